Context: an optimization exercise on an open-source flow, tuned for small area. The choices shown serve that exercise and are no tape-out recipe.
Where RTL was checked, it was by simulation tests only, not by an equivalence proof against the original.
The runs stand in the order in which they began. Some may have run side by side, so a run need not build on the results above it, and the first need not be the original design.
Not every run is shown, and edits may drop behaviour that the tests do not exercise.
The RTL of runs 3 to 5 was laid out without a check of its function. No driver is modelled on the clock port, so clocking that relies on it looks cheaper here than on a real chip.

==> flow/config.mk <==
export PLATFORM = sky130hd
export DESIGN_NAME = note_sequencer
export DESIGN_NICKNAME = note_sequencer
export VERILOG_FILES = /design/flow/design.v
export SDC_FILE = /design/flow/constraint.sdc
export NUM_CORES = 4
export LEC_CHECK = 0
export CAP_MARGIN = 40
export CORE_MARGIN = 2
export CORE_UTILIZATION = 40
export SLEW_MARGIN = 30
==> flow/constraint.sdc <==
create_clock -name core_clock -period 10.0 [get_ports {clk}]
set_input_delay 2.0000 -clock core_clock [delete_from_list [all_inputs] [get_ports {clk}]]
set_output_delay 2.0000 -clock core_clock [all_outputs]
set_load 0.01 [all_outputs]
==> flow/design.v <==
module note_ram #(
    parameter int ADDR_W = 8,
    parameter int DATA_W = 16
) (
    input  logic              clk,
    input  logic              we,
    input  logic [ADDR_W-1:0] addr,
    input  logic [DATA_W-1:0] wdata,
    output logic [DATA_W-1:0] rdata
);
    logic [DATA_W-1:0] mem [0:(1 << ADDR_W)-1];
    always_ff @(posedge clk) begin
        if (we) begin
            mem[addr] <= wdata;
        end
        rdata <= mem[addr];
    end
endmodule
module note_sequencer #(
    parameter int ADDR_W   = 8,
    parameter int DUR_W    = 10,
    parameter int TICK_DIV = 500
) (
    input  logic              clk,
    input  logic              rst,
    input  logic [2:0]        live_octave,
    input  logic [2:0]        live_note,
    input  logic              cmd_rec,
    input  logic              cmd_play,
    input  logic              cmd_stop,
    input  logic              loop_en,
    output logic [2:0]        out_octave,
    output logic [2:0]        out_note,
    output logic [1:0]        mode,
    output logic [ADDR_W:0]   rec_count,
    output logic              full
);
    localparam logic [1:0] MODE_IDLE = 2'd0;
    localparam logic [1:0] MODE_REC  = 2'd1;
    localparam logic [1:0] MODE_PLAY = 2'd2;
    localparam int OCT_W  = 3;
    localparam int NOTE_W = 3;
    localparam logic [NOTE_W-1:0] NOTE_REST = 3'd0;
    localparam logic [1:0] ST_IDLE  = 2'd0;
    localparam logic [1:0] ST_REC   = 2'd1;
    localparam logic [1:0] ST_FETCH = 2'd2;
    localparam logic [1:0] ST_PLAY  = 2'd3;
    localparam int ENTRY_W  = OCT_W + NOTE_W + DUR_W;
    localparam int NOTE_LSB = DUR_W;
    localparam int OCT_LSB  = DUR_W + NOTE_W;
    localparam int CNT_W    = ADDR_W + 1;
    localparam int DEPTH    = 1 << ADDR_W;
    localparam int PRESC_W  = (TICK_DIV > 1) ? $clog2(TICK_DIV) : 1;
    localparam logic [DUR_W-1:0]   DUR_MAX  = {DUR_W{1'b1}};
    localparam logic [PRESC_W-1:0] PRESC_TOP = PRESC_W'(TICK_DIV - 1);
    logic [1:0] state;
    logic [1:0] state_next;
    logic [PRESC_W-1:0] presc;
    logic               tick;
    logic [2:0]         cur_octave;
    logic [2:0]         cur_note;
    logic [DUR_W-1:0]   dur;
    logic [DUR_W-1:0]   rem;
    logic [ADDR_W-1:0]  rd_idx;
    logic               fetch_wait;
    logic               ram_we;
    logic [ADDR_W-1:0]  ram_addr;
    logic [ENTRY_W-1:0] ram_wdata;
    logic [ENTRY_W-1:0] ram_rdata;
    logic start_rec;
    logic start_play;
    logic advance;
    logic load_entry;
    logic live_chg;
    logic dur_sat;
    logic rec_last;
    logic play_done;
    logic has_next;
    assign tick      = (presc == PRESC_TOP);
    assign live_chg  = ({live_octave, live_note} != {cur_octave, cur_note});
    assign dur_sat   = (dur == DUR_MAX);
    assign rec_last  = (rec_count == CNT_W'(DEPTH - 1));
    assign play_done = (state == ST_PLAY) && tick && (rem <= DUR_W'(1));
    assign has_next  = (({1'b0, rd_idx} + CNT_W'(1)) < rec_count);
    assign ram_wdata = {cur_octave, cur_note, (dur == '0) ? DUR_W'(1) : dur};
    assign ram_addr  = (state == ST_REC) ? rec_count[ADDR_W-1:0] : rd_idx;
    assign mode      = (state == ST_REC) ? MODE_REC :
                       ((state == ST_FETCH) || (state == ST_PLAY)) ? MODE_PLAY : MODE_IDLE;
    note_ram #(
        .ADDR_W (ADDR_W),
        .DATA_W (ENTRY_W)
    ) u_ram (
        .clk   (clk),
        .we    (ram_we),
        .addr  (ram_addr),
        .wdata (ram_wdata),
        .rdata (ram_rdata)
    );
    always_ff @(posedge clk) begin
        if (rst) begin
            state <= ST_IDLE;
        end else begin
            state <= state_next;
        end
    end
    always_comb begin
        state_next = state;
        start_rec  = 1'b0;
        start_play = 1'b0;
        advance    = 1'b0;
        load_entry = 1'b0;
        ram_we     = 1'b0;
        case (state)
            ST_IDLE: begin
                if (cmd_stop) begin
                    state_next = ST_IDLE;
                end else if (cmd_rec) begin
                    start_rec  = 1'b1;
                    state_next = ST_REC;
                end else if (cmd_play && (rec_count != '0)) begin
                    start_play = 1'b1;
                    state_next = ST_FETCH;
                end
            end
            ST_REC: begin
                if (cmd_stop) begin
                    ram_we     = (dur != '0);
                    state_next = ST_IDLE;
                end else if (live_chg || dur_sat) begin
                    ram_we = 1'b1;
                    if (rec_last) begin
                        state_next = ST_IDLE;
                    end
                end
            end
            ST_FETCH, ST_PLAY: begin
                if (cmd_stop) begin
                    state_next = ST_IDLE;
                end else if (cmd_rec) begin
                    start_rec  = 1'b1;
                    state_next = ST_REC;
                end else if (cmd_play) begin
                    start_play = 1'b1;
                    state_next = ST_FETCH;
                end else if (state == ST_FETCH) begin
                    if (fetch_wait) begin
                        load_entry = 1'b1;
                        state_next = ST_PLAY;
                    end
                end else if (play_done) begin
                    if (has_next) begin
                        advance    = 1'b1;
                        state_next = ST_FETCH;
                    end else if (loop_en) begin
                        start_play = 1'b1;
                        state_next = ST_FETCH;
                    end else begin
                        state_next = ST_IDLE;
                    end
                end
            end
            default: state_next = ST_IDLE;
        endcase
    end
    always_ff @(posedge clk) begin
        if (rst) begin
            presc <= '0;
        end else if (start_rec || start_play || advance || tick) begin
            presc <= '0;
        end else begin
            presc <= presc + PRESC_W'(1);
        end
    end
    always_ff @(posedge clk) begin
        if (rst) begin
            cur_octave <= '0;
            cur_note   <= NOTE_REST;
            dur        <= '0;
            rec_count  <= '0;
            full       <= 1'b0;
        end else if (start_rec) begin
            cur_octave <= live_octave;
            cur_note   <= live_note;
            dur        <= '0;
            rec_count  <= '0;
            full       <= 1'b0;
        end else if (state == ST_REC) begin
            if (ram_we) begin
                rec_count  <= rec_count + CNT_W'(1);
                full       <= rec_last;
                cur_octave <= live_octave;
                cur_note   <= live_note;
                dur        <= '0;
            end else if (tick) begin
                dur <= dur + DUR_W'(1);
            end
        end
    end
    always_ff @(posedge clk) begin
        if (rst) begin
            rd_idx     <= '0;
            fetch_wait <= 1'b0;
            rem        <= '0;
        end else begin
            if (start_play) begin
                rd_idx <= '0;
            end else if (advance) begin
                rd_idx <= rd_idx + ADDR_W'(1);
            end
            if (start_play || advance) begin
                fetch_wait <= 1'b0;
            end else if (state == ST_FETCH) begin
                fetch_wait <= 1'b1;
            end
            if (load_entry) begin
                rem <= ram_rdata[DUR_W-1:0];
            end else if ((state == ST_PLAY) && tick && (rem != '0)) begin
                rem <= rem - DUR_W'(1);
            end
        end
    end
    always_ff @(posedge clk) begin
        if (rst) begin
            out_octave <= '0;
            out_note   <= NOTE_REST;
        end else if (load_entry) begin
            out_octave <= ram_rdata[OCT_LSB +: OCT_W];
            out_note   <= ram_rdata[NOTE_LSB +: NOTE_W];
        end else if ((state == ST_IDLE) || (state == ST_REC)) begin
            out_octave <= live_octave;
            out_note   <= live_note;
        end
    end
endmodule
==> flow/run.sh <==
#!/bin/bash
# synth_recipe.tcl (not shown) runs the flow's synth.tcl, then flattens the netlist and writes it again
# the make line also repeats each setting of config.mk as NAME=value (left out here)
make -C /OpenROAD-flow-scripts/flow DESIGN_CONFIG=/design/flow/config.mk WORK_HOME=/design/flow/orfs CLKGATE_MAP_FILE= SYNTH_SCRIPT=/design/flow/synth_recipe.tcl finish
==> results of run 1 <==
[worst paths after layout]
kind / endpoint / slack [ns] / from
max: u_ram.rdata[11] / 4.31 / state[1]
min: presc[0] / 0.49 / presc[0]
max reg2reg: u_ram.rdata[11] / 4.31 / state[1]
min reg2reg: presc[0] / 0.49 / presc[0]
[per-layer routing]
layer / share of wire [%] / track usage (%)
met5: 0.019 / 0
met4: 3.7 / 7.47
met3: 11 / 5.00
met2: 46 / 34.5
met1: 39 / 31.4
[cell type report]
cell class                 count  area, µm²
antenna                       23       57.6
clock buffer                 487      10600
clock inverter               253       2460
fill                       32300     208000
inverter                      29        111
multi-input combinational   4040      28000
sequential                  4174     125000
tap                         5060       6330
timing repair buffer         543       5200
[cells in the final DEF (no fill, tap or decap), types with 23 or more instances in the layout]
| master | synthesis | routed |
|---|---|---|
| a22oi_2 | 44 | 44 |
| clkdlybuf4s50_1 | 0 | 29 |
| buf_6 | 7 | 30 |
| buf_12 | 0 | 50 |
| clkinv_1 | 0 | 90 |
| a41oi_1 | 64 | 55 |
| xnor2_1 | 26 | 26 |
| nand3_1 | 25 | 25 |
| clkbuf_16 | 0 | 408 |
| o41ai_2 | 3 | 61 |
| buf_2 | 195 | 32 |
| clkinv_2 | 0 | 81 |
| a21oi_1 | 1039 | 1039 |
| o41ai_1 | 253 | 193 |
| edfxtp_1 | 4096 | 4096 |
| buf_4 | 7 | 353 |
| dfxtp_1 | 78 | 64 |
| inv_1 | 28 | 28 |
| nor2_2 | 0 | 61 |
| diode_2 | 0 | 23 |
| nor2_1 | 309 | 247 |
| clkbuf_1 | 408 | 72 |
| nand2_1 | 61 | 41 |
| bufinv_16 | 0 | 41 |
| a22oi_1 | 2004 | 2004 |
[state kept, by name (all words and copies together) (netlist names)]
name,flops
cur_note,3
cur_octave,3
dur,10
fetch_wait,1
full,1
out_note,3
out_octave,3
presc,9
rd_idx,8
rec_count,9
rem,10
state,2
u_ram.mem,4096
u_ram.rdata,16
[stage by stage]
step	area, µm²	instances	utilization [%]	worst slack [ns]	hold slack (ns)
3_3_place_gp	162000	13700	42.1	3.49	0.448
6_report	177000	14600	46.0	4.31	0.489
5_1_grt	177000	14600	46.0	4.14	0.517
4_1_cts	176000	14500	45.8	4.39	0.476
2_1_floorplan	155000	8917	-	4.14	0.437
3_5_place_dp	163000	13800	42.4	3.79	0.461
[worst max-delay path, delay by kind of cell, from the launching register on]
kind | cells | cell delay [ns]
AND/OR/NAND/NOR | 2 | 1.21
AO/OA/AOI/OAI | 4 | 1.97
buffers and inverters | 3 | 1.39
flip-flops | 1 | 0.81
[kinds of logic after synthesis]
logic type | Yosys count
DFF | 4174
AOI/OAI and AO/OA | 3473
buffers and inverters | 703
and+or+nand+nor | 490
xor gates and xnor gates | 47
adders and majority gates | 17
muxes | 13
==> results.sh, run 1 <==
export IMPL_drtIter0Drc=13700
export IMPL_worst_setup_path_end_kind="flip-flop"
export IMPL_drt_wl_total_um=454000
export IMPL_hold_violations=0
export IMPL_start_util_pct=40.1
export IMPL_synth_mux_area_share_pct=0.0842
export IMPL_fin_setup_tns_ns=0
export IMPL_grt_pass1_vias=84500
export IMPL_synth_cell_type_count=63
export IMPL_yosysMostFrequentCell="edfxtp_1"
export IMPL_worst_slew_pin_slew_ns=1.20
export IMPL_post_cts_resized=0
export IMPL_synth_top_cell_by_area="edfxtp_1"
export IMPL_first_pass_iters=9
export IMPL_antenna_found_initial=26
export IMPL_syn_area_mm2=0.155
export IMPL_clock_latency_ns=0.98
export IMPL_path_class="flip-flop to flip-flop"
export IMPL_die_area_mm2=0.391
export IMPL_die_height_um=626
export IMPL_yosys_top_cells_area="edfxtp_1 (80%), a22oi_1 (9.7%), a21oi_1 (3.4%), o41ai_1 (1.4%), dfxtp_1 (1.0%)"
export IMPL_syn_num_nets=8946
export IMPL_via_per_inst=6.14
export IMPL_worstSetupStartpointType="flip-flop"
export IMPL_synth_seq_cells=4174
export IMPL_drc=0
export IMPL_rsz0062_at_grt="no"
export IMPL_min_path_cells=1
export IMPL_critPathRequiredTime_ns=10.81
export IMPL_grt_total_usage_pct=22.4
export IMPL_die_w_um=626
export IMPL_min_period_over_period_pct=56.9
export IMPL_critical_path_max_stage_delay_ns=0.88
export IMPL_grt_overflow=0
export IMPL_fmax_mhz=176
export IMPL_area_growth_pct=14.7
export IMPL_crit_arrival_ns=6.50
export IMPL_ys_warnings_count=2
export IMPL_maxSlewHeadroom_pct=20.2
export IMPL_row_count=228
export IMPL_synth_compound_area_share_pct=15.6
export IMPL_crit_chain="nand2b_4, inv_4, a31oi_4, buf_4, buf_4, a21oi_1, o41ai_1, a41oi_1, or4_1"
export IMPL_cp_common_cell="buf_4"
export IMPL_hpwl_um=268000
export IMPL_yosysSeqAreaShare_pct=80.6
export IMPL_drive_above_1_share_pct=14.0
export IMPL_min_path_type="flip-flop to flip-flop"
export IMPL_cts_sinks=4174
export IMPL_cp_max_fo=64
export IMPL_clk_path_buf_depth=4
export IMPL_period_needed_ns=5.69
export IMPL_slew_violations=0
export IMPL_synthTopCellsByCount="edfxtp_1 (4096), a22oi_1 (2004), a21oi_1 (1039)"
export IMPL_grt_start_max_net_pins=173
export IMPL_holdBufCountCts=0
export IMPL_yosys_area_top_type_share_pct=79.6
export IMPL_cts_tree="built"
export IMPL_post_drt_wl_per_cell_um=31.1
export IMPL_synth_fa_ha_area_share_pct=0.138
export IMPL_ys_async_sr_fraction_pct=0
export IMPL_synth_edff_count=4096
export IMPL_ant_nets=0
export IMPL_cts_root_buffer="clkbuf_16"
export IMPL_synth_cells=8917
export IMPL_cp_slowest_cell="o41ai_1"
export IMPL_cts_buffers=403
export IMPL_maxCapViolations=0
export IMPL_syn_avg_cell_area_um2=17.3
export IMPL_coreArea_mm2=0.385
export IMPL_grt_pass1_wl_um=630000
export IMPL_cts_clk_slew_worst_paths_ns=0.06
export IMPL_cts_setup_buffers=0
export IMPL_nNetsFinal=9220
export IMPL_status="finished clean"
export IMPL_io_pins=30
export IMPL_synth_comb_area_leader="compound AO/OA/AOI/OAI gates"
export IMPL_place_gp_congestion=0.976
export IMPL_synth_xor_area_share_pct=0.266
export IMPL_h_tree_depth=5
export IMPL_finClkSkew_ns=0.0439
export IMPL_setup_viol=0
export IMPL_synth_flop_cell="edfxtp_1"
export IMPL_vias=89800
export IMPL_synthSimpleGateAreaFrac_pct=1.40
export IMPL_reg2regPathDepth=9
export IMPL_io_buffer_count=29
Power of run 1 is not shown: the default activity estimate is doubtful for this run.
==> run 2: changes to the inputs <==
--- a/flow/design.v
+++ b/flow/design.v
@@ -3,18 +3,84 @@
     parameter int DATA_W = 16
 ) (
     input  logic              clk,
-    input  logic              we,
-    input  logic [ADDR_W-1:0] addr,
+    input  logic              rst,
+    input  logic              clr,      
+    input  logic              we,       
+    input  logic              first,    
     input  logic [DATA_W-1:0] wdata,
-    output logic [DATA_W-1:0] rdata
+    input  logic              cap,      
+    input  logic [ADDR_W-1:0] rd_idx,   
+    output logic [DATA_W-1:0] rdata     
 );
-    logic [DATA_W-1:0] mem [0:(1 << ADDR_W)-1];
-    always_ff @(posedge clk) begin
-        if (we) begin
-            mem[addr] <= wdata;
-        end
-        rdata <= mem[addr];
-    end
+    localparam int DEPTH = 1 << ADDR_W;
+    localparam int NPORT = 16;
+    localparam int PSTEP = DEPTH / NPORT;
+    localparam int PW    = $clog2(PSTEP);
+    localparam int QLEN  = PSTEP;
+    localparam int QW    = $clog2(QLEN);
+    logic [DEPTH-1:0][DATA_W-1:0] ring;
+    logic [QLEN-1:0][DATA_W-1:0]  wq;      
+    logic [QLEN-1:0]              wv;      
+    logic [ADDR_W-1:0]            ph;
+    logic [ADDR_W-1:0]            wptr;    
+    logic [DATA_W-1:0]            e0;
+    logic [DATA_W-1:0]            nxt;
+    logic [ADDR_W-1:0]            wpos;
+    logic                         wr;
+    logic [QW-1:0]                old;
+    logic [DATA_W-1:0]            wd;
+    assign wpos = ph + ADDR_W'(1) - wptr;
+    assign wr   = (|wv) && (wpos[PW-1:0] == '0);
+    always_comb begin
+        old = '0;
+        for (int i = 0; i < QLEN; i++) begin
+            if (wv[i]) old = QW'(i);
+        end
+    end
+    assign wd = wq[old];
+    always_ff @(posedge clk) begin
+        ph <= ph + ADDR_W'(1);
+    end
+    always_ff @(posedge clk) begin
+        for (int i = 0; i < DEPTH; i++) begin
+            if ((i % PSTEP) == 0 && wr && (wpos[ADDR_W-1:PW] == (ADDR_W-PW)'(i / PSTEP))) begin
+                ring[i] <= wd;
+            end else begin
+                ring[i] <= ring[(i + DEPTH - 1) % DEPTH];
+            end
+        end
+    end
+    always_ff @(posedge clk) begin
+        wq[0] <= wdata;
+        for (int i = 1; i < QLEN; i++) begin
+            wq[i] <= wq[i-1];
+        end
+    end
+    always_ff @(posedge clk) begin
+        if (rst || clr) begin
+            wv   <= '0;
+            wptr <= '0;
+        end else begin
+            wv[0] <= we;
+            for (int i = 1; i < QLEN; i++) begin
+                wv[i] <= wv[i-1] && !(wr && (old == QW'(i-1)));
+            end
+            if (wr) begin
+                wptr <= wptr + ADDR_W'(1);
+            end
+        end
+    end
+    always_ff @(posedge clk) begin
+        if (we && first) begin
+            e0 <= wdata;
+        end
+    end
+    always_ff @(posedge clk) begin
+        if (cap && (ph == rd_idx)) begin
+            nxt <= ring[DEPTH-1];
+        end
+    end
+    assign rdata = (rd_idx == '0) ? e0 : nxt;
 endmodule
 module note_sequencer #(
     parameter int ADDR_W   = 8,
@@ -64,7 +130,6 @@
     logic [ADDR_W-1:0]  rd_idx;
     logic               fetch_wait;
     logic               ram_we;
-    logic [ADDR_W-1:0]  ram_addr;
     logic [ENTRY_W-1:0] ram_wdata;
     logic [ENTRY_W-1:0] ram_rdata;
     logic start_rec;
@@ -83,18 +148,21 @@
     assign play_done = (state == ST_PLAY) && tick && (rem <= DUR_W'(1));
     assign has_next  = (({1'b0, rd_idx} + CNT_W'(1)) < rec_count);
     assign ram_wdata = {cur_octave, cur_note, (dur == '0) ? DUR_W'(1) : dur};
-    assign ram_addr  = (state == ST_REC) ? rec_count[ADDR_W-1:0] : rd_idx;
     assign mode      = (state == ST_REC) ? MODE_REC :
                        ((state == ST_FETCH) || (state == ST_PLAY)) ? MODE_PLAY : MODE_IDLE;
     note_ram #(
         .ADDR_W (ADDR_W),
         .DATA_W (ENTRY_W)
     ) u_ram (
-        .clk   (clk),
-        .we    (ram_we),
-        .addr  (ram_addr),
-        .wdata (ram_wdata),
-        .rdata (ram_rdata)
+        .clk    (clk),
+        .rst    (rst),
+        .clr    (start_rec),
+        .we     (ram_we),
+        .first  (rec_count == '0),
+        .wdata  (ram_wdata),
+        .cap    (state == ST_PLAY),
+        .rd_idx (rd_idx),
+        .rdata  (ram_rdata)
     );
     always_ff @(posedge clk) begin
         if (rst) begin
==> results.sh, run 2 <==
export IMPL_status="finished clean"
export IMPL_die_area_mm2=0.252
export IMPL_syn_area_mm2=0.0991
export IMPL_row_count=182
export IMPL_yosysSeqAreaShare_pct=90.8
export IMPL_min_path_type="flip-flop to flip-flop"
export IMPL_synth_cell_type_count=70
export IMPL_synth_comb_area_leader="compound AO/OA/AOI/OAI gates"
export IMPL_nNetsFinal=6351
export IMPL_top_register="u_ram.ring"
export IMPL_fin_setup_tns_ns=0
export IMPL_drtIter0Drc=2363
export IMPL_min_period_over_period_pct=46.3
export IMPL_yosys_area_top_type_share_pct=89.9
export IMPL_crit_chain="nand2b_1, inv_1, clkdlybuf4s50_1"
export IMPL_synth_fa_ha_area_share_pct=0.341
export IMPL_synth_flop_cell="dfxtp_1"
export IMPL_cts_setup_buffers=0
export IMPL_clk_path_buf_depth=4
export IMPL_drive_above_1_share_pct=12.0
export IMPL_synthTopCellsByCount="dfxtp_1 (4446), a21oi_1 (323), nor2_1 (226)"
export IMPL_critPathRequiredTime_ns=8.00
export IMPL_worst_setup_path_end_kind="primary output"
export IMPL_yosys_top_cells_area="dfxtp_1 (90%), a21oi_1 (1.6%), edfxtp_1 (0.97%), nor2_1 (0.86%), mux2i_1 (0.70%)"
export IMPL_cts_sinks=4478
export IMPL_cts_buffers=394
export IMPL_finClkSkew_ns=0.0662
export IMPL_largestRegisters="u_ram.ring x4096, u_ram.wq x256"
export IMPL_worst_slew_pin_slew_ns=0.837
export IMPL_final_common_cell="dfxtp_1"
export IMPL_crit_arrival_ns=2.63
export IMPL_ys_warnings_count=2
export IMPL_io_pins=30
export IMPL_syn_avg_cell_area_um2=16.6
export IMPL_die_w_um=502
export IMPL_critical_path_max_stage_delay_ns=0.76
export IMPL_coreArea_mm2=0.246
export IMPL_ant_nets=0
export IMPL_cp_slowest_cell="dfxtp_1"
export IMPL_maxSlewHeadroom_pct=44.1
export IMPL_cp_num_buf_inv=2
export IMPL_syn_num_nets=6022
export IMPL_holdBufCountCts=0
export IMPL_synth_xor_area_share_pct=0.695
export IMPL_cts_tree="built"
export IMPL_h_tree_depth=5
export IMPL_period_needed_ns=4.63
export IMPL_cp_max_fo=21
export IMPL_via_per_inst=4.10
export IMPL_hpwl_um=81500
export IMPL_maxCapViolations=0
export IMPL_holdWs_ns=0.294
export IMPL_synth_edff_count=32
export IMPL_largest_register_ffs=4096
export IMPL_setup_viol=0
export IMPL_synthSimpleGateAreaFrac_pct=2.65
export IMPL_crit_family="flip-flops"
export IMPL_fmax_mhz=216
export IMPL_clock_latency_ns=0.94
export IMPL_area_growth_pct=17.6
export IMPL_rsz0062_at_grt="no"
export IMPL_grt_total_usage_pct=12.1
export IMPL_first_pass_iters=5
export IMPL_grt_start_max_net_pins=63
export IMPL_synth_compound_area_share_pct=3.78
export IMPL_synth_seq_cells=4478
export IMPL_worstSetupStartpointType="flip-flop"
export IMPL_post_drt_wl_per_cell_um=15.4
export IMPL_hold_violations=0
export IMPL_yosysMostFrequentCell="dfxtp_1"
export IMPL_grt_pass1_vias=41000
export IMPL_vias=40700
export IMPL_cts_clk_slew_worst_paths_ns=0.06
export IMPL_grt_overflow=0
export IMPL_ys_async_sr_fraction_pct=0
export IMPL_post_cts_resized=0
export IMPL_slew_violations=0
export IMPL_die_height_um=502
export IMPL_place_gp_congestion=0.785
export IMPL_drt_wl_total_um=153000
export IMPL_start_util_pct=40.2
export IMPL_antenna_found_initial=15
export IMPL_synth_mux_area_share_pct=0.860
export IMPL_synth_top_cell_by_area="dfxtp_1"
export IMPL_cts_root_buffer="clkbuf_16"
export IMPL_io_buffer_count=29
export IMPL_drc=0
export IMPL_synth_cells=5983
export IMPL_path_class="flip-flop to primary output"
export IMPL_final_cell_mix="dfxtp_1 (4446), clkbuf_16 (398), a21oi_1 (323), nor2_1 (223), clkbuf_8 (90)"
export IMPL_grt_pass1_wl_um=235000
==> run 2: cell count changes in the layout (fill, tap and decap cells not counted), sizes merged, moves of 105 or more <==
cell | previous run | this run
a21oi | 1039 | 364
a22oi | 2048 | 12
buf | 486 | 62
clkinv | 188 | 83
dfxtp | 78 | 4446
edfxtp | 4096 | 32
o41ai | 256 | 3
==> run 2: through the flow <==
| step | cell area (µm²) | setup slack (ns) | utilization (%) | std cells |
|---|---|---|---|---|
| global route | 116000 | 5.19 | 47.3 | 9916 |
| CTS | 116000 | 5.31 | 47.3 | 9908 |
| detailed placement | 103000 | 5.55 | 42.0 | 9221 |
| global placement | 103000 | 5.17 | 42.0 | 9210 |
| floorplan | 99100 | 5.94 | - | 5983 |
| finish | 116000 | 5.37 | 47.3 | 9919 |
==> run 2: area by class of cell <==
cell class	instances	area, µm²
antenna	4	10.0
clock buffer	554	11400
timing repair buffer	96	843
multi-input combinational	1308	8420
fill	20700	130000
sequential	4478	90000
clock inverter	133	1560
tap	3312	4140
inverter	34	128
==> run 2: final timing paths <==
path               startpoint          endpoint  slack, ns  cells after the start
max                  state[1]           mode[0]       5.37                      3
max reg2reg       u_ram.ph[0]  u_ram.ring[2818]       5.63                     12
min reg2reg  u_ram.ring[3293]  u_ram.ring[3309]       0.29                      0
min          u_ram.ring[3293]  u_ram.ring[3309]       0.29                      0
==> run 2: kinds of logic (layout without fill, tap and decap cells) <==
family	after synthesis	count (layout)
buf+inv	197	817
fa+ha+maj	27	27
xor+xnor	77	77
simple gates	517	517
mux	82	82
compound gates	605	605
flops	4478	4478
other cells	0	4
==> run 2: layer usage <==
metal	GRT usage, %	up-vias	routed length [µm]
met2	17.4	743	62900
met1	17.5	19500	78000
met5	0	-	0
li1	-	20200	-
met4	4.91	0	4860
met3	2.63	355	6890
Power of run 2 is not shown: the default activity estimate is doubtful for this run.
==> run 3: changes to the inputs <==
--- a/flow/design.v
+++ b/flow/design.v
@@ -1,6 +1,7 @@
 module note_ram #(
     parameter int ADDR_W = 8,
-    parameter int DATA_W = 16
+    parameter int DATA_W = 16,
+    parameter int DUR_W  = 10
 ) (
     input  logic              clk,
     input  logic              rst,
@@ -19,7 +20,9 @@
     localparam int QLEN  = PSTEP;
     localparam int QW    = $clog2(QLEN);
     logic [DEPTH-1:0][DATA_W-1:0] ring;
-    logic [QLEN-1:0][DATA_W-1:0]  wq;      
+    localparam int KEY_W = DATA_W - DUR_W;
+    logic [QLEN-1:0][KEY_W-1:0]   wq;      
+    logic [DUR_W-1:0]             wdur;    
     logic [QLEN-1:0]              wv;      
     logic [ADDR_W-1:0]            ph;
     logic [ADDR_W-1:0]            wptr;    
@@ -37,7 +40,7 @@
             if (wv[i]) old = QW'(i);
         end
     end
-    assign wd = wq[old];
+    assign wd = {wq[old], wdur};
     always_ff @(posedge clk) begin
         ph <= ph + ADDR_W'(1);
     end
@@ -51,7 +54,7 @@
         end
     end
     always_ff @(posedge clk) begin
-        wq[0] <= wdata;
+        wq[0] <= wdata[DATA_W-1:DUR_W];
         for (int i = 1; i < QLEN; i++) begin
             wq[i] <= wq[i-1];
         end
@@ -71,6 +74,13 @@
         end
     end
     always_ff @(posedge clk) begin
+        if (we && !(|wv)) begin
+            wdur <= wdata[DUR_W-1:0];
+        end else if (wr) begin
+            wdur <= DUR_W'(1);
+        end
+    end
+    always_ff @(posedge clk) begin
         if (we && first) begin
             e0 <= wdata;
         end
--- a/flow/config.mk
+++ b/flow/config.mk
@@ -8,4 +8,6 @@
 export CAP_MARGIN = 40
 export CORE_MARGIN = 2
 export CORE_UTILIZATION = 40
+export CTS_CLUSTER_DIAMETER = 60
+export CTS_CLUSTER_SIZE = 30
 export SLEW_MARGIN = 30
==> results.sh, run 3 <==
export IMPL_post_cts_resized=0
export IMPL_rr_endpoint="u_ram.ring[2823]"
export IMPL_clk_path_buf_depth=3
export IMPL_synth_flop_cell="dfxtp_1"
export IMPL_synth_cell_type_count=75
export IMPL_finClkSkew_ns=0.0353
export IMPL_row_count=178
export IMPL_via_per_inst=4.01
export IMPL_layout_setup_ws_ns=5.36
export IMPL_largestRegisters="u_ram.ring x4096, u_ram.wq x96"
export IMPL_holdBufCountCts=0
export IMPL_cts_tree="built"
export IMPL_maxSlewHeadroom_pct=36.5
export IMPL_holdWs_ns=0.302
export IMPL_yosysMostFrequentCell="dfxtp_1"
export IMPL_synthTopCellsByCount="dfxtp_1 (4286), nor2_1 (169), mux2_2 (144)"
export IMPL_fin_setup_tns_ns=0
export IMPL_status="finished clean"
export IMPL_setup_worst_path_start="state[1]"
export IMPL_coreArea_mm2=0.236
export IMPL_synthSimpleGateAreaFrac_pct=2.28
export IMPL_place_ws_ns=5.40
export IMPL_antenna_found_initial=18
export IMPL_rsz0062_at_grt="no"
export IMPL_path_class="flip-flop to primary output"
export IMPL_worstSetupStartpointType="flip-flop"
export IMPL_crit_arrival_ns=2.64
export IMPL_critical_path_endpoint="mode[0]"
export IMPL_area_growth_pct=10.0
export IMPL_place_gp_congestion=0.790
export IMPL_drtIter0Drc=1910
export IMPL_min_path_type="flip-flop to flip-flop"
export IMPL_yosysSeqAreaShare_pct=91.6
export IMPL_ant_nets=0
export IMPL_cts_sinks=4328
export IMPL_drc=0
export IMPL_grt_overflow=0
export IMPL_die_area_mm2=0.242
export IMPL_syn_area_mm2=0.0951
export IMPL_slew_violations=0
export IMPL_start_util_pct=40.3
export IMPL_largest_register_ffs=4096
export IMPL_cts_clk_slew_worst_paths_ns=0.11
export IMPL_synth_mux_area_share_pct=2.23
export IMPL_hpwl_um=85600
export IMPL_grt_pass1_vias=34700
export IMPL_reg2regPathDepth=11
export IMPL_yosys_top_cells_area="dfxtp_1 (90%), mux2_2 (1.7%), edfxtp_1 (1.3%), nor2_1 (0.67%), xnor2_1 (0.52%)"
export IMPL_r2r_slack_ns=5.51
export IMPL_grt_total_usage_pct=11.5
export IMPL_first_pass_iters=5
export IMPL_die_height_um=492
export IMPL_final_cell_mix="dfxtp_1 (4286), clkbuf_16 (178), nor2_1 (167), mux2_2 (144), nand2_1 (98)"
export IMPL_io_buffer_count=29
export IMPL_cts_setup_buffers=0
export IMPL_min_period_over_period_pct=46.4
export IMPL_drt_wl_total_um=140000
export IMPL_cp_max_fo=23
export IMPL_vias=35600
export IMPL_cts_buffers=175
export IMPL_synth_cells=5490
export IMPL_synth_comb_area_leader="simple AND/OR/NAND/NOR gates"
export IMPL_synth_top_cell_by_area="dfxtp_1"
export IMPL_drive_above_1_share_pct=8.31
export IMPL_period_needed_ns=4.64
export IMPL_synth_xor_area_share_pct=0.692
export IMPL_worst_slew_pin_slew_ns=0.946
export IMPL_clock_latency_ns=0.84
export IMPL_synth_fa_ha_area_share_pct=0.355
export IMPL_synth_seq_cells=4328
export IMPL_maxCapViolations=0
export IMPL_setup_viol=0
export IMPL_top_register="u_ram.ring"
export IMPL_fmax_mhz=216
export IMPL_syn_avg_cell_area_um2=17.3
export IMPL_worst_setup_path_end_kind="primary output"
export IMPL_r2r_start="u_ram.ph[0]"
export IMPL_cts_root_buffer="clkbuf_16"
export IMPL_synth_edff_count=42
export IMPL_yosys_area_top_type_share_pct=90.2
export IMPL_synth_compound_area_share_pct=2.17
export IMPL_h_tree_depth=4
export IMPL_ys_async_sr_fraction_pct=0
export IMPL_io_pins=30
export IMPL_final_common_cell="dfxtp_1"
export IMPL_syn_num_nets=5529
export IMPL_grt_start_max_net_pins=36
export IMPL_critPathRequiredTime_ns=8.00
export IMPL_hold_violations=0
export IMPL_grt_pass1_wl_um=210000
export IMPL_post_drt_wl_per_cell_um=15.8
export IMPL_nNetsFinal=5697
export IMPL_final_util_pct=44.3
export IMPL_die_w_um=492
export IMPL_ys_warnings_count=2
run 3: changes by cell type after synthesis, sizes merged, moves of 17 or more:
cell    previous run  this run
a21oi            364        90
nand2             76        98
nor3              46        21
clkbuf           124        66
nor2             226       169
dfxtp           4446      4286
inv               34        51
mux2i             69        32
mux2              13       160
run 3: worst min path at each step:
stage	startpoint	to	slack, ns	cells after the start
after floorplan	u_ram.ring[984]	u_ram.ring[1000]	0.31	0
final	u_ram.ring[810]	u_ram.ring[826]	0.30	0
after global placement	u_ram.ring[1549]	u_ram.ring[1565]	0.31	0
after CTS	u_ram.ring[309]	u_ram.ring[325]	0.30	0
after global routing	u_ram.ring[341]	u_ram.ring[357]	0.30	0
after detailed placement	u_ram.ring[1261]	u_ram.ring[1277]	0.31	0
run 3: final cells by class:
type | instances | area [µm²]
tap | 3150 | 3940
multi-input combinational | 1014 | 7420
timing repair buffer | 88 | 751
sequential | 4328 | 87100
antenna | 10 | 25.0
fill | 20300 | 131000
clock inverter | 48 | 712
clock buffer | 185 | 4500
inverter | 51 | 191
run 3: kinds of logic after synthesis:
logic type | after synthesis
flops | 4328
buf+inv | 148
fa+ha+maj | 27
compound gates | 281
mux | 192
xor+xnor | 71
simple gates | 443
run 3: stage by stage:
stage	cell area, µm²	std cells
floorplan	95100	5490
global placement	99200	8620
detailed placement	99300	8624
CTS	105000	8857
global route	105000	8866
finish	105000	8874
run 3: worst max-delay path, stage by stage (launching register included):
cell             delay, ns
dfxtp_1               0.89
nand2b_1              0.31
inv_1                 0.12
clkdlybuf4s50_1       0.49
run 3: metal layers:
metal / track usage (%) / wire, µm / vias up
li1: - / - / 17800
met1: 16.4 / 71000 / 17100
met2: 17.4 / 60200 / 442
met3: 2.21 / 5250 / 218
met4: 3.91 / 4040 / 2
met5: 0 / 13 / -
Power of run 3 is not shown: the default activity estimate is doubtful for this run.
==> run 4: changes to the inputs <==
--- a/flow/config.mk
+++ b/flow/config.mk
@@ -8,6 +8,6 @@
 export CAP_MARGIN = 40
 export CORE_MARGIN = 2
 export CORE_UTILIZATION = 40
-export CTS_CLUSTER_DIAMETER = 60
-export CTS_CLUSTER_SIZE = 30
+export CTS_CLUSTER_DIAMETER = 50
+export CTS_CLUSTER_SIZE = 24
 export SLEW_MARGIN = 30
==> results.sh, run 4 <==
export IMPL_path_class="flip-flop to primary output"
export IMPL_ant_nets=0
export IMPL_cts_sinks=4328
export IMPL_final_cell_mix="dfxtp_1 (4286), clkbuf_16 (216), nor2_1 (167), mux2_2 (144), nand2_1 (98)"
export IMPL_crit_chain="nand2b_1, inv_1, clkdlybuf4s50_1"
export IMPL_worst_setup_path_end_kind="primary output"
export IMPL_row_count=178
export IMPL_synth_flop_cell="dfxtp_1"
export IMPL_grt_pass1_vias=35300
export IMPL_die_height_um=492
export IMPL_post_cts_resized=0
export IMPL_cts_root_buffer="clkbuf_16"
export IMPL_min_period_over_period_pct=46.5
export IMPL_worstSetupStartpointType="flip-flop"
export IMPL_syn_num_nets=5529
export IMPL_crit_arrival_ns=2.65
export IMPL_final_common_cell="dfxtp_1"
export IMPL_clock_latency_ns=0.86
export IMPL_dr_wl_met2_um=61700
export IMPL_wl_met3_um=5670
export IMPL_drive_above_1_share_pct=8.99
export IMPL_reg2regPathDepth=11
export IMPL_min_path_type="flip-flop to flip-flop"
export IMPL_grt_start_max_net_pins=36
export IMPL_largestRegisters="u_ram.ring x4096, u_ram.wq x96"
export IMPL_drc=0
export IMPL_syn_avg_cell_area_um2=17.3
export IMPL_synthTopCellsByCount="dfxtp_1 (4286), nor2_1 (169), mux2_2 (144)"
export IMPL_clk_path_buf_depth=3
export IMPL_yosys_area_top_type_share_pct=90.2
export IMPL_top_register="u_ram.ring"
export IMPL_cts_buffers=214
export IMPL_yosysSeqAreaShare_pct=91.6
export IMPL_hold_violations=0
export IMPL_setup_viol=0
export IMPL_slew_violations=0
export IMPL_synth_compound_area_share_pct=2.17
export IMPL_period_needed_ns=4.65
export IMPL_drtIter0Drc=1883
export IMPL_place_gp_congestion=0.790
export IMPL_antenna_found_initial=15
export IMPL_nNetsFinal=5736
export IMPL_area_growth_pct=11.2
export IMPL_met1Wirelength_um=70400
export IMPL_drt_wl_total_um=141000
export IMPL_io_buffer_count=29
export IMPL_io_pins=30
export IMPL_min_path_cells=0
export IMPL_final_cell_area_mm2=0.106
export IMPL_ys_async_sr_fraction_pct=0
export IMPL_h_tree_depth=4
export IMPL_yosysMostFrequentCell="dfxtp_1"
export IMPL_start_util_pct=40.3
export IMPL_grt_overflow=0
export IMPL_rr_endpoint="u_ram.ring[2823]"
export IMPL_finClkSkew_ns=0.0625
export IMPL_rsz0062_at_grt="no"
export IMPL_fmax_mhz=215
export IMPL_worst_slew_pin_slew_ns=0.940
export IMPL_cts_tree="built"
export IMPL_synth_top_cell_by_area="dfxtp_1"
export IMPL_grt_total_usage_pct=11.6
export IMPL_via_per_inst=4.03
export IMPL_holdBufCountCts=0
export IMPL_synth_xor_area_share_pct=0.692
export IMPL_critical_path_endpoint="mode[0]"
export IMPL_vias=35900
export IMPL_die_w_um=492
export IMPL_r2r_start="u_ram.ph[0]"
export IMPL_fin_setup_tns_ns=0
export IMPL_maxCapViolations=0
export IMPL_first_pass_iters=5
export IMPL_cts_clk_slew_worst_paths_ns=0.09
export IMPL_top_layer_used="met4"
export IMPL_synth_comb_area_leader="simple AND/OR/NAND/NOR gates"
export IMPL_synth_seq_cells=4328
export IMPL_critPathRequiredTime_ns=8.00
export IMPL_cts_setup_buffers=0
export IMPL_synth_cell_type_count=75
export IMPL_synth_edff_count=42
export IMPL_post_drt_wl_per_cell_um=15.8
export IMPL_hpwl_um=85600
export IMPL_synth_fa_ha_area_share_pct=0.355
export IMPL_coreArea_mm2=0.236
export IMPL_r2r_slack_ns=5.44
export IMPL_largest_register_ffs=4096
export IMPL_syn_area_mm2=0.0951
export IMPL_cp_max_fo=23
export IMPL_critical_path_max_stage_delay_ns=0.88
export IMPL_setup_worst_path_start="state[1]"
export IMPL_synth_cells=5490
export IMPL_grt_pass1_wl_um=213000
export IMPL_yosys_top_cells_area="dfxtp_1 (90%), mux2_2 (1.7%), edfxtp_1 (1.3%), nor2_1 (0.67%), xnor2_1 (0.52%)"
export IMPL_synth_mux_area_share_pct=2.23
export IMPL_maxSlewHeadroom_pct=36.9
export IMPL_die_area_mm2=0.242
export IMPL_cp_slowest_cell="dfxtp_1"
export IMPL_status="finished clean"
export IMPL_synthSimpleGateAreaFrac_pct=2.28
export IMPL_postPlaceCellArea_mm2=0.0993
export IMPL_ys_warnings_count=2
-- run 4: changes by cell type in the layout (fill, tap and decap cells not counted), sizes merged --
cell and change:
diode +1, clkinv +1, clkbuf +48, clkinvlp +3
inv -5
-- run 4: how the worst min path moves through the flow --
stage / from / to
2_1_floorplan: u_ram.ring[984] / u_ram.ring[1000]
3_3_place_gp: u_ram.ring[1549] / u_ram.ring[1565]
3_5_place_dp: u_ram.ring[1261] / u_ram.ring[1277]
4_1_cts: u_ram.ring[1351] / u_ram.ring[1367]
5_1_grt: u_ram.ring[200] / u_ram.ring[216]
6_report: u_ram.ring[200] / u_ram.ring[216]
-- run 4: final cells by class --
type	count	area, µm²
multi-input combinational	1014	7420
tap	3150	3940
sequential	4328	87100
fill	20100	130000
antenna	11	27.5
clock buffer	233	5550
clock inverter	47	821
timing repair buffer	88	751
inverter	51	191
-- run 4: per-layer routing --
layer / global-route usage, % / vias to the layer above
li1: - / 18000
met1: 16.5 / 17200
met2: 17.9 / 497
met3: 2.14 / 231
met4: 3.33 / 0
met5: 0 / -
-- run 4: cell families (layout without fill, tap and decap cells) --
family | count (synthesis) | count (layout)
adder cells (fa/ha/maj) | 27 | 27
buffers and inverters | 148 | 419
other | 0 | 11
XOR/XNOR | 71 | 71
flip-flops | 4328 | 4328
AO/OA/AOI/OAI | 281 | 281
multiplexers | 192 | 192
AND/OR/NAND/NOR | 443 | 443
-- run 4: critical path: cells and delay by family (launching register included) --
| kind | cells | cell delay, ns |
|---|---|---|
| AND/OR/NAND/NOR | 1 | 0.31 |
| buffers and inverters | 2 | 0.61 |
| flip-flops | 1 | 0.88 |
-- run 4: stage by stage --
step           worst slack, ns  instances  hold WS, ns  util (%)
2_1_floorplan             6.01       5490        0.310         -
3_3_place_gp              5.32       8620        0.310      42.1
3_5_place_dp              5.40       8624        0.312      42.1
4_1_cts                   5.26       8904        0.275      44.8
5_1_grt                   5.15       8913        0.291      44.8
6_report                  5.35       8922        0.283      44.8
Power of run 4 is not shown: the default activity estimate is doubtful for this run.
==> run 5: changes to the inputs <==
--- a/flow/config.mk
+++ b/flow/config.mk
@@ -8,6 +8,6 @@
 export CAP_MARGIN = 40
 export CORE_MARGIN = 2
 export CORE_UTILIZATION = 40
-export CTS_CLUSTER_DIAMETER = 50
-export CTS_CLUSTER_SIZE = 24
+export CTS_CLUSTER_DIAMETER = 100
+export CTS_CLUSTER_SIZE = 35
 export SLEW_MARGIN = 30
==> results.sh, run 5 <==
export IMPL_status="finished clean"
export IMPL_met1_usage_pct=16.3
export IMPL_slew_violations=0
export IMPL_synth_seq_cells=4328
export IMPL_ys_async_sr_fraction_pct=0
export IMPL_row_count=178
export IMPL_yosys_area_top_type_share_pct=90.2
export IMPL_min_period_over_period_pct=46.3
export IMPL_die_area_mm2=0.242
export IMPL_worst_slew_pin_slew_ns=0.913
export IMPL_die_height_um=492
export IMPL_synth_top_cell_by_area="dfxtp_1"
export IMPL_grt_busiest_layer="met2"
export IMPL_vias=35300
export IMPL_io_pins=30
export IMPL_crit_arrival_ns=2.63
export IMPL_setup_worst_path_start="state[1]"
export IMPL_grt_pass1_vias=34400
export IMPL_cts_sinks=4328
export IMPL_ys_warnings_count=2
export IMPL_use_met3_pct=2.22
export IMPL_synth_flop_cell="dfxtp_1"
export IMPL_nNetsFinal=5665
export IMPL_dp_cells=8624
export IMPL_fmax_mhz=216
export IMPL_grt_start_max_net_pins=37
export IMPL_r2r_slack_ns=5.61
export IMPL_critPathRequiredTime_ns=8.00
export IMPL_reg2regPathDepth=11
export IMPL_synth_cells=5490
export IMPL_largestRegisters="u_ram.ring x4096, u_ram.wq x96"
export IMPL_drtIter0Drc=1767
export IMPL_coreArea_mm2=0.236
export IMPL_clock_latency_ns=0.82
export IMPL_path_class="flip-flop to primary output"
export IMPL_post_cts_resized=0
export IMPL_first_pass_iters=5
export IMPL_setup_viol=0
export IMPL_yosysSeqAreaShare_pct=91.6
export IMPL_grt_total_usage_pct=11.4
export IMPL_worst_setup_path_end_kind="primary output"
export IMPL_grt_overflow=0
export IMPL_r2r_start="u_ram.ph[0]"
export IMPL_final_common_cell="dfxtp_1"
export IMPL_largest_register_ffs=4096
export IMPL_worstSetupStartpointType="flip-flop"
export IMPL_critical_path_endpoint="mode[0]"
export IMPL_maxCapViolations=0
export IMPL_drive_above_1_share_pct=7.26
export IMPL_drc=0
export IMPL_cts_clk_slew_worst_paths_ns=0.12
export IMPL_finClkSkew_ns=0.0301
export IMPL_post_drt_wl_per_cell_um=15.9
export IMPL_cts_root_buffer="clkbuf_16"
export IMPL_syn_area_mm2=0.0951
export IMPL_grtUsageMet2_pct=17.4
export IMPL_drt_wl_total_um=140000
export IMPL_yosys_top_cells_area="dfxtp_1 (90%), mux2_2 (1.7%), edfxtp_1 (1.3%), nor2_1 (0.67%), xnor2_1 (0.52%)"
export IMPL_final_cell_mix="dfxtp_1 (4286), nor2_1 (167), clkbuf_16 (146), mux2_2 (144), nand2_1 (98)"
export IMPL_clk_path_buf_depth=3
export IMPL_io_buffer_count=29
export IMPL_cp_max_fo=23
export IMPL_syn_avg_cell_area_um2=17.3
export IMPL_die_w_um=492
export IMPL_syn_num_nets=5529
export IMPL_maxSlewHeadroom_pct=38.8
export IMPL_cts_tree="built"
export IMPL_hpwl_um=85600
export IMPL_synth_edff_count=42
export IMPL_place_gp_congestion=0.790
export IMPL_rr_endpoint="u_ram.ring[3840]"
export IMPL_rsz0062_at_grt="no"
export IMPL_synth_cell_type_count=75
export IMPL_h_tree_depth=4
export IMPL_holdBufCountCts=0
export IMPL_area_growth_pct=8.63
export IMPL_grt_pass1_wl_um=209000
export IMPL_synthTopCellsByCount="dfxtp_1 (4286), nor2_1 (169), mux2_2 (144)"
export IMPL_min_path_type="flip-flop to flip-flop"
export IMPL_start_util_pct=40.3
export IMPL_ant_nets=0
export IMPL_via_per_inst=4.01
export IMPL_cts_buffers=142
export IMPL_cts_setup_buffers=0
export IMPL_fin_setup_tns_ns=0
export IMPL_hold_violations=0
export IMPL_period_needed_ns=4.63
export IMPL_top_register="u_ram.ring"
export IMPL_antenna_found_initial=20
export IMPL_yosysMostFrequentCell="dfxtp_1"
export IMPL_final_cells=8810
[run 5: cell count changes in the layout (fill, tap and decap cells not counted), sizes merged]
cell,delta
clkinvlp,-5
buf,+1
clkbuf,-81
inv,-13
clkinv,-10
bufinv,-3
diode,-1
[run 5: cell families (layout without fill, tap and decap cells)]
family	Yosys count	after routing	synth area share, %
other	0	10	0
buffers and inverters	148	308	0.701
XOR/XNOR	71	71	0.692
AND/OR/NAND/NOR	443	443	2.28
multiplexers	192	192	2.23
adder cells (fa/ha/maj)	27	27	0.355
flip-flops	4328	4328	91.6
AO/OA/AOI/OAI	281	281	2.17
[run 5: worst max-delay path: stages (launching register included)]
cell,delay [ns]
dfxtp_1,0.89
nand2b_1,0.31
inv_1,0.12
clkdlybuf4s50_1,0.49
[run 5: cell type report]
type	count	area, µm²
fillers	20400	133000
clock buffers	152	3680
clock inverters	16	211
diodes	10	25.0
multi-input cells	1014	7420
inverters	51	191
well taps	3150	3940
flip-flops and latches	4328	87100
repair buffers	89	762
[run 5: worst min-delay path by stage]
stage | slack (ns) | start | end | cells after the start
2_1_floorplan | 0.31 | u_ram.ring[984] | u_ram.ring[1000] | 0
3_3_place_gp | 0.31 | u_ram.ring[1549] | u_ram.ring[1565] | 0
3_5_place_dp | 0.31 | u_ram.ring[1261] | u_ram.ring[1277] | 0
4_1_cts | 0.32 | u_ram.ring[3664] | u_ram.ring[3680] | 0
5_1_grt | 0.32 | u_ram.ring[1822] | u_ram.ring[1838] | 0
6_report | 0.32 | u_ram.ring[3717] | u_ram.ring[3733] | 0
[run 5: stage by stage]
stage	hold slack, ns	setup WS [ns]	instance area, µm²	utilization, %
3_3_place_gp	0.310	5.32	99200	42.1
4_1_cts	0.319	5.28	103000	43.8
5_1_grt	0.324	5.16	103000	43.8
2_1_floorplan	0.310	6.01	95100	-
3_5_place_dp	0.312	5.40	99300	42.1
6_report	0.320	5.37	103000	43.8
[run 5: per-layer routing]
layer / wire length [µm] / vias to the layer above / part of all wire, %
met5: 13 / - / 0.0093
met4: 3770 / 2 / 2.7
met3: 5190 / 193 / 3.7
met2: 60300 / 428 / 43
met1: 70400 / 17000 / 50
li1: - / 17700 / -
Power of run 5 is not shown: the default activity estimate is doubtful for this run.
==> run 6: changes to the inputs <==
--- a/flow/design.v
+++ b/flow/design.v
@@ -25,14 +25,12 @@
     logic [DUR_W-1:0]             wdur;    
     logic [QLEN-1:0]              wv;      
     logic [ADDR_W-1:0]            ph;
-    logic [ADDR_W-1:0]            wptr;    
+    logic [ADDR_W-1:0]            wpos;    
     logic [DATA_W-1:0]            e0;
     logic [DATA_W-1:0]            nxt;
-    logic [ADDR_W-1:0]            wpos;
     logic                         wr;
     logic [QW-1:0]                old;
     logic [DATA_W-1:0]            wd;
-    assign wpos = ph + ADDR_W'(1) - wptr;
     assign wr   = (|wv) && (wpos[PW-1:0] == '0);
     always_comb begin
         old = '0;
@@ -42,7 +40,15 @@
     end
     assign wd = {wq[old], wdur};
     always_ff @(posedge clk) begin
-        ph <= ph + ADDR_W'(1);
+        if (clr) begin
+            ph   <= '0;
+            wpos <= ADDR_W'(1);
+        end else begin
+            ph <= ph + ADDR_W'(1);
+            if (!wr) begin
+                wpos <= wpos + ADDR_W'(1);
+            end
+        end
     end
     always_ff @(posedge clk) begin
         for (int i = 0; i < DEPTH; i++) begin
@@ -61,16 +67,12 @@
     end
     always_ff @(posedge clk) begin
         if (rst || clr) begin
-            wv   <= '0;
-            wptr <= '0;
+            wv <= '0;
         end else begin
             wv[0] <= we;
             for (int i = 1; i < QLEN; i++) begin
                 wv[i] <= wv[i-1] && !(wr && (old == QW'(i-1)));
             end
-            if (wr) begin
-                wptr <= wptr + ADDR_W'(1);
-            end
         end
     end
     always_ff @(posedge clk) begin
@@ -156,7 +158,8 @@
     assign dur_sat   = (dur == DUR_MAX);
     assign rec_last  = (rec_count == CNT_W'(DEPTH - 1));
     assign play_done = (state == ST_PLAY) && tick && (rem <= DUR_W'(1));
-    assign has_next  = (({1'b0, rd_idx} + CNT_W'(1)) < rec_count);
+    assign has_next  = (({1'b0, rd_idx} + CNT_W'(1)) != rec_count);
+    assign rem       = dur;
     assign ram_wdata = {cur_octave, cur_note, (dur == '0) ? DUR_W'(1) : dur};
     assign mode      = (state == ST_REC) ? MODE_REC :
                        ((state == ST_FETCH) || (state == ST_PLAY)) ? MODE_PLAY : MODE_IDLE;
@@ -253,13 +256,11 @@
         if (rst) begin
             cur_octave <= '0;
             cur_note   <= NOTE_REST;
-            dur        <= '0;
             rec_count  <= '0;
             full       <= 1'b0;
         end else if (start_rec) begin
             cur_octave <= live_octave;
             cur_note   <= live_note;
-            dur        <= '0;
             rec_count  <= '0;
             full       <= 1'b0;
         end else if (state == ST_REC) begin
@@ -268,17 +269,28 @@
                 full       <= rec_last;
                 cur_octave <= live_octave;
                 cur_note   <= live_note;
-                dur        <= '0;
+            end
+        end
+    end
+    always_ff @(posedge clk) begin
+        if (rst || start_rec) begin
+            dur <= '0;
+        end else if (state == ST_REC) begin
+            if (ram_we) begin
+                dur <= '0;
             end else if (tick) begin
                 dur <= dur + DUR_W'(1);
             end
+        end else if (load_entry) begin
+            dur <= ram_rdata[DUR_W-1:0];
+        end else if ((state == ST_PLAY) && tick && (rem != '0)) begin
+            dur <= rem - DUR_W'(1);
         end
     end
     always_ff @(posedge clk) begin
         if (rst) begin
             rd_idx     <= '0;
             fetch_wait <= 1'b0;
-            rem        <= '0;
         end else begin
             if (start_play) begin
                 rd_idx <= '0;
@@ -290,11 +302,6 @@
             end else if (state == ST_FETCH) begin
                 fetch_wait <= 1'b1;
             end
-            if (load_entry) begin
-                rem <= ram_rdata[DUR_W-1:0];
-            end else if ((state == ST_PLAY) && tick && (rem != '0)) begin
-                rem <= rem - DUR_W'(1);
-            end
         end
     end
     always_ff @(posedge clk) begin
--- a/flow/config.mk
+++ b/flow/config.mk
@@ -9,5 +9,5 @@
 export CORE_MARGIN = 2
 export CORE_UTILIZATION = 40
 export CTS_CLUSTER_DIAMETER = 100
-export CTS_CLUSTER_SIZE = 35
+export CTS_CLUSTER_SIZE = 30
 export SLEW_MARGIN = 30
==> results.sh, run 6 <==
export IMPL_crit_arrival_ns=3.46
export IMPL_maxSlewHeadroom_pct=44.3
export IMPL_cts_buffers=163
export IMPL_synth_flop_cell="dfxtp_1"
export IMPL_fill_cells=20400
export IMPL_cts_root_buffer="clkbuf_16"
export IMPL_min_path_type="flip-flop to flip-flop"
export IMPL_multi_input_area_mm2=0.00714
export IMPL_period_needed_ns=5.46
export IMPL_syn_num_nets=5538
export IMPL_post_drt_wl_per_cell_um=14.9
export IMPL_status="finished clean"
export IMPL_first_pass_iters=5
export IMPL_cts_sinks=4318
export IMPL_finClkSkew_ns=0.0420
export IMPL_drtIter0Drc=1781
export IMPL_final_cell_mix="dfxtp_1 (4276), nand2_1 (317), clkbuf_16 (168), mux2_2 (128), nor2_1 (114)"
export IMPL_cts_tree="built"
export IMPL_ant_nets=0
export IMPL_holdBufCountCts=0
export IMPL_syn_avg_cell_area_um2=17.1
export IMPL_synth_top_cell_by_area="dfxtp_1"
export IMPL_grt_total_usage_pct=10.9
export IMPL_die_height_um=490
export IMPL_synth_cell_type_count=70
export IMPL_antenna_found_initial=14
export IMPL_io_pins=30
export IMPL_die_w_um=490
export IMPL_place_gp_congestion=0.766
export IMPL_coreArea_mm2=0.235
export IMPL_grt_start_max_net_pins=34
export IMPL_grt_pass1_vias=34500
export IMPL_setup_viol=0
export IMPL_ys_warnings_count=2
export IMPL_io_buffer_count=29
export IMPL_nNetsFinal=5672
export IMPL_worst_setup_path_end_kind="primary output"
export IMPL_min_period_over_period_pct=54.6
export IMPL_maxCapViolations=0
export IMPL_final_common_cell="dfxtp_1"
export IMPL_worstHoldStart="u_ram.ring[648]"
export IMPL_hold_end="u_ram.ring[664]"
export IMPL_drt_wl_total_um=132000
export IMPL_area_growth_pct=9.22
export IMPL_hpwl_um=76000
export IMPL_slew_violations=0
export IMPL_row_count=178
export IMPL_rr_endpoint="u_ram.ring[781]"
export IMPL_grt_pass1_wl_um=201000
export IMPL_ys_async_sr_fraction_pct=0
export IMPL_yosysSeqAreaShare_pct=92.0
export IMPL_yosysMostFrequentCell="dfxtp_1"
export IMPL_r2r_slack_ns=6.19
export IMPL_yosys_area_top_type_share_pct=90.7
export IMPL_grt_overflow=0
export IMPL_top_register="u_ram.ring"
export IMPL_via_per_inst=4.00
export IMPL_cts_clk_slew_worst_paths_ns=0.12
export IMPL_fin_setup_tns_ns=0
export IMPL_post_cts_resized=0
export IMPL_cts_setup_buffers=0
export IMPL_rsz0062_at_grt="no"
export IMPL_die_area_mm2=0.240
export IMPL_reg2regPathDepth=7
export IMPL_synth_edff_count=42
export IMPL_yosys_top_cells_area="dfxtp_1 (91%), mux2_2 (1.5%), edfxtp_1 (1.3%), nand2_1 (1.3%), mux2i_1 (0.52%)"
export IMPL_vias=35300
export IMPL_regArea_mm2=0.0869
export IMPL_r2r_start="u_ram.wv[9]"
export IMPL_drive_above_1_share_pct=7.21
export IMPL_largestRegisters="u_ram.ring x4096, u_ram.wq x96"
export IMPL_fmax_mhz=183
export IMPL_worst_slew_pin_slew_ns=0.832
export IMPL_synthTopCellsByCount="dfxtp_1 (4276), nand2_1 (317), mux2_2 (128)"
export IMPL_worstSetupStartpointType="flip-flop"
export IMPL_largest_register_ffs=4096
export IMPL_path_class="flip-flop to primary output"
export IMPL_cp_max_fo=23
export IMPL_start_util_pct=40.2
export IMPL_synth_seq_cells=4318
export IMPL_clock_latency_ns=0.84
export IMPL_h_tree_depth=4
export IMPL_drc=0
export IMPL_hold_violations=0
export IMPL_min_path_cells=0
export IMPL_clk_path_buf_depth=3
export IMPL_syn_area_mm2=0.0944
export IMPL_critPathRequiredTime_ns=8.00
export IMPL_synth_cells=5514
[run 6: changes by cell type after synthesis, moves of 16 or more]
cell and change:
nand2_1 +219, a31oi_1 -60, nor2_1 -54, inv_1 -35, a21oi_1 -33, mux2i_1 +17
mux2_2 -16, nand4_1 -16, xnor2_1 -16
[run 6: worst max-delay path by stage]
stage	from	end	slack, ns	cells after the start
after floorplan	live_octave[2]	dur[2]	6.09	8
after global placement	cmd_stop	dur[9]	4.96	6
after detailed placement	live_note[0]	dur[3]	5.18	9
after CTS	state[1]	mode[0]	4.38	3
after global routing	state[1]	mode[0]	4.30	3
final	state[1]	mode[0]	4.54	3
[run 6: cell type report]
class | instances | share of cell area, %
diodes | 7 | 0.0170
clock buffers | 174 | 4.10
clock inverters | 13 | 0.193
inverters | 17 | 0.0619
multi-input cells | 1071 | 6.92
flip-flops and latches | 4318 | 84.2
well taps | 3150 | 3.82
repair buffers | 77 | 0.659
[run 6: critical path: stages (launching register included)]
cell             delay [ns]
dfxtp_1                0.80
nand2b_1               0.40
clkinv_1               0.52
clkdlybuf4s50_1        0.87
[run 6: cells by family (layout without fill, tap and decap cells)]
| group | after synthesis | in the layout | share of synthesized area (%) |
|---|---|---|---|
| flip-flops | 4318 | 4318 | 92.0 |
| AND/OR/NAND/NOR | 611 | 611 | 2.99 |
| multiplexers | 194 | 194 | 2.31 |
| AO/OA/AOI/OAI | 188 | 188 | 1.37 |
| buffers and inverters | 125 | 281 | 0.568 |
| XOR/XNOR | 66 | 66 | 0.612 |
| adder cells (fa/ha/maj) | 12 | 12 | 0.159 |
| other | 0 | 7 | 0 |
[run 6: per-stage QoR]
| step | hold WS, ns | utilization (%) | area [µm²] | instances | worst slack [ns] |
|---|---|---|---|---|---|
| global route | 0.292 | 43.9 | 103000 | 8820 | 4.30 |
| detailed placement | 0.312 | 42.0 | 98700 | 8633 | 5.18 |
| CTS | 0.284 | 43.9 | 103000 | 8820 | 4.38 |
| global placement | 0.310 | 41.9 | 98600 | 8621 | 4.96 |
| finish | 0.289 | 43.9 | 103000 | 8827 | 4.54 |
| floorplan | 0.310 | - | 94400 | 5514 | 6.09 |
[run 6: routing by layer]
layer	share of wire [%]	GRT usage (%)	vias up
met5	0	0	-
met4	2.4	3.31	0
met3	3.6	2.10	220
met2	41	15.8	443
met1	53	16.4	17000
li1	-	-	17600
Power of run 6 is not shown: the default activity estimate is doubtful for this run.
==> run 7: changes to the inputs <==
--- a/flow/config.mk
+++ b/flow/config.mk
@@ -5,9 +5,9 @@
 export SDC_FILE = /design/flow/constraint.sdc
 export NUM_CORES = 4
 export LEC_CHECK = 0
-export CAP_MARGIN = 40
+export CAP_MARGIN = 0
 export CORE_MARGIN = 2
 export CORE_UTILIZATION = 40
 export CTS_CLUSTER_DIAMETER = 100
 export CTS_CLUSTER_SIZE = 30
-export SLEW_MARGIN = 30
+export SLEW_MARGIN = 0
==> results.sh, run 7 <==
export IMPL_vias=35200
export IMPL_start_util_pct=40.2
export IMPL_place_gp_congestion=0.766
export IMPL_fin_setup_tns_ns=0
export IMPL_ant_nets=0
export IMPL_yosys_top_cells_area="dfxtp_1 (91%), mux2_2 (1.5%), edfxtp_1 (1.3%), nand2_1 (1.3%), mux2i_1 (0.52%)"
export IMPL_syn_area_mm2=0.0944
export IMPL_cts_tree="built"
export IMPL_worstHoldStart="u_ram.ring[3600]"
export IMPL_maxCapViolations=0
export IMPL_status="finished clean"
export IMPL_rsz0062_at_grt="no"
export IMPL_finClkSkew_ns=0.0561
export IMPL_min_path_type="flip-flop to flip-flop"
export IMPL_grt_pass1_wl_um=202000
export IMPL_worst_setup_path_end_kind="primary output"
export IMPL_path_class="flip-flop to primary output"
export IMPL_synth_flop_cell="dfxtp_1"
export IMPL_yosys_area_top_type_share_pct=90.7
export IMPL_io_buffer_count=29
export IMPL_die_area_mm2=0.240
export IMPL_antenna_found_initial=12
export IMPL_yosysMostFrequentCell="dfxtp_1"
export IMPL_min_path_cells=0
export IMPL_worstSetupStartpointType="flip-flop"
export IMPL_slew_violations=0
export IMPL_synthTopCellsByCount="dfxtp_1 (4276), nand2_1 (317), mux2_2 (128)"
export IMPL_synth_seq_cells=4318
export IMPL_cts_buffers=164
export IMPL_largest_register_ffs=4096
export IMPL_setup_viol=0
export IMPL_cts_clk_slew_worst_paths_ns=0.12
export IMPL_top_register="u_ram.ring"
export IMPL_syn_avg_cell_area_um2=17.1
export IMPL_hold_end="u_ram.ring[3616]"
export IMPL_syn_num_nets=5538
export IMPL_reg2regPathDepth=7
export IMPL_die_height_um=490
export IMPL_cts_sinks=4318
export IMPL_coreArea_mm2=0.235
export IMPL_final_common_cell="dfxtp_1"
export IMPL_critPathRequiredTime_ns=8.00
export IMPL_critical_path_max_stage_delay_ns=0.86
export IMPL_final_cell_mix="dfxtp_1 (4276), nand2_1 (317), clkbuf_16 (166), mux2_2 (128), nor2_1 (114)"
export IMPL_area_growth_pct=9.15
export IMPL_period_needed_ns=5.50
export IMPL_crit_chain="nand2b_1, clkinv_1, clkdlybuf4s50_1"
export IMPL_grt_start_max_net_pins=34
export IMPL_yosysSeqAreaShare_pct=92.0
export IMPL_ys_async_sr_fraction_pct=0
export IMPL_drc=0
export IMPL_r2r_slack_ns=6.09
export IMPL_maxSlewHeadroom_pct=19.6
export IMPL_cp_slowest_cell="clkdlybuf4s50_1"
export IMPL_cp_max_fo=23
export IMPL_hold_violations=0
export IMPL_h_tree_depth=4
export IMPL_r2r_start="u_ram.wv[9]"
export IMPL_holdWs_ns=0.294
export IMPL_grt_total_usage_pct=10.9
export IMPL_holdBufCountCts=0
export IMPL_synth_edff_count=42
export IMPL_post_cts_resized=0
export IMPL_rr_endpoint="u_ram.ring[781]"
export IMPL_ys_warnings_count=2
export IMPL_first_pass_iters=6
export IMPL_grt_overflow=0
export IMPL_synth_cells=5514
export IMPL_drt_wl_total_um=132000
export IMPL_clock_latency_ns=0.84
export IMPL_grt_pass1_vias=34500
export IMPL_clk_path_buf_depth=3
export IMPL_drtIter0Drc=1934
export IMPL_fmax_mhz=182
export IMPL_synth_cell_type_count=70
export IMPL_cts_setup_buffers=0
export IMPL_die_w_um=490
export IMPL_synth_top_cell_by_area="dfxtp_1"
export IMPL_crit_arrival_ns=3.50
export IMPL_io_pins=30
export IMPL_cts_root_buffer="clkbuf_16"
export IMPL_largestRegisters="u_ram.ring x4096, u_ram.wq x96"
export IMPL_via_per_inst=3.99
export IMPL_drive_above_1_share_pct=6.98
export IMPL_hpwl_um=75500
export IMPL_worst_slew_pin_slew_ns=1.20
export IMPL_nNetsFinal=5661
export IMPL_fill_cells=20400
export IMPL_post_drt_wl_per_cell_um=15.0
export IMPL_min_period_over_period_pct=55.0
export IMPL_row_count=178
## run 7: cell type report
type | instances | area (µm²) | share of cell area [%]
multi-input cells | 1071 | 7130 | 6.91
clock inverters | 18 | 323 | 0.313
well taps | 3150 | 3940 | 3.82
diodes | 3 | 7.51 | 0.00728
flip-flops and latches | 4318 | 86900 | 84.3
inverters | 17 | 63.8 | 0.0619
clock buffers | 173 | 4180 | 4.06
repair buffers | 65 | 561 | 0.544
## run 7: through the flow
| stage | worst slack (ns) | area (µm²) | util [%] | instances |
|---|---|---|---|---|
| after floorplan | 6.09 | 94400 | - | 5514 |
| after global placement | 4.96 | 98600 | 41.9 | 8621 |
| after detailed placement | 4.83 | 98600 | 41.9 | 8621 |
| after CTS | 4.38 | 103000 | 43.9 | 8812 |
| after global routing | 4.32 | 103000 | 43.9 | 8812 |
| final | 4.50 | 103000 | 43.9 | 8815 |
## run 7: critical path, delay by kind of cell, from the launching register on
family | cells | cell delay, ns
buffers and inverters | 2 | 1.42
flip-flops | 1 | 0.80
AND/OR/NAND/NOR | 1 | 0.42
## run 7: worst max-delay path by stage
stage | start | end | slack [ns]
after CTS | state[1] | mode[0] | 4.38
after detailed placement | cmd_stop | dur[3] | 4.83
after floorplan | live_octave[2] | dur[2] | 6.09
after global placement | cmd_stop | dur[9] | 4.96
final | state[1] | mode[0] | 4.50
after global routing | state[1] | mode[0] | 4.32
## run 7: cell families after synthesis
logic type | after synthesis | synth area share [%]
XOR/XNOR | 66 | 0.612
AND/OR/NAND/NOR | 611 | 2.99
AO/OA/AOI/OAI | 188 | 1.37
multiplexers | 194 | 2.31
adder cells (fa/ha/maj) | 12 | 0.159
flip-flops | 4318 | 92.0
buffers and inverters | 125 | 0.568
## run 7: metal layers
layer | wire (µm) | vias to the layer above | global-route usage (%)
met1 | 70100 | 16900 | 16.4
met2 | 53800 | 475 | 15.8
met5 | 0 | - | 0
met4 | 2940 | 0 | 3.04
li1 | - | 17600 | -
met3 | 5120 | 213 | 2.23
Power of run 7 is not shown: the default activity estimate is doubtful for this run.
==> run 8: changes to the inputs <==
--- a/flow/design.v
+++ b/flow/design.v
@@ -13,25 +13,25 @@
     input  logic [ADDR_W-1:0] rd_idx,   
     output logic [DATA_W-1:0] rdata     
 );
-    localparam int DEPTH = 1 << ADDR_W;
-    localparam int NPORT = 16;
-    localparam int PSTEP = DEPTH / NPORT;
-    localparam int PW    = $clog2(PSTEP);
+    localparam int NSLOT = (1 << ADDR_W) - 1;
+    localparam int PW    = 4;
+    localparam int PSTEP = 1 << PW;
     localparam int QLEN  = PSTEP;
-    localparam int QW    = $clog2(QLEN);
-    logic [DEPTH-1:0][DATA_W-1:0] ring;
+    localparam int QW    = PW;
     localparam int KEY_W = DATA_W - DUR_W;
+    localparam logic [ADDR_W-1:0] LAST = ADDR_W'(NSLOT - 1);
+    logic [NSLOT-1:0][DATA_W-1:0] ring;
     logic [QLEN-1:0][KEY_W-1:0]   wq;      
-    logic [DUR_W-1:0]             wdur;    
     logic [QLEN-1:0]              wv;      
-    logic [ADDR_W-1:0]            ph;
+    logic [DUR_W-1:0]             wdur;    
+    logic [ADDR_W-1:0]            ph;      
     logic [ADDR_W-1:0]            wpos;    
     logic [DATA_W-1:0]            e0;
     logic [DATA_W-1:0]            nxt;
     logic                         wr;
     logic [QW-1:0]                old;
     logic [DATA_W-1:0]            wd;
-    assign wr   = (|wv) && (wpos[PW-1:0] == '0);
+    assign wr = (|wv) && (wpos[PW-1:0] == '0);
     always_comb begin
         old = '0;
         for (int i = 0; i < QLEN; i++) begin
@@ -42,20 +42,20 @@
     always_ff @(posedge clk) begin
         if (clr) begin
             ph   <= '0;
-            wpos <= ADDR_W'(1);
+            wpos <= '0;
         end else begin
-            ph <= ph + ADDR_W'(1);
+            ph <= (ph == LAST) ? '0 : ph + ADDR_W'(1);
             if (!wr) begin
-                wpos <= wpos + ADDR_W'(1);
+                wpos <= (wpos == LAST) ? '0 : wpos + ADDR_W'(1);
             end
         end
     end
     always_ff @(posedge clk) begin
-        for (int i = 0; i < DEPTH; i++) begin
+        for (int i = 0; i < NSLOT; i++) begin
             if ((i % PSTEP) == 0 && wr && (wpos[ADDR_W-1:PW] == (ADDR_W-PW)'(i / PSTEP))) begin
                 ring[i] <= wd;
             end else begin
-                ring[i] <= ring[(i + DEPTH - 1) % DEPTH];
+                ring[i] <= ring[(i + NSLOT - 1) % NSLOT];
             end
         end
     end
@@ -69,7 +69,7 @@
         if (rst || clr) begin
             wv <= '0;
         end else begin
-            wv[0] <= we;
+            wv[0] <= we && !first;
             for (int i = 1; i < QLEN; i++) begin
                 wv[i] <= wv[i-1] && !(wr && (old == QW'(i-1)));
             end
@@ -89,7 +89,7 @@
     end
     always_ff @(posedge clk) begin
         if (cap && (ph == rd_idx)) begin
-            nxt <= ring[DEPTH-1];
+            nxt <= ring[NSLOT-1];
         end
     end
     assign rdata = (rd_idx == '0) ? e0 : nxt;
--- a/flow/config.mk
+++ b/flow/config.mk
@@ -5,9 +5,9 @@
 export SDC_FILE = /design/flow/constraint.sdc
 export NUM_CORES = 4
 export LEC_CHECK = 0
-export CAP_MARGIN = 0
+export CAP_MARGIN = 20
 export CORE_MARGIN = 2
 export CORE_UTILIZATION = 40
 export CTS_CLUSTER_DIAMETER = 100
 export CTS_CLUSTER_SIZE = 30
-export SLEW_MARGIN = 0
+export SLEW_MARGIN = 20
==> results.sh, run 8 <==
export IMPL_synth_comb_area_leader="simple AND/OR/NAND/NOR gates"
export IMPL_die_height_um=492
export IMPL_yosysSeqAreaShare_pct=90.9
export IMPL_min_path_type="flip-flop to flip-flop"
export IMPL_antenna_found_initial=3
export IMPL_top_register="u_ram.ring"
export IMPL_synth_fa_ha_area_share_pct=0.184
export IMPL_clock_latency_ns=0.83
export IMPL_fill_cells=20800
export IMPL_area_growth_pct=8.96
export IMPL_final_cell_mix="dfxtp_1 (4260), nand2_1 (554), nor2_1 (238), clkbuf_16 (167), nand3_1 (59)"
export IMPL_setup_viol=0
export IMPL_critPathRequiredTime_ns=8.00
export IMPL_postPlaceCellArea_mm2=0.0992
export IMPL_status="finished clean"
export IMPL_synth_seq_cells=4302
export IMPL_dr_wl_met2_um=57400
export IMPL_finClkSkew_ns=0.0352
export IMPL_cts_sinks=4302
export IMPL_synth_cell_type_count=78
export IMPL_ant_nets=0
export IMPL_cp_max_fo=23
export IMPL_wl_met3_um=5210
export IMPL_ys_async_sr_fraction_pct=0
export IMPL_coreArea_mm2=0.237
export IMPL_crit_family="buffers and inverters"
export IMPL_grt_overflow=0
export IMPL_critical_path_endpoint="mode[0]"
export IMPL_synth_mux_area_share_pct=0.390
export IMPL_yosysMostFrequentCell="dfxtp_1"
export IMPL_rr_endpoint="dur[3]"
export IMPL_nNetsFinal=6007
export IMPL_worstSetupStartpointType="flip-flop"
export IMPL_drc=0
export IMPL_cp_slowest_cell="dfxtp_1"
export IMPL_final_common_cell="dfxtp_1"
export IMPL_critical_path_max_stage_delay_ns=0.85
export IMPL_synthSimpleGateAreaFrac_pct=4.78
export IMPL_met1Wirelength_um=73400
export IMPL_setup_worst_path_start="state[1]"
export IMPL_cp_depth=3
export IMPL_syn_num_nets=5914
export IMPL_largestRegisters="u_ram.ring x4080, u_ram.wq x96"
export IMPL_grt_total_usage_pct=11.5
export IMPL_post_drt_wl_per_cell_um=15.2
export IMPL_path_class="flip-flop to primary output"
export IMPL_worst_setup_path_end_kind="primary output"
export IMPL_die_w_um=492
export IMPL_crit_arrival_ns=3.27
export IMPL_final_cells=9177
export IMPL_worst_slew_pin_slew_ns=1.13
export IMPL_synth_edff_count=42
export IMPL_syn_area_mm2=0.0952
export IMPL_cts_setup_buffers=0
export IMPL_yosys_top_cells_area="dfxtp_1 (90%), nand2_1 (2.2%), edfxtp_1 (1.3%), nor2_1 (0.95%), a31oi_4 (0.38%)"
export IMPL_place_gp_congestion=0.737
export IMPL_synth_top_cell_by_area="dfxtp_1"
export IMPL_first_pass_iters=5
export IMPL_period_needed_ns=5.27
export IMPL_fin_setup_tns_ns=0
export IMPL_final_cell_area_mm2=0.104
export IMPL_fmax_mhz=190
export IMPL_via_per_inst=4.05
export IMPL_maxSlewHeadroom_pct=24.7
export IMPL_holdBufCountCts=0
export IMPL_drtIter0Drc=2124
export IMPL_syn_avg_cell_area_um2=16.2
export IMPL_hpwl_um=80700
export IMPL_synth_xor_area_share_pct=0.561
export IMPL_h_tree_depth=4
export IMPL_dp_cells=8982
export IMPL_maxCapViolations=0
export IMPL_row_count=179
export IMPL_hold_violations=0
export IMPL_post_cts_resized=0
export IMPL_die_area_mm2=0.242
export IMPL_grt_start_max_net_pins=33
export IMPL_crit_chain="nand2b_1, clkinv_1, clkdlybuf4s50_1"
export IMPL_cts_root_buffer="clkbuf_16"
export IMPL_largest_register_ffs=4080
export IMPL_synth_flop_cell="dfxtp_1"
export IMPL_yosys_area_top_type_share_pct=89.6
export IMPL_ys_warnings_count=2
export IMPL_rsz0062_at_grt="no"
export IMPL_start_util_pct=40.1
export IMPL_slew_violations=0
export IMPL_io_buffer_count=29
export IMPL_synth_cells=5888
export IMPL_io_pins=30
export IMPL_drt_wl_total_um=139000
export IMPL_grt_pass1_wl_um=217000
export IMPL_top_layer_used="met4"
export IMPL_cp_num_buf_inv=2
export IMPL_synthTopCellsByCount="dfxtp_1 (4260), nand2_1 (554), nor2_1 (240)"
export IMPL_clk_path_buf_depth=3
export IMPL_cts_clk_slew_worst_paths_ns=0.11
export IMPL_reg2regPathDepth=6
export IMPL_cts_buffers=163
export IMPL_r2r_start="state[1]"
export IMPL_synth_compound_area_share_pct=2.40
export IMPL_grt_pass1_vias=36700
export IMPL_drive_above_1_share_pct=5.73
export IMPL_min_period_over_period_pct=52.7
export IMPL_vias=37100
export IMPL_r2r_slack_ns=6.51
export IMPL_cts_tree="built"
run 8: changes by cell type after synthesis, sizes merged, moves of 16 or more:
cell / previous run / this run
nand3: 33 / 62
nor4: 19 / 38
nor2: 115 / 248
nand2: 317 / 555
o21ai: 28 / 52
a31oi: 4 / 75
buf: 29 / 73
dfxtp: 4276 / 4260
mux2: 145 / 1
run 8: per-layer routing:
metal | vias to the layer above | GRT usage (%)
met5 | - | 0
met4 | 0 | 3.57
met3 | 207 | 2.15
met2 | 454 | 16.7
met1 | 17800 | 17.3
li1 | 18600 | -
run 8: kinds of logic after synthesis:
kind of cell	Yosys count
flip-flops	4302
AND/OR/NAND/NOR	1031
AO/OA/AOI/OAI	280
buffers and inverters	163
XOR/XNOR	61
multiplexers	37
adder cells (fa/ha/maj)	14
run 8: per-stage QoR:
stage	hold WS (ns)	utilization (%)	setup WS, ns
after floorplan	0.310	-	6.21
after global placement	0.310	41.8	4.72
after detailed placement	0.312	41.8	4.74
after CTS	0.299	43.7	4.65
after global routing	0.310	43.7	4.48
final	0.305	43.7	4.73
run 8: how the worst min path moves through the flow:
stage	from	to	slack [ns]	cells after the start
final	u_ram.ring[914]	u_ram.ring[930]	0.30	0
after global routing	u_ram.ring[2337]	u_ram.ring[2353]	0.31	0
after CTS	u_ram.ring[914]	u_ram.ring[930]	0.30	0
after detailed placement	u_ram.ring[1371]	u_ram.ring[1387]	0.31	0
after global placement	u_ram.ring[1348]	u_ram.ring[1364]	0.31	0
after floorplan	u_ram.ring[984]	u_ram.ring[1000]	0.31	0
run 8: area by class of cell:
type	instances	area [µm²]	area share, %
Sequential cell	4302	86500	83.4
Multi-Input combinational cell	1423	8010	7.72
Clock buffer	174	4210	4.05
Tap cell	3167	3960	3.82
Timing Repair Buffer	74	632	0.609
Clock inverter	18	322	0.310
Inverter	17	63.8	0.0615
Antenna cell	2	5.00	0.00482
Power of run 8 is not shown: the default activity estimate is doubtful for this run.
==> run 9: changes to the inputs <==
--- a/flow/design.v
+++ b/flow/design.v
@@ -16,29 +16,41 @@
     localparam int NSLOT = (1 << ADDR_W) - 1;
     localparam int PW    = 4;
     localparam int PSTEP = 1 << PW;
+    localparam int NPORT = 16;
     localparam int QLEN  = PSTEP;
     localparam int QW    = PW;
     localparam int KEY_W = DATA_W - DUR_W;
     localparam logic [ADDR_W-1:0] LAST = ADDR_W'(NSLOT - 1);
+    localparam int DPORT0 = 8;
+    localparam int DPORT1 = 136;
     logic [NSLOT-1:0][DATA_W-1:0] ring;
     logic [QLEN-1:0][KEY_W-1:0]   wq;      
     logic [QLEN-1:0]              wv;      
     logic [DUR_W-1:0]             wdur;    
+    logic                         dpend;   
+    logic                         dkw;     
+    logic [ADDR_W-1:0]            dpos;    
     logic [ADDR_W-1:0]            ph;      
     logic [ADDR_W-1:0]            wpos;    
     logic [DATA_W-1:0]            e0;
     logic [DATA_W-1:0]            nxt;
     logic                         wr;
     logic [QW-1:0]                old;
-    logic [DATA_W-1:0]            wd;
-    assign wr = (|wv) && (wpos[PW-1:0] == '0);
+    logic [KEY_W-1:0]             wkey;
+    logic [ADDR_W-1:0]            wpos_inc;
+    logic                         dwr;
+    logic                         dlong;
+    assign wr       = (|wv) && (wpos[PW-1:0] == '0);
+    assign wpos_inc = (wpos == LAST) ? '0 : wpos + ADDR_W'(1);
+    assign dwr      = dpend && dkw && (dpos[ADDR_W-2:0] == (ADDR_W-1)'(DPORT0));
+    assign dlong    = we && !first && (wdata[DUR_W-1:1] != '0);
     always_comb begin
         old = '0;
         for (int i = 0; i < QLEN; i++) begin
             if (wv[i]) old = QW'(i);
         end
     end
-    assign wd = {wq[old], wdur};
+    assign wkey = wq[old];
     always_ff @(posedge clk) begin
         if (clr) begin
             ph   <= '0;
@@ -46,14 +58,24 @@
         end else begin
             ph <= (ph == LAST) ? '0 : ph + ADDR_W'(1);
             if (!wr) begin
-                wpos <= (wpos == LAST) ? '0 : wpos + ADDR_W'(1);
+                wpos <= wpos_inc;
             end
         end
     end
     always_ff @(posedge clk) begin
         for (int i = 0; i < NSLOT; i++) begin
-            if ((i % PSTEP) == 0 && wr && (wpos[ADDR_W-1:PW] == (ADDR_W-PW)'(i / PSTEP))) begin
-                ring[i] <= wd;
+            if ((i % PSTEP) == 0) begin
+                if (wr && (wpos[ADDR_W-1:PW] == (ADDR_W-PW)'(i / PSTEP))) begin
+                    ring[i] <= {wkey, DUR_W'(1)} ^ {DATA_W{((i / PSTEP) % 2) == 0}};
+                end else begin
+                    ring[i] <= ~ring[(i + NSLOT - 1) % NSLOT];
+                end
+            end else if (i == DPORT0 || i == DPORT1) begin
+                if (dwr && (dpos[ADDR_W-1] == (i == DPORT1))) begin
+                    ring[i] <= (ring[i-1] & {{KEY_W{1'b1}}, {DUR_W{1'b0}}}) | {{KEY_W{1'b0}}, ~wdur};
+                end else begin
+                    ring[i] <= ring[i-1];
+                end
             end else begin
                 ring[i] <= ring[(i + NSLOT - 1) % NSLOT];
             end
@@ -76,10 +98,27 @@
         end
     end
     always_ff @(posedge clk) begin
-        if (we && !(|wv)) begin
+        if (rst || clr) begin
+            dpend <= 1'b0;
+            dkw   <= 1'b0;
+        end else if (dlong) begin
+            dpend <= 1'b1;
+            dkw   <= 1'b0;
+        end else begin
+            if (wr) begin
+                dkw <= 1'b1;
+            end
+            if (dwr) begin
+                dpend <= 1'b0;
+            end
+        end
+    end
+    always_ff @(posedge clk) begin
+        if (dlong) begin
             wdur <= wdata[DUR_W-1:0];
-        end else if (wr) begin
-            wdur <= DUR_W'(1);
+            dpos <= wpos_inc;
+        end else begin
+            dpos <= (dpos == LAST) ? '0 : dpos + ADDR_W'(1);
         end
     end
     always_ff @(posedge clk) begin
--- a/flow/config.mk
+++ b/flow/config.mk
@@ -8,6 +8,7 @@
 export CAP_MARGIN = 20
 export CORE_MARGIN = 2
 export CORE_UTILIZATION = 40
+export CTS_BUF_LIST = sky130_fd_sc_hd__clkbuf_4 sky130_fd_sc_hd__clkbuf_8 sky130_fd_sc_hd__clkbuf_16
 export CTS_CLUSTER_DIAMETER = 100
 export CTS_CLUSTER_SIZE = 30
 export SLEW_MARGIN = 20
==> results.sh, run 9 <==
export IMPL_fin_setup_tns_ns=0
export IMPL_place_gp_congestion=0.761
export IMPL_coreArea_mm2=0.232
export IMPL_drtIter0Drc=1735
export IMPL_grt_start_max_net_pins=35
export IMPL_syn_avg_cell_area_um2=17.3
export IMPL_hpwl_um=71800
export IMPL_row_count=177
export IMPL_place_ws_ns=5.03
export IMPL_slew_violations=0
export IMPL_grt_pass1_vias=33900
export IMPL_synth_cell_type_count=76
export IMPL_fmax_mhz=202
export IMPL_clk_path_buf_depth=3
export IMPL_critPathRequiredTime_ns=8.00
export IMPL_holdWs_ns=0.306
export IMPL_final_common_cell="dfxtp_1"
export IMPL_nNetsFinal=5547
export IMPL_top_register="u_ram.ring"
export IMPL_grtUsageMet2_pct=14.5
export IMPL_grt_overflow=0
export IMPL_synth_seq_cells=4312
export IMPL_multi_input_area_mm2=0.00621
export IMPL_met1_usage_pct=15.9
export IMPL_status="finished clean"
export IMPL_cts_clk_slew_worst_paths_ns=0.11
export IMPL_setup_viol=0
export IMPL_critical_path_max_stage_delay_ns=0.64
export IMPL_yosys_top_cells_area="dfxtp_1 (92%), mux2i_1 (1.5%), edfxtp_1 (1.4%), nor2_1 (0.68%), nand2_1 (0.66%)"
export IMPL_drt_wl_total_um=122000
export IMPL_die_height_um=487
export IMPL_use_met3_pct=2.10
export IMPL_clock_latency_ns=0.82
export IMPL_start_util_pct=40.2
export IMPL_maxCapViolations=0
export IMPL_layout_setup_ws_ns=5.06
export IMPL_crit_arrival_ns=2.94
export IMPL_syn_num_nets=5415
export IMPL_cts_tree="built"
export IMPL_yosys_area_top_type_share_pct=91.6
export IMPL_area_growth_pct=9.01
export IMPL_ant_nets=0
export IMPL_synth_flop_cell="dfxtp_1"
export IMPL_synth_top_cell_by_area="dfxtp_1"
export IMPL_cts_sinks=4312
export IMPL_via_per_inst=3.99
export IMPL_cp_num_buf_inv=3
export IMPL_yosysMostFrequentCell="dfxtp_1"
export IMPL_die_w_um=487
export IMPL_largestRegisters="u_ram.ring x4080, u_ram.wq x96"
export IMPL_vias=34300
export IMPL_finClkSkew_ns=0.0338
export IMPL_grt_pass1_wl_um=191000
export IMPL_crit_family="buffers and inverters"
export IMPL_worst_setup_path_end_kind="primary output"
export IMPL_min_period_over_period_pct=49.4
export IMPL_cp_slowest_cell="clkdlybuf4s50_1"
export IMPL_cts_setup_buffers=0
export IMPL_maxSlewHeadroom_pct=26.3
export IMPL_drc=0
export IMPL_largest_register_ffs=4080
export IMPL_post_cts_resized=0
export IMPL_drive_above_1_share_pct=4.75
export IMPL_final_cell_mix="dfxtp_1 (4270), nor2_1 (168), clkbuf_16 (165), nand2_1 (163), mux2i_1 (138)"
export IMPL_path_class="flip-flop to primary output"
export IMPL_ys_async_sr_fraction_pct=0
export IMPL_die_area_mm2=0.237
export IMPL_regArea_mm2=0.0867
export IMPL_synthTopCellsByCount="dfxtp_1 (4270), nor2_1 (170), nand2_1 (163)"
export IMPL_crit_chain="buf_4, nand2b_1, inv_1, clkdlybuf4s50_1"
export IMPL_io_buffer_count=29
export IMPL_min_path_type="flip-flop to flip-flop"
export IMPL_yosysSeqAreaShare_pct=92.9
export IMPL_cts_root_buffer="clkbuf_16"
export IMPL_fill_cells=20100
export IMPL_io_pins=30
export IMPL_period_needed_ns=4.94
export IMPL_rsz0062_at_grt="no"
export IMPL_synth_cells=5386
export IMPL_grt_total_usage_pct=10.3
export IMPL_hold_violations=0
export IMPL_worst_slew_pin_slew_ns=1.10
export IMPL_syn_area_mm2=0.0934
export IMPL_cts_buffers=163
export IMPL_antenna_found_initial=10
export IMPL_synth_edff_count=42
export IMPL_h_tree_depth=4
export IMPL_grt_busiest_layer="met1"
export IMPL_post_drt_wl_per_cell_um=14.3
export IMPL_ys_warnings_count=2
export IMPL_cp_max_fo=23
export IMPL_first_pass_iters=7
export IMPL_holdBufCountCts=0
export IMPL_worstSetupStartpointType="flip-flop"
[run 9: cell types whose count changed in the layout (fill, tap and decap cells not counted), moves of 11 or more]
cell	delta
mux2i_1	+102
or3_1	-13
nand3_1	-11
a31oi_4	-17
or4_1	+13
a31oi_1	-38
a21oi_2	-29
buf_4	-19
nor4_1	-12
nand2_1	-391
o22ai_1	+13
and3_1	-11
nor2_1	-70
[run 9: layout make-up]
type / instances / share of cell area (%)
flip-flops and latches: 4312 / 85.2
multi-input cells: 962 / 6.10
clock buffers: 173 / 4.12
well taps: 3043 / 3.74
repair buffers: 55 / 0.481
clock inverters: 15 / 0.226
inverters: 24 / 0.0885
diodes: 2 / 0.00492
[run 9: cell families (layout without fill, tap and decap cells)]
kind of cell,after synthesis,in the layout,synth area share (%)
adder cells (fa/ha/maj),17,17,0.228
multiplexers,140,140,1.50
buffers and inverters,112,267,0.521
AND/OR/NAND/NOR,538,538,2.77
other,0,2,0
AO/OA/AOI/OAI,199,199,1.42
XOR/XNOR,68,68,0.638
flip-flops,4312,4312,92.9
[run 9: layer usage]
layer | up-vias | wire length [µm]
li1 | 17200 | -
met1 | 16500 | 66500
met2 | 397 | 48800
met3 | 194 | 4480
met4 | 0 | 2720
met5 | - | 0
[run 9: stage by stage]
step / std cells / utilization [%] / cell area, µm²
after CTS: 8583 / 43.8 / 102000
final: 8586 / 43.8 / 102000
after detailed placement: 8395 / 41.9 / 97300
after global placement: 8395 / 41.9 / 97300
after floorplan: 5386 / - / 93400
after global routing: 8585 / 43.8 / 102000
[run 9: final timing paths]
| check | start | to | slack, ns | cells after the start |
|---|---|---|---|---|
| worst max register to register | u_ram.wv[15] | u_ram.ring[524] | 5.98 | 7 |
| worst min-delay path | u_ram.ring[82] | u_ram.ring[98] | 0.31 | 0 |
| worst max-delay path | state[1] | mode[0] | 5.06 | 4 |
| worst min register to register | u_ram.ring[82] | u_ram.ring[98] | 0.31 | 0 |
Power of run 9 is not shown: the default activity estimate is doubtful for this run.
==> run 10: changes to the inputs <==
--- a/flow/config.mk
+++ b/flow/config.mk
@@ -8,7 +8,6 @@
 export CAP_MARGIN = 20
 export CORE_MARGIN = 2
 export CORE_UTILIZATION = 40
-export CTS_BUF_LIST = sky130_fd_sc_hd__clkbuf_4 sky130_fd_sc_hd__clkbuf_8 sky130_fd_sc_hd__clkbuf_16
 export CTS_CLUSTER_DIAMETER = 100
 export CTS_CLUSTER_SIZE = 30
 export SLEW_MARGIN = 20
==> results.sh, run 10 <==
export IMPL_maxSlewHeadroom_pct=26.6
export IMPL_ys_warnings_count=2
export IMPL_post_cts_resized=0
export IMPL_cts_setup_buffers=0
export IMPL_cts_buffers=163
export IMPL_hold_violations=0
export IMPL_post_drt_wl_per_cell_um=14.3
export IMPL_largest_register_ffs=4080
export IMPL_crit_family="buffers and inverters"
export IMPL_final_common_cell="dfxtp_1"
export IMPL_h_tree_depth=4
export IMPL_fin_setup_tns_ns=0
export IMPL_drtIter0Drc=1763
export IMPL_status="finished clean"
export IMPL_largestRegisters="u_ram.ring x4080, u_ram.wq x96"
export IMPL_cts_root_buffer="clkbuf_16"
export IMPL_hpwl_um=71800
export IMPL_fmax_mhz=201
export IMPL_vias=34400
export IMPL_die_height_um=487
export IMPL_cp_slowest_cell="clkdlybuf4s50_1"
export IMPL_synth_top_cell_by_area="dfxtp_1"
export IMPL_worst_slew_pin_slew_ns=1.09
export IMPL_yosysMostFrequentCell="dfxtp_1"
export IMPL_worst_setup_path_end_kind="primary output"
export IMPL_cts_clk_slew_worst_paths_ns=0.11
export IMPL_area_growth_pct=8.98
export IMPL_grt_start_max_net_pins=35
export IMPL_maxCapViolations=0
export IMPL_critical_path_max_stage_delay_ns=0.64
export IMPL_top_register="u_ram.ring"
export IMPL_place_gp_congestion=0.761
export IMPL_clk_path_buf_depth=3
export IMPL_cp_max_fo=23
export IMPL_syn_num_nets=5415
export IMPL_cp_num_buf_inv=3
export IMPL_nNetsFinal=5547
export IMPL_die_w_um=487
export IMPL_holdBufCountCts=0
export IMPL_io_pins=30
export IMPL_first_pass_iters=5
export IMPL_slew_violations=0
export IMPL_min_path_type="flip-flop to flip-flop"
export IMPL_io_buffer_count=29
export IMPL_setup_viol=0
export IMPL_start_util_pct=40.2
export IMPL_grt_pass1_vias=33900
export IMPL_min_period_over_period_pct=49.7
export IMPL_row_count=177
export IMPL_grt_total_usage_pct=10.3
export IMPL_ys_async_sr_fraction_pct=0
export IMPL_crit_arrival_ns=2.97
export IMPL_drive_above_1_share_pct=4.60
export IMPL_path_class="flip-flop to primary output"
export IMPL_antenna_found_initial=10
export IMPL_coreArea_mm2=0.232
export IMPL_final_cell_mix="dfxtp_1 (4270), nor2_1 (168), clkbuf_16 (165), nand2_1 (163), mux2i_1 (138)"
export IMPL_yosysSeqAreaShare_pct=92.9
export IMPL_cts_tree="built"
export IMPL_yosys_area_top_type_share_pct=91.6
export IMPL_drc=0
export IMPL_drt_wl_total_um=123000
export IMPL_grt_overflow=0
export IMPL_cts_sinks=4312
export IMPL_period_needed_ns=4.97
export IMPL_yosys_top_cells_area="dfxtp_1 (92%), mux2i_1 (1.5%), edfxtp_1 (1.4%), nor2_1 (0.68%), nand2_1 (0.66%)"
export IMPL_syn_avg_cell_area_um2=17.3
export IMPL_grt_pass1_wl_um=191000
export IMPL_synth_cell_type_count=76
export IMPL_crit_chain="buf_4, nand2b_1, inv_1, clkdlybuf4s50_1"
export IMPL_rsz0062_at_grt="no"
export IMPL_synth_flop_cell="dfxtp_1"
export IMPL_die_area_mm2=0.237
export IMPL_worstSetupStartpointType="flip-flop"
export IMPL_synthTopCellsByCount="dfxtp_1 (4270), nor2_1 (170), nand2_1 (163)"
export IMPL_syn_area_mm2=0.0934
export IMPL_via_per_inst=4.00
export IMPL_ant_nets=0
export IMPL_clock_latency_ns=0.82
export IMPL_critPathRequiredTime_ns=8.00
export IMPL_synth_seq_cells=4312
export IMPL_synth_cells=5386
export IMPL_finClkSkew_ns=0.0363
export IMPL_synth_edff_count=42
==> run 10: cell counts after synthesis <==
No cell type changed its count.
==> run 10: final cells by class <==
type                    count  area, µm²
repair buffers             55        489
multi-input cells         962       6210
flip-flops and latches   4312      86700
diodes                      2       5.00
well taps                3043       3810
clock buffers             173       4160
inverters                  24       90.1
fillers                 20100     131000
clock inverters            15        230
==> run 10: kinds of logic (layout without fill, tap and decap cells) <==
kind of cell / Yosys count / count (layout) / share of synthesized area (%)
other: 0 / 2 / 0
flip-flops: 4312 / 4312 / 92.9
multiplexers: 140 / 140 / 1.50
buffers and inverters: 112 / 267 / 0.521
AND/OR/NAND/NOR: 538 / 538 / 2.77
adder cells (fa/ha/maj): 17 / 17 / 0.228
AO/OA/AOI/OAI: 199 / 199 / 1.42
XOR/XNOR: 68 / 68 / 0.638
==> run 10: final timing paths <==
kind	startpoint	to	slack [ns]	cells after the start
max	state[1]	mode[0]	5.03	4
min	u_ram.ring[82]	u_ram.ring[98]	0.31	0
max reg2reg	u_ram.wv[13]	u_ram.ring[524]	5.99	7
min reg2reg	u_ram.ring[82]	u_ram.ring[98]	0.31	0
==> run 10: stage by stage <==
step / utilization, % / worst slack, ns / instances / hold slack, ns / area [µm²]
4_1_cts: 43.8 / 5.00 / 8583 / 0.301 / 102000
6_report: 43.8 / 5.03 / 8586 / 0.306 / 102000
5_1_grt: 43.8 / 4.87 / 8585 / 0.315 / 102000
2_1_floorplan: - / 5.98 / 5386 / 0.310 / 93400
3_5_place_dp: 41.9 / 5.03 / 8395 / 0.312 / 97300
3_3_place_gp: 41.9 / 4.69 / 8395 / 0.310 / 97300
==> run 10: metal layers <==
| layer | GRT usage, % | vias up | share of wire, % |
|---|---|---|---|
| met2 | 14.5 | 390 | 40 |
| li1 | - | 17200 | - |
| met4 | 2.88 | 0 | 2.2 |
| met1 | 15.9 | 16600 | 54 |
| met5 | 0 | - | 0 |
| met3 | 2.10 | 192 | 3.5 |
Power of run 10 is not shown: the default activity estimate is doubtful for this run.
==> run 11: changes to the inputs <==
--- a/flow/config.mk
+++ b/flow/config.mk
@@ -11,3 +11,4 @@
 export CTS_CLUSTER_DIAMETER = 100
 export CTS_CLUSTER_SIZE = 30
 export SLEW_MARGIN = 20
+export SYNTH_HIERARCHICAL = 1
==> results.sh, run 11 <==
export IMPL_largestRegisters="u_ram.ring x4080, u_ram.wq x96"
export IMPL_path_class="flip-flop to primary output"
export IMPL_synthTopCellsByCount="dfxtp_1 (4270), nor2_1 (186), nand2_1 (150)"
export IMPL_post_cts_resized=0
export IMPL_maxCapViolations=0
export IMPL_min_path_type="flip-flop to flip-flop"
export IMPL_ys_warnings_count=8
export IMPL_cts_setup_buffers=0
export IMPL_syn_avg_cell_area_um2=17.1
export IMPL_cts_clk_slew_worst_paths_ns=0.11
export IMPL_synth_seq_cells=4312
export IMPL_reg2regPathDepth=6
export IMPL_crit_arrival_ns=3.49
export IMPL_grt_start_max_net_pins=32
export IMPL_via_per_inst=4.04
export IMPL_ys_async_sr_fraction_pct=0
export IMPL_hpwl_um=79300
export IMPL_final_util_pct=43.7
export IMPL_finClkSkew_ns=0.0374
export IMPL_ant_nets=0
export IMPL_clk_path_buf_depth=3
export IMPL_yosysSeqAreaShare_pct=92.1
export IMPL_grt_overflow=0
export IMPL_top_register="u_ram.ring"
export IMPL_first_pass_iters=5
export IMPL_drive_above_1_share_pct=5.10
export IMPL_grt_pass1_wl_um=203000
export IMPL_drc=0
export IMPL_syn_area_mm2=0.0942
export IMPL_post_drt_wl_per_cell_um=14.9
export IMPL_rr_endpoint="dur[5]"
export IMPL_yosys_top_cells_area="dfxtp_1 (91%), edfxtp_1 (1.3%), mux2i_1 (0.74%), nor2_1 (0.74%), nand2_1 (0.60%)"
export IMPL_area_growth_pct=8.99
export IMPL_nNetsFinal=5651
export IMPL_io_pins=30
export IMPL_row_count=178
export IMPL_io_buffer_count=29
export IMPL_maxSlewHeadroom_pct=29.2
export IMPL_regArea_mm2=0.0867
export IMPL_critical_path_max_stage_delay_ns=0.81
export IMPL_drt_wl_total_um=131000
export IMPL_synth_cells=5507
export IMPL_worstSetupStartpointType="flip-flop"
export IMPL_layout_setup_ws_ns=4.51
export IMPL_cts_sinks=4312
export IMPL_hold_violations=0
export IMPL_cp_slowest_cell="dfxtp_1"
export IMPL_status="finished clean"
export IMPL_vias=35500
export IMPL_min_path_cells=0
export IMPL_critPathRequiredTime_ns=8.00
export IMPL_final_cell_mix="dfxtp_1 (4270), nor2_1 (185), clkbuf_16 (169), nand2_1 (150), mux2i_1 (70)"
export IMPL_synth_top_cell_by_area="dfxtp_1"
export IMPL_clock_latency_ns=0.83
export IMPL_cp_max_fo=21
export IMPL_min_period_over_period_pct=54.9
export IMPL_worst_setup_path_end_kind="primary output"
export IMPL_die_w_um=489
export IMPL_fill_cells=20600
export IMPL_die_area_mm2=0.239
export IMPL_antenna_found_initial=13
export IMPL_fin_setup_tns_ns=0
export IMPL_worst_slew_pin_slew_ns=1.06
export IMPL_start_util_pct=40.1
export IMPL_place_ws_ns=5.21
export IMPL_syn_num_nets=5535
export IMPL_grt_total_usage_pct=11.0
export IMPL_yosysMostFrequentCell="dfxtp_1"
export IMPL_die_height_um=489
export IMPL_final_common_cell="dfxtp_1"
export IMPL_synth_cell_type_count=99
export IMPL_r2r_start="state[1]"
export IMPL_synth_flop_cell="dfxtp_1"
export IMPL_coreArea_mm2=0.235
export IMPL_cts_tree="built"
export IMPL_cts_root_buffer="clkbuf_16"
export IMPL_hold_end="u_ram.ring[2954]"
export IMPL_period_needed_ns=5.49
export IMPL_fmax_mhz=182
export IMPL_rsz0062_at_grt="no"
export IMPL_crit_chain="nand2b_1, clkinv_1, clkdlybuf4s50_1"
export IMPL_grt_pass1_vias=35200
export IMPL_r2r_slack_ns=6.12
export IMPL_multi_input_area_mm2=0.00685
export IMPL_largest_register_ffs=4080
export IMPL_synth_edff_count=42
export IMPL_yosys_area_top_type_share_pct=90.8
export IMPL_cts_buffers=164
export IMPL_place_gp_congestion=0.788
export IMPL_h_tree_depth=4
export IMPL_worstHoldStart="u_ram.ring[2938]"
export IMPL_holdBufCountCts=0
export IMPL_drtIter0Drc=1818
export IMPL_setup_viol=0
export IMPL_slew_violations=0
-- run 11: cell type report --
class	instances	share of cell area, %
Inverter	31	0.113
Antenna cell	4	0.00975
Clock buffer	178	4.16
Timing Repair Buffer	52	0.451
Clock inverter	17	0.223
Sequential cell	4312	84.5
Multi-Input combinational cell	1062	6.68
Tap cell	3150	3.84
-- run 11: worst max-delay path by stage --
stage,from,end,slack [ns],depth (start not counted)
after floorplan,cmd_stop,u_ram.dpos[4],5.67,10
after global placement,cmd_stop,dur[0],5.20,6
after detailed placement,cmd_stop,dur[0],5.21,6
after CTS,state[1],mode[0],4.38,3
after global routing,state[1],mode[0],4.19,3
final,state[1],mode[0],4.51,3
-- run 11: logic make-up (layout without fill, tap and decap cells) --
family	count (synthesis)	in the layout	synth area share [%]
other cells	0	4	0
xor+xnor	61	61	0.582
flops	4312	4312	92.1
buf+inv	133	278	0.654
fa+ha+maj	16	16	0.213
simple gates	588	588	3.14
compound gates	308	308	2.32
mux	89	89	0.971
-- run 11: metrics by stage --
step	std cells	hold WS, ns	cell area, µm²
after floorplan	5507	0.310	94200
after global placement	8607	0.310	98100
after detailed placement	8607	0.312	98100
after CTS	8802	0.317	103000
after global routing	8803	0.318	103000
final	8806	0.316	103000
-- run 11: layer usage --
layer	global-route usage [%]	vias up	wire length, µm
met1	16.1	17100	68000
met2	16.3	461	54700
li1	-	17800	-
met3	2.06	207	4950
met4	3.66	0	3410
met5	0	-	0
-- run 11: worst max-delay path: cells and delay by family, from the launching register on --
| kind | cells | cell delay (ns) |
|---|---|---|
| and+or+nand+nor | 1 | 0.73 |
| DFF | 1 | 0.81 |
| buffers and inverters | 2 | 1.12 |
Power of run 11 is not shown: the default activity estimate is doubtful for this run.
==> run 12: changes to the inputs <==
--- a/flow/design.v
+++ b/flow/design.v
@@ -4,7 +4,6 @@
     parameter int DUR_W  = 10
 ) (
     input  logic              clk,
-    input  logic              rst,
     input  logic              clr,      
     input  logic              we,       
     input  logic              first,    
@@ -88,7 +87,7 @@
         end
     end
     always_ff @(posedge clk) begin
-        if (rst || clr) begin
+        if (clr) begin
             wv <= '0;
         end else begin
             wv[0] <= we && !first;
@@ -98,7 +97,7 @@
         end
     end
     always_ff @(posedge clk) begin
-        if (rst || clr) begin
+        if (clr) begin
             dpend <= 1'b0;
             dkw   <= 1'b0;
         end else if (dlong) begin
@@ -179,7 +178,7 @@
     logic [DUR_W-1:0]   dur;
     logic [DUR_W-1:0]   rem;
     logic [ADDR_W-1:0]  rd_idx;
-    logic               fetch_wait;
+    logic               fetch_wait;    
     logic               ram_we;
     logic [ENTRY_W-1:0] ram_wdata;
     logic [ENTRY_W-1:0] ram_rdata;
@@ -193,6 +192,7 @@
     logic play_done;
     logic has_next;
     assign tick      = (presc == PRESC_TOP);
+    assign fetch_wait = presc[0];
     assign live_chg  = ({live_octave, live_note} != {cur_octave, cur_note});
     assign dur_sat   = (dur == DUR_MAX);
     assign rec_last  = (rec_count == CNT_W'(DEPTH - 1));
@@ -207,7 +207,6 @@
         .DATA_W (ENTRY_W)
     ) u_ram (
         .clk    (clk),
-        .rst    (rst),
         .clr    (start_rec),
         .we     (ram_we),
         .first  (rec_count == '0),
@@ -283,36 +282,29 @@
         endcase
     end
     always_ff @(posedge clk) begin
-        if (rst) begin
-            presc <= '0;
-        end else if (start_rec || start_play || advance || tick) begin
+        if (start_rec || start_play || advance || tick) begin
             presc <= '0;
         end else begin
             presc <= presc + PRESC_W'(1);
         end
     end
     always_ff @(posedge clk) begin
-        if (rst) begin
-            cur_octave <= '0;
-            cur_note   <= NOTE_REST;
-            rec_count  <= '0;
-            full       <= 1'b0;
-        end else if (start_rec) begin
+        if (rst || start_rec) begin
+            rec_count <= '0;
+            full      <= 1'b0;
+        end else if ((state == ST_REC) && ram_we) begin
+            rec_count <= rec_count + CNT_W'(1);
+            full      <= rec_last;
+        end
+    end
+    always_ff @(posedge clk) begin
+        if (start_rec || ((state == ST_REC) && ram_we)) begin
             cur_octave <= live_octave;
             cur_note   <= live_note;
-            rec_count  <= '0;
-            full       <= 1'b0;
-        end else if (state == ST_REC) begin
-            if (ram_we) begin
-                rec_count  <= rec_count + CNT_W'(1);
-                full       <= rec_last;
-                cur_octave <= live_octave;
-                cur_note   <= live_note;
-            end
         end
     end
     always_ff @(posedge clk) begin
-        if (rst || start_rec) begin
+        if (start_rec) begin
             dur <= '0;
         end else if (state == ST_REC) begin
             if (ram_we) begin
@@ -327,20 +319,10 @@
         end
     end
     always_ff @(posedge clk) begin
-        if (rst) begin
-            rd_idx     <= '0;
-            fetch_wait <= 1'b0;
-        end else begin
-            if (start_play) begin
-                rd_idx <= '0;
-            end else if (advance) begin
-                rd_idx <= rd_idx + ADDR_W'(1);
-            end
-            if (start_play || advance) begin
-                fetch_wait <= 1'b0;
-            end else if (state == ST_FETCH) begin
-                fetch_wait <= 1'b1;
-            end
+        if (start_play) begin
+            rd_idx <= '0;
+        end else if (advance) begin
+            rd_idx <= rd_idx + ADDR_W'(1);
         end
     end
     always_ff @(posedge clk) begin
--- a/flow/config.mk
+++ b/flow/config.mk
@@ -11,4 +11,3 @@
 export CTS_CLUSTER_DIAMETER = 100
 export CTS_CLUSTER_SIZE = 30
 export SLEW_MARGIN = 20
-export SYNTH_HIERARCHICAL = 1
==> results.sh, run 12 <==
export IMPL_post_drt_wl_per_cell_um=14.1
export IMPL_row_count=177
export IMPL_critical_path_max_stage_delay_ns=0.76
export IMPL_cp_num_buf_inv=2
export IMPL_min_path_type="flip-flop to flip-flop"
export IMPL_top_register="u_ram.ring"
export IMPL_holdBufCountCts=0
export IMPL_multi_input_area_mm2=0.00620
export IMPL_io_pins=30
export IMPL_start_util_pct=40.2
export IMPL_drc=0
export IMPL_ys_warnings_count=2
export IMPL_finClkSkew_ns=0.0560
export IMPL_cts_buffers=163
export IMPL_yosysMostFrequentCell="dfxtp_1"
export IMPL_synth_cells=5418
export IMPL_yosys_area_top_type_share_pct=91.3
export IMPL_post_cts_resized=0
export IMPL_cts_clk_slew_worst_paths_ns=0.10
export IMPL_final_cell_mix="dfxtp_1 (4263), nand2_1 (186), nor2_1 (177), clkbuf_16 (167), mux2i_1 (117)"
export IMPL_grt_pass1_wl_um=189000
export IMPL_status="finished clean"
export IMPL_cts_root_buffer="clkbuf_16"
export IMPL_syn_area_mm2=0.0934
export IMPL_yosys_top_cells_area="dfxtp_1 (91%), edfxtp_1 (1.5%), mux2i_1 (1.3%), nand2_1 (0.75%), nor2_1 (0.73%)"
export IMPL_min_period_over_period_pct=50.1
export IMPL_worst_slew_pin_slew_ns=1.08
export IMPL_ys_async_sr_fraction_pct=0
export IMPL_worstSetupStartpointType="flip-flop"
export IMPL_place_gp_congestion=0.756
export IMPL_cts_setup_buffers=0
export IMPL_syn_num_nets=5447
export IMPL_syn_avg_cell_area_um2=17.2
export IMPL_cts_sinks=4311
export IMPL_period_needed_ns=5.01
export IMPL_hold_violations=0
export IMPL_cp_slowest_cell="dfxtp_1"
export IMPL_die_area_mm2=0.237
export IMPL_crit_family="buffers and inverters"
export IMPL_grt_pass1_vias=33800
export IMPL_area_growth_pct=8.95
export IMPL_fill_cells=20200
export IMPL_vias=34400
export IMPL_die_w_um=487
export IMPL_fmax_mhz=199
export IMPL_first_pass_iters=6
export IMPL_synth_flop_cell="dfxtp_1"
export IMPL_h_tree_depth=4
export IMPL_coreArea_mm2=0.233
export IMPL_grt_total_usage_pct=10.2
export IMPL_maxSlewHeadroom_pct=27.1
export IMPL_ant_nets=0
export IMPL_nNetsFinal=5571
export IMPL_grt_start_max_net_pins=32
export IMPL_synth_seq_cells=4311
export IMPL_clk_path_buf_depth=3
export IMPL_drt_wl_total_um=121000
export IMPL_synth_edff_count=48
export IMPL_synthTopCellsByCount="dfxtp_1 (4263), nand2_1 (187), nor2_1 (182)"
export IMPL_crit_chain="nand2b_1, inv_1, clkdlybuf4s50_1"
export IMPL_maxCapViolations=0
export IMPL_via_per_inst=3.99
export IMPL_critPathRequiredTime_ns=8.00
export IMPL_largestRegisters="u_ram.ring x4080, u_ram.wq x96"
export IMPL_yosysSeqAreaShare_pct=92.9
export IMPL_crit_arrival_ns=3.01
export IMPL_hpwl_um=71400
export IMPL_cp_max_fo=17
export IMPL_clock_latency_ns=0.85
export IMPL_die_height_um=487
export IMPL_rsz0062_at_grt="no"
export IMPL_slew_violations=0
export IMPL_synth_cell_type_count=72
export IMPL_antenna_found_initial=3
export IMPL_drive_above_1_share_pct=4.51
export IMPL_worst_setup_path_end_kind="primary output"
export IMPL_largest_register_ffs=4080
export IMPL_io_buffer_count=29
export IMPL_final_common_cell="dfxtp_1"
export IMPL_grt_overflow=0
export IMPL_path_class="flip-flop to primary output"
export IMPL_synth_top_cell_by_area="dfxtp_1"
export IMPL_fin_setup_tns_ns=0
export IMPL_setup_viol=0
export IMPL_drtIter0Drc=1876
export IMPL_regArea_mm2=0.0868
export IMPL_cts_tree="built"
run 12: cell count changes after synthesis, moves of 9 or more:
cell,previous run,this run
mux2i_1,70,117
nand2_1,150,187
o22ai_1,31,1
o311a_1,15,0
a211oi_1,25,11
mux2_2,18,4
o211a_1,2,16
a21o_1,15,3
a31oi_1,19,8
or4_1,13,4
run 12: final timing paths:
kind,slack (ns),start,depth (start not counted),endpoint
max,4.99,state[1],3,mode[0]
min,0.30,u_ram.ring[1296],0,u_ram.ring[1312]
max reg2reg,6.11,u_ram.wv[5],6,u_ram.ring[2575]
min reg2reg,0.30,u_ram.ring[1296],0,u_ram.ring[1312]
run 12: kinds of logic (layout without fill, tap and decap cells):
| group | count (synthesis) | count (layout) | share of synthesized area [%] |
|---|---|---|---|
| xor gates and xnor gates | 66 | 66 | 0.619 |
| buffers and inverters | 119 | 266 | 0.545 |
| other | 0 | 8 | 0 |
| adders and majority gates | 17 | 17 | 0.228 |
| AOI/OAI and AO/OA | 212 | 212 | 1.62 |
| muxes | 122 | 122 | 1.33 |
| and+or+nand+nor | 571 | 571 | 2.79 |
| DFF | 4311 | 4311 | 92.9 |
run 12: layer usage:
layer	routed length (µm)	global-route usage (%)	up-vias
li1	-	-	17300
met4	2770	3.07	0
met5	0	0	-
met2	48800	14.6	352
met1	65500	15.4	16500
met3	4290	2.09	210
run 12: final cells by class:
cell class / instances / area share, %
Antenna cell: 8 / 0.0197
Inverter: 25 / 0.0922
Multi-Input combinational cell: 988 / 6.09
Sequential cell: 4311 / 85.2
Clock inverter: 16 / 0.203
Timing Repair Buffer: 53 / 0.477
Clock buffer: 172 / 4.13
Tap cell: 3043 / 3.74
run 12: through the flow:
stage               std cells  instance area [µm²]  hold slack (ns)  util (%)  worst slack [ns]
floorplan                5418                93400            0.310         -              6.23
global placement         8418                97300            0.310      41.9              4.96
detailed placement       8419                97400            0.312      41.9              4.86
CTS                      8607               102000            0.303      43.8              4.91
global route             8609               102000            0.300      43.8              4.80
finish                   8616               102000            0.302      43.8              4.99
Power of run 12 is not shown: the default activity estimate is doubtful for this run.
==> run 13: changes to the inputs <==
--- a/flow/design.v
+++ b/flow/design.v
@@ -176,7 +176,7 @@
     logic [2:0]         cur_octave;
     logic [2:0]         cur_note;
     logic [DUR_W-1:0]   dur;
-    logic [DUR_W-1:0]   rem;
+    logic               dur_full;
     logic [ADDR_W-1:0]  rd_idx;
     logic               fetch_wait;    
     logic               ram_we;
@@ -194,11 +194,11 @@
     assign tick      = (presc == PRESC_TOP);
     assign fetch_wait = presc[0];
     assign live_chg  = ({live_octave, live_note} != {cur_octave, cur_note});
-    assign dur_sat   = (dur == DUR_MAX);
+    assign dur_full  = (dur == DUR_MAX);
+    assign dur_sat   = dur_full;
     assign rec_last  = (rec_count == CNT_W'(DEPTH - 1));
-    assign play_done = (state == ST_PLAY) && tick && (rem <= DUR_W'(1));
+    assign play_done = (state == ST_PLAY) && tick && (&dur[DUR_W-1:1]);
     assign has_next  = (({1'b0, rd_idx} + CNT_W'(1)) != rec_count);
-    assign rem       = dur;
     assign ram_wdata = {cur_octave, cur_note, (dur == '0) ? DUR_W'(1) : dur};
     assign mode      = (state == ST_REC) ? MODE_REC :
                        ((state == ST_FETCH) || (state == ST_PLAY)) ? MODE_PLAY : MODE_IDLE;
@@ -313,9 +313,9 @@
                 dur <= dur + DUR_W'(1);
             end
         end else if (load_entry) begin
-            dur <= ram_rdata[DUR_W-1:0];
-        end else if ((state == ST_PLAY) && tick && (rem != '0)) begin
-            dur <= rem - DUR_W'(1);
+            dur <= ~ram_rdata[DUR_W-1:0];
+        end else if ((state == ST_PLAY) && tick && !dur_full) begin
+            dur <= dur + DUR_W'(1);
         end
     end
     always_ff @(posedge clk) begin
==> results.sh, run 13 <==
export IMPL_status="finished clean"
export IMPL_crit_chain="nand2b_1, inv_1, clkdlybuf4s50_1"
export IMPL_postPlaceCellArea_mm2=0.0970
export IMPL_fin_setup_tns_ns=0
export IMPL_place_ws_ns=4.88
export IMPL_reg2regPathDepth=7
export IMPL_fill_cells=20200
export IMPL_synthSimpleGateAreaFrac_pct=2.49
export IMPL_syn_num_nets=5383
export IMPL_cts_root_buffer="clkbuf_16"
export IMPL_final_common_cell="dfxtp_1"
export IMPL_h_tree_depth=4
export IMPL_syn_avg_cell_area_um2=17.4
export IMPL_top_register="u_ram.ring"
export IMPL_cp_max_fo=25
export IMPL_period_needed_ns=4.63
export IMPL_drc=0
export IMPL_drive_above_1_share_pct=4.54
export IMPL_place_gp_congestion=0.738
export IMPL_cts_sinks=4311
export IMPL_synth_cell_type_count=74
export IMPL_cp_slowest_cell="dfxtp_1"
export IMPL_maxCapViolations=0
export IMPL_io_buffer_count=29
export IMPL_synth_fa_ha_area_share_pct=0.215
export IMPL_synth_compound_area_share_pct=1.59
export IMPL_synth_flop_cell="dfxtp_1"
export IMPL_largest_register_ffs=4080
export IMPL_row_count=177
export IMPL_min_period_over_period_pct=46.3
export IMPL_final_cell_area_mm2=0.102
export IMPL_synth_mux_area_share_pct=1.38
export IMPL_clk_path_buf_depth=3
export IMPL_largestRegisters="u_ram.ring x4080, u_ram.wq x96"
export IMPL_vias=33900
export IMPL_grt_pass1_vias=33600
export IMPL_hold_violations=0
export IMPL_grt_start_max_net_pins=32
export IMPL_cts_clk_slew_worst_paths_ns=0.12
export IMPL_holdBufCountCts=0
export IMPL_hpwl_um=65200
export IMPL_antenna_found_initial=0
export IMPL_die_w_um=486
export IMPL_r2r_slack_ns=6.36
export IMPL_r2r_start="u_ram.wv[3]"
export IMPL_layout_setup_ws_ns=5.37
export IMPL_cts_buffers=163
export IMPL_yosys_area_top_type_share_pct=91.6
export IMPL_synth_comb_area_leader="simple AND/OR/NAND/NOR gates"
export IMPL_cts_tree="built"
export IMPL_syn_area_mm2=0.0931
export IMPL_via_per_inst=3.96
export IMPL_fmax_mhz=216
export IMPL_critical_path_endpoint="mode[0]"
export IMPL_drt_wl_total_um=116000
export IMPL_setup_worst_path_start="state[1]"
export IMPL_slew_violations=0
export IMPL_synth_edff_count=48
export IMPL_ys_async_sr_fraction_pct=0
export IMPL_synth_cells=5355
export IMPL_ys_warnings_count=2
export IMPL_synth_xor_area_share_pct=0.536
export IMPL_worstSetupStartpointType="flip-flop"
export IMPL_grt_total_usage_pct=9.80
export IMPL_grt_overflow=0
export IMPL_final_cell_mix="dfxtp_1 (4263), nand2_1 (186), clkbuf_16 (166), nor2_1 (161), mux2i_1 (107)"
export IMPL_die_area_mm2=0.237
export IMPL_die_height_um=486
export IMPL_yosys_top_cells_area="dfxtp_1 (92%), edfxtp_1 (1.5%), mux2i_1 (1.2%), nand2_1 (0.75%), nor2_1 (0.66%)"
export IMPL_start_util_pct=40.1
export IMPL_yosysMostFrequentCell="dfxtp_1"
export IMPL_synth_top_cell_by_area="dfxtp_1"
export IMPL_io_pins=30
export IMPL_setup_viol=0
export IMPL_worst_slew_pin_slew_ns=1.08
export IMPL_post_drt_wl_per_cell_um=13.5
export IMPL_cts_setup_buffers=0
export IMPL_yosysSeqAreaShare_pct=93.2
export IMPL_drtIter0Drc=1837
export IMPL_maxSlewHeadroom_pct=27.9
export IMPL_ant_nets=0
export IMPL_finClkSkew_ns=0.0497
export IMPL_worst_setup_path_end_kind="primary output"
export IMPL_rsz0062_at_grt="no"
export IMPL_coreArea_mm2=0.232
export IMPL_clock_latency_ns=0.84
export IMPL_nNetsFinal=5513
export IMPL_critPathRequiredTime_ns=8.00
export IMPL_rr_endpoint="u_ram.ring[1291]"
export IMPL_path_class="flip-flop to primary output"
export IMPL_synth_seq_cells=4311
export IMPL_grt_pass1_wl_um=185000
export IMPL_min_path_type="flip-flop to flip-flop"
export IMPL_crit_arrival_ns=2.63
export IMPL_critical_path_max_stage_delay_ns=0.83
export IMPL_area_growth_pct=9.05
export IMPL_synthTopCellsByCount="dfxtp_1 (4263), nand2_1 (186), nor2_1 (163)"
export IMPL_post_cts_resized=0
export IMPL_first_pass_iters=6
[run 13: changes by cell type in the layout (fill, tap and decap cells not counted), moves of 7 or more]
cell,before,now
o22ai_1,1,8
mux2_2,4,19
o21ai_0,52,39
nor2_1,177,161
inv_1,25,40
mux2i_1,117,107
xnor2_1,42,35
o21a_1,3,23
o31ai_2,8,0
a21oi_1,48,37
nand3_1,61,52
nor4_1,19,6
[run 13: how the worst min path moves through the flow]
stage	start	endpoint	cells past startpoint
6_report	u_ram.ring[1463]	u_ram.ring[1479]	0
5_1_grt	u_ram.ring[1463]	u_ram.ring[1479]	0
4_1_cts	u_ram.ring[1463]	u_ram.ring[1479]	0
3_5_place_dp	u_ram.ring[1437]	u_ram.ring[1453]	0
3_3_place_gp	u_ram.ring[2177]	u_ram.ring[2193]	0
2_1_floorplan	u_ram.ring[984]	u_ram.ring[1000]	0
[run 13: final cells by class]
type / count / area [µm²] / area share [%]
Clock buffer: 174 / 4190 / 4.13
Multi-Input combinational cell: 918 / 5830 / 5.74
Timing Repair Buffer: 50 / 448 / 0.441
Tap cell: 3043 / 3810 / 3.75
Antenna cell: 3 / 7.51 / 0.00739
Inverter: 41 / 154 / 0.152
Sequential cell: 4311 / 86800 / 85.5
Clock inverter: 17 / 323 / 0.318
[run 13: cells by family (layout without fill, tap and decap cells)]
kind of cell	after synthesis	in the layout
DFF	4311	4311
and+or+nand+nor	514	514
AOI/OAI and AO/OA	205	205
muxes	126	126
buffers and inverters	126	282
xor gates and xnor gates	57	57
adders and majority gates	16	16
other	0	3
[run 13: through the flow]
step / utilization, % / hold slack, ns / instances
after floorplan: - / 0.310 / 5355
after global placement: 41.8 / 0.310 / 8363
after detailed placement: 41.8 / 0.312 / 8363
after CTS: 43.7 / 0.306 / 8554
after global routing: 43.7 / 0.301 / 8554
final: 43.8 / 0.301 / 8557
[run 13: critical path: cells and delay by family, from the launching register on]
family | cells | cell delay, ns
simple gates | 1 | 0.32
buf+inv | 2 | 0.62
flops | 1 | 0.83
[run 13: routing by layer]
layer / up-vias / GRT usage, % / share of wire [%]
met3: 197 / 2.13 / 3.9
met1: 16200 / 15.1 / 55
met5: - / 0 / 0
li1: 17100 / - / -
met4: 0 / 2.89 / 2.2
met2: 402 / 13.6 / 39
Power of run 13 is not shown: the default activity estimate is doubtful for this run.
==> run 14: changes to the inputs <==
--- a/flow/config.mk
+++ b/flow/config.mk
@@ -9,5 +9,5 @@
 export CORE_MARGIN = 2
 export CORE_UTILIZATION = 40
 export CTS_CLUSTER_DIAMETER = 100
-export CTS_CLUSTER_SIZE = 30
+export CTS_CLUSTER_SIZE = 33
 export SLEW_MARGIN = 20
==> results.sh, run 14 <==
export IMPL_min_period_over_period_pct=46.2
export IMPL_synthSimpleGateAreaFrac_pct=2.49
export IMPL_yosys_top_cells_area="dfxtp_1 (92%), edfxtp_1 (1.5%), mux2i_1 (1.2%), nand2_1 (0.75%), nor2_1 (0.66%)"
export IMPL_final_cell_mix="dfxtp_1 (4263), nand2_1 (186), nor2_1 (161), clkbuf_16 (154), mux2i_1 (107)"
export IMPL_h_tree_depth=4
export IMPL_multi_input_area_mm2=0.00583
export IMPL_area_growth_pct=8.71
export IMPL_min_path_type="flip-flop to flip-flop"
export IMPL_crit_chain="nand2b_1, inv_1, clkdlybuf4s50_1"
export IMPL_syn_area_mm2=0.0931
export IMPL_coreArea_mm2=0.232
export IMPL_r2r_slack_ns=6.37
export IMPL_worstSetupStartpointType="flip-flop"
export IMPL_critPathRequiredTime_ns=8.00
export IMPL_cts_buffers=150
export IMPL_hold_violations=0
export IMPL_clk_path_buf_depth=3
export IMPL_synth_edff_count=48
export IMPL_syn_num_nets=5383
export IMPL_cts_clk_slew_worst_paths_ns=0.12
export IMPL_synth_compound_area_share_pct=1.59
export IMPL_synth_cells=5355
export IMPL_slew_violations=0
export IMPL_setup_viol=0
export IMPL_ant_nets=0
export IMPL_vias=33800
export IMPL_yosysSeqAreaShare_pct=93.2
export IMPL_hpwl_um=65200
export IMPL_ys_async_sr_fraction_pct=0
export IMPL_grt_pass1_wl_um=184000
export IMPL_cts_sinks=4311
export IMPL_drt_wl_total_um=115000
export IMPL_synth_top_cell_by_area="dfxtp_1"
export IMPL_fmax_mhz=216
export IMPL_worst_setup_path_end_kind="primary output"
export IMPL_grt_pass1_vias=33400
export IMPL_grt_start_max_net_pins=35
export IMPL_synth_seq_cells=4311
export IMPL_drc=0
export IMPL_synth_fa_ha_area_share_pct=0.215
export IMPL_die_height_um=486
export IMPL_grt_total_usage_pct=9.72
export IMPL_cp_slowest_cell="dfxtp_1"
export IMPL_cp_num_buf_inv=2
export IMPL_fill_cells=20200
export IMPL_first_pass_iters=5
export IMPL_post_cts_resized=0
export IMPL_io_pins=30
export IMPL_crit_arrival_ns=2.62
export IMPL_setup_worst_path_start="state[1]"
export IMPL_synth_mux_area_share_pct=1.38
export IMPL_regArea_mm2=0.0868
export IMPL_syn_avg_cell_area_um2=17.4
export IMPL_maxCapViolations=0
export IMPL_r2r_start="u_ram.wv[3]"
export IMPL_start_util_pct=40.1
export IMPL_maxSlewHeadroom_pct=30.4
export IMPL_finClkSkew_ns=0.0482
export IMPL_cts_tree="built"
export IMPL_crit_family="flip-flops"
export IMPL_worst_slew_pin_slew_ns=1.04
export IMPL_synth_flop_cell="dfxtp_1"
export IMPL_yosys_area_top_type_share_pct=91.6
export IMPL_cts_setup_buffers=0
export IMPL_row_count=177
export IMPL_drtIter0Drc=1948
export IMPL_fin_setup_tns_ns=0
export IMPL_place_gp_congestion=0.738
export IMPL_synthTopCellsByCount="dfxtp_1 (4263), nand2_1 (186), nor2_1 (163)"
export IMPL_antenna_found_initial=0
export IMPL_clock_latency_ns=0.82
export IMPL_critical_path_max_stage_delay_ns=0.83
export IMPL_ys_warnings_count=2
export IMPL_die_area_mm2=0.237
export IMPL_io_buffer_count=29
export IMPL_largestRegisters="u_ram.ring x4080, u_ram.wq x96"
export IMPL_synth_cell_type_count=74
export IMPL_cp_max_fo=25
export IMPL_nNetsFinal=5500
export IMPL_die_w_um=486
export IMPL_period_needed_ns=4.62
export IMPL_cp_depth=3
export IMPL_final_common_cell="dfxtp_1"
export IMPL_holdBufCountCts=0
export IMPL_top_register="u_ram.ring"
export IMPL_critical_path_endpoint="mode[0]"
export IMPL_rsz0062_at_grt="no"
export IMPL_via_per_inst=3.96
export IMPL_reg2regPathDepth=7
export IMPL_yosysMostFrequentCell="dfxtp_1"
export IMPL_synth_xor_area_share_pct=0.536
export IMPL_synth_comb_area_leader="simple AND/OR/NAND/NOR gates"
export IMPL_largest_register_ffs=4080
export IMPL_drive_above_1_share_pct=4.33
export IMPL_post_drt_wl_per_cell_um=13.5
export IMPL_cts_root_buffer="clkbuf_16"
export IMPL_grt_overflow=0
export IMPL_rr_endpoint="u_ram.ring[779]"
export IMPL_path_class="flip-flop to primary output"
export IMPL_status="finished clean"
## run 14: cell counts after synthesis
Identical to the previous run, type by type.
## run 14: cell type report
cell class                 count  share of cell area (%)
sequential                  4311                    85.7
multi-input combinational    918                    5.76
clock buffer                 158                    3.82
tap                         3043                    3.76
timing repair buffer          50                   0.442
clock inverter                17                   0.330
inverter                      41                   0.152
antenna                        2                 0.00494
## run 14: logic make-up (layout without fill, tap and decap cells)
family          Yosys count  after routing
compound gates          205            205
xor+xnor                 57             57
fa+ha+maj                16             16
buf+inv                 126            266
flops                  4311           4311
mux                     126            126
other cells               0              2
simple gates            514            514
## run 14: how the worst min path moves through the flow
stage,from,cells after the start,slack (ns),end
6_report,u_ram.ring[808],0,0.31,u_ram.ring[824]
3_5_place_dp,u_ram.ring[1437],0,0.31,u_ram.ring[1453]
2_1_floorplan,u_ram.ring[984],0,0.31,u_ram.ring[1000]
5_1_grt,u_ram.ring[1463],0,0.31,u_ram.ring[1479]
3_3_place_gp,u_ram.ring[2177],0,0.31,u_ram.ring[2193]
4_1_cts,u_ram.ring[1551],0,0.31,u_ram.ring[1567]
## run 14: through the flow
stage / area, µm² / setup WS [ns] / util [%] / cells / hold slack [ns]
finish: 101000 / 5.38 / 43.6 / 8540 / 0.314
global placement: 97000 / 4.97 / 41.8 / 8363 / 0.310
CTS: 101000 / 5.34 / 43.6 / 8538 / 0.314
global route: 101000 / 5.19 / 43.6 / 8538 / 0.311
detailed placement: 97000 / 4.88 / 41.8 / 8363 / 0.312
floorplan: 93100 / 6.06 / - / 5355 / 0.310
## run 14: layer usage
layer	share of wire, %	up-vias	routed length (µm)	track usage (%)
li1	-	17000	-	-
met1	55	16200	63800	15.1
met4	2.2	0	2540	2.79
met3	3.4	181	3910	1.96
met5	0	-	0	0
met2	39	388	44800	13.5
Power of run 14 is not shown: the default activity estimate is doubtful for this run.
==> run 15: changes to the inputs <==
--- a/flow/config.mk
+++ b/flow/config.mk
@@ -9,5 +9,5 @@
 export CORE_MARGIN = 2
 export CORE_UTILIZATION = 40
 export CTS_CLUSTER_DIAMETER = 100
-export CTS_CLUSTER_SIZE = 33
+export CTS_CLUSTER_SIZE = 35
 export SLEW_MARGIN = 20
==> results.sh, run 15 <==
export IMPL_synth_seq_cells=4311
export IMPL_area_growth_pct=8.52
export IMPL_place_gp_congestion=0.738
export IMPL_syn_avg_cell_area_um2=17.4
export IMPL_synthTopCellsByCount="dfxtp_1 (4263), nand2_1 (186), nor2_1 (163)"
export IMPL_fmax_mhz=217
export IMPL_critical_path_max_stage_delay_ns=0.83
export IMPL_die_height_um=486
export IMPL_syn_area_mm2=0.0931
export IMPL_holdBufCountCts=0
export IMPL_ant_nets=0
export IMPL_synth_top_cell_by_area="dfxtp_1"
export IMPL_start_util_pct=40.1
export IMPL_crit_family="flip-flops"
export IMPL_ys_warnings_count=2
export IMPL_crit_arrival_ns=2.62
export IMPL_drt_wl_total_um=115000
export IMPL_cts_root_buffer="clkbuf_16"
export IMPL_synth_cells=5355
export IMPL_holdWs_ns=0.292
export IMPL_die_area_mm2=0.237
export IMPL_slew_violations=0
export IMPL_period_needed_ns=4.62
export IMPL_syn_num_nets=5383
export IMPL_hold_violations=0
export IMPL_worstSetupStartpointType="flip-flop"
export IMPL_first_pass_iters=7
export IMPL_grt_total_usage_pct=9.72
export IMPL_antenna_found_initial=0
export IMPL_path_class="flip-flop to primary output"
export IMPL_min_path_type="flip-flop to flip-flop"
export IMPL_io_pins=30
export IMPL_cp_slowest_cell="dfxtp_1"
export IMPL_maxSlewHeadroom_pct=29.6
export IMPL_top_register="u_ram.ring"
export IMPL_status="finished clean"
export IMPL_worst_setup_path_end_kind="primary output"
export IMPL_clk_path_buf_depth=3
export IMPL_yosys_top_cells_area="dfxtp_1 (92%), edfxtp_1 (1.5%), mux2i_1 (1.2%), nand2_1 (0.75%), nor2_1 (0.66%)"
export IMPL_ys_async_sr_fraction_pct=0
export IMPL_cts_tree="built"
export IMPL_final_cell_mix="dfxtp_1 (4263), nand2_1 (186), nor2_1 (161), clkbuf_16 (146), mux2i_1 (107)"
export IMPL_final_util_pct=43.5
export IMPL_yosys_area_top_type_share_pct=91.6
export IMPL_cts_sinks=4311
export IMPL_h_tree_depth=4
export IMPL_setup_viol=0
export IMPL_cts_setup_buffers=0
export IMPL_drive_above_1_share_pct=4.21
export IMPL_die_w_um=486
export IMPL_finClkSkew_ns=0.0378
export IMPL_largestRegisters="u_ram.ring x4080, u_ram.wq x96"
export IMPL_synth_edff_count=48
export IMPL_drc=0
export IMPL_io_buffer_count=29
export IMPL_final_common_cell="dfxtp_1"
export IMPL_cts_clk_slew_worst_paths_ns=0.12
export IMPL_vias=33800
export IMPL_grt_overflow=0
export IMPL_drtIter0Drc=1813
export IMPL_min_period_over_period_pct=46.2
export IMPL_critPathRequiredTime_ns=8.00
export IMPL_post_cts_resized=0
export IMPL_cts_buffers=143
export IMPL_coreArea_mm2=0.232
export IMPL_grt_pass1_vias=33400
export IMPL_final_cell_area_mm2=0.101
export IMPL_yosysSeqAreaShare_pct=93.2
export IMPL_cp_num_buf_inv=2
export IMPL_post_drt_wl_per_cell_um=13.5
export IMPL_crit_chain="nand2b_1, inv_1, clkdlybuf4s50_1"
export IMPL_cp_max_fo=25
export IMPL_rsz0062_at_grt="no"
export IMPL_yosysMostFrequentCell="dfxtp_1"
export IMPL_fin_setup_tns_ns=0
export IMPL_synth_flop_cell="dfxtp_1"
export IMPL_synth_cell_type_count=74
export IMPL_grt_pass1_wl_um=184000
export IMPL_worst_slew_pin_slew_ns=1.05
export IMPL_hpwl_um=65200
export IMPL_postPlaceCellArea_mm2=0.0970
export IMPL_nNetsFinal=5493
export IMPL_maxCapViolations=0
export IMPL_row_count=177
export IMPL_clock_latency_ns=0.79
export IMPL_largest_register_ffs=4080
export IMPL_grt_start_max_net_pins=37
export IMPL_via_per_inst=3.96
run 15: cell counts after synthesis:
Identical to the previous run, type by type.
run 15: metrics by stage:
stage	instances	setup WS, ns
after floorplan	5355	6.06
after global placement	8363	4.97
after detailed placement	8363	4.88
after CTS	8531	5.35
after global routing	8531	5.23
final	8533	5.38
run 15: routing by layer:
metal | track usage [%] | wire length, µm | vias up | share of wire (%)
li1 | - | - | 17000 | -
met1 | 15.1 | 63500 | 16200 | 55
met2 | 13.6 | 44900 | 391 | 39
met3 | 1.91 | 4020 | 183 | 3.5
met4 | 2.82 | 2630 | 0 | 2.3
met5 | 0 | 0 | - | 0
run 15: worst register-to-register path, stage by stage, from the launching register on:
cell,delay (ns)
dfxtp_1,0.39
nor2_1,0.06
o31ai_1,0.56
a21boi_0,0.45
nand2_1,0.40
o22ai_1,0.15
or4_1,1.02
mux2_2,0.50
run 15: logic make-up (layout without fill, tap and decap cells):
group | after synthesis | count (layout) | synth area share [%]
buffers and inverters | 126 | 259 | 0.591
other | 0 | 2 | 0
flip-flops | 4311 | 4311 | 93.2
adder cells (fa/ha/maj) | 16 | 16 | 0.215
AND/OR/NAND/NOR | 514 | 514 | 2.49
multiplexers | 126 | 126 | 1.38
XOR/XNOR | 57 | 57 | 0.536
AO/OA/AOI/OAI | 205 | 205 | 1.59
run 15: path summary, 6_finish.rpt:
| kind | startpoint | endpoint | slack [ns] | depth (start not counted) |
|---|---|---|---|---|
| worst max register to register | u_ram.wv[3] | u_ram.ring[779] | 6.38 | 7 |
| worst min-delay path | u_ram.ring[1463] | u_ram.ring[1479] | 0.29 | 0 |
| worst min register to register | u_ram.ring[1463] | u_ram.ring[1479] | 0.29 | 0 |
| worst max-delay path | state[1] | mode[0] | 5.38 | 3 |
run 15: layout make-up:
class                      count  area (µm²)
fill                       20200      131000
sequential                  4311       86800
multi-input combinational    918        5830
tap                         3043        3810
clock buffer                 150        3680
timing repair buffer          50         448
clock inverter                18         355
inverter                      41         154
antenna                        2        5.00
Power of run 15 is not shown: the default activity estimate is doubtful for this run.
==> run 16: changes to the inputs <==
--- a/flow/design.v
+++ b/flow/design.v
@@ -22,12 +22,16 @@
     localparam logic [ADDR_W-1:0] LAST = ADDR_W'(NSLOT - 1);
     localparam int DPORT0 = 8;
     localparam int DPORT1 = 136;
-    logic [NSLOT-1:0][DATA_W-1:0] ring;
+    localparam int CPORT0 = 72;
+    localparam int CPORT1 = 200;
+    localparam logic [ADDR_W-1:0] CLR_END = ADDR_W'(191);
+    logic [NSLOT-1:0][KEY_W-1:0]  kring;
+    logic [NSLOT-1:0][DUR_W-1:0]  dring;
+    logic                         clearing;  
     logic [QLEN-1:0][KEY_W-1:0]   wq;      
     logic [QLEN-1:0]              wv;      
     logic [DUR_W-1:0]             wdur;    
     logic                         dpend;   
-    logic                         dkw;     
     logic [ADDR_W-1:0]            dpos;    
     logic [ADDR_W-1:0]            ph;      
     logic [ADDR_W-1:0]            wpos;    
@@ -41,7 +45,7 @@
     logic                         dlong;
     assign wr       = (|wv) && (wpos[PW-1:0] == '0);
     assign wpos_inc = (wpos == LAST) ? '0 : wpos + ADDR_W'(1);
-    assign dwr      = dpend && dkw && (dpos[ADDR_W-2:0] == (ADDR_W-1)'(DPORT0));
+    assign dwr      = dpend && (dpos[ADDR_W-2:0] == (ADDR_W-1)'(DPORT0));
     assign dlong    = we && !first && (wdata[DUR_W-1:1] != '0);
     always_comb begin
         old = '0;
@@ -52,9 +56,13 @@
     assign wkey = wq[old];
     always_ff @(posedge clk) begin
         if (clr) begin
-            ph   <= '0;
-            wpos <= '0;
+            ph       <= '0;
+            wpos     <= '0;
+            clearing <= 1'b1;
         end else begin
+            if (ph == CLR_END) begin
+                clearing <= 1'b0;
+            end
             ph <= (ph == LAST) ? '0 : ph + ADDR_W'(1);
             if (!wr) begin
                 wpos <= wpos_inc;
@@ -65,18 +73,31 @@
         for (int i = 0; i < NSLOT; i++) begin
             if ((i % PSTEP) == 0) begin
                 if (wr && (wpos[ADDR_W-1:PW] == (ADDR_W-PW)'(i / PSTEP))) begin
-                    ring[i] <= {wkey, DUR_W'(1)} ^ {DATA_W{((i / PSTEP) % 2) == 0}};
+                    kring[i] <= wkey ^ {KEY_W{((i / PSTEP) % 2) == 0}};
                 end else begin
-                    ring[i] <= ~ring[(i + NSLOT - 1) % NSLOT];
+                    kring[i] <= ~kring[(i + NSLOT - 1) % NSLOT];
                 end
-            end else if (i == DPORT0 || i == DPORT1) begin
+            end else begin
+                kring[i] <= kring[i-1];
+            end
+        end
+    end
+    always_ff @(posedge clk) begin
+        for (int i = 0; i < NSLOT; i++) begin
+            if (i == DPORT0 || i == DPORT1) begin
                 if (dwr && (dpos[ADDR_W-1] == (i == DPORT1))) begin
-                    ring[i] <= (ring[i-1] & {{KEY_W{1'b1}}, {DUR_W{1'b0}}}) | {{KEY_W{1'b0}}, ~wdur};
+                    dring[i] <= wdur;
                 end else begin
-                    ring[i] <= ring[i-1];
+                    dring[i] <= dring[i-1];
+                end
+            end else if (i == CPORT0 || i == CPORT1) begin
+                if (clearing) begin
+                    dring[i] <= DUR_W'(1);
+                end else begin
+                    dring[i] <= dring[i-1];
                 end
             end else begin
-                ring[i] <= ring[(i + NSLOT - 1) % NSLOT];
+                dring[i] <= dring[(i + NSLOT - 1) % NSLOT];
             end
         end
     end
@@ -99,17 +120,10 @@
     always_ff @(posedge clk) begin
         if (clr) begin
             dpend <= 1'b0;
-            dkw   <= 1'b0;
         end else if (dlong) begin
             dpend <= 1'b1;
-            dkw   <= 1'b0;
-        end else begin
-            if (wr) begin
-                dkw <= 1'b1;
-            end
-            if (dwr) begin
-                dpend <= 1'b0;
-            end
+        end else if (dwr) begin
+            dpend <= 1'b0;
         end
     end
     always_ff @(posedge clk) begin
@@ -127,7 +141,7 @@
     end
     always_ff @(posedge clk) begin
         if (cap && (ph == rd_idx)) begin
-            nxt <= ring[NSLOT-1];
+            nxt <= {kring[NSLOT-1], dring[NSLOT-1]};
         end
     end
     assign rdata = (rd_idx == '0) ? e0 : nxt;
--- a/flow/config.mk
+++ b/flow/config.mk
@@ -9,5 +9,5 @@
 export CORE_MARGIN = 2
 export CORE_UTILIZATION = 40
 export CTS_CLUSTER_DIAMETER = 100
-export CTS_CLUSTER_SIZE = 35
+export CTS_CLUSTER_SIZE = 32
 export SLEW_MARGIN = 20
==> results.sh, run 16 <==
export IMPL_status="finished clean"
export IMPL_cts_setup_buffers=0
export IMPL_yosys_area_top_type_share_pct=91.8
export IMPL_ant_nets=0
export IMPL_io_buffer_count=29
export IMPL_rsz0062_at_grt="no"
export IMPL_drive_above_1_share_pct=4.77
export IMPL_syn_num_nets=5346
export IMPL_worst_slew_pin_slew_ns=1.03
export IMPL_grt_total_usage_pct=9.66
export IMPL_top_register="u_ram.dring"
export IMPL_synth_seq_cells=4311
export IMPL_grt_pass1_vias=33200
export IMPL_vias=33700
export IMPL_place_gp_congestion=0.770
export IMPL_ys_async_sr_fraction_pct=0
export IMPL_period_needed_ns=4.63
export IMPL_grt_start_max_net_pins=34
export IMPL_yosysSeqAreaShare_pct=93.3
export IMPL_holdBufCountCts=0
export IMPL_post_cts_resized=0
export IMPL_r2r_slack_ns=6.49
export IMPL_min_path_type="flip-flop to flip-flop"
export IMPL_r2r_start="u_ram.wv[9]"
export IMPL_cts_sinks=4311
export IMPL_worst_setup_path_end_kind="primary output"
export IMPL_critical_path_endpoint="mode[0]"
export IMPL_synth_top_cell_by_area="dfxtp_1"
export IMPL_hpwl_um=65700
export IMPL_fin_setup_tns_ns=0
export IMPL_critical_path_max_stage_delay_ns=0.94
export IMPL_largest_register_ffs=2550
export IMPL_final_cell_mix="dfxtp_1 (4262), clkbuf_16 (156), nand2_1 (122), nor2_1 (89), nand3_1 (78)"
export IMPL_syn_avg_cell_area_um2=17.5
export IMPL_h_tree_depth=4
export IMPL_grt_pass1_wl_um=183000
export IMPL_yosys_top_cells_area="dfxtp_1 (92%), edfxtp_1 (1.5%), nand2_1 (0.49%), nand3_1 (0.42%), mux2_2 (0.40%)"
export IMPL_nNetsFinal=5458
export IMPL_clock_latency_ns=0.82
export IMPL_syn_area_mm2=0.0930
export IMPL_die_area_mm2=0.236
export IMPL_final_common_cell="dfxtp_1"
export IMPL_fmax_mhz=216
export IMPL_largestRegisters="u_ram.dring x2550, u_ram.kring x1530, u_ram.wq x96"
export IMPL_cts_buffers=153
export IMPL_min_period_over_period_pct=46.3
export IMPL_cp_slowest_cell="dfxtp_1"
export IMPL_crit_arrival_ns=2.63
export IMPL_setup_worst_path_start="state[1]"
export IMPL_rr_endpoint="u_ram.kring[385]"
export IMPL_die_height_um=486
export IMPL_first_pass_iters=5
export IMPL_synth_cells=5318
export IMPL_clk_path_buf_depth=3
export IMPL_cts_tree="built"
export IMPL_path_class="flip-flop to primary output"
export IMPL_ys_warnings_count=2
export IMPL_antenna_found_initial=6
export IMPL_synth_flop_cell="dfxtp_1"
export IMPL_row_count=177
export IMPL_maxCapViolations=0
export IMPL_slew_violations=0
export IMPL_crit_chain="nand2b_1, inv_1, clkdlybuf4s50_1"
export IMPL_coreArea_mm2=0.232
export IMPL_drt_wl_total_um=114000
export IMPL_yosysMostFrequentCell="dfxtp_1"
export IMPL_cts_clk_slew_worst_paths_ns=0.12
export IMPL_die_w_um=486
export IMPL_finClkSkew_ns=0.0290
export IMPL_hold_violations=0
export IMPL_start_util_pct=40.1
export IMPL_cp_max_fo=23
export IMPL_io_pins=30
export IMPL_grt_overflow=0
export IMPL_area_growth_pct=8.67
export IMPL_critPathRequiredTime_ns=8.00
export IMPL_worstSetupStartpointType="flip-flop"
export IMPL_synth_cell_type_count=78
export IMPL_synth_edff_count=48
export IMPL_maxSlewHeadroom_pct=30.8
export IMPL_post_drt_wl_per_cell_um=13.5
export IMPL_cts_root_buffer="clkbuf_16"
export IMPL_reg2regPathDepth=8
export IMPL_synthTopCellsByCount="dfxtp_1 (4263), nand2_1 (122), nor2_1 (89)"
export IMPL_drc=0
export IMPL_setup_viol=0
export IMPL_drtIter0Drc=1818
export IMPL_via_per_inst=3.96
-- run 16: cell count changes after synthesis, moves of 23 or more --
cell | previous run | this run
nand2_1 | 186 | 122
nand3_1 | 53 | 78
mux2i_1 | 107 | 26
nor3_1 | 15 | 71
o21a_1 | 23 | 0
nor2_1 | 163 | 89
a22oi_1 | 3 | 45
-- run 16: metal layers --
layer	GRT usage [%]	routed length, µm	vias up
met4	3.36	3370	0
met5	0	0	-
li1	-	-	17000
met3	1.91	4020	196
met1	14.7	62000	16100
met2	13.6	45100	375
-- run 16: worst min-delay path by stage --
stage                      startpoint           endpoint  cells after the start  slack (ns)
finish              u_ram.kring[1142]  u_ram.kring[1148]                      0        0.32
floorplan            u_ram.dring[990]  u_ram.dring[1000]                      0        0.31
detailed placement  u_ram.dring[1037]  u_ram.dring[1047]                      0        0.31
CTS                 u_ram.kring[1007]  u_ram.kring[1013]                      0        0.31
global placement     u_ram.dring[230]   u_ram.dring[240]                      0        0.31
global route         u_ram.kring[458]   u_ram.kring[464]                      0        0.32
-- run 16: metrics by stage --
step           setup WS, ns  cell area (µm²)  hold slack (ns)  std cells  utilization, %
6_report               5.37           101000            0.318       8495            43.6
5_1_grt                5.19           101000            0.322       8493            43.6
4_1_cts                5.29           101000            0.314       8492            43.6
3_5_place_dp           4.76            96900            0.312       8318            41.8
3_3_place_gp           4.86            96900            0.310       8318            41.8
2_1_floorplan          6.15            93000            0.310       5318               -
-- run 16: cell type report --
| cell class | count | area, µm² |
|---|---|---|
| fillers | 20100 | 131000 |
| flip-flops and latches | 4311 | 86800 |
| multi-input cells | 879 | 5820 |
| clock buffers | 163 | 3930 |
| well taps | 3043 | 3810 |
| repair buffers | 44 | 403 |
| clock inverters | 11 | 154 |
| inverters | 41 | 154 |
| diodes | 3 | 7.51 |
-- run 16: worst max-delay path, delay by kind of cell, from the launching register on --
family | cells | cell delay (ns)
buf+inv | 2 | 0.63
flops | 1 | 0.94
simple gates | 1 | 0.27
-- run 16: cells by family (layout without fill, tap and decap cells) --
family                   after synthesis  in the layout  synth area share [%]
multiplexers                          59             59                 0.679
AND/OR/NAND/NOR                      484            484                  2.59
flip-flops                          4311           4311                  93.3
AO/OA/AOI/OAI                        259            259                  2.04
XOR/XNOR                              61             61                 0.574
buffers and inverters                128            259                 0.577
other                                  0              3                     0
adder cells (fa/ha/maj)               16             16                 0.215
Power of run 16 is not shown: the default activity estimate is doubtful for this run.
==> run 17: changes to the inputs <==
--- a/flow/config.mk
+++ b/flow/config.mk
@@ -8,6 +8,6 @@
 export CAP_MARGIN = 20
 export CORE_MARGIN = 2
 export CORE_UTILIZATION = 40
-export CTS_CLUSTER_DIAMETER = 100
-export CTS_CLUSTER_SIZE = 32
+export CTS_CLUSTER_DIAMETER = 60
+export CTS_CLUSTER_SIZE = 36
 export SLEW_MARGIN = 20
==> results.sh, run 17 <==
export IMPL_largestRegisters="u_ram.dring x2550, u_ram.kring x1530, u_ram.wq x96"
export IMPL_hpwl_um=65700
export IMPL_cp_max_fo=23
export IMPL_critPathRequiredTime_ns=8.00
export IMPL_first_pass_iters=5
export IMPL_place_gp_congestion=0.770
export IMPL_syn_avg_cell_area_um2=17.5
export IMPL_final_common_cell="dfxtp_1"
export IMPL_drc=0
export IMPL_min_path_type="flip-flop to flip-flop"
export IMPL_grt_pass1_wl_um=183000
export IMPL_reg2regPathDepth=8
export IMPL_via_per_inst=3.95
export IMPL_r2r_slack_ns=6.50
export IMPL_fin_setup_tns_ns=0
export IMPL_die_w_um=486
export IMPL_critical_path_endpoint="mode[0]"
export IMPL_yosys_area_top_type_share_pct=91.8
export IMPL_setup_worst_path_start="state[1]"
export IMPL_cts_root_buffer="clkbuf_16"
export IMPL_h_tree_depth=4
export IMPL_min_period_over_period_pct=46.2
export IMPL_yosysSeqAreaShare_pct=93.3
export IMPL_area_growth_pct=9.78
export IMPL_synth_edff_count=48
export IMPL_ys_async_sr_fraction_pct=0
export IMPL_maxCapViolations=0
export IMPL_vias=33800
export IMPL_slew_violations=0
export IMPL_holdBufCountCts=0
export IMPL_cts_buffers=156
export IMPL_drt_wl_total_um=115000
export IMPL_io_buffer_count=29
export IMPL_fill_cells=20000
export IMPL_use_met3_pct=1.89
export IMPL_ys_warnings_count=2
export IMPL_path_class="flip-flop to primary output"
export IMPL_met1_usage_pct=14.6
export IMPL_cp_slowest_cell="dfxtp_1"
export IMPL_die_area_mm2=0.236
export IMPL_worst_setup_path_end_kind="primary output"
export IMPL_grt_pass1_vias=33200
export IMPL_synthTopCellsByCount="dfxtp_1 (4263), nand2_1 (122), nor2_1 (89)"
export IMPL_largest_register_ffs=2550
export IMPL_yosysMostFrequentCell="dfxtp_1"
export IMPL_setup_viol=0
export IMPL_post_drt_wl_per_cell_um=13.4
export IMPL_grt_start_max_net_pins=38
export IMPL_ant_nets=0
export IMPL_post_cts_resized=0
export IMPL_grtUsageMet2_pct=13.6
export IMPL_yosys_top_cells_area="dfxtp_1 (92%), edfxtp_1 (1.5%), nand2_1 (0.49%), nand3_1 (0.42%), mux2_2 (0.40%)"
export IMPL_critical_path_max_stage_delay_ns=0.93
export IMPL_cp_num_buf_inv=2
export IMPL_crit_chain="nand2b_1, inv_1, clkdlybuf4s50_1"
export IMPL_top_register="u_ram.dring"
export IMPL_worstSetupStartpointType="flip-flop"
export IMPL_hold_violations=0
export IMPL_synth_flop_cell="dfxtp_1"
export IMPL_final_cell_mix="dfxtp_1 (4262), clkbuf_16 (162), nand2_1 (122), nor2_1 (89), nand3_1 (78)"
export IMPL_grt_overflow=0
export IMPL_maxSlewHeadroom_pct=30.1
export IMPL_worst_slew_pin_slew_ns=1.04
export IMPL_drive_above_1_share_pct=5.77
export IMPL_coreArea_mm2=0.232
export IMPL_cts_sinks=4311
export IMPL_synth_cell_type_count=78
export IMPL_die_height_um=486
export IMPL_row_count=177
export IMPL_status="finished clean"
export IMPL_crit_family="flip-flops"
export IMPL_crit_arrival_ns=2.62
export IMPL_nNetsFinal=5461
export IMPL_synth_top_cell_by_area="dfxtp_1"
export IMPL_cp_depth=3
export IMPL_finClkSkew_ns=0.0440
export IMPL_min_path_cells=0
export IMPL_syn_num_nets=5346
export IMPL_io_pins=30
export IMPL_cts_tree="built"
export IMPL_r2r_start="u_ram.wv[9]"
export IMPL_start_util_pct=40.1
export IMPL_synth_cells=5318
export IMPL_rsz0062_at_grt="no"
export IMPL_cts_setup_buffers=0
export IMPL_syn_area_mm2=0.0930
export IMPL_grt_busiest_layer="met1"
export IMPL_clk_path_buf_depth=3
export IMPL_grt_total_usage_pct=9.65
export IMPL_synth_seq_cells=4311
export IMPL_fmax_mhz=216
export IMPL_clock_latency_ns=0.82
export IMPL_cts_clk_slew_worst_paths_ns=0.12
export IMPL_rr_endpoint="u_ram.kring[193]"
export IMPL_drtIter0Drc=1771
export IMPL_period_needed_ns=4.62
export IMPL_antenna_found_initial=5
## run 17: cell counts after synthesis
No cell type changed its count.
## run 17: kinds of logic (layout without fill, tap and decap cells)
group,count (synthesis),after routing,synth area share (%)
fa+ha+maj,16,16,0.215
other cells,0,4,0
mux,59,59,0.679
xor+xnor,61,61,0.574
compound gates,259,259,2.04
flops,4311,4311,93.3
buf+inv,128,319,0.577
simple gates,484,484,2.59
## run 17: how the worst min path moves through the flow
| stage | start | endpoint | slack (ns) |
|---|---|---|---|
| 5_1_grt | u_ram.kring[361] | u_ram.kring[367] | 0.29 |
| 3_5_place_dp | u_ram.dring[1037] | u_ram.dring[1047] | 0.31 |
| 2_1_floorplan | u_ram.dring[990] | u_ram.dring[1000] | 0.31 |
| 6_report | u_ram.kring[361] | u_ram.kring[367] | 0.29 |
| 3_3_place_gp | u_ram.dring[230] | u_ram.dring[240] | 0.31 |
| 4_1_cts | u_ram.kring[361] | u_ram.kring[367] | 0.29 |
## run 17: area by class of cell
class,instances,area [µm²],area share (%)
clock inverter,61,1000,0.983
tap,3043,3810,3.73
sequential,4311,86800,85.0
clock buffer,173,4120,4.03
inverter,41,154,0.151
timing repair buffer,44,403,0.395
antenna,4,10.0,0.00980
multi-input combinational,879,5820,5.70
## run 17: layer usage
metal | vias up | wire (µm)
li1 | 17100 | -
met4 | 0 | 3750
met5 | - | 0
met3 | 222 | 4220
met1 | 16100 | 61700
met2 | 384 | 45100
## run 17: per-stage QoR
| step | worst slack, ns | utilization, % | hold WS [ns] | cells | cell area (µm²) |
|---|---|---|---|---|---|
| 2_1_floorplan | 6.15 | - | 0.310 | 5318 | 93000 |
| 3_3_place_gp | 4.86 | 41.8 | 0.310 | 8318 | 96900 |
| 3_5_place_dp | 4.76 | 41.8 | 0.312 | 8318 | 96900 |
| 4_1_cts | 5.28 | 44.0 | 0.291 | 8552 | 102000 |
| 5_1_grt | 5.20 | 44.0 | 0.294 | 8553 | 102000 |
| 6_report | 5.38 | 44.0 | 0.287 | 8556 | 102000 |
Power of run 17 is not shown: the default activity estimate is doubtful for this run.
==> run 18: changes to the inputs <==
--- a/flow/config.mk
+++ b/flow/config.mk
@@ -8,6 +8,6 @@
 export CAP_MARGIN = 20
 export CORE_MARGIN = 2
 export CORE_UTILIZATION = 40
-export CTS_CLUSTER_DIAMETER = 60
-export CTS_CLUSTER_SIZE = 36
+export CTS_CLUSTER_DIAMETER = 70
+export CTS_CLUSTER_SIZE = 34
 export SLEW_MARGIN = 20
==> results.sh, run 18 <==
export IMPL_status="finished clean"
export IMPL_cts_sinks=4311
export IMPL_synthTopCellsByCount="dfxtp_1 (4263), nand2_1 (122), nor2_1 (89)"
export IMPL_cp_num_buf_inv=2
export IMPL_first_pass_iters=5
export IMPL_yosysSeqAreaShare_pct=93.3
export IMPL_yosys_top_cells_area="dfxtp_1 (92%), edfxtp_1 (1.5%), nand2_1 (0.49%), nand3_1 (0.42%), mux2_2 (0.40%)"
export IMPL_worst_slew_pin_slew_ns=1.04
export IMPL_synth_edff_count=48
export IMPL_start_util_pct=40.1
export IMPL_crit_family="flip-flops"
export IMPL_row_count=177
export IMPL_grt_pass1_wl_um=184000
export IMPL_hold_violations=0
export IMPL_area_growth_pct=8.96
export IMPL_io_buffer_count=29
export IMPL_largest_register_ffs=2550
export IMPL_drtIter0Drc=1837
export IMPL_die_w_um=486
export IMPL_die_height_um=486
export IMPL_nNetsFinal=5457
export IMPL_fmax_mhz=216
export IMPL_period_needed_ns=4.63
export IMPL_grt_total_usage_pct=9.68
export IMPL_post_cts_resized=0
export IMPL_setup_viol=0
export IMPL_holdWs_ns=0.305
export IMPL_min_path_type="flip-flop to flip-flop"
export IMPL_slew_violations=0
export IMPL_postPlaceCellArea_mm2=0.0969
export IMPL_coreArea_mm2=0.232
export IMPL_yosysMostFrequentCell="dfxtp_1"
export IMPL_io_pins=30
export IMPL_r2r_slack_ns=6.56
export IMPL_synth_seq_cells=4311
export IMPL_worstHoldStart="u_ram.kring[506]"
export IMPL_clk_path_buf_depth=3
export IMPL_holdBufCountCts=0
export IMPL_drt_wl_total_um=115000
export IMPL_drive_above_1_share_pct=5.05
export IMPL_cts_setup_buffers=0
export IMPL_worst_setup_path_end_kind="primary output"
export IMPL_post_drt_wl_per_cell_um=13.5
export IMPL_fin_setup_tns_ns=0
export IMPL_grt_overflow=0
export IMPL_min_period_over_period_pct=46.3
export IMPL_final_common_cell="dfxtp_1"
export IMPL_largestRegisters="u_ram.dring x2550, u_ram.kring x1530, u_ram.wq x96"
export IMPL_crit_arrival_ns=2.63
export IMPL_ys_warnings_count=2
export IMPL_cts_tree="built"
export IMPL_setup_worst_path_start="state[1]"
export IMPL_synth_top_cell_by_area="dfxtp_1"
export IMPL_crit_chain="nand2b_1, inv_1, clkdlybuf4s50_1"
export IMPL_ys_async_sr_fraction_pct=0
export IMPL_maxSlewHeadroom_pct=30.2
export IMPL_drc=0
export IMPL_hpwl_um=65700
export IMPL_final_cell_area_mm2=0.101
export IMPL_yosys_area_top_type_share_pct=91.8
export IMPL_maxCapViolations=0
export IMPL_worstSetupStartpointType="flip-flop"
export IMPL_clock_latency_ns=0.83
export IMPL_cts_root_buffer="clkbuf_16"
export IMPL_critical_path_max_stage_delay_ns=0.96
export IMPL_via_per_inst=3.96
export IMPL_cp_max_fo=23
export IMPL_final_cell_mix="dfxtp_1 (4262), clkbuf_16 (158), nand2_1 (122), nor2_1 (89), nand3_1 (78)"
export IMPL_path_class="flip-flop to primary output"
export IMPL_die_area_mm2=0.236
export IMPL_vias=33700
export IMPL_syn_area_mm2=0.0930
export IMPL_cts_clk_slew_worst_paths_ns=0.11
export IMPL_regArea_mm2=0.0868
export IMPL_synth_cell_type_count=78
export IMPL_place_gp_congestion=0.770
export IMPL_syn_num_nets=5346
export IMPL_synth_flop_cell="dfxtp_1"
export IMPL_finClkSkew_ns=0.0532
export IMPL_synth_cells=5318
export IMPL_r2r_start="u_ram.wv[9]"
export IMPL_syn_avg_cell_area_um2=17.5
export IMPL_multi_input_area_mm2=0.00582
export IMPL_cp_slowest_cell="dfxtp_1"
export IMPL_grt_pass1_vias=33200
export IMPL_rsz0062_at_grt="no"
export IMPL_antenna_found_initial=5
export IMPL_grt_start_max_net_pins=36
export IMPL_cts_buffers=152
export IMPL_h_tree_depth=4
export IMPL_ant_nets=0
export IMPL_top_register="u_ram.dring"
export IMPL_critPathRequiredTime_ns=8.00
export IMPL_fill_cells=20000
run 18: cells by family (layout without fill, tap and decap cells):
kind of cell,after synthesis,in the layout,share of synthesized area [%]
and+or+nand+nor,484,484,2.59
DFF,4311,4311,93.3
adders and majority gates,16,16,0.215
muxes,59,59,0.679
AOI/OAI and AO/OA,259,259,2.04
buffers and inverters,128,273,0.577
xor gates and xnor gates,61,61,0.574
other,0,3,0
run 18: layout make-up:
class                      count  area share [%]
tap                         3043            3.76
clock inverter                24           0.358
timing repair buffer          44           0.398
inverter                      41           0.152
antenna                        3         0.00741
sequential                  4311            85.6
clock buffer                 164            3.94
multi-input combinational    879            5.74
run 18: per-layer routing:
layer  track usage (%)  vias to the layer above  share of wire [%]
met5                 0                        -                  0
met4              3.40                        0                3.1
met3              2.03                      217                3.5
met2              13.6                      361                 39
met1              14.7                    16100                 54
li1                  -                    17100                  -
run 18: per-stage QoR:
step | util, % | instances | setup WS, ns
2_1_floorplan | - | 5318 | 6.15
3_3_place_gp | 41.8 | 8318 | 4.86
3_5_place_dp | 41.8 | 8318 | 4.76
4_1_cts | 43.7 | 8506 | 5.31
5_1_grt | 43.7 | 8507 | 5.21
6_report | 43.7 | 8509 | 5.37
run 18: path summary, 6_finish.rpt:
check,end,cells after the start
worst max-delay path,mode[0],3
worst min-delay path,u_ram.kring[512],0
worst max register to register,u_ram.kring[577],8
worst min register to register,u_ram.kring[512],0
Power of run 18 is not shown: the default activity estimate is doubtful for this run.
==> run 19: changes to the inputs <==
--- a/flow/design.v
+++ b/flow/design.v
@@ -13,9 +13,8 @@
     output logic [DATA_W-1:0] rdata     
 );
     localparam int NSLOT = (1 << ADDR_W) - 1;
-    localparam int PW    = 4;
+    localparam int PW    = 3;
     localparam int PSTEP = 1 << PW;
-    localparam int NPORT = 16;
     localparam int QLEN  = PSTEP;
     localparam int QW    = PW;
     localparam int KEY_W = DATA_W - DUR_W;
--- a/flow/config.mk
+++ b/flow/config.mk
@@ -8,6 +8,6 @@
 export CAP_MARGIN = 20
 export CORE_MARGIN = 2
 export CORE_UTILIZATION = 40
-export CTS_CLUSTER_DIAMETER = 70
-export CTS_CLUSTER_SIZE = 34
+export CTS_CLUSTER_DIAMETER = 100
+export CTS_CLUSTER_SIZE = 32
 export SLEW_MARGIN = 20
==> results.sh, run 19 <==
export IMPL_status="finished clean"
export IMPL_first_pass_iters=5
export IMPL_grt_pass1_vias=32200
export IMPL_row_count=176
export IMPL_yosysMostFrequentCell="dfxtp_1"
export IMPL_met1_usage_pct=14.5
export IMPL_fin_setup_tns_ns=0
export IMPL_largestRegisters="u_ram.dring x2550, u_ram.kring x1530, u_ram.wq x48"
export IMPL_vias=32700
export IMPL_clk_path_buf_depth=3
export IMPL_cp_slowest_cell="clkdlybuf4s50_1"
export IMPL_critical_path_max_stage_delay_ns=0.89
export IMPL_cts_setup_buffers=0
export IMPL_grt_start_max_net_pins=34
export IMPL_syn_avg_cell_area_um2=17.8
export IMPL_grt_overflow=0
export IMPL_drtIter0Drc=1636
export IMPL_ys_warnings_count=2
export IMPL_cts_sinks=4255
export IMPL_cp_max_fo=22
export IMPL_path_class="flip-flop to primary output"
export IMPL_use_met3_pct=1.90
export IMPL_io_pins=30
export IMPL_grt_pass1_wl_um=186000
export IMPL_synth_top_cell_by_area="dfxtp_1"
export IMPL_rsz0062_at_grt="no"
export IMPL_fill_cells=19900
export IMPL_post_drt_wl_per_cell_um=14.3
export IMPL_final_common_cell="dfxtp_1"
export IMPL_die_height_um=484
export IMPL_drc=0
export IMPL_cts_clk_slew_worst_paths_ns=0.12
export IMPL_setup_viol=0
export IMPL_antenna_found_initial=11
export IMPL_min_path_type="flip-flop to flip-flop"
export IMPL_finClkSkew_ns=0.0351
export IMPL_maxSlewHeadroom_pct=27.0
export IMPL_ys_async_sr_fraction_pct=0
export IMPL_largest_register_ffs=2550
export IMPL_area_growth_pct=8.97
export IMPL_crit_chain="buf_4, nand2b_1, inv_1, clkdlybuf4s50_1"
export IMPL_synthTopCellsByCount="dfxtp_1 (4207), mux2i_1 (209), nor2_1 (87)"
export IMPL_holdBufCountCts=0
export IMPL_yosys_area_top_type_share_pct=91.5
export IMPL_crit_arrival_ns=2.63
export IMPL_regArea_mm2=0.0857
export IMPL_final_cell_mix="dfxtp_1 (4206), mux2i_1 (209), clkbuf_16 (159), nor2_1 (87), nand3_1 (69)"
export IMPL_grt_busiest_layer="met2"
export IMPL_die_w_um=484
export IMPL_top_register="u_ram.dring"
export IMPL_worst_setup_path_end_kind="primary output"
export IMPL_clock_latency_ns=0.83
export IMPL_grtUsageMet2_pct=15.3
export IMPL_grt_total_usage_pct=10.2
export IMPL_ant_nets=0
export IMPL_cts_root_buffer="clkbuf_16"
export IMPL_place_gp_congestion=0.768
export IMPL_synth_cell_type_count=69
export IMPL_cts_buffers=154
export IMPL_drt_wl_total_um=120000
export IMPL_syn_area_mm2=0.0921
export IMPL_hold_violations=0
export IMPL_hpwl_um=68000
export IMPL_worstSetupStartpointType="flip-flop"
export IMPL_post_cts_resized=0
export IMPL_maxCapViolations=0
export IMPL_worst_slew_pin_slew_ns=1.09
export IMPL_h_tree_depth=4
export IMPL_io_buffer_count=29
export IMPL_synth_edff_count=48
export IMPL_yosys_top_cells_area="dfxtp_1 (91%), mux2i_1 (2.3%), edfxtp_1 (1.6%), nand3_1 (0.38%), nor2_1 (0.35%)"
export IMPL_slew_violations=0
export IMPL_min_period_over_period_pct=46.3
export IMPL_start_util_pct=40.1
export IMPL_multi_input_area_mm2=0.00596
export IMPL_synth_flop_cell="dfxtp_1"
export IMPL_synth_seq_cells=4255
export IMPL_drive_above_1_share_pct=4.84
export IMPL_syn_num_nets=5188
export IMPL_period_needed_ns=4.63
export IMPL_cts_tree="built"
export IMPL_postPlaceCellArea_mm2=0.0959
export IMPL_critPathRequiredTime_ns=8.00
export IMPL_fmax_mhz=216
export IMPL_final_cell_area_mm2=0.100
export IMPL_yosysSeqAreaShare_pct=93.1
export IMPL_die_area_mm2=0.234
export IMPL_via_per_inst=3.92
export IMPL_nNetsFinal=5310
export IMPL_synth_cells=5160
export IMPL_coreArea_mm2=0.229
## run 19: routing by layer
layer | routed length [µm] | part of all wire, %
met3 | 3810 | 3.2
met4 | 3610 | 3.0
met5 | 0 | 0
met2 | 50300 | 42
met1 | 61700 | 52
## run 19: logic make-up after synthesis
| group | Yosys count | share of synthesized area (%) |
|---|---|---|
| xor gates and xnor gates | 53 | 0.504 |
| muxes | 234 | 2.58 |
| buffers and inverters | 101 | 0.491 |
| and+or+nand+nor | 347 | 1.95 |
| DFF | 4255 | 93.1 |
| AOI/OAI and AO/OA | 154 | 1.21 |
| adders and majority gates | 16 | 0.217 |
## run 19: path summary, 6_finish.rpt
path / startpoint / to / slack, ns / cells past startpoint
setup / recovery: state[1] / mode[0] / 5.37 / 4
hold / removal: u_ram.dring[1625] / u_ram.dring[1635] / 0.31 / 0
setup reg to reg: u_ram.wv[7] / u_ram.kring[1349] / 6.52 / 5
hold reg to reg: u_ram.dring[1625] / u_ram.dring[1635] / 0.31 / 0
## run 19: through the flow
step	hold slack (ns)	setup slack [ns]	util, %	std cells
2_1_floorplan	0.310	6.12	-	5160
3_3_place_gp	0.310	4.84	41.8	8151
3_5_place_dp	0.312	4.80	41.8	8151
4_1_cts	0.307	5.20	43.7	8339
5_1_grt	0.311	5.20	43.7	8344
6_report	0.310	5.37	43.7	8349
## run 19: final cells by class
| cell class | instances | share of cell area (%) |
|---|---|---|
| inverter | 26 | 0.0973 |
| sequential | 4255 | 85.4 |
| clock inverter | 21 | 0.385 |
| timing repair buffer | 41 | 0.387 |
| multi-input combinational | 804 | 5.95 |
| tap | 3026 | 3.77 |
| clock buffer | 167 | 4.00 |
| antenna | 9 | 0.0225 |
## run 19: critical path: cells and delay by family, from the launching register on
kind / cells / cell delay [ns]
buffers and inverters: 3 / 1.26
AND/OR/NAND/NOR: 1 / 0.19
flip-flops: 1 / 0.32
Power of run 19 is not shown: the default activity estimate is doubtful for this run.
==> run 20: changes to the inputs <==
--- a/flow/design.v
+++ b/flow/design.v
@@ -21,8 +21,6 @@
     localparam logic [ADDR_W-1:0] LAST = ADDR_W'(NSLOT - 1);
     localparam int DPORT0 = 8;
     localparam int DPORT1 = 136;
-    localparam int CPORT0 = 72;
-    localparam int CPORT1 = 200;
     localparam logic [ADDR_W-1:0] CLR_END = ADDR_W'(191);
     logic [NSLOT-1:0][KEY_W-1:0]  kring;
     logic [NSLOT-1:0][DUR_W-1:0]  dring;
@@ -42,10 +40,12 @@
     logic [ADDR_W-1:0]            wpos_inc;
     logic                         dwr;
     logic                         dlong;
+    logic [DUR_W-1:0]             dport;   
     assign wr       = (|wv) && (wpos[PW-1:0] == '0);
     assign wpos_inc = (wpos == LAST) ? '0 : wpos + ADDR_W'(1);
     assign dwr      = dpend && (dpos[ADDR_W-2:0] == (ADDR_W-1)'(DPORT0));
     assign dlong    = we && !first && (wdata[DUR_W-1:1] != '0);
+    assign dport    = clearing ? DUR_W'(1) : wdur;
     always_comb begin
         old = '0;
         for (int i = 0; i < QLEN; i++) begin
@@ -84,14 +84,8 @@
     always_ff @(posedge clk) begin
         for (int i = 0; i < NSLOT; i++) begin
             if (i == DPORT0 || i == DPORT1) begin
-                if (dwr && (dpos[ADDR_W-1] == (i == DPORT1))) begin
-                    dring[i] <= wdur;
-                end else begin
-                    dring[i] <= dring[i-1];
-                end
-            end else if (i == CPORT0 || i == CPORT1) begin
-                if (clearing) begin
-                    dring[i] <= DUR_W'(1);
+                if (clearing || (dwr && (dpos[ADDR_W-1] == (i == DPORT1)))) begin
+                    dring[i] <= dport;
                 end else begin
                     dring[i] <= dring[i-1];
                 end
@@ -304,12 +298,11 @@
     always_ff @(posedge clk) begin
         if (rst || start_rec) begin
             rec_count <= '0;
-            full      <= 1'b0;
         end else if ((state == ST_REC) && ram_we) begin
             rec_count <= rec_count + CNT_W'(1);
-            full      <= rec_last;
         end
     end
+    assign full = rec_count[ADDR_W];
     always_ff @(posedge clk) begin
         if (start_rec || ((state == ST_REC) && ram_we)) begin
             cur_octave <= live_octave;
--- a/flow/config.mk
+++ b/flow/config.mk
@@ -9,5 +9,5 @@
 export CORE_MARGIN = 2
 export CORE_UTILIZATION = 40
 export CTS_CLUSTER_DIAMETER = 100
-export CTS_CLUSTER_SIZE = 32
+export CTS_CLUSTER_SIZE = 30
 export SLEW_MARGIN = 20
==> results.sh, run 20 <==
export IMPL_hold_violations=0
export IMPL_syn_area_mm2=0.0918
export IMPL_yosysSeqAreaShare_pct=93.3
export IMPL_slew_violations=0
export IMPL_finClkSkew_ns=0.0695
export IMPL_synth_top_cell_by_area="dfxtp_1"
export IMPL_crit_arrival_ns=3.06
export IMPL_grt_pass1_vias=32300
export IMPL_drc=0
export IMPL_syn_avg_cell_area_um2=17.9
export IMPL_die_w_um=483
export IMPL_critPathRequiredTime_ns=8.00
export IMPL_cts_sinks=4254
export IMPL_cts_tree="built"
export IMPL_first_pass_iters=5
export IMPL_path_class="flip-flop to primary output"
export IMPL_fin_setup_tns_ns=0
export IMPL_cts_root_buffer="clkbuf_16"
export IMPL_yosysMostFrequentCell="dfxtp_1"
export IMPL_post_cts_resized=0
export IMPL_fmax_mhz=198
export IMPL_post_drt_wl_per_cell_um=13.7
export IMPL_clk_path_buf_depth=3
export IMPL_io_buffer_count=29
export IMPL_drt_wl_total_um=114000
export IMPL_grt_total_usage_pct=9.82
export IMPL_drtIter0Drc=1712
export IMPL_final_cell_mix="dfxtp_1 (4206), mux2i_1 (237), clkbuf_16 (165), nor2_1 (101), nand2_1 (66)"
export IMPL_holdBufCountCts=0
export IMPL_die_height_um=483
export IMPL_synth_edff_count=48
export IMPL_worstHoldStart="u_ram.kring[664]"
export IMPL_final_common_cell="dfxtp_1"
export IMPL_min_period_over_period_pct=50.6
export IMPL_top_register="u_ram.dring"
export IMPL_r2r_slack_ns=6.36
export IMPL_via_per_inst=3.93
export IMPL_clock_latency_ns=0.86
export IMPL_period_needed_ns=5.06
export IMPL_syn_num_nets=5158
export IMPL_rsz0062_at_grt="no"
export IMPL_nNetsFinal=5296
export IMPL_die_area_mm2=0.233
export IMPL_r2r_start="u_ram.wv[5]"
export IMPL_hold_end="u_ram.kring[670]"
export IMPL_area_growth_pct=9.33
export IMPL_h_tree_depth=4
export IMPL_synth_flop_cell="dfxtp_1"
export IMPL_final_cells=8311
export IMPL_cts_setup_buffers=0
export IMPL_ant_nets=0
export IMPL_hpwl_um=63600
export IMPL_synth_seq_cells=4254
export IMPL_place_gp_congestion=0.800
export IMPL_drive_above_1_share_pct=4.68
export IMPL_cp_max_fo=24
export IMPL_cts_buffers=164
export IMPL_worstSetupStartpointType="flip-flop"
export IMPL_yosys_top_cells_area="dfxtp_1 (92%), mux2i_1 (2.6%), edfxtp_1 (1.6%), nor2_1 (0.41%), xnor2_1 (0.34%)"
export IMPL_yosys_area_top_type_share_pct=91.7
export IMPL_reg2regPathDepth=6
export IMPL_maxSlewHeadroom_pct=25.7
export IMPL_dp_cells=8111
export IMPL_min_path_type="flip-flop to flip-flop"
export IMPL_setup_viol=0
export IMPL_grt_pass1_wl_um=182000
export IMPL_antenna_found_initial=4
export IMPL_synth_cell_type_count=75
export IMPL_grt_start_max_net_pins=32
export IMPL_rr_endpoint="u_ram.kring[817]"
export IMPL_io_pins=30
export IMPL_start_util_pct=40.3
export IMPL_cts_clk_slew_worst_paths_ns=0.10
export IMPL_row_count=175
export IMPL_maxCapViolations=0
export IMPL_grt_overflow=0
export IMPL_ys_warnings_count=2
export IMPL_status="finished clean"
export IMPL_largest_register_ffs=2550
export IMPL_worst_setup_path_end_kind="primary output"
export IMPL_min_path_cells=0
export IMPL_ys_async_sr_fraction_pct=0
export IMPL_vias=32600
export IMPL_synthTopCellsByCount="dfxtp_1 (4206), mux2i_1 (237), nor2_1 (101)"
export IMPL_coreArea_mm2=0.228
export IMPL_largestRegisters="u_ram.dring x2550, u_ram.kring x1530, u_ram.wq x48"
export IMPL_synth_cells=5130
export IMPL_worst_slew_pin_slew_ns=1.11
run 20: cell count changes after synthesis, sizes merged, moves of 6 or more:
cell   before  now
mux2i     209  237
nor2b      30    9
mux2       25    5
o21ai      37   18
nand3      69   53
nor2       87  102
nand2      54   66
a21oi      27   18
xnor2      28   36
a211o       0    7
o221a       6    0
o22ai       0    6
or3        10    4
run 20: layout make-up:
class,count,area (µm²)
Tap cell,3009,3760
Inverter,22,82.6
Sequential cell,4254,85600
Clock inverter,24,480
Clock buffer,174,4170
Antenna cell,2,5.00
Fill cell,19500,127000
Multi-Input combinational cell,780,5840
Timing Repair Buffer,46,418
run 20: worst max path at each step:
stage,startpoint,end,slack (ns),cells after the start
finish,state[1],mode[0],4.94,3
CTS,state[1],mode[0],4.86,3
floorplan,live_octave[1],u_ram.dpend,6.03,10
global route,state[1],mode[0],4.82,3
global placement,cmd_stop,cur_octave[1],4.66,5
detailed placement,cmd_stop,cur_note[1],4.62,5
run 20: routing by layer:
metal | vias up | track usage [%] | wire (µm) | share of wire [%]
li1 | 16500 | - | - | -
met1 | 15500 | 14.3 | 59600 | 52
met2 | 400 | 14.1 | 46400 | 41
met3 | 239 | 2.09 | 4070 | 3.6
met4 | 0 | 4.08 | 4090 | 3.6
met5 | - | 0 | 0 | 0
run 20: per-stage QoR:
| step | util [%] | worst slack, ns | hold slack [ns] | cell area [µm²] |
|---|---|---|---|---|
| after floorplan | - | 6.03 | 0.310 | 91800 |
| after detailed placement | 42.0 | 4.62 | 0.312 | 95700 |
| after CTS | 44.1 | 4.86 | 0.281 | 100000 |
| final | 44.1 | 4.94 | 0.291 | 100000 |
| after global placement | 42.0 | 4.66 | 0.310 | 95700 |
| after global routing | 44.1 | 4.82 | 0.299 | 100000 |
run 20: worst max-delay path, cell delays in order (launching register included):
cell,delay [ns]
dfxtp_1,1.06
nand2b_1,0.25
clkinv_1,0.21
clkdlybuf4s50_1,0.69
run 20: cells by family after synthesis:
family	count (synthesis)	synth area share, %
flip-flops	4254	93.3
adder cells (fa/ha/maj)	16	0.218
XOR/XNOR	58	0.553
AO/OA/AOI/OAI	134	1.08
multiplexers	242	2.64
buffers and inverters	96	0.452
AND/OR/NAND/NOR	330	1.80
Power of run 20 is not shown: the default activity estimate is doubtful for this run.
==> run 21: changes to the inputs <==
--- a/flow/config.mk
+++ b/flow/config.mk
@@ -9,5 +9,5 @@
 export CORE_MARGIN = 2
 export CORE_UTILIZATION = 40
 export CTS_CLUSTER_DIAMETER = 100
-export CTS_CLUSTER_SIZE = 30
+export CTS_CLUSTER_SIZE = 32
 export SLEW_MARGIN = 20
==> results.sh, run 21 <==
export IMPL_yosys_top_cells_area="dfxtp_1 (92%), mux2i_1 (2.6%), edfxtp_1 (1.6%), nor2_1 (0.41%), xnor2_1 (0.34%)"
export IMPL_die_area_mm2=0.233
export IMPL_fill_cells=19600
export IMPL_ant_nets=0
export IMPL_holdBufCountCts=0
export IMPL_die_w_um=483
export IMPL_syn_avg_cell_area_um2=17.9
export IMPL_cp_max_fo=24
export IMPL_final_common_cell="dfxtp_1"
export IMPL_multi_input_area_mm2=0.00584
export IMPL_yosys_area_top_type_share_pct=91.7
export IMPL_cts_tree="built"
export IMPL_rsz0062_at_grt="no"
export IMPL_cts_clk_slew_worst_paths_ns=0.11
export IMPL_maxCapViolations=0
export IMPL_crit_chain="nand2b_1, clkinv_1, clkdlybuf4s50_1"
export IMPL_cts_setup_buffers=0
export IMPL_largest_register_ffs=2550
export IMPL_cts_root_buffer="clkbuf_16"
export IMPL_clock_latency_ns=0.85
export IMPL_synth_edff_count=48
export IMPL_fmax_mhz=199
export IMPL_status="finished clean"
export IMPL_period_needed_ns=5.03
export IMPL_start_util_pct=40.3
export IMPL_synth_cells=5130
export IMPL_post_drt_wl_per_cell_um=13.7
export IMPL_syn_area_mm2=0.0918
export IMPL_nNetsFinal=5287
export IMPL_setup_viol=0
export IMPL_hpwl_um=63600
export IMPL_synth_cell_type_count=75
export IMPL_drive_above_1_share_pct=4.55
export IMPL_worst_slew_pin_slew_ns=1.08
export IMPL_io_buffer_count=29
export IMPL_drtIter0Drc=1787
export IMPL_largestRegisters="u_ram.dring x2550, u_ram.kring x1530, u_ram.wq x48"
export IMPL_place_ws_ns=4.62
export IMPL_yosysMostFrequentCell="dfxtp_1"
export IMPL_ys_warnings_count=2
export IMPL_worst_setup_path_end_kind="primary output"
export IMPL_ys_async_sr_fraction_pct=0
export IMPL_row_count=175
export IMPL_finClkSkew_ns=0.0432
export IMPL_coreArea_mm2=0.228
export IMPL_place_gp_congestion=0.800
export IMPL_yosysSeqAreaShare_pct=93.3
export IMPL_drc=0
export IMPL_final_util_pct=44.0
export IMPL_slew_violations=0
export IMPL_grt_pass1_vias=32300
export IMPL_syn_num_nets=5158
export IMPL_maxSlewHeadroom_pct=27.5
export IMPL_critPathRequiredTime_ns=8.00
export IMPL_final_cell_mix="dfxtp_1 (4206), mux2i_1 (237), clkbuf_16 (157), nor2_1 (101), nand2_1 (66)"
export IMPL_clk_path_buf_depth=3
export IMPL_worstSetupStartpointType="flip-flop"
export IMPL_synth_flop_cell="dfxtp_1"
export IMPL_synth_top_cell_by_area="dfxtp_1"
export IMPL_cts_buffers=155
export IMPL_die_height_um=483
export IMPL_regArea_mm2=0.0856
export IMPL_drt_wl_total_um=114000
export IMPL_post_cts_resized=0
export IMPL_layout_setup_ws_ns=4.97
export IMPL_antenna_found_initial=5
export IMPL_grt_overflow=0
export IMPL_io_pins=30
export IMPL_vias=32600
export IMPL_crit_arrival_ns=3.03
export IMPL_synth_seq_cells=4254
export IMPL_via_per_inst=3.92
export IMPL_path_class="flip-flop to primary output"
export IMPL_grt_total_usage_pct=9.79
export IMPL_cp_slowest_cell="dfxtp_1"
export IMPL_top_register="u_ram.dring"
export IMPL_area_growth_pct=9.11
export IMPL_cts_sinks=4254
export IMPL_grt_start_max_net_pins=34
export IMPL_h_tree_depth=4
export IMPL_synthTopCellsByCount="dfxtp_1 (4206), mux2i_1 (237), nor2_1 (101)"
export IMPL_grt_pass1_wl_um=182000
export IMPL_min_period_over_period_pct=50.3
export IMPL_min_path_type="flip-flop to flip-flop"
export IMPL_hold_violations=0
export IMPL_critical_path_max_stage_delay_ns=1.04
export IMPL_fin_setup_tns_ns=0
export IMPL_first_pass_iters=5
## run 21: final timing paths
kind,startpoint,endpoint,slack (ns),depth (start not counted)
worst max register to register,u_ram.wv[5],u_ram.kring[816],6.41,6
worst min-delay path,u_ram.dring[1501],u_ram.dring[1511],0.31,0
worst min register to register,u_ram.dring[1501],u_ram.dring[1511],0.31,0
worst max-delay path,state[1],mode[0],4.97,3
## run 21: critical path, delay by kind of cell, from the launching register on
kind	cells	cell delay, ns
buf+inv	2	0.89
flops	1	1.04
simple gates	1	0.25
## run 21: routing by layer
metal	GRT usage, %	share of wire [%]
met1	14.3	52
met2	14.1	41
met3	2.05	3.4
met4	3.99	3.5
met5	0	0
## run 21: cells by family (layout without fill, tap and decap cells)
family / Yosys count / count (layout) / synth area share, %
AO/OA/AOI/OAI: 134 / 134 / 1.08
multiplexers: 242 / 242 / 2.64
other: 0 / 3 / 0
AND/OR/NAND/NOR: 330 / 330 / 1.80
flip-flops: 4254 / 4254 / 93.3
XOR/XNOR: 58 / 58 / 0.553
buffers and inverters: 96 / 259 / 0.452
adder cells (fa/ha/maj): 16 / 16 / 0.218
## run 21: layout make-up
class | instances | area share [%]
Antenna cell | 3 | 0.00749
Clock buffer | 166 | 3.96
Clock inverter | 25 | 0.477
Inverter | 22 | 0.0824
Multi-Input combinational cell | 780 | 5.83
Sequential cell | 4254 | 85.5
Tap cell | 3009 | 3.76
Timing Repair Buffer | 46 | 0.417
## run 21: through the flow
step | std cells | area [µm²] | hold slack (ns)
after global placement | 8111 | 95700 | 0.310
after CTS | 8302 | 100000 | 0.303
final | 8305 | 100000 | 0.310
after detailed placement | 8111 | 95700 | 0.312
after floorplan | 5130 | 91800 | 0.310
after global routing | 8304 | 100000 | 0.312
Power of run 21 is not shown: the default activity estimate is doubtful for this run.
==> run 22: changes to the inputs <==
--- a/flow/config.mk
+++ b/flow/config.mk
@@ -5,9 +5,9 @@
 export SDC_FILE = /design/flow/constraint.sdc
 export NUM_CORES = 4
 export LEC_CHECK = 0
-export CAP_MARGIN = 20
+export CAP_MARGIN = 0
 export CORE_MARGIN = 2
 export CORE_UTILIZATION = 40
 export CTS_CLUSTER_DIAMETER = 100
 export CTS_CLUSTER_SIZE = 32
-export SLEW_MARGIN = 20
+export SLEW_MARGIN = 0
==> results.sh, run 22 <==
export IMPL_status="finished clean"
export IMPL_die_w_um=483
export IMPL_setup_viol=0
export IMPL_yosys_area_top_type_share_pct=91.7
export IMPL_fin_setup_tns_ns=0
export IMPL_critical_path_max_stage_delay_ns=1.16
export IMPL_vias=32500
export IMPL_syn_area_mm2=0.0918
export IMPL_period_needed_ns=5.16
export IMPL_via_per_inst=3.91
export IMPL_io_pins=30
export IMPL_hold_violations=0
export IMPL_grt_total_usage_pct=9.82
export IMPL_yosysSeqAreaShare_pct=93.3
export IMPL_h_tree_depth=4
export IMPL_rr_endpoint="u_ram.kring[817]"
export IMPL_min_period_over_period_pct=51.6
export IMPL_holdWs_ns=0.311
export IMPL_layout_setup_ws_ns=4.84
export IMPL_finClkSkew_ns=0.0407
export IMPL_holdBufCountCts=0
export IMPL_clk_path_buf_depth=3
export IMPL_die_height_um=483
export IMPL_grt_overflow=0
export IMPL_hold_end="u_ram.dring[1511]"
export IMPL_grt_pass1_wl_um=182000
export IMPL_cts_root_buffer="clkbuf_16"
export IMPL_synth_edff_count=48
export IMPL_cts_clk_slew_worst_paths_ns=0.10
export IMPL_io_buffer_count=29
export IMPL_row_count=175
export IMPL_antenna_found_initial=4
export IMPL_die_area_mm2=0.233
export IMPL_grt_pass1_vias=32200
export IMPL_cts_sinks=4254
export IMPL_first_pass_iters=5
export IMPL_r2r_start="u_ram.wv[5]"
export IMPL_worstSetupStartpointType="flip-flop"
export IMPL_largest_register_ffs=2550
export IMPL_min_path_type="flip-flop to flip-flop"
export IMPL_worst_slew_pin_slew_ns=1.23
export IMPL_yosysMostFrequentCell="dfxtp_1"
export IMPL_synthTopCellsByCount="dfxtp_1 (4206), mux2i_1 (237), nor2_1 (101)"
export IMPL_top_register="u_ram.dring"
export IMPL_drt_wl_total_um=114000
export IMPL_start_util_pct=40.3
export IMPL_ant_nets=0
export IMPL_coreArea_mm2=0.228
export IMPL_nNetsFinal=5288
export IMPL_largestRegisters="u_ram.dring x2550, u_ram.kring x1530, u_ram.wq x48"
export IMPL_worst_setup_path_end_kind="primary output"
export IMPL_drtIter0Drc=1757
export IMPL_hpwl_um=63400
export IMPL_synth_cell_type_count=75
export IMPL_cts_setup_buffers=0
export IMPL_rsz0062_at_grt="no"
export IMPL_final_cell_mix="dfxtp_1 (4206), mux2i_1 (237), clkbuf_16 (159), nor2_1 (101), nand2_1 (66)"
export IMPL_maxCapViolations=0
export IMPL_synth_seq_cells=4254
export IMPL_path_class="flip-flop to primary output"
export IMPL_final_common_cell="dfxtp_1"
export IMPL_synth_flop_cell="dfxtp_1"
export IMPL_r2r_slack_ns=6.48
export IMPL_place_ws_ns=4.64
export IMPL_critPathRequiredTime_ns=8.00
export IMPL_crit_arrival_ns=3.16
export IMPL_worstHoldStart="u_ram.dring[1501]"
export IMPL_cp_slowest_cell="dfxtp_1"
export IMPL_clock_latency_ns=0.84
export IMPL_min_path_cells=0
export IMPL_synth_top_cell_by_area="dfxtp_1"
export IMPL_grt_start_max_net_pins=34
export IMPL_syn_num_nets=5158
export IMPL_reg2regPathDepth=6
export IMPL_area_growth_pct=9.17
export IMPL_post_cts_resized=0
export IMPL_drc=0
export IMPL_cts_tree="built"
export IMPL_slew_violations=0
export IMPL_crit_chain="nand2b_1, clkinv_1, clkdlybuf4s50_1"
export IMPL_yosys_top_cells_area="dfxtp_1 (92%), mux2i_1 (2.6%), edfxtp_1 (1.6%), nor2_1 (0.41%), xnor2_1 (0.34%)"
export IMPL_post_drt_wl_per_cell_um=13.7
export IMPL_ys_async_sr_fraction_pct=0
export IMPL_ys_warnings_count=2
export IMPL_cts_buffers=156
export IMPL_place_gp_congestion=0.800
export IMPL_maxSlewHeadroom_pct=17.2
export IMPL_drive_above_1_share_pct=4.55
export IMPL_fmax_mhz=194
export IMPL_syn_avg_cell_area_um2=17.9
export IMPL_synth_cells=5130
export IMPL_cp_max_fo=24
[run 22: changes by cell type in the layout (fill, tap and decap cells not counted), sizes merged]
cell      delta
clkbuf       +2
clkinv       +1
clkinvlp     -1
diode        +2
inv          -1
[run 22: kinds of logic after synthesis]
family / Yosys count / synth area share (%)
DFF: 4254 / 93.3
buffers and inverters: 96 / 0.452
adders and majority gates: 16 / 0.218
muxes: 242 / 2.64
and+or+nand+nor: 330 / 1.80
AOI/OAI and AO/OA: 134 / 1.08
xor gates and xnor gates: 58 / 0.553
[run 22: per-stage QoR]
stage	std cells	util, %	area [µm²]
6_report	8308	44.0	100000
4_1_cts	8303	44.0	100000
5_1_grt	8307	44.0	100000
2_1_floorplan	5130	-	91800
3_3_place_gp	8111	42.0	95700
3_5_place_dp	8111	42.0	95700
[run 22: worst max path at each step]
stage                        start             to  slack, ns
floorplan           live_octave[1]    u_ram.dpend       6.03
global placement          cmd_stop  cur_octave[1]       4.66
detailed placement        cmd_stop    cur_note[1]       4.64
CTS                       state[1]        mode[0]       4.83
global route              state[1]        mode[0]       4.79
finish                    state[1]        mode[0]       4.84
[run 22: layout make-up]
cell class / instances / area, µm²
fill: 19500 / 127000
tap: 3009 / 3760
antenna: 5 / 12.5
clock buffer: 168 / 4010
timing repair buffer: 46 / 418
clock inverter: 24 / 497
sequential: 4254 / 85600
multi-input combinational: 780 / 5830
inverter: 22 / 82.6
[run 22: critical path, delay by kind of cell (launching register included)]
kind,cells,cell delay [ns]
DFF,1,1.16
and+or+nand+nor,1,0.26
buffers and inverters,2,0.89
[run 22: per-layer routing]
layer,GRT usage (%),wire length [µm]
met5,0,0
met4,4.33,4340
met3,2.08,3680
met2,14.0,46400
met1,14.3,59700
Power of run 22 is not shown: the default activity estimate is doubtful for this run.
==> run 23: changes to the inputs <==
--- a/flow/config.mk
+++ b/flow/config.mk
@@ -5,9 +5,10 @@
 export SDC_FILE = /design/flow/constraint.sdc
 export NUM_CORES = 4
 export LEC_CHECK = 0
-export CAP_MARGIN = 0
+export CAP_MARGIN = 20
 export CORE_MARGIN = 2
-export CORE_UTILIZATION = 40
+export CORE_UTILIZATION = 60
 export CTS_CLUSTER_DIAMETER = 100
 export CTS_CLUSTER_SIZE = 32
-export SLEW_MARGIN = 0
+export PLACE_DENSITY = 0.7
+export SLEW_MARGIN = 20
==> results.sh, run 23 <==
export IMPL_synth_cell_type_count=75
export IMPL_ys_async_sr_fraction_pct=0
export IMPL_synth_edff_count=48
export IMPL_maxSlewHeadroom_pct=27.1
export IMPL_setup_viol=0
export IMPL_yosys_area_top_type_share_pct=91.7
export IMPL_finClkSkew_ns=0.0409
export IMPL_grt_pass1_wl_um=178000
export IMPL_rsz0062_at_grt="no"
export IMPL_clock_latency_ns=0.83
export IMPL_yosys_top_cells_area="dfxtp_1 (92%), mux2i_1 (2.6%), edfxtp_1 (1.6%), nor2_1 (0.41%), xnor2_1 (0.34%)"
export IMPL_synth_cells=5130
export IMPL_nNetsFinal=5281
export IMPL_area_growth_pct=7.48
export IMPL_drive_above_1_share_pct=4.24
export IMPL_hold_violations=0
export IMPL_grt_pass1_vias=32000
export IMPL_min_period_over_period_pct=46.0
export IMPL_cp_num_buf_inv=2
export IMPL_fill_cells=10200
export IMPL_row_count=143
export IMPL_final_cell_mix="dfxtp_1 (4206), mux2i_1 (237), clkbuf_16 (153), nor2_1 (101), nand2_1 (66)"
export IMPL_vias=32400
export IMPL_drc=0
export IMPL_critPathRequiredTime_ns=8.00
export IMPL_cts_root_buffer="clkbuf_16"
export IMPL_critical_path_max_stage_delay_ns=0.81
export IMPL_cts_buffers=152
export IMPL_cp_slowest_cell="dfxtp_1"
export IMPL_holdBufCountCts=0
export IMPL_worst_setup_path_end_kind="primary output"
export IMPL_grt_overflow=0
export IMPL_layout_setup_ws_ns=5.40
export IMPL_slew_violations=0
export IMPL_io_pins=30
export IMPL_cts_sinks=4254
export IMPL_fin_setup_tns_ns=0
export IMPL_synth_seq_cells=4254
export IMPL_crit_chain="nand2b_1, clkinv_1, clkdlybuf4s50_1"
export IMPL_worstSetupStartpointType="flip-flop"
export IMPL_period_needed_ns=4.60
export IMPL_synth_top_cell_by_area="dfxtp_1"
export IMPL_synth_flop_cell="dfxtp_1"
export IMPL_cts_setup_buffers=0
export IMPL_ant_nets=0
export IMPL_synthTopCellsByCount="dfxtp_1 (4206), mux2i_1 (237), nor2_1 (101)"
export IMPL_syn_avg_cell_area_um2=17.9
export IMPL_syn_num_nets=5158
export IMPL_status="finished clean"
export IMPL_fmax_mhz=217
export IMPL_largest_register_ffs=2550
export IMPL_top_register="u_ram.dring"
export IMPL_place_ws_ns=5.38
export IMPL_hpwl_um=60300
export IMPL_yosysMostFrequentCell="dfxtp_1"
export IMPL_io_buffer_count=29
export IMPL_via_per_inst=4.43
export IMPL_regArea_mm2=0.0856
export IMPL_multi_input_area_mm2=0.00583
export IMPL_place_gp_congestion=0.787
export IMPL_maxCapViolations=0
export IMPL_syn_area_mm2=0.0918
export IMPL_worst_slew_pin_slew_ns=1.08
export IMPL_grt_start_max_net_pins=34
export IMPL_clk_path_buf_depth=3
export IMPL_crit_arrival_ns=2.60
export IMPL_ys_warnings_count=2
export IMPL_die_area_mm2=0.156
export IMPL_cts_clk_slew_worst_paths_ns=0.10
export IMPL_drtIter0Drc=1728
export IMPL_yosysSeqAreaShare_pct=93.3
export IMPL_post_drt_wl_per_cell_um=15.4
export IMPL_start_util_pct=60.5
export IMPL_crit_family="flip-flops"
export IMPL_post_cts_resized=0
export IMPL_cp_max_fo=24
export IMPL_largestRegisters="u_ram.dring x2550, u_ram.kring x1530, u_ram.wq x48"
export IMPL_cts_tree="built"
export IMPL_first_pass_iters=5
export IMPL_grt_total_usage_pct=14.5
export IMPL_final_common_cell="dfxtp_1"
export IMPL_coreArea_mm2=0.152
export IMPL_path_class="flip-flop to primary output"
export IMPL_min_path_type="flip-flop to flip-flop"
export IMPL_antenna_found_initial=4
export IMPL_die_w_um=395
export IMPL_h_tree_depth=4
export IMPL_die_height_um=395
export IMPL_drt_wl_total_um=113000
-- run 23: cell counts after synthesis --
Identical to the previous run, type by type.
-- run 23: per-stage QoR --
step | hold slack, ns | instances | util (%) | area, µm²
after floorplan | 0.310 | 5130 | - | 91800
after global placement | 0.309 | 7129 | 62.2 | 94500
after detailed placement | 0.312 | 7129 | 62.2 | 94500
after CTS | 0.306 | 7307 | 65.0 | 98700
after global routing | 0.314 | 7307 | 65.0 | 98700
final | 0.306 | 7309 | 65.0 | 98700
-- run 23: worst paths after layout --
check	slack [ns]	start	end	cells after the start
worst max register to register	6.58	u_ram.wv[5]	u_ram.kring[1105]	6
worst min-delay path	0.31	u_ram.dring[813]	u_ram.dring[823]	0
worst min register to register	0.31	u_ram.dring[813]	u_ram.dring[823]	0
worst max-delay path	5.40	state[1]	mode[0]	3
-- run 23: per-layer routing --
layer | global-route usage [%] | share of wire (%) | up-vias
met5 | 0 | 0 | -
met1 | 23.7 | 56 | 15400
met3 | 2.84 | 3.3 | 178
met2 | 19.5 | 38 | 363
met4 | 4.26 | 2.2 | 0
li1 | - | - | 16400
-- run 23: kinds of logic after synthesis --
| logic type | count (synthesis) | share of synthesized area [%] |
|---|---|---|
| adders and majority gates | 16 | 0.218 |
| buffers and inverters | 96 | 0.452 |
| xor gates and xnor gates | 58 | 0.553 |
| AOI/OAI and AO/OA | 134 | 1.08 |
| DFF | 4254 | 93.3 |
| muxes | 242 | 2.64 |
| and+or+nand+nor | 330 | 1.80 |
-- run 23: layout make-up --
| class | instances | share of cell area (%) |
|---|---|---|
| Inverter | 22 | 0.0837 |
| Sequential cell | 4254 | 86.8 |
| Clock buffer | 158 | 3.90 |
| Clock inverter | 20 | 0.371 |
| Timing Repair Buffer | 43 | 0.401 |
| Tap cell | 2030 | 2.57 |
| Multi-Input combinational cell | 780 | 5.90 |
| Antenna cell | 2 | 0.00507 |
-- run 23: worst reg2reg max path: stages (launching register included) --
cell and delay (ns):
dfxtp_1 0.45, nor2_1 0.14, nand2_1 0.39, o41a_1 0.53, nand3_1 0.65, nor3_2 0.86
mux2i_1 0.31
Power of run 23 is not shown: the default activity estimate is doubtful for this run.
==> run 24: changes to the inputs <==
--- a/flow/config.mk
+++ b/flow/config.mk
@@ -9,6 +9,6 @@
 export CORE_MARGIN = 2
 export CORE_UTILIZATION = 60
 export CTS_CLUSTER_DIAMETER = 100
-export CTS_CLUSTER_SIZE = 32
+export CTS_CLUSTER_SIZE = 35
 export PLACE_DENSITY = 0.7
 export SLEW_MARGIN = 20
==> results.sh, run 24 <==
export IMPL_path_class="flip-flop to primary output"
export IMPL_io_pins=30
export IMPL_synth_top_cell_by_area="dfxtp_1"
export IMPL_drc=0
export IMPL_min_path_type="flip-flop to flip-flop"
export IMPL_grt_pass1_wl_um=178000
export IMPL_worst_setup_path_end_kind="primary output"
export IMPL_yosysMostFrequentCell="dfxtp_1"
export IMPL_synth_compound_area_share_pct=1.08
export IMPL_cp_max_fo=24
export IMPL_first_pass_iters=5
export IMPL_synth_flop_cell="dfxtp_1"
export IMPL_maxCapViolations=0
export IMPL_syn_avg_cell_area_um2=17.9
export IMPL_final_common_cell="dfxtp_1"
export IMPL_slew_violations=0
export IMPL_row_count=143
export IMPL_grt_overflow=0
export IMPL_synth_cell_type_count=75
export IMPL_setup_viol=0
export IMPL_yosys_area_top_type_share_pct=91.7
export IMPL_die_height_um=395
export IMPL_clock_latency_ns=0.81
export IMPL_clk_path_buf_depth=3
export IMPL_yosys_top_cells_area="dfxtp_1 (92%), mux2i_1 (2.6%), edfxtp_1 (1.6%), nor2_1 (0.41%), xnor2_1 (0.34%)"
export IMPL_h_tree_depth=4
export IMPL_yosysSeqAreaShare_pct=93.3
export IMPL_synth_xor_area_share_pct=0.553
export IMPL_cts_clk_slew_worst_paths_ns=0.12
export IMPL_coreArea_mm2=0.152
export IMPL_grt_pass1_vias=32000
export IMPL_synth_edff_count=48
export IMPL_synth_cells=5130
export IMPL_fmax_mhz=220
export IMPL_maxSlewHeadroom_pct=26.3
export IMPL_period_needed_ns=4.55
export IMPL_grt_total_usage_pct=14.4
export IMPL_worstSetupStartpointType="flip-flop"
export IMPL_status="finished clean"
export IMPL_synth_mux_area_share_pct=2.64
export IMPL_drtIter0Drc=1618
export IMPL_place_gp_congestion=0.787
export IMPL_syn_num_nets=5158
export IMPL_synthTopCellsByCount="dfxtp_1 (4206), mux2i_1 (237), nor2_1 (101)"
export IMPL_min_period_over_period_pct=45.5
export IMPL_ys_async_sr_fraction_pct=0
export IMPL_final_cell_mix="dfxtp_1 (4206), mux2i_1 (237), clkbuf_16 (142), nor2_1 (101), nand2_1 (66)"
export IMPL_ant_nets=0
export IMPL_synthSimpleGateAreaFrac_pct=1.80
export IMPL_cts_setup_buffers=0
export IMPL_fill_cells=10300
export IMPL_start_util_pct=60.5
export IMPL_fin_setup_tns_ns=0
export IMPL_die_area_mm2=0.156
export IMPL_via_per_inst=4.42
export IMPL_drive_above_1_share_pct=4.03
export IMPL_cts_sinks=4254
export IMPL_io_buffer_count=29
export IMPL_largestRegisters="u_ram.dring x2550, u_ram.kring x1530, u_ram.wq x48"
export IMPL_synth_fa_ha_area_share_pct=0.218
export IMPL_largest_register_ffs=2550
export IMPL_setup_worst_path_start="state[1]"
export IMPL_synth_comb_area_leader="multiplexers"
export IMPL_worstHoldStart="u_ram.kring[946]"
export IMPL_synth_seq_cells=4254
export IMPL_syn_area_mm2=0.0918
export IMPL_rsz0062_at_grt="no"
export IMPL_vias=32200
export IMPL_hold_violations=0
export IMPL_cts_root_buffer="clkbuf_16"
export IMPL_die_w_um=395
export IMPL_cts_tree="built"
export IMPL_drt_wl_total_um=112000
export IMPL_finClkSkew_ns=0.0445
export IMPL_ys_warnings_count=2
export IMPL_cts_buffers=141
export IMPL_area_growth_pct=7.18
export IMPL_r2r_slack_ns=6.55
export IMPL_post_drt_wl_per_cell_um=15.3
export IMPL_hpwl_um=60300
export IMPL_antenna_found_initial=2
export IMPL_nNetsFinal=5270
export IMPL_r2r_start="u_ram.wv[5]"
export IMPL_top_register="u_ram.dring"
export IMPL_post_cts_resized=0
export IMPL_worst_slew_pin_slew_ns=1.09
export IMPL_critPathRequiredTime_ns=8.00
export IMPL_crit_arrival_ns=2.55
export IMPL_grt_start_max_net_pins=37
export IMPL_holdBufCountCts=0
==> run 24: cell counts after synthesis <==
Identical to the previous run, type by type.
==> run 24: worst max-delay path, cell delays in order (launching register included) <==
cell and delay [ns]:
dfxtp_1 0.79, nand2b_1 0.23, clkinv_1 0.21, clkdlybuf4s50_1 0.54
==> run 24: final timing paths <==
kind,cells after the start,end
setup / recovery,3,mode[0]
hold / removal,0,u_ram.kring[952]
setup reg to reg,6,u_ram.kring[820]
hold reg to reg,0,u_ram.kring[952]
==> run 24: cells by family after synthesis <==
kind of cell / after synthesis
flops: 4254
fa+ha+maj: 16
mux: 242
buf+inv: 96
simple gates: 330
compound gates: 134
xor+xnor: 58
==> run 24: final cells by class <==
cell class,count,area [µm²],area share [%]
repair buffers,43,395,0.402
diodes,1,2.50,0.00254
clock buffers,149,3580,3.64
multi-input cells,780,5830,5.92
inverters,22,82.6,0.0839
well taps,2030,2540,2.58
clock inverters,19,364,0.370
flip-flops and latches,4254,85600,87.0
==> run 24: routing by layer <==
metal  track usage (%)  vias up  share of wire [%]
li1                  -    16400                  -
met1              23.6    15300                 56
met2              19.4      367                 38
met3              2.66      184                3.4
met4              4.14        0                2.2
met5                 0        -                  0
==> run 24: metrics by stage <==
| stage | instances | hold WS (ns) | cell area [µm²] | utilization (%) | setup slack, ns |
|---|---|---|---|---|---|
| after floorplan | 5130 | 0.310 | 91800 | - | 6.03 |
| after global placement | 7129 | 0.309 | 94500 | 62.2 | 5.40 |
| after detailed placement | 7129 | 0.312 | 94500 | 62.2 | 5.38 |
| after CTS | 7297 | 0.302 | 98400 | 64.8 | 5.38 |
| after global routing | 7297 | 0.305 | 98400 | 64.8 | 5.25 |
| final | 7298 | 0.309 | 98400 | 64.8 | 5.45 |
Power of run 24 is not shown: the default activity estimate is doubtful for this run.
==> run 25: changes to the inputs <==
--- a/flow/config.mk
+++ b/flow/config.mk
@@ -7,8 +7,8 @@
 export LEC_CHECK = 0
 export CAP_MARGIN = 20
 export CORE_MARGIN = 2
-export CORE_UTILIZATION = 60
+export CORE_UTILIZATION = 75
 export CTS_CLUSTER_DIAMETER = 100
-export CTS_CLUSTER_SIZE = 35
-export PLACE_DENSITY = 0.7
+export CTS_CLUSTER_SIZE = 32
+export PLACE_DENSITY = 0.85
 export SLEW_MARGIN = 20
==> results.sh, run 25 <==
export IMPL_synth_mux_area_share_pct=2.64
export IMPL_postPlaceCellArea_mm2=0.0940
export IMPL_yosys_area_top_type_share_pct=91.7
export IMPL_die_height_um=354
export IMPL_row_count=128
export IMPL_synth_seq_cells=4254
export IMPL_yosys_top_cells_area="dfxtp_1 (92%), mux2i_1 (2.6%), edfxtp_1 (1.6%), nor2_1 (0.41%), xnor2_1 (0.34%)"
export IMPL_holdBufCountCts=0
export IMPL_io_pins=30
export IMPL_synth_top_cell_by_area="dfxtp_1"
export IMPL_cts_sinks=4254
export IMPL_firstError="[ERROR DPL-0033] detailed placement checks failed during check placement."
export IMPL_synthTopCellsByCount="dfxtp_1 (4206), mux2i_1 (237), nor2_1 (101)"
export IMPL_yosysSeqAreaShare_pct=93.3
export IMPL_cts_root_buffer="clkbuf_16"
export IMPL_synth_comb_area_leader="multiplexers"
export IMPL_synth_compound_area_share_pct=1.08
export IMPL_yosysMostFrequentCell="dfxtp_1"
export IMPL_post_cts_resized=0
export IMPL_cts_setup_buffers=0
export IMPL_synth_cells=5130
export IMPL_ys_async_sr_fraction_pct=0
export IMPL_synth_fa_ha_area_share_pct=0.218
export IMPL_synth_edff_count=48
export IMPL_hpwl_um=93900
export IMPL_stop_stage="clock tree synthesis"
export IMPL_ys_warnings_count=2
export IMPL_dp_cells=6728
export IMPL_place_gp_congestion=0.811
export IMPL_syn_area_mm2=0.0918
export IMPL_cts_buffers=151
export IMPL_synth_flop_cell="dfxtp_1"
export IMPL_h_tree_depth=4
export IMPL_io_buffer_count=29
export IMPL_synth_cell_type_count=75
export IMPL_clk_path_buf_depth=3
export IMPL_synth_xor_area_share_pct=0.553
export IMPL_start_util_pct=75.4
export IMPL_place_ws_ns=5.27
export IMPL_status="aborted with a tool error"
export IMPL_syn_num_nets=5158
export IMPL_synthSimpleGateAreaFrac_pct=1.80
export IMPL_die_w_um=354
export IMPL_syn_avg_cell_area_um2=17.9
run 25: cell counts after synthesis:
Identical to the previous run, type by type.
run 25: cells by family after synthesis:
family / count (synthesis)
buffers and inverters: 96
flip-flops: 4254
AO/OA/AOI/OAI: 134
XOR/XNOR: 58
adder cells (fa/ha/maj): 16
AND/OR/NAND/NOR: 330
multiplexers: 242
run 25: per-stage QoR:
| step | util (%) | hold WS, ns |
|---|---|---|
| after floorplan | - | 0.310 |
| after detailed placement | 77.3 | 0.312 |
| after global placement | 77.3 | 0.310 |
run 25: worst max-delay path by stage:
stage / from / endpoint / slack, ns / cells after the start
floorplan: live_octave[1] / u_ram.dpend / 6.03 / 10
global placement: cmd_stop / u_ram.e0[8] / 5.33 / 6
detailed placement: cmd_stop / u_ram.e0[2] / 5.27 / 6
==> run 26: changes to the inputs <==
--- a/flow/config.mk
+++ b/flow/config.mk
@@ -7,8 +7,8 @@
 export LEC_CHECK = 0
 export CAP_MARGIN = 20
 export CORE_MARGIN = 2
-export CORE_UTILIZATION = 75
+export CORE_UTILIZATION = 66
 export CTS_CLUSTER_DIAMETER = 100
-export CTS_CLUSTER_SIZE = 32
-export PLACE_DENSITY = 0.85
+export CTS_CLUSTER_SIZE = 34
+export PLACE_DENSITY = 0.76
 export SLEW_MARGIN = 20
==> results.sh, run 26 <==
export IMPL_synth_seq_cells=4254
export IMPL_h_tree_depth=4
export IMPL_area_growth_pct=6.85
export IMPL_yosysMostFrequentCell="dfxtp_1"
export IMPL_grt_overflow=0
export IMPL_hold_end="u_ram.dring[1336]"
export IMPL_yosys_top_cells_area="dfxtp_1 (92%), mux2i_1 (2.6%), edfxtp_1 (1.6%), nor2_1 (0.41%), xnor2_1 (0.34%)"
export IMPL_grt_start_max_net_pins=36
export IMPL_yosys_area_top_type_share_pct=91.7
export IMPL_die_area_mm2=0.142
export IMPL_cp_max_fo=24
export IMPL_cts_tree="built"
export IMPL_cts_clk_slew_worst_paths_ns=0.12
export IMPL_cts_root_buffer="clkbuf_16"
export IMPL_ys_async_sr_fraction_pct=0
export IMPL_fin_setup_tns_ns=0
export IMPL_syn_area_mm2=0.0918
export IMPL_drt_wl_total_um=133000
export IMPL_grt_total_usage_pct=19.1
export IMPL_period_needed_ns=4.61
export IMPL_min_path_cells=0
export IMPL_synth_top_cell_by_area="dfxtp_1"
export IMPL_final_common_cell="dfxtp_1"
export IMPL_reg2regPathDepth=7
export IMPL_worst_setup_path_end_kind="primary output"
export IMPL_path_class="flip-flop to primary output"
export IMPL_finClkSkew_ns=0.0281
export IMPL_maxSlewHeadroom_pct=33.6
export IMPL_maxCapViolations=0
export IMPL_synth_flop_cell="dfxtp_1"
export IMPL_critPathRequiredTime_ns=8.00
export IMPL_nNetsFinal=5276
export IMPL_status="finished clean"
export IMPL_r2r_start="u_ram.wv[5]"
export IMPL_worstHoldStart="u_ram.dring[1326]"
export IMPL_via_per_inst=4.66
export IMPL_row_count=136
export IMPL_antenna_found_initial=8
export IMPL_io_pins=30
export IMPL_syn_num_nets=5158
export IMPL_grt_pass1_wl_um=205000
export IMPL_grt_pass1_vias=34500
export IMPL_setup_worst_path_start="state[1]"
export IMPL_clk_path_buf_depth=3
export IMPL_hpwl_um=65500
export IMPL_min_period_over_period_pct=46.1
export IMPL_synth_cells=5130
export IMPL_clock_latency_ns=0.82
export IMPL_fmax_mhz=217
export IMPL_drc=0
export IMPL_synth_cell_type_count=75
export IMPL_holdBufCountCts=0
export IMPL_cts_buffers=143
export IMPL_setup_viol=0
export IMPL_syn_avg_cell_area_um2=17.9
export IMPL_post_drt_wl_per_cell_um=18.8
export IMPL_final_cell_mix="dfxtp_1 (4206), mux2i_1 (237), clkbuf_16 (148), nor2_1 (101), nand2_1 (66)"
export IMPL_synth_edff_count=48
export IMPL_synthTopCellsByCount="dfxtp_1 (4206), mux2i_1 (237), nor2_1 (101)"
export IMPL_ant_nets=0
export IMPL_top_register="u_ram.dring"
export IMPL_cts_setup_buffers=0
export IMPL_die_height_um=377
export IMPL_hold_violations=0
export IMPL_yosysSeqAreaShare_pct=93.3
export IMPL_die_w_um=377
export IMPL_largest_register_ffs=2550
export IMPL_post_cts_resized=0
export IMPL_slew_violations=0
export IMPL_min_path_type="flip-flop to flip-flop"
export IMPL_io_buffer_count=29
export IMPL_crit_arrival_ns=2.61
export IMPL_coreArea_mm2=0.138
export IMPL_largestRegisters="u_ram.dring x2550, u_ram.kring x1530, u_ram.wq x48"
export IMPL_worst_slew_pin_slew_ns=0.993
export IMPL_ys_warnings_count=2
export IMPL_cts_sinks=4254
export IMPL_drive_above_1_share_pct=4.03
export IMPL_first_pass_iters=5
export IMPL_place_gp_congestion=0.790
export IMPL_r2r_slack_ns=6.72
export IMPL_start_util_pct=66.6
export IMPL_vias=32900
export IMPL_rr_endpoint="u_ram.kring[1156]"
export IMPL_rsz0062_at_grt="no"
export IMPL_drtIter0Drc=1901
export IMPL_worstSetupStartpointType="flip-flop"
-- run 26: cell counts after synthesis --
No cell type changed its count.
-- run 26: kinds of logic after synthesis --
group | share of synthesized area [%]
AOI/OAI and AO/OA | 1.08
xor gates and xnor gates | 0.553
DFF | 93.3
adders and majority gates | 0.218
muxes | 2.64
and+or+nand+nor | 1.80
buffers and inverters | 0.452
-- run 26: cell type report --
class	count	area, µm²
fillers	7939	39700
clock buffers	152	3720
well taps	1794	2240
multi-input cells	780	5820
diodes	1	2.50
inverters	22	82.6
clock inverters	12	189
flip-flops and latches	4254	85600
repair buffers	47	425
-- run 26: worst max path at each step --
stage,depth (start not counted),to,slack (ns)
after floorplan,10,u_ram.dpend,6.03
after global placement,6,u_ram.e0[3],5.27
after detailed placement,6,u_ram.e0[7],5.21
after CTS,3,mode[0],5.31
after global routing,3,mode[0],5.20
final,3,mode[0],5.39
-- run 26: worst max-delay path, stage by stage, from the launching register on --
cell	delay [ns]
dfxtp_1	0.82
nand2b_1	0.23
clkinv_1	0.21
clkdlybuf4s50_1	0.54
-- run 26: per-layer routing --
layer	GRT usage, %	vias to the layer above	part of all wire, %	routed length (µm)
met5	0	-	0.017	23
met4	4.66	4	1.7	2280
met3	3.04	160	2.9	3890
met2	30.3	370	46	61100
met1	27.8	16000	49	65500
li1	-	16400	-	-
-- run 26: through the flow --
stage          utilization (%)  cell area [µm²]  std cells  hold WS (ns)  worst slack [ns]
2_1_floorplan                -            91800       5130         0.310              6.03
3_3_place_gp              68.3            94200       6897         0.310              5.27
3_5_place_dp              68.3            94200       6897         0.312              5.21
4_1_cts                   71.2            98100       7061         0.318              5.31
5_1_grt                   71.2            98100       7061         0.321              5.20
6_report                  71.2            98100       7062         0.319              5.39
Power of run 26 is not shown: the default activity estimate is doubtful for this run.
==> run 27: changes to the inputs <==
--- a/flow/config.mk
+++ b/flow/config.mk
@@ -7,8 +7,8 @@
 export LEC_CHECK = 0
 export CAP_MARGIN = 20
 export CORE_MARGIN = 2
-export CORE_UTILIZATION = 66
+export CORE_UTILIZATION = 60
 export CTS_CLUSTER_DIAMETER = 100
 export CTS_CLUSTER_SIZE = 34
-export PLACE_DENSITY = 0.76
+export PLACE_DENSITY = 0.7
 export SLEW_MARGIN = 20
==> results.sh, run 27 <==
export IMPL_h_tree_depth=4
export IMPL_cts_buffers=145
export IMPL_layout_setup_ws_ns=5.41
export IMPL_crit_family="flip-flops"
export IMPL_cts_setup_buffers=0
export IMPL_drive_above_1_share_pct=4.14
export IMPL_io_buffer_count=29
export IMPL_r2r_start="u_ram.wv[5]"
export IMPL_holdBufCountCts=0
export IMPL_synth_mux_area_share_pct=2.64
export IMPL_die_w_um=395
export IMPL_synthTopCellsByCount="dfxtp_1 (4206), mux2i_1 (237), nor2_1 (101)"
export IMPL_drc=0
export IMPL_maxSlewHeadroom_pct=27.2
export IMPL_rr_endpoint="u_ram.kring[820]"
export IMPL_synth_fa_ha_area_share_pct=0.218
export IMPL_critical_path_endpoint="mode[0]"
export IMPL_area_growth_pct=7.36
export IMPL_nNetsFinal=5274
export IMPL_period_needed_ns=4.59
export IMPL_min_path_cells=0
export IMPL_grt_total_usage_pct=14.5
export IMPL_fill_cells=10200
export IMPL_largest_register_ffs=2550
export IMPL_start_util_pct=60.5
export IMPL_crit_arrival_ns=2.59
export IMPL_post_drt_wl_per_cell_um=15.4
export IMPL_worst_slew_pin_slew_ns=1.08
export IMPL_synth_edff_count=48
export IMPL_grt_overflow=0
export IMPL_row_count=143
export IMPL_reg2regPathDepth=6
export IMPL_first_pass_iters=5
export IMPL_cp_slowest_cell="dfxtp_1"
export IMPL_drtIter0Drc=1714
export IMPL_io_pins=30
export IMPL_vias=32300
export IMPL_setup_viol=0
export IMPL_drt_wl_total_um=113000
export IMPL_syn_area_mm2=0.0918
export IMPL_cts_clk_slew_worst_paths_ns=0.11
export IMPL_synth_xor_area_share_pct=0.553
export IMPL_yosys_top_cells_area="dfxtp_1 (92%), mux2i_1 (2.6%), edfxtp_1 (1.6%), nor2_1 (0.41%), xnor2_1 (0.34%)"
export IMPL_worst_setup_path_end_kind="primary output"
export IMPL_final_util_pct=64.9
export IMPL_min_period_over_period_pct=45.9
export IMPL_setup_worst_path_start="state[1]"
export IMPL_fin_setup_tns_ns=0
export IMPL_synthSimpleGateAreaFrac_pct=1.80
export IMPL_ys_warnings_count=2
export IMPL_ant_nets=0
export IMPL_die_height_um=395
export IMPL_coreArea_mm2=0.152
export IMPL_largestRegisters="u_ram.dring x2550, u_ram.kring x1530, u_ram.wq x48"
export IMPL_worstSetupStartpointType="flip-flop"
export IMPL_holdWs_ns=0.300
export IMPL_cts_root_buffer="clkbuf_16"
export IMPL_die_area_mm2=0.156
export IMPL_maxCapViolations=0
export IMPL_clk_path_buf_depth=3
export IMPL_cts_sinks=4254
export IMPL_cp_depth=3
export IMPL_fmax_mhz=218
export IMPL_top_register="u_ram.dring"
export IMPL_min_path_type="flip-flop to flip-flop"
export IMPL_synth_cells=5130
export IMPL_crit_chain="nand2b_1, clkinv_1, clkdlybuf4s50_1"
export IMPL_finClkSkew_ns=0.0408
export IMPL_synth_compound_area_share_pct=1.08
export IMPL_grt_start_max_net_pins=36
export IMPL_hpwl_um=60300
export IMPL_final_cell_mix="dfxtp_1 (4206), mux2i_1 (237), clkbuf_16 (145), nor2_1 (101), nand2_1 (66)"
export IMPL_place_ws_ns=5.38
export IMPL_cp_num_buf_inv=2
export IMPL_post_cts_resized=0
export IMPL_place_gp_congestion=0.787
export IMPL_antenna_found_initial=3
export IMPL_synth_flop_cell="dfxtp_1"
export IMPL_syn_avg_cell_area_um2=17.9
export IMPL_synth_top_cell_by_area="dfxtp_1"
export IMPL_status="finished clean"
export IMPL_grt_pass1_vias=32000
export IMPL_final_common_cell="dfxtp_1"
export IMPL_critical_path_max_stage_delay_ns=0.80
export IMPL_rsz0062_at_grt="no"
export IMPL_clock_latency_ns=0.83
export IMPL_yosysMostFrequentCell="dfxtp_1"
export IMPL_critPathRequiredTime_ns=8.00
export IMPL_synth_comb_area_leader="multiplexers"
export IMPL_synth_seq_cells=4254
export IMPL_cp_max_fo=24
export IMPL_slew_violations=0
export IMPL_cts_tree="built"
export IMPL_ys_async_sr_fraction_pct=0
export IMPL_yosys_area_top_type_share_pct=91.7
export IMPL_synth_cell_type_count=75
export IMPL_grt_pass1_wl_um=178000
export IMPL_r2r_slack_ns=6.54
export IMPL_path_class="flip-flop to primary output"
export IMPL_hold_violations=0
export IMPL_via_per_inst=4.42
export IMPL_syn_num_nets=5158
export IMPL_yosysSeqAreaShare_pct=93.3
==> run 27: worst reg2reg max path, delay by kind of cell (launching register included) <==
kind	cells	cell delay (ns)
multiplexers	1	0.29
flip-flops	1	0.46
AND/OR/NAND/NOR	4	2.13
AO/OA/AOI/OAI	1	0.52
==> run 27: kinds of logic after synthesis <==
group / Yosys count
flops: 4254
simple gates: 330
mux: 242
compound gates: 134
buf+inv: 96
xor+xnor: 58
fa+ha+maj: 16
==> run 27: cell type report <==
cell class | instances | area (µm²) | area share [%]
inverters | 22 | 82.6 | 0.0838
diodes | 2 | 5.00 | 0.00508
clock inverters | 22 | 453 | 0.459
multi-input cells | 780 | 5830 | 5.91
well taps | 2030 | 2540 | 2.58
repair buffers | 43 | 395 | 0.401
flip-flops and latches | 4254 | 85600 | 86.9
clock buffers | 151 | 3650 | 3.70
==> run 27: how the worst min path moves through the flow <==
stage	startpoint	to	slack, ns
2_1_floorplan	u_ram.dring[990]	u_ram.dring[1000]	0.31
3_3_place_gp	u_ram.kring[1347]	u_ram.kring[1353]	0.31
3_5_place_dp	u_ram.dring[1397]	u_ram.dring[1407]	0.31
4_1_cts	u_ram.dring[884]	u_ram.dring[894]	0.30
5_1_grt	u_ram.dring[884]	u_ram.dring[894]	0.31
6_report	u_ram.dring[884]	u_ram.dring[894]	0.30
==> run 27: per-stage QoR <==
stage | instances | area [µm²]
5_1_grt | 7302 | 98600
4_1_cts | 7302 | 98600
3_5_place_dp | 7129 | 94500
6_report | 7304 | 98600
2_1_floorplan | 5130 | 91800
3_3_place_gp | 7129 | 94500
==> run 27: layer usage <==
metal  global-route usage [%]  share of wire, %  up-vias  wire (µm)
met4                     4.41               2.2        0       2480
met3                     2.72               3.4      170       3820
met2                     19.7                39      375      43700
met1                     23.5                56    15400      62600
met5                        0                 0        -          0
li1                         -                 -    16400          -
Power of run 27 is not shown: the default activity estimate is doubtful for this run.
==> run 28: changes to the inputs <==
--- a/flow/config.mk
+++ b/flow/config.mk
@@ -10,5 +10,7 @@
 export CORE_UTILIZATION = 60
 export CTS_CLUSTER_DIAMETER = 100
 export CTS_CLUSTER_SIZE = 34
+export GPL_ROUTABILITY_DRIVEN = 0
+export GPL_TIMING_DRIVEN = 0
 export PLACE_DENSITY = 0.7
 export SLEW_MARGIN = 20
==> results.sh, run 28 <==
export IMPL_status="finished clean"
export IMPL_holdBufCountCts=0
export IMPL_final_cell_mix="dfxtp_1 (4206), mux2i_1 (237), clkbuf_16 (146), nor2_1 (100), nand2_1 (66)"
export IMPL_crit_chain="clkbuf_1, clkbuf_1, clkdlybuf4s50_1"
export IMPL_synth_edff_count=48
export IMPL_start_util_pct=60.5
export IMPL_drive_above_1_share_pct=4.15
export IMPL_cts_clk_slew_worst_paths_ns=0.12
export IMPL_final_cell_area_mm2=0.0987
export IMPL_largestRegisters="u_ram.dring x2550, u_ram.kring x1530, u_ram.wq x48"
export IMPL_worst_slew_pin_slew_ns=1.14
export IMPL_dp_cells=7196
export IMPL_ant_nets=0
export IMPL_synth_flop_cell="dfxtp_1"
export IMPL_fin_setup_tns_ns=0
export IMPL_final_cells=7362
export IMPL_postPlaceCellArea_mm2=0.0948
export IMPL_coreArea_mm2=0.152
export IMPL_synth_mux_area_share_pct=2.64
export IMPL_row_count=143
export IMPL_yosysMostFrequentCell="dfxtp_1"
export IMPL_finClkSkew_ns=0.0274
export IMPL_cts_buffers=143
export IMPL_critical_path_max_stage_delay_ns=0.52
export IMPL_yosys_top_cells_area="dfxtp_1 (92%), mux2i_1 (2.6%), edfxtp_1 (1.6%), nor2_1 (0.41%), xnor2_1 (0.34%)"
export IMPL_largest_register_ffs=2550
export IMPL_fill_cells=10200
export IMPL_holdWs_ns=0.310
export IMPL_post_cts_resized=0
export IMPL_ys_warnings_count=2
export IMPL_area_growth_pct=7.45
export IMPL_period_needed_ns=4.30
export IMPL_synthTopCellsByCount="dfxtp_1 (4206), mux2i_1 (237), nor2_1 (101)"
export IMPL_post_drt_wl_per_cell_um=14.9
export IMPL_cts_setup_buffers=0
export IMPL_drt_wl_total_um=110000
export IMPL_critPathRequiredTime_ns=8.00
export IMPL_synth_top_cell_by_area="dfxtp_1"
export IMPL_drc=0
export IMPL_die_w_um=395
export IMPL_final_common_cell="dfxtp_1"
export IMPL_synth_comb_area_leader="multiplexers"
export IMPL_first_pass_iters=7
export IMPL_synth_xor_area_share_pct=0.553
export IMPL_cts_sinks=4254
export IMPL_syn_avg_cell_area_um2=17.9
export IMPL_synth_seq_cells=4254
export IMPL_clock_latency_ns=0.81
export IMPL_grt_pass1_wl_um=176000
export IMPL_worstSetupStartpointType="flip-flop"
export IMPL_h_tree_depth=4
export IMPL_grt_pass1_vias=32400
export IMPL_crit_arrival_ns=2.30
export IMPL_die_area_mm2=0.156
export IMPL_setup_viol=0
export IMPL_slew_violations=0
export IMPL_fmax_mhz=232
export IMPL_hold_violations=0
export IMPL_ys_async_sr_fraction_pct=0
export IMPL_yosysSeqAreaShare_pct=93.3
export IMPL_maxCapViolations=0
export IMPL_hpwl_um=63200
export IMPL_maxSlewHeadroom_pct=24.0
export IMPL_min_path_type="flip-flop to flip-flop"
export IMPL_via_per_inst=4.45
export IMPL_synth_cell_type_count=75
export IMPL_cp_max_fo=10
export IMPL_nNetsFinal=5339
export IMPL_drtIter0Drc=1863
export IMPL_synth_fa_ha_area_share_pct=0.218
export IMPL_grt_overflow=0
export IMPL_die_height_um=395
export IMPL_synth_compound_area_share_pct=1.08
export IMPL_cts_tree="built"
export IMPL_yosys_area_top_type_share_pct=91.7
export IMPL_grt_start_max_net_pins=36
export IMPL_vias=32700
export IMPL_synth_cells=5130
export IMPL_cts_root_buffer="clkbuf_16"
export IMPL_antenna_found_initial=3
export IMPL_syn_area_mm2=0.0918
export IMPL_rsz0062_at_grt="no"
export IMPL_syn_num_nets=5158
export IMPL_cp_common_cell="clkbuf_1"
export IMPL_synthSimpleGateAreaFrac_pct=1.80
export IMPL_worst_setup_path_end_kind="primary output"
export IMPL_r2r_slack_ns=6.24
export IMPL_clk_path_buf_depth=3
export IMPL_path_class="flip-flop to primary output"
export IMPL_top_register="u_ram.dring"
export IMPL_min_period_over_period_pct=43.0
export IMPL_grt_total_usage_pct=14.2
export IMPL_io_buffer_count=28
export IMPL_cp_slowest_cell="clkdlybuf4s50_1"
export IMPL_io_pins=30
-- run 28: cell counts after synthesis --
Identical to the previous run, type by type.
-- run 28: area by class of cell --
| class | instances | area, µm² | area share, % |
|---|---|---|---|
| plain buffers | 74 | 334 | 0.339 |
| well taps | 2030 | 2540 | 2.57 |
| diodes | 2 | 5.00 | 0.00507 |
| multi-input cells | 780 | 5840 | 5.92 |
| inverters | 22 | 82.6 | 0.0837 |
| clock inverters | 12 | 221 | 0.224 |
| flip-flops and latches | 4254 | 85600 | 86.8 |
| repair buffers | 36 | 333 | 0.337 |
| clock buffers | 152 | 3680 | 3.73 |
-- run 28: logic make-up after synthesis --
| group | count (synthesis) |
|---|---|
| flip-flops | 4254 |
| AND/OR/NAND/NOR | 330 |
| multiplexers | 242 |
| AO/OA/AOI/OAI | 134 |
| buffers and inverters | 96 |
| XOR/XNOR | 58 |
| adder cells (fa/ha/maj) | 16 |
-- run 28: final timing paths --
check / from / to / depth (start not counted)
worst min register to register: u_ram.dring[599] / u_ram.dring[609] / 0
worst max register to register: u_ram.wv[1] / u_ram.kring[818] / 8
worst min-delay path: u_ram.dring[599] / u_ram.dring[609] / 0
worst max-delay path: state[1] / mode[1] / 3
-- run 28: per-layer routing --
metal  wire length (µm)  GRT usage [%]  vias up
met2              43200           19.6      448
met3               3900           2.71      176
met5                  0              0        -
li1                   -              -    16500
met4               2500           4.17        0
met1              60100           22.7    15600
-- run 28: critical path, delay by kind of cell (launching register included) --
family   cells  cell delay (ns)
flops        1             0.44
buf+inv      3             1.05
-- run 28: stage by stage --
step | utilization (%) | setup slack [ns]
6_report | 65.0 | 5.70
5_1_grt | 65.0 | 5.55
4_1_cts | 64.9 | 5.63
3_5_place_dp | 62.4 | 5.29
3_3_place_gp | 62.3 | 5.12
2_1_floorplan | - | 6.03
Power of run 28 is not shown: the default activity estimate is doubtful for this run.
==> run 29: changes to the inputs <==
--- a/flow/config.mk
+++ b/flow/config.mk
@@ -10,7 +10,6 @@
 export CORE_UTILIZATION = 60
 export CTS_CLUSTER_DIAMETER = 100
 export CTS_CLUSTER_SIZE = 34
-export GPL_ROUTABILITY_DRIVEN = 0
 export GPL_TIMING_DRIVEN = 0
 export PLACE_DENSITY = 0.7
 export SLEW_MARGIN = 20
==> results.sh, run 29 <==
export IMPL_ys_async_sr_fraction_pct=0
export IMPL_synth_compound_area_share_pct=1.08
export IMPL_synthSimpleGateAreaFrac_pct=1.80
export IMPL_grt_total_usage_pct=14.2
export IMPL_setup_worst_path_start="state[1]"
export IMPL_die_w_um=395
export IMPL_largest_register_ffs=2550
export IMPL_die_area_mm2=0.156
export IMPL_rsz0062_at_grt="no"
export IMPL_worst_setup_path_end_kind="primary output"
export IMPL_cts_tree="built"
export IMPL_yosys_area_top_type_share_pct=91.7
export IMPL_hold_violations=0
export IMPL_drtIter0Drc=1765
export IMPL_path_class="flip-flop to primary output"
export IMPL_yosysSeqAreaShare_pct=93.3
export IMPL_largestRegisters="u_ram.dring x2550, u_ram.kring x1530, u_ram.wq x48"
export IMPL_cts_buffers=143
export IMPL_period_needed_ns=4.26
export IMPL_ant_nets=0
export IMPL_setup_viol=0
export IMPL_status="finished clean"
export IMPL_synth_cell_type_count=75
export IMPL_rr_endpoint="u_ram.kring[866]"
export IMPL_fmax_mhz=235
export IMPL_cts_setup_buffers=0
export IMPL_layout_setup_ws_ns=5.74
export IMPL_grt_pass1_wl_um=176000
export IMPL_cts_root_buffer="clkbuf_16"
export IMPL_synth_flop_cell="dfxtp_1"
export IMPL_critPathRequiredTime_ns=8.00
export IMPL_grt_pass1_vias=32200
export IMPL_synth_comb_area_leader="multiplexers"
export IMPL_synth_xor_area_share_pct=0.553
export IMPL_place_gp_congestion=0.767
export IMPL_io_pins=30
export IMPL_first_pass_iters=6
export IMPL_finClkSkew_ns=0.0311
export IMPL_syn_num_nets=5158
export IMPL_row_count=143
export IMPL_clock_latency_ns=0.80
export IMPL_grt_overflow=0
export IMPL_place_ws_ns=5.30
export IMPL_clk_path_buf_depth=3
export IMPL_cts_clk_slew_worst_paths_ns=0.12
export IMPL_drt_wl_total_um=110000
export IMPL_final_common_cell="dfxtp_1"
export IMPL_slew_violations=0
export IMPL_min_path_cells=0
export IMPL_worstSetupStartpointType="flip-flop"
export IMPL_synth_seq_cells=4254
export IMPL_hold_end="u_ram.kring[1406]"
export IMPL_io_buffer_count=28
export IMPL_synthTopCellsByCount="dfxtp_1 (4206), mux2i_1 (237), nor2_1 (101)"
export IMPL_post_cts_resized=0
export IMPL_ys_warnings_count=2
export IMPL_top_register="u_ram.dring"
export IMPL_area_growth_pct=7.44
export IMPL_start_util_pct=60.5
export IMPL_post_drt_wl_per_cell_um=15.0
export IMPL_yosysMostFrequentCell="dfxtp_1"
export IMPL_via_per_inst=4.41
export IMPL_hpwl_um=62400
export IMPL_worst_slew_pin_slew_ns=1.12
export IMPL_drive_above_1_share_pct=4.18
export IMPL_fin_setup_tns_ns=0
export IMPL_synth_top_cell_by_area="dfxtp_1"
export IMPL_maxCapViolations=0
export IMPL_r2r_slack_ns=6.48
export IMPL_synth_edff_count=48
export IMPL_min_path_type="flip-flop to flip-flop"
export IMPL_final_cell_mix="dfxtp_1 (4206), mux2i_1 (237), clkbuf_16 (147), nor2_1 (100), nand2_1 (66)"
export IMPL_reg2regPathDepth=9
export IMPL_cp_max_fo=10
export IMPL_postPlaceCellArea_mm2=0.0948
export IMPL_coreArea_mm2=0.152
export IMPL_syn_area_mm2=0.0918
export IMPL_grt_start_max_net_pins=36
export IMPL_vias=32500
export IMPL_r2r_start="u_ram.wv[5]"
export IMPL_syn_avg_cell_area_um2=17.9
export IMPL_synth_mux_area_share_pct=2.64
export IMPL_synth_fa_ha_area_share_pct=0.218
export IMPL_die_height_um=395
export IMPL_final_cell_area_mm2=0.0987
export IMPL_drc=0
export IMPL_maxSlewHeadroom_pct=25.3
export IMPL_crit_arrival_ns=2.26
export IMPL_synth_cells=5130
export IMPL_yosys_top_cells_area="dfxtp_1 (92%), mux2i_1 (2.6%), edfxtp_1 (1.6%), nor2_1 (0.41%), xnor2_1 (0.34%)"
export IMPL_cts_sinks=4254
export IMPL_holdBufCountCts=0
export IMPL_nNetsFinal=5337
export IMPL_min_period_over_period_pct=42.6
export IMPL_h_tree_depth=4
export IMPL_antenna_found_initial=2
export IMPL_worstHoldStart="u_ram.kring[1400]"
==> run 29: cell types whose count changed in the layout (fill, tap and decap cells not counted), sizes merged <==
cell,previous run,this run
bufinv,1,0
buf,31,29
diode,2,3
inv,26,27
clkbuf,203,202
clkinvlp,0,2
==> run 29: cells by family after synthesis <==
logic type | Yosys count
AOI/OAI and AO/OA | 134
xor gates and xnor gates | 58
adders and majority gates | 16
buffers and inverters | 96
DFF | 4254
muxes | 242
and+or+nand+nor | 330
==> run 29: how the worst max path moves through the flow <==
| stage | slack (ns) | endpoint |
|---|---|---|
| 2_1_floorplan | 6.03 | u_ram.dpend |
| 3_3_place_gp | 5.04 | u_ram.e0[5] |
| 3_5_place_dp | 5.30 | u_ram.dpend |
| 4_1_cts | 5.68 | mode[1] |
| 5_1_grt | 5.60 | mode[1] |
| 6_report | 5.74 | mode[1] |
==> run 29: layout make-up <==
| cell class | instances | area [µm²] |
|---|---|---|
| flip-flops and latches | 4254 | 85600 |
| well taps | 2030 | 2540 |
| plain buffers | 74 | 334 |
| repair buffers | 34 | 320 |
| diodes | 3 | 7.51 |
| multi-input cells | 780 | 5840 |
| inverters | 22 | 82.6 |
| clock buffers | 151 | 3700 |
| fillers | 10200 | 53200 |
| clock inverters | 14 | 193 |
==> run 29: metrics by stage <==
step,util (%),hold slack [ns],cells
2_1_floorplan,-,0.310,5130
3_3_place_gp,62.3,0.310,7188
3_5_place_dp,62.4,0.312,7194
4_1_cts,64.9,0.312,7359
5_1_grt,64.9,0.309,7359
6_report,65.0,0.310,7362
==> run 29: critical path, stage by stage, from the launching register on <==
cell and delay, ns:
dfxtp_1 0.42, clkbuf_1 0.40, clkbuf_1 0.14, clkdlybuf4s50_1 0.52
==> run 29: metal layers <==
layer	global-route usage (%)	routed length, µm
met1	23.2	61300
met2	19.3	42900
met3	2.41	3620
met4	4.33	2410
met5	0	0
Power of run 29 is not shown: the default activity estimate is doubtful for this run.

-- what the ideal ports hide --
The results above use ideal ports. As a check the final layouts listed here were re-extracted and re-timed, cells and wires unchanged. Step 1 sets driving cells, clkbuf_16 on the clock port and buf_2 on the other inputs (assumed; they add their load-dependent delay and slew). Step 2 times the ports against the registers' clock, not the clock port: input delays grow and output delays shrink by t, the midpoint of the rising clock arrivals with the driver on. Slacks: ideal / step 1 / step 2; pairs: ideal / step 1.
| run | t (ns) | slack for setup (ns) | worst setup path at the end | worst slew at a driven data input, ns | pins driven straight from the clock port |
|---|---|---|---|---|---|
| run 1 | 1.069 | 4.306 / 4.306 / 3.680 | input to register | 0.06 | 1 |
| run 2 | 0.999 | 5.373 / 5.283 / 5.461 | input to register | 0.06 | 1 |
| run 3 | 0.895 | 5.360 / 5.281 / 5.398 | input to register | 0.05 | 1 |
| run 4 | 0.900 | 5.350 / 5.271 / 5.426 | input to register | 0.05 | 1 |
| run 5 | 0.887 | 5.368 / 5.286 / 5.424 | input to register | 0.05 | 1 |
| run 6 | 0.893 | 4.541 / 4.457 / 5.169 | input to register | 0.04 | 1 |
| run 7 | 0.910 | 4.496 / 4.404 / 4.725 | input to register | 0.04 | 1 |
| run 8 | 0.887 | 4.732 / 4.658 / 4.782 | input to register | 0.04 | 1 |
| run 9 | 0.884 | 5.060 / 4.983 / 5.110 | input to register | 0.04 | 1 |
| run 10 | 0.883 | 5.034 / 4.956 / 5.100 | input to register | 0.04 | 1 |
| run 11 | 0.897 | 4.513 / 4.431 / 5.180 | input to register | 0.05 | 1 |
| run 12 | 0.904 | 4.987 / 4.906 / 4.856 | input to register | 0.03 | 1 |
| run 13 | 0.893 | 5.373 / 5.290 / 4.831 | input to register | 0.03 | 1 |
| run 14 | 0.873 | 5.377 / 5.294 / 4.984 | input to register | 0.03 | 1 |
| run 15 | 0.873 | 5.383 / 5.300 / 4.855 | input to register | 0.03 | 1 |
| run 16 | 0.881 | 5.367 / 5.286 / 4.936 | input to register | 0.17 | 1 |
| run 17 | 0.873 | 5.375 / 5.293 / 4.983 | input to register | 0.17 | 1 |
| run 18 | 0.879 | 5.371 / 5.290 / 4.920 | input to register | 0.17 | 1 |
| run 19 | 0.891 | 5.373 / 5.290 / 5.025 | input to register | 0.30 | 1 |
| run 20 | 0.896 | 4.944 / 4.871 / 4.650 | input to register | 0.14 | 1 |
| run 21 | 0.897 | 4.972 / 4.899 / 4.655 | input to register | 0.14 | 1 |
| run 22 | 0.897 | 4.843 / 4.769 / 4.590 | input to register | 0.15 | 1 |
| run 23 | 0.877 | 5.396 / 5.325 / 5.287 | input to register | 0.04 | 1 |
| run 24 | 0.855 | 5.454 / 5.384 / 5.286 | input to register | 0.04 | 1 |
| run 26 | 0.879 | 5.387 / 5.314 / 5.252 | input to register | 0.33 | 1 |
| run 27 | 0.871 | 5.409 / 5.338 / 5.290 | input to register | 0.04 | 1 |
| run 28 | 0.861 | 5.697 / 5.628 / 5.286 | input to register | 0.04 | 1 |
| run 29 | 0.853 | 5.738 / 5.669 / 5.286 | input to register | 0.07 | 1 |
After both steps every run listed still meets setup and hold. For run 1, which loses most, drivers alone change the setup slack by 0.000 ns; drivers and shift together by -0.626 ns.
